From an optimization exercise on the open Yosys and OpenROAD flow, aimed at small area, a short achievable clock period and few clock cycles per item; shortcuts taken in it are not production practice. Where RTL was checked, it was by simulation tests only, not by an equivalence proof against the original. Order is by start time. A run may have started before the one above it ended, and the first run may already hold edits. Some runs may be left out. An edit can pass the tests and still lose a function that they never use. The RTL of runs 3, 4, 11, 13 and 15 was laid out without a check of its function. Power and IR drop assume default switching activity.

$ cat flow/design.v
`default_nettype none
package routerPkg;
    localparam int packetWidth = 64;
    localparam int hopLsb      = 48;     
    localparam int hopWidth    = 8;
    localparam int dirBit      = 62;     
    typedef enum logic {
        dirCw  = 1'b0,
        dirCcw = 1'b1
    } dir_e;
    typedef struct packed {
        logic [packetWidth-dirBit-2:0]        spare;       
        dir_e                                 dir;         
        logic [dirBit-hopLsb-hopWidth-1:0]    reserved;    
        logic [hopWidth-1:0]                  hop;         
        logic [hopLsb-1:0]                    payload;     
    } packet_t;
    localparam int numVc   = 2;
    localparam int numChan = 3;
    typedef enum logic [1:0] {
        chanCw  = 2'd0,
        chanCcw = 2'd1,
        chanPe  = 2'd2
    } chan_e;
    typedef struct packed {
        logic    send;
        packet_t pkt;
    } linkIn_t;
    typedef struct packed {
        logic    send;
        packet_t pkt;
    } linkOut_t;
    typedef struct packed {
        logic    full;
        packet_t pkt;
    } slot_t;
    typedef struct packed {
        logic    write;
        packet_t pkt;
    } xfer_t;
endpackage
`default_nettype wire
`default_nettype none
`timescale 1ns/1ps
import routerPkg::*;
module vcArbiter (
    input  logic clk,
    input  logic reset,
    input  logic polarity,
    input  logic req0,
    input  logic req1,
    output logic grant0,
    output logic grant1
);
    logic [numVc-1:0] favor1;        
    logic             curFavor1;
    logic             conflict;
    assign curFavor1 = favor1[polarity];
    assign conflict  = req0 & req1;
    always_comb begin
        grant0 = req0 & (~req1 | ~curFavor1);
        grant1 = req1 & (~req0 | curFavor1);
    end
    always_ff @(posedge clk) begin
        if (reset) begin
            favor1 <= '0;
        end else if (conflict) begin
            favor1[polarity] <= ~curFavor1;
        end
    end
endmodule
`default_nettype wire
`default_nettype none
`timescale 1ns/1ps
import routerPkg::*;
module inputStage (
    input  logic                                        clk,
    input  logic                                        reset,
    input  logic                                        polarity,
    input  logic [packetWidth:0]                        cwIn,        
    input  logic [packetWidth:0]                        ccwIn,
    input  logic [packetWidth:0]                        peIn,
    output logic                                        cwReady,
    output logic                                        ccwReady,
    output logic                                        peReady,
    output logic [numChan-1:0][numVc-1:0]               slotFull,    
    output logic [numChan-1:0][numVc-1:0][packetWidth-1:0] slotData,
    input  logic [numChan-1:0][numVc-1:0]               readSlot
);
    logic [numChan-1:0][numVc-1:0]      load;
    logic [numChan-1:0]                 linkSend;
    logic [numChan-1:0][packetWidth-1:0] linkPkt;
    logic [numChan-1:0]                 ready;
    logic                               linkVc;
    assign linkVc = ~polarity;       
    assign {linkSend[chanCw], linkPkt[chanCw]}   = cwIn;
    assign {linkSend[chanCcw], linkPkt[chanCcw]} = ccwIn;
    assign {linkSend[chanPe], linkPkt[chanPe]}   = peIn;
    assign cwReady  = ready[chanCw];
    assign ccwReady = ready[chanCcw];
    assign peReady  = ready[chanPe];
    always_comb begin
        for (int ch = 0; ch < numChan; ch++) begin
            ready[ch] = ~(linkVc ? slotFull[ch][1] : slotFull[ch][0]);      
            for (int vc = 0; vc < numVc; vc++) begin
                load[ch][vc] = (vc == int'(linkVc)) & linkSend[ch] & ready[ch];
            end
        end
    end
    always_ff @(posedge clk) begin
        for (int ch = 0; ch < numChan; ch++) begin
            for (int vc = 0; vc < numVc; vc++) begin
                if (reset) begin
                    slotFull[ch][vc] <= 1'b0;
                end else if (load[ch][vc]) begin
                    slotFull[ch][vc] <= 1'b1;
                end else if (readSlot[ch][vc]) begin
                    slotFull[ch][vc] <= 1'b0;        
                end
            end
        end
    end
    always_ff @(posedge clk) begin
        for (int ch = 0; ch < numChan; ch++) begin
            for (int vc = 0; vc < numVc; vc++) begin
                if (load[ch][vc]) begin
                    slotData[ch][vc] <= linkPkt[ch];
                end
            end
        end
    end
endmodule
`default_nettype wire
`default_nettype none
`timescale 1ns/1ps
import routerPkg::*;
module switchAllocator (
    input  logic                                           clk,
    input  logic                                           reset,
    output logic                                           polarity,
    input  logic [numChan-1:0][numVc-1:0]                  slotFull,
    input  logic [numChan-1:0][numVc-1:0][packetWidth-1:0] slotData,
    input  logic [numChan-1:0][numVc-1:0]                  outFull,
    output logic [numChan-1:0][numVc-1:0]                  readSlot,
    output logic [numChan-1:0][numVc-1:0]                  xferWrite,
    output logic [numChan-1:0][numVc-1:0][packetWidth-1:0] xferData
);
    routerPkg::packet_t curCw, curCcw, curPe;          
    routerPkg::packet_t fwdCw, fwdCcw, fwdPe;          
    logic [numChan-1:0]                  curFull;
    routerPkg::chan_e  routeCw, routeCcw, routePe;     
    logic [numChan-1:0]                  outFree;
    logic [numChan-1:0]                  taken;
    logic [numChan-1:0]                  nextWrite;    
    logic [numChan-1:0][packetWidth-1:0] nextData;
    logic reqCwCw, reqPeCw;
    logic reqCcwCcw, reqPeCcw;
    logic reqCwPe, reqCcwPe;
    logic grantCwCw, grantPeCw;
    logic grantCcwCcw, grantPeCcw;
    logic grantCwPe, grantCcwPe;
    always_ff @(posedge clk) begin
        if (reset) begin
            polarity <= 1'b0;
        end else begin
            polarity <= ~polarity;
        end
    end
    always_comb begin
        curCw  = polarity ? slotData[chanCw][1] : slotData[chanCw][0];
        curCcw = polarity ? slotData[chanCcw][1] : slotData[chanCcw][0];
        curPe  = polarity ? slotData[chanPe][1] : slotData[chanPe][0];
        fwdCw      = curCw;
        fwdCw.hop  = curCw.hop >> 1;
        fwdCcw     = curCcw;
        fwdCcw.hop = curCcw.hop >> 1;
        fwdPe      = curPe;
        fwdPe.hop  = curPe.hop >> 1;
        for (int ch = 0; ch < numChan; ch++) begin
            curFull[ch] = polarity ? slotFull[ch][1] : slotFull[ch][0];
            outFree[ch] = ~(polarity ? outFull[ch][1] : outFull[ch][0]);
        end
    end
    always_comb begin
        routeCw  = curCw.hop[0] ? chanCw : chanPe;
        routeCcw = curCcw.hop[0] ? chanCcw : chanPe;
        routePe  = (curPe.dir == dirCw) ? chanCw : chanCcw;
    end
    always_comb begin
        reqCwCw   = curFull[chanCw] && routeCw == chanCw && outFree[chanCw];
        reqCwPe   = curFull[chanCw] && routeCw == chanPe && outFree[chanPe];
        reqCcwCcw = curFull[chanCcw] && routeCcw == chanCcw && outFree[chanCcw];
        reqCcwPe  = curFull[chanCcw] && routeCcw == chanPe && outFree[chanPe];
        reqPeCw   = curFull[chanPe] && routePe == chanCw && outFree[chanCw];
        reqPeCcw  = curFull[chanPe] && routePe == chanCcw && outFree[chanCcw];
    end
    vcArbiter cwArbiter_inst (
        .clk      (clk),
        .reset    (reset),
        .polarity (polarity),
        .req0     (reqCwCw),
        .req1     (reqPeCw),
        .grant0   (grantCwCw),
        .grant1   (grantPeCw)
    );
    vcArbiter ccwArbiter_inst (
        .clk      (clk),
        .reset    (reset),
        .polarity (polarity),
        .req0     (reqCcwCcw),
        .req1     (reqPeCcw),
        .grant0   (grantCcwCcw),
        .grant1   (grantPeCcw)
    );
    vcArbiter peArbiter_inst (
        .clk      (clk),
        .reset    (reset),
        .polarity (polarity),
        .req0     (reqCwPe),
        .req1     (reqCcwPe),
        .grant0   (grantCwPe),
        .grant1   (grantCcwPe)
    );
    always_comb begin
        taken[chanCw]  = grantCwCw | grantCwPe;
        taken[chanCcw] = grantCcwCcw | grantCcwPe;
        taken[chanPe]  = grantPeCw | grantPeCcw;
        nextWrite[chanCw]  = grantCwCw | grantPeCw;
        nextData[chanCw]   = grantPeCw ? fwdPe : fwdCw;
        nextWrite[chanCcw] = grantCcwCcw | grantPeCcw;
        nextData[chanCcw]  = grantPeCcw ? fwdPe : fwdCcw;
        nextWrite[chanPe]  = grantCwPe | grantCcwPe;
        nextData[chanPe]   = grantCcwPe ? fwdCcw : fwdCw;
    end
    always_comb begin
        for (int ch = 0; ch < numChan; ch++) begin
            for (int vc = 0; vc < numVc; vc++) begin
                readSlot[ch][vc]  = (vc == int'(polarity)) & taken[ch];
                xferWrite[ch][vc] = (vc == int'(polarity)) & nextWrite[ch];
                xferData[ch][vc]  = (vc == int'(polarity)) ? nextData[ch] : '0;
            end
        end
    end
endmodule
`default_nettype wire
`default_nettype none
`timescale 1ns/1ps
import routerPkg::*;
module outputStage (
    input  logic                                           clk,
    input  logic                                           reset,
    input  logic                                           polarity,
    input  logic [numChan-1:0][numVc-1:0]                  xferWrite,
    input  logic [numChan-1:0][numVc-1:0][packetWidth-1:0] xferData,
    output logic [numChan-1:0][numVc-1:0]                  outFull,
    input  logic                                           cwOutReady,
    input  logic                                           ccwOutReady,
    input  logic                                           peOutReady,
    output logic [packetWidth:0]                           cwOut,       
    output logic [packetWidth:0]                           ccwOut,
    output logic [packetWidth:0]                           peOut
);
    logic [numChan-1:0][numVc-1:0]                  slotFull;
    logic [numChan-1:0][numVc-1:0][packetWidth-1:0] slotData;
    logic [numChan-1:0][numVc-1:0]                  drain;
    logic [numChan-1:0]                             outReady;
    logic [numChan-1:0]                             linkSend;
    logic [numChan-1:0][packetWidth-1:0]            linkPkt;
    logic                                           linkVc;
    assign linkVc = ~polarity;
    assign outReady[chanCw]  = cwOutReady;
    assign outReady[chanCcw] = ccwOutReady;
    assign outReady[chanPe]  = peOutReady;
    assign cwOut  = {linkSend[chanCw], linkPkt[chanCw]};
    assign ccwOut = {linkSend[chanCcw], linkPkt[chanCcw]};
    assign peOut  = {linkSend[chanPe], linkPkt[chanPe]};
    always_comb begin
        for (int ch = 0; ch < numChan; ch++) begin
            linkSend[ch] = (linkVc ? slotFull[ch][1] : slotFull[ch][0]) & outReady[ch];   
            linkPkt[ch]  = linkVc ? slotData[ch][1] : slotData[ch][0];
            for (int vc = 0; vc < numVc; vc++) begin
                drain[ch][vc]   = (vc == int'(linkVc)) & linkSend[ch];
                outFull[ch][vc] = slotFull[ch][vc];
            end
        end
    end
    always_ff @(posedge clk) begin
        for (int ch = 0; ch < numChan; ch++) begin
            for (int vc = 0; vc < numVc; vc++) begin
                if (reset) begin
                    slotFull[ch][vc] <= 1'b0;
                end else if (xferWrite[ch][vc]) begin
                    slotFull[ch][vc] <= 1'b1;
                end else if (drain[ch][vc]) begin
                    slotFull[ch][vc] <= 1'b0;        
                end
            end
        end
    end
    always_ff @(posedge clk) begin
        for (int ch = 0; ch < numChan; ch++) begin
            for (int vc = 0; vc < numVc; vc++) begin
                if (xferWrite[ch][vc]) begin
                    slotData[ch][vc] <= xferData[ch][vc];
                end
            end
        end
    end
endmodule
`default_nettype wire
`default_nettype none
`timescale 1ns/1ps
import routerPkg::*;
module ringRouter (
    input  logic        clk,
    input  logic        reset,
    input  logic [64:0] cwIn,
    input  logic [64:0] ccwIn,
    input  logic [64:0] peIn,
    output logic        cwReady,
    output logic        ccwReady,
    output logic        peReady,
    output logic [64:0] cwOut,
    output logic [64:0] ccwOut,
    output logic [64:0] peOut,
    input  logic        cwOutReady,
    input  logic        ccwOutReady,
    input  logic        peOutReady,
    output logic        polarity
);
    logic [numChan-1:0][numVc-1:0]                  slotFull;   
    logic [numChan-1:0][numVc-1:0][packetWidth-1:0] slotData;
    logic [numChan-1:0][numVc-1:0]                  readSlot;
    logic [numChan-1:0][numVc-1:0]                  outFull;
    logic [numChan-1:0][numVc-1:0]                  xferWrite;
    logic [numChan-1:0][numVc-1:0][packetWidth-1:0] xferData;
    inputStage inputStage_inst (
        .clk      (clk),
        .reset    (reset),
        .polarity (polarity),
        .cwIn     (cwIn),
        .ccwIn    (ccwIn),
        .peIn     (peIn),
        .cwReady  (cwReady),
        .ccwReady (ccwReady),
        .peReady  (peReady),
        .slotFull (slotFull),
        .slotData (slotData),
        .readSlot (readSlot)
    );
    switchAllocator switchAllocator_inst (
        .clk       (clk),
        .reset     (reset),
        .polarity  (polarity),
        .slotFull  (slotFull),
        .slotData  (slotData),
        .outFull   (outFull),
        .readSlot  (readSlot),
        .xferWrite (xferWrite),
        .xferData  (xferData)
    );
    outputStage outputStage_inst (
        .clk         (clk),
        .reset       (reset),
        .polarity    (polarity),
        .xferWrite   (xferWrite),
        .xferData    (xferData),
        .outFull     (outFull),
        .cwOutReady  (cwOutReady),
        .ccwOutReady (ccwOutReady),
        .peOutReady  (peOutReady),
        .cwOut       (cwOut),
        .ccwOut      (ccwOut),
        .peOut       (peOut)
    );
endmodule
`default_nettype wire
$ cat flow/run.sh
#!/bin/bash
# synth_recipe.tcl (not shown) runs the flow's synth.tcl, then flattens the netlist and writes it again
# the make line also repeats each setting of config.mk as NAME=value (left out here)
make -C /OpenROAD-flow-scripts/flow DESIGN_CONFIG=/design/flow/config.mk WORK_HOME=/design/flow/orfs CLKGATE_MAP_FILE= SYNTH_SCRIPT=/design/flow/synth_recipe.tcl finish
$ cat flow/config.mk
export PLATFORM = sky130hd
export DESIGN_NAME = ringRouter
export DESIGN_NICKNAME = ringRouter
export VERILOG_FILES = /design/flow/design.v
export SDC_FILE = /design/flow/constraint.sdc
export NUM_CORES = 4
export LEC_CHECK = 0
export CAP_MARGIN = 20
export CORE_MARGIN = 2
export CORE_UTILIZATION = 40
export SLEW_MARGIN = 20
$ cat flow/constraint.sdc
create_clock -name core_clock -period 4.0 [get_ports {clk}]
set_input_delay 0.8000 -clock core_clock [delete_from_list [all_inputs] [get_ports {clk}]]
set_output_delay 0.8000 -clock core_clock [all_outputs]
set_load 0.01 [all_outputs]
==> results of run 1 <==
## layer usage
metal,GRT usage [%],share of wire [%],vias to the layer above
li1,-,-,10000
met1,32.6,39,11800
met2,40.9,49,1458
met3,4.25,9.5,213
met4,10.4,3.3,6
met5,0,0.034,-
## state kept, by name, indices dropped and copies added (netlist names), named ones only
register	cells
outputStage_inst.slotFull	6
inputStage_inst.slotData	382
switchAllocator_inst.polarity	1
inputStage_inst.slotFull	6
outputStage_inst.slotData	378
## worst reg2reg max path: cells and delay by family (launching register included)
| kind | cells | cell delay, ps |
|---|---|---|
| flip-flops | 1 | 630 |
| AO/OA/AOI/OAI | 3 | 1510 |
| buffers and inverters | 2 | 880 |
## power breakdown
| part | internal (mW) | switching [mW] |
|---|---|---|
| Combinational | 0.807 | 1.32 |
| Sequential | 9.42 | 0.142 |
| Clock | 4.40 | 3.19 |
| Total | 14.6 | 4.65 |
## area by class of cell
cell class                      instances  area share, %
Tap cell                             1070           3.29
Clock inverter                         56           1.23
Multi-Input combinational cell       1440           21.6
Sequential cell                       779           57.0
Clock buffer                           94           5.31
Timing Repair Buffer                  450           11.4
Inverter                                6         0.0738
Antenna cell                            9         0.0554
## cells in the final DEF, fill, tap and decap left out, types with 4 or more instances in the layout
cell type / Yosys / layout
buf_4: 13 / 33
nand3_1: 374 / 374
nor2_1: 20 / 15
o21ai_0: 380 / 380
a21oi_1: 392 / 392
nor2_4: 0 / 5
clkbuf_16: 0 / 85
a21boi_0: 5 / 4
inv_6: 0 / 5
nand2_1: 9 / 6
dfxtp_1: 19 / 18
clkinv_1: 0 / 22
o21ai_1: 7 / 6
diode_2: 0 / 9
buf_12: 0 / 23
clkinvlp_4: 0 / 8
clkbuf_1: 147 / 9
a211oi_1: 6 / 6
clkdlybuf4s50_1: 0 / 394
o22ai_1: 4 / 4
clkinv_2: 0 / 13
edfxtp_1: 760 / 760
bufinv_16: 0 / 8
mux2i_1: 9 / 9
xnor2_1: 5 / 5
mux2_2: 189 / 189
## how the worst min path moves through the flow
stage | start | endpoint | slack (ps)
2_1_floorplan | outputStage_inst.slotFull[5] | outputStage_inst.slotFull[5] | 470
3_3_place_gp | outputStage_inst.slotFull[5] | outputStage_inst.slotFull[5] | 490
3_5_place_dp | outputStage_inst.slotFull[4] | outputStage_inst.slotFull[4] | 510
4_1_cts | outputStage_inst.slotFull[4] | outputStage_inst.slotFull[4] | 520
5_1_grt | outputStage_inst.slotFull[5] | outputStage_inst.slotFull[5] | 560
6_report | outputStage_inst.slotFull[4] | outputStage_inst.slotFull[4] | 520
## cell families (layout without fill, tap and decap cells)
kind of cell	count (synthesis)	count (layout)	share of synthesized area, %
multiplexers	198	198	6.75
AND/OR/NAND/NOR	428	428	6.64
XOR/XNOR	5	5	0.133
AO/OA/AOI/OAI	806	806	12.6
flip-flops	779	779	70.6
other	1	12	0.0114
buffers and inverters	243	606	3.25
==> summary.txt, run 1 <==
HPWL Detailed 62300 um; power per cell area 474 mW/mm2; R2R cell count 5; Clock Pin Slew Worst Setup and Hold Paths 60 ps; # port buffers 394; critical path required time 3200 ps; Slew headroom 27.8%; final-report max-slew violation count 0; CTS tree built; mean routed wirelength per cell 27.9 um; Num CTS Buffers 82; Cell Area, Synth 0.0329 mm2; Worst Hold Depth 2; fin nets 2959; Vias 23500; number of H-tree levels 3; post-synthesis average cell area 13.4 um2; Distinct cells, synth 45; TNS Setup 0 ps; Setup crit start kind flip-flop; crit path from switchAllocator_inst.polarity; vias in the first global route 23100; top area cells in the synthesized netlist edfxtp_1, mux2_2, a21oi_1, o21ai_0, nand3_1; Post-Route WL 109000 um; worst path cell trace buf_12 > mux2_2 > clkdlybuf4s50_1; EDFF count, synth 760; Setup WS post-layout 301 ps; Primary FF master, synth edfxtp_1; Resize count post-CTS 0; crit path DAT 2900 ps; leakage 12.7 nW; register area 0.0232 mm2; CTS hold repair buffers 0; r2r startpoint switchAllocator_inst.polarity; Async SR Flop Fraction 0%; unrepaired setup endpoints after global routing false; Worst-Skew Late Latency 630 ps; synthesized flop and latch total 779; Yosys top cell by area edfxtp_1; Post-Place Cells 3745; fillers 6992; Setup crit end kind output port; multi-input logic area 0.00877 mm2; delay-heaviest family, CP buffers and inverters; Layout Cells excl Fill 3904; I/O pin cnt 399; first-pass GRT wire length 155000 um; Vias per Instance 6.02; Setup Fix Bufs, Post-CTS 0; chip height 291 um; status no timing/DRC/antenna violations; share of layout cells above drive strength 1 13.9%; CTS Root Cell clkbuf_16; Worst Hold Class flip-flop to flip-flop; Crit path largest cell delay 630 ps; Die W 291 um; final core utilization 49.8%; final worst path period need 3700 ps; Worst path slowest cell dfxtp_4; worst slew pin tran 1080 ps; clk buf depth 3; sequential element share of the synthesized area 70.6%; CP endpoint peOut[9]; core area 0.0817 mm2; Iter 0 DRT Violations 3071; Initial Util 40.2%; Final ANT Viol Nets 0; CP Buf/Inv Count 2; antenna violations before repair 11; # DRC 0; Post-Synthesis Cells 2460; TritonRoute pass-1 iters 7; FF-to-FF End inputStage_inst.slotFull[5]; setup violators final 0; max_cap viols 0; placed inst area 0.0380 mm2; Sink Count 779; final total power 19.3 mW; final worst-path cycle share 92.5%; dpl ws 884 ps; Layout Skew 12.7 ps; gr ovfl total 0; Hold Fails Final Rpt 0; Placer Congestion 0.810; hold_ws 518 ps; critical path depth 3; Total GRT Usage 24.9%; critical path type flip-flop to output port; fin area 0.0407 mm2; maximum fanout along the worst path 113; Area Overhead vs Synth 23.8%; Die Area 0.0845 mm2; largest net degree at the start of global routing 124; most frequent cell after synthesis edfxtp_1; share of the synthesized area in the top cell type 69.4%; maximum achievable frequency 270 MHz; worst IR drop on VDD 331 uV; Synth top cells by count edfxtp_1, a21oi_1, o21ai_0; worst reg-to-reg setup slack 870 ps; row cnt 105; Yosys warnings 4
Testbench counts, summed over its fixed seeds: cycles 5,601, items 9,600.
==> run 2, diff against run 1 <==
==> flow/design.v (replaced) <==
`default_nettype none
package routerPkg;
    localparam int packetWidth = 64;
    localparam int hopLsb      = 48;     
    localparam int hopWidth    = 8;
    localparam int dirBit      = 62;     
    localparam int storeWidth  = packetWidth - 1;
    localparam int numChan = 3;
endpackage
`default_nettype wire
`default_nettype none
`timescale 1ns/1ps
import routerPkg::*;
module vcArbiter (
    input  logic clk,
    input  logic reset,
    input  logic req0,
    input  logic req1,
    input  logic served,         
    output logic grant0,
    output logic grant1
);
    logic favor1;
    always_comb begin
        grant0 = req0 & (~req1 | ~favor1);
        grant1 = req1 & (~req0 | favor1);
    end
    always_ff @(posedge clk) begin
        if (reset) begin
            favor1 <= 1'b0;
        end else if (req0 & req1 & served) begin
            favor1 <= ~favor1;
        end
    end
endmodule
`default_nettype wire
`default_nettype none
`timescale 1ns/1ps
import routerPkg::*;
module inputStage #(
    parameter bit isPe = 1'b0
) (
    input  logic                      clk,
    input  logic                      reset,
    input  logic [packetWidth:0]      linkIn,      
    output logic                      ready,
    input  logic [1:0]                drain,       
    output logic [1:0]                full,
    output logic [1:0]                route,
    output logic                      older1,      
    output logic [1:0][storeWidth-1:0] data
);
    logic                   send;
    logic [packetWidth-1:0] pkt;
    logic [storeWidth-1:0]  fwd;
    logic                   rt;
    logic                   acc;
    logic [1:0]             load;
    assign {send, pkt} = linkIn;
    assign fwd = {pkt[63:56], pkt[55:49], pkt[47:0]};
    assign rt  = isPe ? pkt[dirBit] : pkt[hopLsb];
    assign ready = ~(full[0] & full[1]);
    assign acc   = send & ready;
    assign load[0] = acc & ~full[0];
    assign load[1] = acc & full[0];
    always_ff @(posedge clk) begin
        if (reset) begin
            full <= 2'b00;
        end else begin
            for (int k = 0; k < 2; k++) begin
                if (load[k]) begin
                    full[k] <= 1'b1;
                end else if (drain[k]) begin
                    full[k] <= 1'b0;
                end
            end
        end
    end
    always_ff @(posedge clk) begin
        if (load[0]) begin
            older1 <= 1'b1;
        end else if (load[1]) begin
            older1 <= 1'b0;
        end
    end
    always_ff @(posedge clk) begin
        for (int k = 0; k < 2; k++) begin
            if (load[k]) begin
                data[k]  <= fwd;
                route[k] <= rt;
            end
        end
    end
endmodule
`default_nettype wire
`default_nettype none
`timescale 1ns/1ps
import routerPkg::*;
module switchAllocator (
    input  logic clk,
    input  logic reset,
    output logic polarity
);
    always_ff @(posedge clk) begin
        if (reset) begin
            polarity <= 1'b0;
        end else begin
            polarity <= ~polarity;
        end
    end
endmodule
`default_nettype wire
`default_nettype none
`timescale 1ns/1ps
import routerPkg::*;
module outputStage (
    input  logic                       clk,
    input  logic                       reset,
    input  logic [1:0]                 reqA,        
    input  logic                       olderA1,
    input  logic [1:0][storeWidth-1:0] dataA,
    input  logic [1:0]                 reqB,        
    input  logic                       olderB1,
    input  logic [1:0][storeWidth-1:0] dataB,
    input  logic                       outReady,
    output logic [packetWidth:0]       linkOut,     
    output logic [1:0]                 drainA,
    output logic [1:0]                 drainB
);
    logic [1:0] pickA, pickB;        
    logic       grantA, grantB;
    logic       anyReq;
    logic       sendNow;
    logic [storeWidth-1:0] outData;
    always_comb begin
        pickA[1] = reqA[1] & (~reqA[0] | olderA1);
        pickA[0] = reqA[0] & ~pickA[1];
        pickB[1] = reqB[1] & (~reqB[0] | olderB1);
        pickB[0] = reqB[0] & ~pickB[1];
    end
    assign anyReq  = |reqA | |reqB;
    assign sendNow = anyReq & outReady;
    vcArbiter arbiter_inst (
        .clk    (clk),
        .reset  (reset),
        .req0   (|reqA),
        .req1   (|reqB),
        .served (outReady),
        .grant0 (grantA),
        .grant1 (grantB)
    );
    always_comb begin
        outData = ({storeWidth{grantA & pickA[0]}} & dataA[0])
                | ({storeWidth{grantA & pickA[1]}} & dataA[1])
                | ({storeWidth{grantB & pickB[0]}} & dataB[0])
                | ({storeWidth{grantB & pickB[1]}} & dataB[1]);
        drainA = {2{grantA & outReady}} & pickA;
        drainB = {2{grantB & outReady}} & pickB;
    end
    assign linkOut = {sendNow, outData[62:55], 1'b0, outData[54:0]};
endmodule
`default_nettype wire
`default_nettype none
`timescale 1ns/1ps
import routerPkg::*;
module ringRouter (
    input  logic        clk,
    input  logic        reset,
    input  logic [64:0] cwIn,
    input  logic [64:0] ccwIn,
    input  logic [64:0] peIn,
    output logic        cwReady,
    output logic        ccwReady,
    output logic        peReady,
    output logic [64:0] cwOut,
    output logic [64:0] ccwOut,
    output logic [64:0] peOut,
    input  logic        cwOutReady,
    input  logic        ccwOutReady,
    input  logic        peOutReady,
    output logic        polarity
);
    logic [1:0]                 cwFull, ccwFull, peFull;
    logic [1:0]                 cwRoute, ccwRoute, peRoute;
    logic                       cwOlder1, ccwOlder1, peOlder1;
    logic [1:0][storeWidth-1:0] cwData, ccwData, peData;
    logic [1:0]                 cwDrainRing, cwDrainPe;      
    logic [1:0]                 ccwDrainRing, ccwDrainPe;
    logic [1:0]                 peDrainCw, peDrainCcw;
    switchAllocator polarity_inst (
        .clk      (clk),
        .reset    (reset),
        .polarity (polarity)
    );
    inputStage #(.isPe(1'b0)) cwIn_inst (
        .clk    (clk),
        .reset  (reset),
        .linkIn (cwIn),
        .ready  (cwReady),
        .drain  (cwDrainRing | cwDrainPe),
        .full   (cwFull),
        .route  (cwRoute),
        .older1 (cwOlder1),
        .data   (cwData)
    );
    inputStage #(.isPe(1'b0)) ccwIn_inst (
        .clk    (clk),
        .reset  (reset),
        .linkIn (ccwIn),
        .ready  (ccwReady),
        .drain  (ccwDrainRing | ccwDrainPe),
        .full   (ccwFull),
        .route  (ccwRoute),
        .older1 (ccwOlder1),
        .data   (ccwData)
    );
    inputStage #(.isPe(1'b1)) peIn_inst (
        .clk    (clk),
        .reset  (reset),
        .linkIn (peIn),
        .ready  (peReady),
        .drain  (peDrainCw | peDrainCcw),
        .full   (peFull),
        .route  (peRoute),
        .older1 (peOlder1),
        .data   (peData)
    );
    outputStage cwOut_inst (
        .clk      (clk),
        .reset    (reset),
        .reqA     (cwFull & cwRoute),
        .olderA1  (cwOlder1),
        .dataA    (cwData),
        .reqB     (peFull & ~peRoute),
        .olderB1  (peOlder1),
        .dataB    (peData),
        .outReady (cwOutReady),
        .linkOut  (cwOut),
        .drainA   (cwDrainRing),
        .drainB   (peDrainCw)
    );
    outputStage ccwOut_inst (
        .clk      (clk),
        .reset    (reset),
        .reqA     (ccwFull & ccwRoute),
        .olderA1  (ccwOlder1),
        .dataA    (ccwData),
        .reqB     (peFull & peRoute),
        .olderB1  (peOlder1),
        .dataB    (peData),
        .outReady (ccwOutReady),
        .linkOut  (ccwOut),
        .drainA   (ccwDrainRing),
        .drainB   (peDrainCcw)
    );
    outputStage peOut_inst (
        .clk      (clk),
        .reset    (reset),
        .reqA     (cwFull & ~cwRoute),
        .olderA1  (cwOlder1),
        .dataA    (cwData),
        .reqB     (ccwFull & ~ccwRoute),
        .olderB1  (ccwOlder1),
        .dataB    (ccwData),
        .outReady (peOutReady),
        .linkOut  (peOut),
        .drainA   (cwDrainPe),
        .drainB   (ccwDrainPe)
    );
endmodule
`default_nettype wire
==> run 2 against run 1 <==
  * Non-clock buffer count shrank 4
  * Synthesized cell count shrank 42%
  * Clock power shrank about 50%
  * Largest cell class unchanged
  * Largest power group unchanged
  * Wire length shrank 36%
  * Total power shrank 46%
==> summary.txt, run 2 <==
Cell Area, Synth 0.0182 mm2; XOR/XNOR share of the synthesized area 0.145%; max_cap viols 0; share of the synthesized area in the top cell type 63.2%; leakage 7.73 nW; commonest non-fill, non-tap cell in the layout clkdlybuf4s50_1; post-synthesis average cell area 12.8 um2; r2r startpoint peIn_inst.full[0]; mean routed wirelength per cell 28.8 um; Iter 0 DRT Violations 1532; setup violators final 0; main combinational cell family by area after synthesis compound AO/OA/AOI/OAI gates; biggest regs ccwIn_inst.data (126), cwIn_inst.data (126), peIn_inst.data (126); Layout Skew 11.7 ps; Vias 15200; number of H-tree levels 2; Distinct cells, synth 51; Die Area 0.0471 mm2; Vias per Instance 6.33; crit path from peIn_inst.data[61]; final worst path period need 3910 ps; Synth top cells by count edfxtp_1, nand3_1, a221o_1; gr ovfl total 0; crit path DAT 3110 ps; Slew headroom 50.5%; Worst-Skew Late Latency 580 ps; Num CTS Buffers 44; compound-cell area share of the yosys netlist 19.7%; worst slew pin tran 740 ps; post-synthesis mux area share 0%; synthesized flop and latch total 395; TritonRoute pass-1 iters 5; chip height 217 um; worst reg-to-reg setup slack 1990 ps; hold_ws 414 ps; cell mode on critical path and2_1; Setup WS post-layout 86.6 ps; post-synthesis adder-cell area fraction 0%; Area Overhead vs Synth 33.1%; Post-Synthesis Cells 1420; # port buffers 394; CTS hold repair buffers 0; row cnt 78; Hold Fails Final Rpt 0; Total GRT Usage 28.4%; Async SR Flop Fraction 0%; final worst-path cycle share 97.8%; antenna violations before repair 9; CP endpoint ccwOut[17]; Sink Count 395; maximum achievable frequency 256 MHz; Yosys warnings 5; final core utilization 53.6%; critical path required time 3200 ps; clk buf depth 3; dpl ws 642 ps; CTS Root Cell clkbuf_16; R2R cell count 5; maximum fanout along the worst path 30; top area cells in the synthesized netlist edfxtp_1, a221o_1, nand3_1, a21oi_1, o211ai_1; Setup crit start kind flip-flop; final total power 10.4 mW; Post-Route WL 69200 um; TNS Setup 0 ps; vias in the first global route 15400; HPWL Detailed 42800 um; fin nets 1961; EDFF count, synth 382; unrepaired setup endpoints after global routing false; most frequent cell after synthesis edfxtp_1; sequential element share of the synthesized area 64.6%; Simple-Gate Fraction of Synth Area 11.2%; Initial Util 40.3%; Worst path slowest cell clkdlybuf4s50_1; final-report max-slew violation count 0; largest net degree at the start of global routing 67; power per cell area 429 mW/mm2; Worst Hold Class flip-flop to flip-flop; share of layout cells above drive strength 1 7.54%; I/O pin cnt 399; Final ANT Viol Nets 0; FF-to-FF End cwIn_inst.full[0]; Setup crit end kind output port; critical path type flip-flop to output port; Primary FF master, synth edfxtp_1; # DRC 0; core area 0.0451 mm2; Die W 217 um; first-pass GRT wire length 100000 um; Clock Pin Slew Worst Setup and Hold Paths 60 ps; status no timing/DRC/antenna violations; commonest cells after routing, fill and taps aside clkdlybuf4s50_1, edfxtp_1, nand3_1; Crit path largest cell delay 600 ps; worst path cell trace and2_1 > a221oi_4 > buf_4 > and2_1 > a221o_1 > clkdlybuf4s50_1; Placer Congestion 0.799; CTS tree built; worst IR drop on VDD 324 uV; Yosys top cell by area edfxtp_1
[run 2: cell count changes after synthesis, sizes merged, moves of 9 or more]
cell    change
nor2       -11
mux2      -189
mux2i       -9
clkbuf     -84
a21oi     -212
o211ai     +65
a221o     +185
o21ai     -370
and2       +20
nand3      -69
edfxtp    -378
nand2      +14
[run 2: worst min-delay path by stage]
| stage | from | end | slack (ps) | cells after the start |
|---|---|---|---|---|
| 6_report | polarity_inst.polarity | polarity_inst.polarity | 410 | 1 |
| 5_1_grt | polarity_inst.polarity | polarity_inst.polarity | 430 | 1 |
| 4_1_cts | polarity_inst.polarity | polarity_inst.polarity | 410 | 1 |
| 3_5_place_dp | polarity_inst.polarity | polarity_inst.polarity | 410 | 1 |
| 3_3_place_gp | polarity_inst.polarity | polarity_inst.polarity | 400 | 1 |
| 2_1_floorplan | polarity_inst.polarity | polarity_inst.polarity | 440 | 1 |
[run 2: repair_timing]
item                                    in CTS  in global routing
resized for setup                            0                  2
endpoints found under the setup margin       0                 39
setup buffers                                0                  0
[run 2: worst max-delay path, delay by kind of cell, from the launching register on]
kind / cells / cell delay (ps)
DFF: 1 / 490
and+or+nand+nor: 2 / 480
buffers and inverters: 2 / 1070
AOI/OAI and AO/OA: 2 / 470
[run 2: kinds of logic (layout without fill, tap and decap cells)]
| kind of cell | Yosys count | in the layout |
|---|---|---|
| AOI/OAI and AO/OA | 469 | 469 |
| DFF | 395 | 395 |
| and+or+nand+nor | 390 | 390 |
| buffers and inverters | 162 | 531 |
| xor gates and xnor gates | 3 | 3 |
| other | 1 | 10 |
[run 2: metal layers]
layer	global-route usage (%)	up-vias	share of wire [%]
met2	47.8	876	49
li1	-	6506	-
met1	36.3	7668	39
met3	6.01	117	9.0
met4	10.2	8	2.7
met5	0	-	0.075
[run 2: layout make-up]
| type | instances | area, um2 |
|---|---|---|
| fillers | 3872 | 20900 |
| flip-flops and latches | 395 | 11700 |
| multi-input cells | 865 | 5760 |
| repair buffers | 446 | 4580 |
| clock buffers | 60 | 1190 |
| well taps | 600 | 751 |
| clock inverters | 16 | 108 |
| inverters | 9 | 36.3 |
| diodes | 7 | 17.5 |
[run 2: where the power goes]
group | internal (mW) | switching, mW | total [mW]
registers | 4.81 | 0.121 | 4.94
logic | 0.779 | 0.860 | 1.64
clock network | 2.14 | 1.66 | 3.80
total | 7.74 | 2.64 | 10.4
[run 2: per-stage QoR]
step / cells / cell area [um2]
6_report: 2398 / 24200
5_1_grt: 2396 / 24200
3_3_place_gp: 2315 / 22800
2_1_floorplan: 1422 / 18200
3_5_place_dp: 2315 / 22800
4_1_cts: 2391 / 24100
Testbench counts for the RTL of run 2, summed over its fixed seeds: cycles 5,510, items 9,600.
==> run 3, diff against run 2 <==
==> flow/design.v (replaced) <==
`default_nettype none
package routerPkg;
    localparam int packetWidth = 64;
    localparam int hopLsb      = 48;     
    localparam int hopWidth    = 8;
    localparam int dirBit      = 62;     
    localparam int storeWidth  = packetWidth - 1;
    localparam int numChan = 3;
endpackage
`default_nettype wire
`default_nettype none
`timescale 1ns/1ps
import routerPkg::*;
module vcArbiter (
    input  logic clk,
    input  logic reset,
    input  logic req0,
    input  logic req1,
    input  logic served,         
    output logic grant0,
    output logic grant1
);
    logic favor1;
    always_comb begin
        grant0 = req0 & (~req1 | ~favor1);
        grant1 = req1 & (~req0 | favor1);
    end
    always_ff @(posedge clk) begin
        if (reset) begin
            favor1 <= 1'b0;
        end else if (req0 & req1 & served) begin
            favor1 <= ~favor1;
        end
    end
endmodule
`default_nettype wire
`default_nettype none
`timescale 1ns/1ps
import routerPkg::*;
module inputStage #(
    parameter bit isPe = 1'b0
) (
    input  logic                  clk,
    input  logic                  reset,
    input  logic [packetWidth:0]  linkIn,      
    output logic                  ready,
    input  logic                  drain,       
    output logic                  offer,       
    output logic                  route,
    output logic [storeWidth-1:0] data
);
    logic                   send;
    logic [packetWidth-1:0] pkt;
    logic [storeWidth-1:0]  fwd;
    logic                   rt;
    logic                   full;
    logic                   slotRoute;
    logic [storeWidth-1:0]  slotData;
    logic                   load;
    assign {send, pkt} = linkIn;
    assign fwd = {pkt[63:56], pkt[55:49], pkt[47:0]};
    assign rt  = isPe ? pkt[dirBit] : pkt[hopLsb];
    assign ready = ~full;
    assign offer = full | send;
    assign route = full ? slotRoute : rt;
    assign data  = full ? slotData : fwd;
    assign load  = ~full & send & ~drain;
    always_ff @(posedge clk) begin
        if (reset) begin
            full <= 1'b0;
        end else if (load) begin
            full <= 1'b1;
        end else if (drain) begin
            full <= 1'b0;
        end
    end
    always_ff @(posedge clk) begin
        if (load) begin
            slotData  <= fwd;
            slotRoute <= rt;
        end
    end
endmodule
`default_nettype wire
`default_nettype none
`timescale 1ns/1ps
import routerPkg::*;
module switchAllocator (
    input  logic clk,
    input  logic reset,
    output logic polarity
);
    always_ff @(posedge clk) begin
        if (reset) begin
            polarity <= 1'b0;
        end else begin
            polarity <= ~polarity;
        end
    end
endmodule
`default_nettype wire
`default_nettype none
`timescale 1ns/1ps
import routerPkg::*;
module outputStage (
    input  logic                  clk,
    input  logic                  reset,
    input  logic                  reqA,
    input  logic [storeWidth-1:0] dataA,
    input  logic                  reqB,
    input  logic [storeWidth-1:0] dataB,
    input  logic                  outReady,
    output logic [packetWidth:0]  linkOut,     
    output logic                  drainA,
    output logic                  drainB
);
    logic                  grantA, grantB;
    logic [storeWidth-1:0] outData;
    vcArbiter arbiter_inst (
        .clk    (clk),
        .reset  (reset),
        .req0   (reqA),
        .req1   (reqB),
        .served (outReady),
        .grant0 (grantA),
        .grant1 (grantB)
    );
    assign outData = grantB ? dataB : dataA;
    assign drainA  = grantA & outReady;
    assign drainB  = grantB & outReady;
    assign linkOut = {(reqA | reqB) & outReady, outData[62:55], 1'b0, outData[54:0]};
endmodule
`default_nettype wire
`default_nettype none
`timescale 1ns/1ps
import routerPkg::*;
module ringRouter (
    input  logic        clk,
    input  logic        reset,
    input  logic [64:0] cwIn,
    input  logic [64:0] ccwIn,
    input  logic [64:0] peIn,
    output logic        cwReady,
    output logic        ccwReady,
    output logic        peReady,
    output logic [64:0] cwOut,
    output logic [64:0] ccwOut,
    output logic [64:0] peOut,
    input  logic        cwOutReady,
    input  logic        ccwOutReady,
    input  logic        peOutReady,
    output logic        polarity
);
    logic                  cwOffer, ccwOffer, peOffer;
    logic                  cwRoute, ccwRoute, peRoute;
    logic [storeWidth-1:0] cwData, ccwData, peData;
    logic                  cwDrainRing, cwDrainPe;      
    logic                  ccwDrainRing, ccwDrainPe;
    logic                  peDrainCw, peDrainCcw;
    switchAllocator polarity_inst (
        .clk      (clk),
        .reset    (reset),
        .polarity (polarity)
    );
    inputStage #(.isPe(1'b0)) cwIn_inst (
        .clk    (clk),
        .reset  (reset),
        .linkIn (cwIn),
        .ready  (cwReady),
        .drain  (cwDrainRing | cwDrainPe),
        .offer  (cwOffer),
        .route  (cwRoute),
        .data   (cwData)
    );
    inputStage #(.isPe(1'b0)) ccwIn_inst (
        .clk    (clk),
        .reset  (reset),
        .linkIn (ccwIn),
        .ready  (ccwReady),
        .drain  (ccwDrainRing | ccwDrainPe),
        .offer  (ccwOffer),
        .route  (ccwRoute),
        .data   (ccwData)
    );
    inputStage #(.isPe(1'b1)) peIn_inst (
        .clk    (clk),
        .reset  (reset),
        .linkIn (peIn),
        .ready  (peReady),
        .drain  (peDrainCw | peDrainCcw),
        .offer  (peOffer),
        .route  (peRoute),
        .data   (peData)
    );
    outputStage cwOut_inst (
        .clk      (clk),
        .reset    (reset),
        .reqA     (cwOffer & cwRoute),
        .dataA    (cwData),
        .reqB     (peOffer & ~peRoute),
        .dataB    (peData),
        .outReady (cwOutReady),
        .linkOut  (cwOut),
        .drainA   (cwDrainRing),
        .drainB   (peDrainCw)
    );
    outputStage ccwOut_inst (
        .clk      (clk),
        .reset    (reset),
        .reqA     (ccwOffer & ccwRoute),
        .dataA    (ccwData),
        .reqB     (peOffer & peRoute),
        .dataB    (peData),
        .outReady (ccwOutReady),
        .linkOut  (ccwOut),
        .drainA   (ccwDrainRing),
        .drainB   (peDrainCcw)
    );
    outputStage peOut_inst (
        .clk      (clk),
        .reset    (reset),
        .reqA     (cwOffer & ~cwRoute),
        .dataA    (cwData),
        .reqB     (ccwOffer & ~ccwRoute),
        .dataB    (ccwData),
        .outReady (peOutReady),
        .linkOut  (peOut),
        .drainA   (cwDrainPe),
        .drainB   (ccwDrainPe)
    );
endmodule
`default_nettype wire
--- a/flow/config.mk
+++ b/flow/config.mk
@@ -7,5 +7,6 @@
 export LEC_CHECK = 0
 export CAP_MARGIN = 20
 export CORE_MARGIN = 2
-export CORE_UTILIZATION = 40
+export CORE_UTILIZATION = 50
+export SETUP_SLACK_MARGIN = 1.3
 export SLEW_MARGIN = 20
==> run 3 against run 2 <==
  * Hold slack improved by 16 ps
  * Utilization up 31 points
  * Wire length shrank 44%
  * Setup slack gained 690 ps
  * Area after synthesis decreased by 42%
  * Critical path type is now primary input to output port
  * Largest power group unchanged
==> summary.txt, run 3 <==
Setup crit start kind primary input; Hold Fails Final Rpt 0; worst IR drop on VDD 381 uV; Worst Hold Class flip-flop to flip-flop; Num CTS Buffers 17; Iter 0 DRT Violations 474; Slew headroom 63.9%; number of H-tree levels 4; Die Area 0.0221 mm2; Placer Congestion 0.829; Cell Area, Synth 0.0104 mm2; Final ANT Viol Nets 0; unrepaired setup endpoints after global routing true; hold_ws 430 ps; max_cap viols 0; most frequent cell after synthesis mux2i_1; antenna violations before repair 7; worst reg-to-reg setup slack 1430 ps; clk buf depth 2; maximum achievable frequency 311 MHz; Clock Pin Slew Worst Setup and Hold Paths 70 ps; fin nets 1393; status no timing/DRC/antenna violations; R2R cell count 9; Yosys warnings 4; Die W 149 um; maximum fanout along the worst path 6; Async SR Flop Fraction 0%; Worst-Skew Late Latency 440 ps; Setup crit end kind output port; chip height 149 um; final total power 6.73 mW; sequential element share of the synthesized area 56.2%; # DRC 0; Total GRT Usage 33.4%; critical path required time 3200 ps; I/O pin cnt 399; Yosys top cell by area edfxtp_1; Initial Util 51.3%; Primary FF master, synth edfxtp_1; # port buffers 394; first-pass GRT wire length 54100 um; hold_sp polarity_inst.polarity; biggest regs ccwIn_inst.slotData (63), cwIn_inst.slotData (63), peIn_inst.slotData (63); post-synthesis average cell area 15.3 um2; Vias per Instance 5.70; core area 0.0204 mm2; Post-Synthesis Cells 685; TNS Setup 0 ps; synthesized flop and latch total 198; leakage 6.69 nW; final worst-path cycle share 80.5%; EDFF count, synth 191; HPWL Detailed 24000 um; Hold Path Sink polarity_inst.polarity; row cnt 52; Sink Count 198; r2r startpoint ccwOut_inst.arbiter_inst.favor1; final-report max-slew violation count 0; final worst path period need 3220 ps; TritonRoute pass-1 iters 5; CTS Root Cell clkbuf_16; fillers 1081; setup violators final 0; FF-to-FF End peIn_inst.slotData[30]; vias in the first global route 8678; crit path DAT 2420 ps; Worst Hold Depth 1; power per cell area 392 mW/mm2; gr ovfl total 0; worst slew pin tran 538 ps; CTS tree built; Synth top cells by count mux2i_1, edfxtp_1, buf_2; critical path type primary input to output port; commonest cells after routing, fill and taps aside mux2i_1, clkdlybuf4s50_1, edfxtp_1; Distinct cells, synth 39; Post-Route WL 38600 um; share of layout cells above drive strength 1 37.6%; mean routed wirelength per cell 26.1 um; Area Overhead vs Synth 64.1%; Layout Skew 8.73 ps; register area 0.00589 mm2; Vias 8453; top area cells in the synthesized netlist edfxtp_1, mux2i_1, dfxtp_1, buf_2, buf_12; share of the synthesized area in the top cell type 54.9%; commonest non-fill, non-tap cell in the layout mux2i_1; largest net degree at the start of global routing 48; multi-input logic area 0.00499 mm2
## run 3: cell types whose count changed in the layout (fill, tap and decap cells not counted), moves of 20 or more
cell / previous run / this run
buf_12: 19 / 39
a21oi_1: 177 / 1
edfxtp_1: 382 / 191
clkdlybuf4s50_1: 394 / 195
mux2i_1: 0 / 306
nand3_1: 304 / 0
buf_2: 0 / 150
a221o_1: 187 / 0
mux2i_4: 0 / 53
clkbuf_16: 45 / 17
buf_6: 1 / 75
o211ai_1: 65 / 1
## run 3: power by group
group,leakage (nW),switching [mW],internal [mW]
clock,0.256,0.818,0.869
sequential,1.87,0.0537,2.47
combinational,4.57,1.20,1.32
## run 3: repair_timing
item	4_1_cts	5_1_grt
setup buffers	62	30
endpoints found under the setup margin	279	222
gates resized for setup	855	128
cloned	13	0
hold buffers	0	0
pin swaps	6	5
## run 3: layout make-up
type	instances	area share [%]
Antenna cell	7	0.102
Clock buffer	19	2.52
Clock inverter	13	0.722
Inverter	8	0.175
Multi-Input combinational cell	433	29.1
Sequential cell	198	34.3
Tap cell	270	1.97
Timing Repair Buffer	535	31.1
## run 3: cell families after synthesis
logic type	Yosys count	share of synthesized area, %
compound gates	17	1.27
xor+xnor	2	0.168
buf+inv	56	4.01
flops	198	56.2
mux	376	36.0
other cells	1	0.0359
simple gates	35	2.24
## run 3: worst max path at each step
stage / start / endpoint / depth (start not counted)
floorplan: cwIn[48] / ccwIn_inst.slotData[0] / 5
global placement: ccwIn[64] / peOut[43] / 7
detailed placement: ccwIn[64] / peOut[43] / 7
CTS: cwIn[64] / peOut[30] / 9
global route: cwIn[64] / peOut[2] / 10
finish: peIn[64] / ccwOut[39] / 10
## run 3: worst max-delay path, cell delays in order
cell and delay (ps):
buf_8 90, nand3b_1 180, a221oi_4 310, buf_12 170
buf_6 100, buf_12 90, buf_16 140, buf_12 130
mux2i_1 210, buf_2 170
## run 3: metrics by stage
step	area [um2]	std cells	util, %	setup slack, ps
after global placement	15500	1339	76.2	-54.2
after CTS	16600	1446	81.7	868
after global routing	17100	1483	84.2	713
after floorplan	11100	687	-	-29.9
final	17100	1483	84.2	780
after detailed placement	15500	1339	76.2	-120
## run 3: routing by layer
layer	part of all wire, %	GRT usage (%)	routed length (um)	vias up
met5	0	0	0	-
met4	3.9	15.4	1510	0
met3	9.3	9.85	3590	90
met2	50	55.6	19200	433
met1	37	40.1	14300	4190
li1	-	-	-	3740
==> run 4, diff against run 3 <==
==> flow/design.v (replaced) <==
`default_nettype none
package routerPkg;
    localparam int packetWidth = 64;
    localparam int hopLsb      = 48;     
    localparam int hopWidth    = 8;
    localparam int dirBit      = 62;     
    localparam int storeWidth  = packetWidth - 1;
    localparam int numChan = 3;
endpackage
`default_nettype wire
`default_nettype none
`timescale 1ns/1ps
import routerPkg::*;
module vcArbiter (
    input  logic       favor1,      
    input  logic [1:0] reqA,        
    input  logic       olderA1,     
    input  logic [1:0] reqB,
    input  logic       olderB1,
    output logic [3:0] sel          
);
    logic [1:0] pickA, pickB;
    logic       anyA, anyB;
    logic       grantA, grantB;
    always_comb begin
        pickA[1] = reqA[1] & (~reqA[0] | olderA1);
        pickA[0] = reqA[0] & ~pickA[1];
        pickB[1] = reqB[1] & (~reqB[0] | olderB1);
        pickB[0] = reqB[0] & ~pickB[1];
        anyA     = |reqA;
        anyB     = |reqB;
        grantA   = anyA & (~anyB | ~favor1);
        grantB   = anyB & (~anyA | favor1);
        sel      = {{2{grantB}} & pickB, {2{grantA}} & pickA};
    end
endmodule
`default_nettype wire
`default_nettype none
`timescale 1ns/1ps
import routerPkg::*;
module inputStage #(
    parameter bit isPe = 1'b0
) (
    input  logic                       clk,
    input  logic                       reset,
    input  logic [packetWidth:0]       linkIn,      
    output logic                       ready,
    input  logic [1:0]                 drain,       
    output logic [1:0][1:0]            dst,         
    output logic                       older1,
    output logic [1:0][1:0]            dstNext,     
    output logic                       older1Next,
    output logic [1:0][storeWidth-1:0] data
);
    logic                   send;
    logic [packetWidth-1:0] pkt;
    logic [storeWidth-1:0]  fwd;
    logic                   rt;
    logic [1:0]             full;
    logic                   acc;
    logic [1:0]             load;
    assign {send, pkt} = linkIn;
    assign fwd = {pkt[63:56], pkt[55:49], pkt[47:0]};
    assign rt  = isPe ? pkt[dirBit] : ~pkt[hopLsb];      
    assign full[0] = |dst[0];
    assign full[1] = |dst[1];
    assign ready   = ~(full[0] & full[1]);
    assign acc     = send & ready;
    assign load[0] = acc & ~full[0];
    assign load[1] = acc & full[0];
    always_comb begin
        for (int k = 0; k < 2; k++) begin
            if (load[k]) begin
                dstNext[k] = {rt, ~rt};
            end else if (drain[k]) begin
                dstNext[k] = 2'b00;
            end else begin
                dstNext[k] = dst[k];
            end
        end
        older1Next = load[0] ? 1'b1 : load[1] ? 1'b0 : older1;
    end
    always_ff @(posedge clk) begin
        if (reset) begin
            dst <= '0;
        end else begin
            dst <= dstNext;
        end
    end
    always_ff @(posedge clk) begin
        older1 <= older1Next;
    end
    always_ff @(posedge clk) begin
        for (int k = 0; k < 2; k++) begin
            if (load[k]) begin
                data[k] <= fwd;
            end
        end
    end
endmodule
`default_nettype wire
`default_nettype none
`timescale 1ns/1ps
import routerPkg::*;
module switchAllocator (
    input  logic clk,
    input  logic reset,
    output logic polarity
);
    always_ff @(posedge clk) begin
        if (reset) begin
            polarity <= 1'b0;
        end else begin
            polarity <= ~polarity;
        end
    end
endmodule
`default_nettype wire
`default_nettype none
`timescale 1ns/1ps
import routerPkg::*;
module outputStage (
    input  logic                       clk,
    input  logic                       reset,
    input  logic [1:0]                 reqA,        
    input  logic [1:0]                 reqB,
    input  logic [1:0]                 reqANext,    
    input  logic                       olderA1Next,
    input  logic [1:0]                 reqBNext,
    input  logic                       olderB1Next,
    input  logic [1:0][storeWidth-1:0] dataA,
    input  logic [1:0][storeWidth-1:0] dataB,
    input  logic                       outReady,
    output logic [packetWidth:0]       linkOut,     
    output logic [1:0]                 drainA,
    output logic [1:0]                 drainB
);
    logic [3:0]            sel, selNext;
    logic                  favor1, favor1Next;
    logic [storeWidth-1:0] outData;
    assign favor1Next = favor1 ^ ((|reqA) & (|reqB) & outReady);
    vcArbiter arbiter_inst (
        .favor1  (favor1Next),
        .reqA    (reqANext),
        .olderA1 (olderA1Next),
        .reqB    (reqBNext),
        .olderB1 (olderB1Next),
        .sel     (selNext)
    );
    always_ff @(posedge clk) begin
        if (reset) begin
            sel    <= 4'b0000;
            favor1 <= 1'b0;
        end else begin
            sel    <= selNext;
            favor1 <= favor1Next;
        end
    end
    always_comb begin
        outData = ({storeWidth{sel[0]}} & dataA[0])
                | ({storeWidth{sel[1]}} & dataA[1])
                | ({storeWidth{sel[2]}} & dataB[0])
                | ({storeWidth{sel[3]}} & dataB[1]);
        drainA = sel[1:0] & {2{outReady}};
        drainB = sel[3:2] & {2{outReady}};
    end
    assign linkOut = {(|sel) & outReady, outData[62:55], 1'b0, outData[54:0]};
endmodule
`default_nettype wire
`default_nettype none
`timescale 1ns/1ps
import routerPkg::*;
module ringRouter (
    input  logic        clk,
    input  logic        reset,
    input  logic [64:0] cwIn,
    input  logic [64:0] ccwIn,
    input  logic [64:0] peIn,
    output logic        cwReady,
    output logic        ccwReady,
    output logic        peReady,
    output logic [64:0] cwOut,
    output logic [64:0] ccwOut,
    output logic [64:0] peOut,
    input  logic        cwOutReady,
    input  logic        ccwOutReady,
    input  logic        peOutReady,
    output logic        polarity
);
    logic [1:0][1:0]            cwDst, ccwDst, peDst;
    logic [1:0][1:0]            cwDstN, ccwDstN, peDstN;
    logic                       cwOlder1, ccwOlder1, peOlder1;
    logic                       cwOlder1N, ccwOlder1N, peOlder1N;
    logic [1:0][storeWidth-1:0] cwData, ccwData, peData;
    logic [1:0]                 cwDrainRing, cwDrainPe;      
    logic [1:0]                 ccwDrainRing, ccwDrainPe;
    logic [1:0]                 peDrainCw, peDrainCcw;
    switchAllocator polarity_inst (
        .clk      (clk),
        .reset    (reset),
        .polarity (polarity)
    );
    inputStage #(.isPe(1'b0)) cwIn_inst (
        .clk        (clk),
        .reset      (reset),
        .linkIn     (cwIn),
        .ready      (cwReady),
        .drain      (cwDrainRing | cwDrainPe),
        .dst        (cwDst),
        .older1     (cwOlder1),
        .dstNext    (cwDstN),
        .older1Next (cwOlder1N),
        .data       (cwData)
    );
    inputStage #(.isPe(1'b0)) ccwIn_inst (
        .clk        (clk),
        .reset      (reset),
        .linkIn     (ccwIn),
        .ready      (ccwReady),
        .drain      (ccwDrainRing | ccwDrainPe),
        .dst        (ccwDst),
        .older1     (ccwOlder1),
        .dstNext    (ccwDstN),
        .older1Next (ccwOlder1N),
        .data       (ccwData)
    );
    inputStage #(.isPe(1'b1)) peIn_inst (
        .clk        (clk),
        .reset      (reset),
        .linkIn     (peIn),
        .ready      (peReady),
        .drain      (peDrainCw | peDrainCcw),
        .dst        (peDst),
        .older1     (peOlder1),
        .dstNext    (peDstN),
        .older1Next (peOlder1N),
        .data       (peData)
    );
    outputStage cwOut_inst (
        .clk         (clk),
        .reset       (reset),
        .reqA        ({cwDst[1][0], cwDst[0][0]}),
        .reqB        ({peDst[1][0], peDst[0][0]}),
        .reqANext    ({cwDstN[1][0], cwDstN[0][0]}),
        .olderA1Next (cwOlder1N),
        .reqBNext    ({peDstN[1][0], peDstN[0][0]}),
        .olderB1Next (peOlder1N),
        .dataA       (cwData),
        .dataB       (peData),
        .outReady    (cwOutReady),
        .linkOut     (cwOut),
        .drainA      (cwDrainRing),
        .drainB      (peDrainCw)
    );
    outputStage ccwOut_inst (
        .clk         (clk),
        .reset       (reset),
        .reqA        ({ccwDst[1][0], ccwDst[0][0]}),
        .reqB        ({peDst[1][1], peDst[0][1]}),
        .reqANext    ({ccwDstN[1][0], ccwDstN[0][0]}),
        .olderA1Next (ccwOlder1N),
        .reqBNext    ({peDstN[1][1], peDstN[0][1]}),
        .olderB1Next (peOlder1N),
        .dataA       (ccwData),
        .dataB       (peData),
        .outReady    (ccwOutReady),
        .linkOut     (ccwOut),
        .drainA      (ccwDrainRing),
        .drainB      (peDrainCcw)
    );
    outputStage peOut_inst (
        .clk         (clk),
        .reset       (reset),
        .reqA        ({cwDst[1][1], cwDst[0][1]}),
        .reqB        ({ccwDst[1][1], ccwDst[0][1]}),
        .reqANext    ({cwDstN[1][1], cwDstN[0][1]}),
        .olderA1Next (cwOlder1N),
        .reqBNext    ({ccwDstN[1][1], ccwDstN[0][1]}),
        .olderB1Next (ccwOlder1N),
        .dataA       (cwData),
        .dataB       (ccwData),
        .outReady    (peOutReady),
        .linkOut     (peOut),
        .drainA      (cwDrainPe),
        .drainB      (ccwDrainPe)
    );
endmodule
`default_nettype wire
--- a/flow/config.mk
+++ b/flow/config.mk
@@ -8,5 +8,5 @@
 export CAP_MARGIN = 20
 export CORE_MARGIN = 2
 export CORE_UTILIZATION = 50
-export SETUP_SLACK_MARGIN = 1.3
+export SETUP_SLACK_MARGIN = 1.6
 export SLEW_MARGIN = 20
==> run 4 against run 3 <==
  * Still clean
  * Global-route usage is 4.6 points higher
  * Critical path depth fell by 3
  * Non-clock buffer count is 78 higher
  * Largest cell class unchanged
==> summary.txt, run 4 <==
Num CTS Buffers 43; vias in the first global route 14400; gr ovfl total 0; TritonRoute pass-1 iters 8; Placer Congestion 0.831; Slew headroom 37.0%; final worst path period need 2650 ps; multi-input logic area 0.00569 mm2; Iter 0 DRT Violations 1716; Sink Count 409; HPWL Detailed 34000 um; setup violators final 0; Die W 186 um; commonest cells after routing, fill and taps aside edfxtp_1, a22oi_2, nand2_1; Yosys warnings 5; critical path required time 3200 ps; Yosys top cell by area edfxtp_1; synthesized flop and latch total 409; final worst-path cycle share 66.3%; power per cell area 422 mW/mm2; CTS Root Cell clkbuf_16; fin nets 1952; core area 0.0326 mm2; post-synthesis average cell area 14.1 um2; worst IR drop on VDD 442 uV; crit path DAT 1850 ps; Hold Fails Final Rpt 0; Setup crit start kind flip-flop; largest net degree at the start of global routing 48; Vias 14700; register area 0.0120 mm2; maximum achievable frequency 377 MHz; share of layout cells above drive strength 1 42.7%; Final ANT Viol Nets 0; Layout Skew 20.5 ps; CTS hold repair buffers 0; final total power 11.2 mW; Vias per Instance 6.55; final-report max-slew violation count 0; top area cells in the synthesized netlist edfxtp_1, a22oi_1, nand2_1, dfxtp_1, clkbuf_1; Post-Place Cells 1964; I/O pin cnt 399; worst slew pin tran 942 ps; maximum fanout along the worst path 8; status no timing/DRC/antenna violations; row cnt 66; hold_ws 418 ps; # DRC 0; unrepaired setup endpoints after global routing true; critical path type flip-flop to output port; Post-Synthesis Cells 1180; Worst Hold Class flip-flop to flip-flop; Worst-Skew Late Latency 550 ps; Area Overhead vs Synth 59.9%; first-pass GRT wire length 96100 um; Die Area 0.0347 mm2; sequential element share of the synthesized area 72.0%; worst reg-to-reg setup slack 1780 ps; Clock Pin Slew Worst Setup and Hold Paths 60 ps; commonest non-fill, non-tap cell in the layout edfxtp_1; Distinct cells, synth 39; clk buf depth 3; share of the synthesized area in the top cell type 68.3%; fillers 1708; Layout Cells excl Fill 2241; CTS tree built; leakage 10.0 nW; biggest regs ccwIn_inst.data (126), cwIn_inst.data (126), peIn_inst.data (126); EDFF count, synth 378; Cell Area, Synth 0.0166 mm2; most frequent cell after synthesis a22oi_1; mean routed wirelength per cell 32.1 um; max_cap viols 0; chip height 186 um; antenna violations before repair 15; Synth top cells by count a22oi_1, edfxtp_1, nand2_1; TNS Setup 0 ps; Async SR Flop Fraction 0%; Setup crit end kind output port; Total GRT Usage 38.0%; number of H-tree levels 2; # port buffers 394; Post-Route WL 71900 um; Initial Util 51.0%; Primary FF master, synth edfxtp_1
[run 4: cell families after synthesis]
kind of cell           Yosys count  share of synthesized area (%)
AO/OA/AOI/OAI                  422                           19.1
XOR/XNOR                         3                          0.158
AND/OR/NAND/NOR                254                           6.59
flip-flops                     409                           72.0
other                            1                         0.0226
buffers and inverters           91                           2.12
[run 4: through the flow]
step	cell area (um2)	util, %	worst slack [ps]
floorplan	16700	-	961
global placement	21300	65.2	1020
detailed placement	21300	65.2	1010
CTS	25500	78.3	1320
global route	26600	81.5	1300
finish	26600	81.5	1350
[run 4: worst max-delay path, stage by stage (launching register included)]
cell and delay (ps):
dfxtp_4 390, buf_6 140, buf_6 110, buf_12 120, buf_16 150, a22oi_2 190, nand2_1 90, buf_6 120
[run 4: cell type report]
| cell class | count | share of cell area [%] |
|---|---|---|
| repair buffers | 613 | 26.1 |
| well taps | 442 | 2.08 |
| flip-flops and latches | 409 | 45.2 |
| multi-input cells | 683 | 21.4 |
| clock inverters | 24 | 0.697 |
| inverters | 2 | 0.0282 |
| diodes | 15 | 0.141 |
| clock buffers | 53 | 4.39 |
[run 4: worst paths after layout]
check	cells after the start	endpoint	from
max	7	ccwOut[30]	ccwOut_inst.sel[2]
min	1	polarity_inst.polarity	polarity_inst.polarity
max reg2reg	9	ccwOut_inst.sel[2]	ccwOut_inst.sel[2]
min reg2reg	1	polarity_inst.polarity	polarity_inst.polarity
[run 4: metal layers]
metal | up-vias | global-route usage (%) | wire [um]
li1 | 5951 | - | -
met1 | 7313 | 46.4 | 24300
met2 | 1128 | 62.4 | 33900
met3 | 276 | 8.65 | 8460
met4 | 2 | 22.1 | 5190
met5 | - | 0 | 9
[run 4: power by group]
part	switching, mW	internal [mW]	total [mW]
registers	0.233	5.03	5.26
clock network	1.64	2.25	3.89
logic	1.07	0.988	2.06
total	2.94	8.27	11.2
[run 4: what timing repair did]
item                        CTS  global route
pin swaps                   105           125
setup endpoints to repair   235           223
resized for setup          1086           221
setup buffers               112            28
gates cloned                 37             8
==> run 5, diff against run 4 <==
==> flow/design.v (replaced) <==
`default_nettype none
package routerPkg;
    localparam int packetWidth = 64;
    localparam int hopLsb      = 48;     
    localparam int hopWidth    = 8;
    localparam int dirBit      = 62;     
    localparam int storeWidth  = packetWidth - 1;
    localparam int numChan = 3;
endpackage
`default_nettype wire
`default_nettype none
`timescale 1ns/1ps
import routerPkg::*;
module vcArbiter (
    input  logic clk,
    input  logic reset,
    input  logic req0,
    input  logic req1,
    input  logic served,         
    output logic grant0,
    output logic grant1
);
    logic favor1;
    always_comb begin
        grant0 = req0 & (~req1 | ~favor1);
        grant1 = req1 & (~req0 | favor1);
    end
    always_ff @(posedge clk) begin
        if (reset) begin
            favor1 <= 1'b0;
        end else if (req0 & req1 & served) begin
            favor1 <= ~favor1;
        end
    end
endmodule
`default_nettype wire
`default_nettype none
`timescale 1ns/1ps
import routerPkg::*;
module inputStage #(
    parameter bit isPe = 1'b0
) (
    input  logic                  clk,
    input  logic                  reset,
    input  logic [packetWidth:0]  linkIn,      
    output logic                  ready,
    output logic [1:0]            slotReq,     
    output logic [1:0]            linkReq,     
    output logic [storeWidth-1:0] slotData,
    output logic [storeWidth-1:0] linkData,
    input  logic                  taken        
);
    logic                   send;
    logic [packetWidth-1:0] pkt;
    logic                   rt;
    logic                   full;
    logic [1:0]             slotDst;
    assign {send, pkt} = linkIn;
    assign linkData = {pkt[63:56], pkt[55:49], pkt[47:0]};
    assign rt       = isPe ? pkt[dirBit] : ~pkt[hopLsb];
    assign full    = |slotDst;
    assign ready   = ~full;
    assign slotReq = slotDst;
    assign linkReq = {2{send & ~full}} & {rt, ~rt};
    always_ff @(posedge clk) begin
        if (reset) begin
            slotDst <= 2'b00;
        end else if (taken) begin
            slotDst <= 2'b00;
        end else if (~full) begin
            slotDst <= linkReq;
        end
    end
    always_ff @(posedge clk) begin
        if (~full) begin
            slotData <= linkData;
        end
    end
endmodule
`default_nettype wire
`default_nettype none
`timescale 1ns/1ps
import routerPkg::*;
module switchAllocator (
    input  logic clk,
    input  logic reset,
    output logic polarity
);
    always_ff @(posedge clk) begin
        if (reset) begin
            polarity <= 1'b0;
        end else begin
            polarity <= ~polarity;
        end
    end
endmodule
`default_nettype wire
`default_nettype none
`timescale 1ns/1ps
import routerPkg::*;
module outputStage (
    input  logic                  clk,
    input  logic                  reset,
    input  logic                  slotReqA,
    input  logic                  linkReqA,
    input  logic [storeWidth-1:0] slotDataA,
    input  logic [storeWidth-1:0] linkDataA,
    input  logic                  slotReqB,
    input  logic                  linkReqB,
    input  logic [storeWidth-1:0] slotDataB,
    input  logic [storeWidth-1:0] linkDataB,
    input  logic                  outReady,
    output logic [packetWidth:0]  linkOut,     
    output logic                  takenA,
    output logic                  takenB
);
    logic                  full;
    logic [storeWidth-1:0] data;
    logic                  free;
    logic                  reqA, reqB;
    logic                  grantA, grantB;
    logic                  load;
    logic [storeWidth-1:0] nextData;
    assign reqA = slotReqA | linkReqA;
    assign reqB = slotReqB | linkReqB;
    assign free = ~full | outReady;
    assign load = free & (reqA | reqB);
    vcArbiter arbiter_inst (
        .clk    (clk),
        .reset  (reset),
        .req0   (reqA),
        .req1   (reqB),
        .served (free),
        .grant0 (grantA),
        .grant1 (grantB)
    );
    assign takenA = grantA & free;
    assign takenB = grantB & free;
    assign nextData = ({storeWidth{grantA & slotReqA}} & slotDataA)
                    | ({storeWidth{grantA & linkReqA}} & linkDataA)
                    | ({storeWidth{grantB & slotReqB}} & slotDataB)
                    | ({storeWidth{grantB & linkReqB}} & linkDataB);
    always_ff @(posedge clk) begin
        if (reset) begin
            full <= 1'b0;
        end else begin
            full <= load | (full & ~outReady);
        end
    end
    always_ff @(posedge clk) begin
        if (load) begin
            data <= nextData;
        end
    end
    assign linkOut = {full & outReady, data[62:55], 1'b0, data[54:0]};
endmodule
`default_nettype wire
`default_nettype none
`timescale 1ns/1ps
import routerPkg::*;
module ringRouter (
    input  logic        clk,
    input  logic        reset,
    input  logic [64:0] cwIn,
    input  logic [64:0] ccwIn,
    input  logic [64:0] peIn,
    output logic        cwReady,
    output logic        ccwReady,
    output logic        peReady,
    output logic [64:0] cwOut,
    output logic [64:0] ccwOut,
    output logic [64:0] peOut,
    input  logic        cwOutReady,
    input  logic        ccwOutReady,
    input  logic        peOutReady,
    output logic        polarity
);
    logic [1:0]            cwSlotReq, ccwSlotReq, peSlotReq;
    logic [1:0]            cwLinkReq, ccwLinkReq, peLinkReq;
    logic [storeWidth-1:0] cwSlotData, ccwSlotData, peSlotData;
    logic [storeWidth-1:0] cwLinkData, ccwLinkData, peLinkData;
    logic                  cwTakenRing, cwTakenPe;       
    logic                  ccwTakenRing, ccwTakenPe;
    logic                  peTakenCw, peTakenCcw;
    switchAllocator polarity_inst (
        .clk      (clk),
        .reset    (reset),
        .polarity (polarity)
    );
    inputStage #(.isPe(1'b0)) cwIn_inst (
        .clk      (clk),
        .reset    (reset),
        .linkIn   (cwIn),
        .ready    (cwReady),
        .slotReq  (cwSlotReq),
        .linkReq  (cwLinkReq),
        .slotData (cwSlotData),
        .linkData (cwLinkData),
        .taken    (cwTakenRing | cwTakenPe)
    );
    inputStage #(.isPe(1'b0)) ccwIn_inst (
        .clk      (clk),
        .reset    (reset),
        .linkIn   (ccwIn),
        .ready    (ccwReady),
        .slotReq  (ccwSlotReq),
        .linkReq  (ccwLinkReq),
        .slotData (ccwSlotData),
        .linkData (ccwLinkData),
        .taken    (ccwTakenRing | ccwTakenPe)
    );
    inputStage #(.isPe(1'b1)) peIn_inst (
        .clk      (clk),
        .reset    (reset),
        .linkIn   (peIn),
        .ready    (peReady),
        .slotReq  (peSlotReq),
        .linkReq  (peLinkReq),
        .slotData (peSlotData),
        .linkData (peLinkData),
        .taken    (peTakenCw | peTakenCcw)
    );
    outputStage cwOut_inst (
        .clk       (clk),
        .reset     (reset),
        .slotReqA  (cwSlotReq[0]),
        .linkReqA  (cwLinkReq[0]),
        .slotDataA (cwSlotData),
        .linkDataA (cwLinkData),
        .slotReqB  (peSlotReq[0]),
        .linkReqB  (peLinkReq[0]),
        .slotDataB (peSlotData),
        .linkDataB (peLinkData),
        .outReady  (cwOutReady),
        .linkOut   (cwOut),
        .takenA    (cwTakenRing),
        .takenB    (peTakenCw)
    );
    outputStage ccwOut_inst (
        .clk       (clk),
        .reset     (reset),
        .slotReqA  (ccwSlotReq[0]),
        .linkReqA  (ccwLinkReq[0]),
        .slotDataA (ccwSlotData),
        .linkDataA (ccwLinkData),
        .slotReqB  (peSlotReq[1]),
        .linkReqB  (peLinkReq[1]),
        .slotDataB (peSlotData),
        .linkDataB (peLinkData),
        .outReady  (ccwOutReady),
        .linkOut   (ccwOut),
        .takenA    (ccwTakenRing),
        .takenB    (peTakenCcw)
    );
    outputStage peOut_inst (
        .clk       (clk),
        .reset     (reset),
        .slotReqA  (cwSlotReq[1]),
        .linkReqA  (cwLinkReq[1]),
        .slotDataA (cwSlotData),
        .linkDataA (cwLinkData),
        .slotReqB  (ccwSlotReq[1]),
        .linkReqB  (ccwLinkReq[1]),
        .slotDataB (ccwSlotData),
        .linkDataB (ccwLinkData),
        .outReady  (peOutReady),
        .linkOut   (peOut),
        .takenA    (cwTakenPe),
        .takenB    (ccwTakenPe)
    );
endmodule
`default_nettype wire
--- a/flow/config.mk
+++ b/flow/config.mk
@@ -8,5 +8,5 @@
 export CAP_MARGIN = 20
 export CORE_MARGIN = 2
 export CORE_UTILIZATION = 50
-export SETUP_SLACK_MARGIN = 1.6
+export SETUP_SLACK_MARGIN = 1.8
 export SLEW_MARGIN = 20
==> run 5 against run 4 <==
  * Clock power fell by 3%
  * Setup slack better by 440 ps
  * Clock skew fell by 1.8 ps
  * Cell count decreased by 17%
  * Die area down 2.5%
  * Still clean
  * First-iteration DRC count down 33%
  * Critical path depth decreased by 1
  * Register-to-register slack improved by 100 ps
  * Via count decreased by 17%
  * Combinational power shrank 29%
  * Critical endpoint is now ccwOut_inst.data[59]
==> summary.txt, run 5 <==
CTS Root Cell clkbuf_16; mean routed wirelength per cell 30.0 um; EDFF count, synth 378; commonest cells after routing, fill and taps aside edfxtp_1, clkdlybuf4s50_1, dlygate4sd2_1; Cell Area, Synth 0.0162 mm2; Iter 0 DRT Violations 1156; Vias 12200; Slew headroom 27.8%; Worst-Skew Late Latency 540 ps; worst reg-to-reg setup slack 1880 ps; row cnt 65; Worst Hold Class flip-flop to flip-flop; final-report max-slew violation count 0; power per cell area 453 mW/mm2; post-synthesis mux area share 0%; number of H-tree levels 2; worst IR drop on VDD 444 uV; Vias per Instance 6.51; compound-cell area share of the yosys netlist 21.5%; Initial Util 51.0%; Final ANT Viol Nets 0; CTS hold repair buffers 0; worst slew pin tran 1080 ps; vias in the first global route 12200; chip height 184 um; Yosys top cell by area edfxtp_1; Setup crit end kind flip-flop; Die Area 0.0338 mm2; Primary FF master, synth edfxtp_1; final worst path period need 2220 ps; Post-Synthesis Cells 1016; share of layout cells above drive strength 1 16.1%; # DRC 0; Total GRT Usage 32.7%; unrepaired setup endpoints after global routing true; met3 usage 7.19%; Sink Count 391; final total power 10.3 mW; Post-Route WL 56100 um; final worst-path cycle share 55.4%; Hold Fails Final Rpt 0; Die W 184 um; Placer Congestion 0.880; Setup crit start kind primary input; most frequent cell after synthesis edfxtp_1; critical path type primary input to flip-flop; share of the synthesized area in the top cell type 70.1%; Area Overhead vs Synth 40.8%; Synth top cells by count edfxtp_1, a221o_1, a22o_1; Yosys warnings 5; gr ovfl total 0; max_cap viols 0; TritonRoute pass-1 iters 7; sequential element share of the synthesized area 71.7%; I/O pin cnt 399; HPWL Detailed 32700 um; post-synthesis adder-cell area fraction 0%; leakage 9.01 nW; crit path DAT 2490 ps; Clock Pin Slew Worst Setup and Hold Paths 60 ps; fin nets 1628; maximum achievable frequency 451 MHz; top area cells in the synthesized netlist edfxtp_1, a221o_1, a22o_1, a22oi_1, dfxtp_1; maximum fanout along the worst path 46; core area 0.0317 mm2; Layout Skew 18.7 ps; Async SR Flop Fraction 0%; first-pass GRT wire length 80600 um; clk buf depth 3; status no timing/DRC/antenna violations; XOR/XNOR share of the synthesized area 0%; met2 GRT Util 55.2%; synthesized flop and latch total 391; # port buffers 394; Simple-Gate Fraction of Synth Area 4.00%; grt met1 use 41.5%; TNS Setup 0 ps; antenna violations before repair 8; Num CTS Buffers 42; Distinct cells, synth 47; Top Usage Layer GRT met2; post-synthesis average cell area 15.9 um2; largest net degree at the start of global routing 64; CTS tree built; commonest non-fill, non-tap cell in the layout edfxtp_1; setup violators final 0; main combinational cell family by area after synthesis compound AO/OA/AOI/OAI gates; critical path required time 4270 ps
run 5: changes by cell type after synthesis, moves of 5 or more:
| cell | previous run | this run |
|---|---|---|
| a22o_1 | 0 | 125 |
| nor2b_1 | 1 | 6 |
| buf_6 | 0 | 7 |
| buf_1 | 24 | 2 |
| buf_2 | 0 | 16 |
| dfxtp_1 | 31 | 13 |
| a221o_1 | 0 | 125 |
| a22oi_1 | 387 | 124 |
| nand2_1 | 204 | 68 |
run 5: through the flow:
step                instance area [um2]  util [%]  hold WS (ps)  instances  setup slack, ps
finish                            22800      71.9           407       1870             1780
global placement                  21100      66.5           398       1758              414
floorplan                         16800         -           428       1018             1420
global route                      22800      71.9           433       1868             1730
CTS                               22700      71.5           410       1862             1620
detailed placement                21100      66.5           404       1758              338
run 5: worst max-delay path, cell delays in order:
cell and delay, ps:
dlygate4sd2_1 280, nor4bb_1 490, a211oi_4 100, buf_12 230
a22o_1 270, a221o_1 260
run 5: cells by family (layout without fill, tap and decap cells):
logic type | Yosys count | after routing
AND/OR/NAND/NOR | 126 | 128
buffers and inverters | 95 | 535
flip-flops | 391 | 391
AO/OA/AOI/OAI | 403 | 404
other | 1 | 10
run 5: layer usage:
layer,routed length (um),part of all wire (%),vias up
li1,-,-,5215
met1,20800,37,6083
met2,27600,49,771
met3,5770,10,114
met4,1990,3.6,0
met5,0,0,-
run 5: path summary, 6_finish.rpt:
kind | endpoint | startpoint | cells past startpoint
setup / recovery | ccwOut_inst.data[59] | ccwIn[64] | 6
hold / removal | polarity_inst.polarity | polarity_inst.polarity | 1
setup reg to reg | peOut_inst.data[6] | peOut_inst.arbiter_inst.favor1 | 6
hold reg to reg | polarity_inst.polarity | polarity_inst.polarity | 1
run 5: what timing repair did:
action                                 4_1_cts  5_1_grt
pin swaps                                   12        2
endpoints found under the hold margin        0        0
setup buffers                               21        1
resized for setup                          214       51
cloned                                       6        0
setup endpoints to repair                  390      199
run 5: layout make-up:
| class | instances | area [um2] |
|---|---|---|
| timing repair buffer | 452 | 4600 |
| clock inverter | 23 | 183 |
| fill | 2189 | 8910 |
| antenna | 7 | 17.5 |
| inverter | 6 | 22.5 |
| tap | 402 | 503 |
| multi-input combinational | 535 | 4700 |
| clock buffer | 54 | 1150 |
| sequential | 391 | 11600 |
run 5: report_power, final:
group | leakage [nW] | switching, mW | internal, mW | total (mW)
clock | 0.661 | 1.58 | 2.21 | 3.79
combinational | 4.37 | 0.780 | 0.676 | 1.46
sequential | 3.98 | 0.139 | 4.93 | 5.07
total | 9.01 | 2.50 | 7.82 | 10.3
Testbench counts for the RTL of run 5, summed over its fixed seeds: cycles 5,605, items 9,600.
==> run 6, diff against run 5 <==
==> flow/flow/run.sh (new file) <==
#!/bin/bash
export BUFFER_PORTS_ARGS="-buffer_cell sky130_fd_sc_hd__buf_1"
bash standard.sh > standard.log 2>&1
==> flow/standard.sh (new file) <==
#!/bin/bash
# synth_recipe.tcl (not shown) runs the flow's synth.tcl, then flattens the netlist and writes it again
# the make line also repeats each setting of config.mk as NAME=value (left out here)
make -C /OpenROAD-flow-scripts/flow DESIGN_CONFIG=/design/flow/config.mk WORK_HOME=/design/flow/orfs CLKGATE_MAP_FILE= SYNTH_SCRIPT=/design/flow/synth_recipe.tcl "${@:-finish}"
--- a/flow/config.mk
+++ b/flow/config.mk
@@ -8,5 +8,7 @@
 export CAP_MARGIN = 20
 export CORE_MARGIN = 2
 export CORE_UTILIZATION = 50
-export SETUP_SLACK_MARGIN = 1.8
+export CTS_BUF_LIST = sky130_fd_sc_hd__clkbuf_8
+export CTS_CLUSTER_SIZE = 30
+export SETUP_SLACK_MARGIN = 1.95
 export SLEW_MARGIN = 20
removed: flow/run.sh
==> run 6 against run 5 <==
  * Via count up 5.0%
  * Still clean
  * Largest power group unchanged
  * Largest cell class unchanged
  * Flip-flop and latch count unchanged
  * Combinational power is 9% lower
  * Cell count up 3.8%
  * Die area did not move
==> summary.txt, run 6 <==
Distinct cells, synth 47; leakage 7.55 nW; setup violators final 0; fillers 2419; Post-Route WL 62000 um; Crit path largest cell delay 370 ps; Synth top cells by count edfxtp_1, a221o_1, a22o_1; maximum achievable frequency 463 MHz; number of H-tree levels 2; largest net degree at the start of global routing 64; Vias per Instance 6.59; max_cap viols 0; Sink Count 391; sequential element share of the synthesized area 71.7%; compound-cell area share of the yosys netlist 21.5%; I/O pin cnt 399; mean routed wirelength per cell 31.9 um; Yosys warnings 5; final worst-path cycle share 54.0%; Clock Pin Slew Worst Setup and Hold Paths 60 ps; row cnt 65; commonest cells after routing, fill and taps aside buf_1, edfxtp_1, a22o_1, a221o_1, nand2_1; Total GRT Usage 33.7%; main combinational cell family by area after synthesis compound AO/OA/AOI/OAI gates; synthesized flop and latch total 391; post-synthesis adder-cell area fraction 0%; Slew headroom 44.0%; Area Overhead vs Synth 29.5%; first-pass GRT wire length 81700 um; Die W 184 um; Die Area 0.0338 mm2; power per cell area 461 mW/mm2; Iter 0 DRT Violations 1274; Async SR Flop Fraction 0%; Num CTS Buffers 61; sequential share of power 52.5%; worst IR drop on VDD 274 uV; maximum fanout along the worst path 6; worst reg-to-reg setup slack 1880 ps; clk buf depth 3; fin nets 1686; CTS Root Cell clkbuf_8; gr ovfl total 0; final-report max-slew violation count 0; worst slew pin tran 841 ps; CP Buf/Inv Count 2; crit path DAT 1360 ps; share of the synthesized area in the top cell type 70.1%; most frequent cell after synthesis edfxtp_1; TNS Setup 0 ps; CTS hold repair buffers 0; combinational share of power 13.7%; Sw Pwr 2.55 mW; Worst-Skew Late Latency 620 ps; Setup crit end kind output port; top area cells in the synthesized netlist edfxtp_1, a221o_1, a22o_1, a22oi_1, dfxtp_1; Post-Synthesis Cells 1016; status no timing/DRC/antenna violations; antenna violations before repair 13; Layout Skew 25.7 ps; commonest non-fill, non-tap cell in the layout buf_1; critical path required time 3200 ps; core area 0.0317 mm2; final worst path period need 2160 ps; post-synthesis average cell area 15.9 um2; Vias 12800; final total power 9.66 mW; Cell Area, Synth 0.0162 mm2; HPWL Detailed 30700 um; TritonRoute pass-1 iters 5; # DRC 0; Worst path slowest cell dfxtp_4; post-synthesis mux area share 0%; CTS tree built; XOR/XNOR share of the synthesized area 0%; worst path cell trace nor2_4 > clkbuf_16 > buf_6; Hold Fails Final Rpt 0; share of layout cells above drive strength 1 19.2%; Simple-Gate Fraction of Synth Area 4.00%; unrepaired setup endpoints after global routing true; Primary FF master, synth edfxtp_1; chip height 184 um; Worst Hold Class flip-flop to flip-flop; Final ANT Viol Nets 0; Yosys top cell by area edfxtp_1; Placer Congestion 0.852; vias in the first global route 12000; Setup crit start kind flip-flop; Initial Util 51.0%; clock power share 33.8%; delay-heaviest family, CP flip-flops; EDFF count, synth 378; # port buffers 394; critical path type flip-flop to output port; Switching Share 26.4%; Pint 7.11 mW
## run 6: what timing repair did
item	in CTS	in global routing
cloned	14	11
setup buffers	22	26
pin swaps	11	16
setup endpoints to repair	348	299
gates resized for setup	41	30
## run 6: routing by layer
layer | track usage (%) | wire length, um | vias up
met5 | 0 | 68 | -
met4 | 12.5 | 2240 | 10
met3 | 10.4 | 7960 | 152
met2 | 53.4 | 29000 | 929
met1 | 44.0 | 22700 | 6358
li1 | - | - | 5348
## run 6: cells by family after synthesis
family,Yosys count
other,1
AOI/OAI and AO/OA,403
DFF,391
and+or+nand+nor,126
buffers and inverters,95
## run 6: power groups by stage
stage | combinational [mW] | clock, mW | sequential [mW]
global placement | 1.12 | 0 | 5.15
global route | 1.39 | 3.46 | 5.10
floorplan | 0.486 | 0 | 5.25
detailed placement | 1.13 | 0 | 5.15
finish | 1.33 | 3.26 | 5.07
CTS | 1.24 | 3.28 | 5.07
## run 6: final cells by class
cell class                      instances  area [um2]  area share (%)
Antenna cell                            9        22.5           0.107
Tap cell                              402         503            2.40
Sequential cell                       391       11600            55.5
Inverter                                6        22.5           0.107
Clock buffer                           62         853            4.07
Multi-Input combinational cell        542        4840            23.1
Clock inverter                         45         290            1.38
Timing Repair Buffer                  484        2800            13.3
## run 6: final timing paths
check | from | endpoint | cells past startpoint
setup reg to reg | cwIn_inst.slotDst[0] | cwOut_inst.data[2] | 6
setup / recovery | peIn_inst.slotDst[1] | peReady | 3
hold reg to reg | polarity_inst.polarity | polarity_inst.polarity | 1
hold / removal | polarity_inst.polarity | polarity_inst.polarity | 1
## run 6: per-stage QoR
stage	hold WS (ps)	cell area, um2	setup WS (ps)	std cells	util [%]
2_1_floorplan	428	16900	1420	1018	-
3_3_place_gp	396	18600	730	1752	58.7
3_5_place_dp	402	18600	676	1752	58.7
4_1_cts	413	20400	1820	1895	64.4
5_1_grt	421	21000	1790	1940	66.1
6_report	409	21000	1840	1941	66.1
==> run 7, diff against run 6 <==
--- a/flow/config.mk
+++ b/flow/config.mk
@@ -8,7 +8,5 @@
 export CAP_MARGIN = 20
 export CORE_MARGIN = 2
 export CORE_UTILIZATION = 50
-export CTS_BUF_LIST = sky130_fd_sc_hd__clkbuf_8
-export CTS_CLUSTER_SIZE = 30
 export SETUP_SLACK_MARGIN = 1.95
 export SLEW_MARGIN = 20
==> run 7 against run 6 <==
  * Still clean on timing, DRC and antenna
  * Hold slack improved by 1.3 ps
  * Flip-flop and latch count did not move
  * Non-clock buffer count fell by 11
  * Via count fell by 2.1%
  * Sequential power barely moved
  * Critical path depth did not move
  * Combinational power fell by 3%
  * First-iteration DRC count rose by 8.2%
  * Die area did not move
  * Design area fell by 0.24%
  * Cell count fell by 2.4%
  * Sequential share of layout area rose by 0.13 points
  * Critical path type unchanged
  * Critical endpoint unchanged
  * Largest power group unchanged
==> summary.txt, run 7 <==
status no timing/DRC/antenna violations; Primary FF master, synth edfxtp_1; Clock Pin Slew Worst Setup and Hold Paths 60 ps; Post-Synthesis Cells 1016; Setup crit end kind output port; final-report max-slew violation count 0; antenna violations before repair 13; Total GRT Usage 33.6%; unrepaired setup endpoints after global routing true; share of the synthesized area in the top cell type 70.1%; crit path DAT 1300 ps; HPWL Detailed 30700 um; Num CTS Buffers 41; gr ovfl total 0; Iter 0 DRT Violations 1379; Placer Congestion 0.852; CTS Root Cell clkbuf_16; register area 0.0116 mm2; CTS tree built; Setup crit start kind flip-flop; final total power 10.3 mW; worst IR drop on VDD 366 uV; sequential element share of the synthesized area 71.7%; # DRC 0; share of layout cells above drive strength 1 17.7%; Hold Fails Final Rpt 0; Async SR Flop Fraction 0%; Worst-Skew Late Latency 540 ps; worst reg-to-reg setup slack 1950 ps; Cell Area, Synth 0.0162 mm2; first-pass GRT wire length 81400 um; EDFF count, synth 378; Synth top cells by count edfxtp_1, a221o_1, a22o_1; worst slew pin tran 842 ps; Final ANT Viol Nets 0; Vias per Instance 6.62; r2r startpoint peOut_inst.arbiter_inst.favor1; Slew headroom 43.9%; commonest non-fill, non-tap cell in the layout buf_1; Worst Hold Class flip-flop to flip-flop; FF-to-FF End peOut_inst.data[29]; Worst Hold Depth 1; multi-input logic area 0.00482 mm2; Initial Util 51.0%; CTS hold repair buffers 0; max_cap viols 0; critical path required time 3200 ps; Area Overhead vs Synth 29.1%; top area cells in the synthesized netlist edfxtp_1, a221o_1, a22o_1, a22oi_1, dfxtp_1; fin nets 1654; power per cell area 491 mW/mm2; Die W 184 um; hold_sp polarity_inst.polarity; fillers 2404; Sink Count 391; commonest cells after routing, fill and taps aside buf_1, edfxtp_1, a22o_1, a221o_1, nand2_1; most frequent cell after synthesis edfxtp_1; Layout Skew 16.5 ps; final worst-path cycle share 52.4%; Post-Route WL 60200 um; largest net degree at the start of global routing 64; TritonRoute pass-1 iters 5; TNS Setup 0 ps; leakage 7.42 nW; chip height 184 um; mean routed wirelength per cell 31.8 um; clk buf depth 3; # port buffers 394; Hold Path Sink polarity_inst.polarity; R2R cell count 6; core area 0.0317 mm2; Distinct cells, synth 47; row cnt 65; Yosys top cell by area edfxtp_1; number of H-tree levels 2; maximum achievable frequency 477 MHz; setup violators final 0; maximum fanout along the worst path 5; I/O pin cnt 399; final worst path period need 2100 ps; post-synthesis average cell area 15.9 um2; Die Area 0.0338 mm2; Vias 12500; vias in the first global route 11900; synthesized flop and latch total 391; Yosys warnings 5; critical path type flip-flop to output port
==> run 7: cell counts after synthesis <==
No cell type changed its count.
==> run 7: metrics by stage <==
step / hold WS, ps / setup WS [ps] / instances / util (%) / area, um2
2_1_floorplan: 428 / 1420 / 1018 / - / 16900
3_3_place_gp: 396 / 730 / 1752 / 58.7 / 18600
3_5_place_dp: 402 / 676 / 1752 / 58.7 / 18600
4_1_cts: 413 / 1870 / 1855 / 64.5 / 20500
5_1_grt: 429 / 1860 / 1892 / 65.9 / 20900
6_report: 410 / 1900 / 1894 / 65.9 / 20900
==> run 7: report_power, final <==
part           total (mW)  switching, mW  internal (mW)  leakage, nW
clock network        3.92           1.57           2.34        0.663
logic                1.29          0.823          0.463         2.78
registers            5.07          0.138           4.93         3.98
==> run 7: critical path, stage by stage (launching register included) <==
cell       delay (ps)
dfxtp_4           360
nor2_4            140
clkbuf_16         160
buf_6              90
==> run 7: final cells by class <==
| class | count | share of cell area [%] |
|---|---|---|
| antenna | 9 | 0.108 |
| timing repair buffer | 473 | 12.2 |
| inverter | 6 | 0.108 |
| tap | 402 | 2.41 |
| sequential | 391 | 55.6 |
| clock buffer | 51 | 5.29 |
| clock inverter | 21 | 1.21 |
| multi-input combinational | 541 | 23.1 |
==> run 7: kinds of logic (layout without fill, tap and decap cells) <==
| family | count (synthesis) | after routing | share of synthesized area, % |
|---|---|---|---|
| flops | 391 | 391 | 71.7 |
| buf+inv | 95 | 551 | 2.72 |
| other cells | 1 | 12 | 0.0232 |
| compound gates | 403 | 406 | 21.5 |
| simple gates | 126 | 132 | 4.00 |
==> run 7: timing repair <==
action / 4_1_cts / 5_1_grt
pin swaps: 10 / 13
hold endpoints to repair: 0 / 0
resized for setup: 43 / 26
endpoints found under the setup margin: 348 / 272
setup buffers: 20 / 22
gates cloned: 11 / 8
==> run 7: worst max path at each step <==
stage / startpoint / endpoint / cells past startpoint
4_1_cts: ccwIn_inst.slotDst[0] / ccwReady / 2
3_5_place_dp: peIn[64] / ccwOut_inst.data[26] / 6
2_1_floorplan: ccwIn[48] / peOut_inst.data[0] / 3
5_1_grt: peIn_inst.slotDst[1] / peReady / 3
3_3_place_gp: peIn[64] / ccwOut_inst.data[62] / 6
6_report: peIn_inst.slotDst[1] / peReady / 3
==> run 7: metal layers <==
metal | global-route usage (%) | vias up | wire, um
met1 | 43.0 | 6246 | 22200
met4 | 13.7 | 10 | 2330
met3 | 10.3 | 144 | 7420
met5 | 0 | - | 65
met2 | 53.4 | 866 | 28200
li1 | - | 5267 | -
==> run 8, diff against run 7 <==
--- a/flow/design.v
+++ b/flow/design.v
@@ -55,11 +55,12 @@
     logic                   rt;
     logic                   full;
     logic [1:0]             slotDst;
+    logic                   readyReg;    
     assign {send, pkt} = linkIn;
     assign linkData = {pkt[63:56], pkt[55:49], pkt[47:0]};
     assign rt       = isPe ? pkt[dirBit] : ~pkt[hopLsb];
     assign full    = |slotDst;
-    assign ready   = ~full;
+    assign ready   = readyReg;
     assign slotReq = slotDst;
     assign linkReq = {2{send & ~full}} & {rt, ~rt};
     always_ff @(posedge clk) begin
@@ -70,6 +71,9 @@
         end else if (~full) begin
             slotDst <= linkReq;
         end
+    end
+    always_ff @(posedge clk) begin
+        readyReg <= reset | taken | (full ? 1'b0 : ~send);
     end
     always_ff @(posedge clk) begin
         if (~full) begin
@@ -148,7 +152,7 @@
         end
     end
     always_ff @(posedge clk) begin
-        if (load) begin
+        if (free) begin
             data <= nextData;
         end
     end
--- a/flow/config.mk
+++ b/flow/config.mk
@@ -7,6 +7,6 @@
 export LEC_CHECK = 0
 export CAP_MARGIN = 20
 export CORE_MARGIN = 2
-export CORE_UTILIZATION = 50
-export SETUP_SLACK_MARGIN = 1.95
+export CORE_UTILIZATION = 70
+export SETUP_SLACK_MARGIN = 2.0
 export SLEW_MARGIN = 20
==> run 8 against run 7 <==
  * First-iteration DRC count rose by 40%
  * Setup slack improved by 25 ps
  * Clock-buffer cell count rose by 1
  * Utilization rose by 22 points
  * Wire length fell by 6.7%
  * Clock skew rose by 1.1 ps
  * Still clean on timing, DRC and antenna
  * Largest power group unchanged
  * Via count rose by 4.3%
  * Sequential share of layout area rose by 3.0 points
  * Combinational power rose by 16%
  * Largest cell class unchanged
  * Sequential power rose by 4.9%
  * Register-to-register slack got worse by 20 ps
==> summary.txt, run 8 <==
status no timing/DRC/antenna violations; I/O pin cnt 399; Post-Place Cells 1573; delay-heaviest family, CP compound AO/OA/AOI/OAI gates; number of H-tree levels 2; worst reg-to-reg setup slack 1930 ps; maximum achievable frequency 483 MHz; worst slew pin tran 1110 ps; Num CTS Buffers 40; Yosys top cell by area edfxtp_1; critical path type flip-flop to flip-flop; worst IR drop on VDD 452 uV; fin area 0.0199 mm2; Worst Hold Class flip-flop to flip-flop; core area 0.0227 mm2; Async SR Flop Fraction 0%; power per cell area 511 mW/mm2; vias in the first global route 12300; final worst path period need 2070 ps; Iter 0 DRT Violations 1927; crit path from cwIn_inst.slotDst[1]; FF-to-FF End peOut_inst.data[21]; Worst path slowest cell dfxtp_2; final-report max-slew violation count 0; final total power 10.2 mW; EDFF count, synth 378; CP Buf/Inv Count 2; share of the synthesized area in the top cell type 69.9%; Clock Pin Slew Worst Setup and Hold Paths 60 ps; placed inst area 0.0180 mm2; fin nets 1573; fillers 971; commonest cells after routing, fill and taps aside buf_1, edfxtp_1, a22o_1; Primary FF master, synth edfxtp_1; Distinct cells, synth 50; Vias 13100; maximum fanout along the worst path 13; row cnt 55; sequential element share of the synthesized area 71.8%; final core utilization 87.8%; HPWL Detailed 28700 um; crit path DAT 2340 ps; R2R cell count 6; Die W 156 um; setup violators final 0; Sink Count 394; Cell Area, Synth 0.0162 mm2; gr ovfl total 0; Die Area 0.0244 mm2; antenna violations before repair 10; Layout Skew 17.6 ps; Final ANT Viol Nets 0; Total GRT Usage 42.4%; Yosys warnings 5; largest net degree at the start of global routing 64; Layout Cells excl Fill 1693; critical path depth 6; Slew headroom 25.9%; worst path cell trace nor2b_2 > nor3_4 > buf_6 > buf_12 > a22o_1 > a221o_1; final worst-path cycle share 51.8%; CTS tree built; clk buf depth 3; leakage 7.34 nW; Hold Fails Final Rpt 0; TritonRoute pass-1 iters 6; Vias per Instance 7.72; Setup crit end kind flip-flop; Synth top cells by count edfxtp_1, a22o_1, a221o_1; Post-Synthesis Cells 954; Placer Congestion 0.896; most frequent cell after synthesis edfxtp_1; chip height 156 um; TNS Setup 0 ps; # DRC 0; Area Overhead vs Synth 22.7%; Post-Route WL 56200 um; top area cells in the synthesized netlist edfxtp_1, a221o_1, a22o_1, dfxtp_1, clkbuf_1; CP endpoint peOut_inst.data[21]; post-synthesis average cell area 17.0 um2; Crit path largest cell delay 500 ps; first-pass GRT wire length 75400 um; Worst-Skew Late Latency 540 ps; # port buffers 394; max_cap viols 0; commonest non-fill, non-tap cell in the layout buf_1; Initial Util 71.6%; r2r startpoint cwIn_inst.slotDst[1]; critical path required time 4270 ps; unrepaired setup endpoints after global routing true; CTS Root Cell clkbuf_16; mean routed wirelength per cell 33.2 um; share of layout cells above drive strength 1 12.1%; Setup crit start kind flip-flop; synthesized flop and latch total 394
## run 8: how the worst min path moves through the flow
stage | endpoint | startpoint | slack, ps | cells after the start
after floorplan | polarity_inst.polarity | polarity_inst.polarity | 430 | 1
after global placement | polarity_inst.polarity | polarity_inst.polarity | 390 | 1
after detailed placement | polarity_inst.polarity | polarity_inst.polarity | 400 | 1
after CTS | polarity_inst.polarity | polarity_inst.polarity | 420 | 1
after global routing | polarity_inst.polarity | polarity_inst.polarity | 430 | 1
final | polarity_inst.polarity | polarity_inst.polarity | 420 | 1
## run 8: worst register-to-register path: cells and delay by family, from the launching register on
| family | cells | cell delay [ps] |
|---|---|---|
| buf+inv | 2 | 320 |
| simple gates | 2 | 440 |
| compound gates | 2 | 550 |
| flops | 1 | 500 |
## run 8: repair_timing
item	CTS	global route
hold buffers	0	0
pin swaps	9	9
endpoints found under the hold margin	0	0
gates cloned	8	10
gates resized for setup	44	30
endpoints found under the setup margin	189	198
setup buffers	16	9
## run 8: cell type report
type                       instances  area (um2)  share of cell area (%)
sequential                       394       11700                    58.6
multi-input combinational        477        4410                    22.1
timing repair buffer             457        2300                    11.6
clock buffer                      52        1070                    5.35
tap                              285         357                    1.79
clock inverter                    14        68.8                   0.345
antenna                           11        27.5                   0.138
inverter                           3        11.3                  0.0565
## run 8: cells by family after synthesis
family                 Yosys count  share of synthesized area, %
other                            1                        0.0231
AND/OR/NAND/NOR                 67                          2.75
AO/OA/AOI/OAI                  401                          22.8
XOR/XNOR                         1                        0.0539
buffers and inverters           90                          2.53
flip-flops                     394                          71.8
## run 8: stage by stage
step           setup WS [ps]  hold slack, ps
2_1_floorplan           1470             428
3_3_place_gp             610             394
3_5_place_dp             570             399
4_1_cts                 1970             418
5_1_grt                 1920             434
6_report                1930             421
## run 8: layer usage
layer	global-route usage, %	wire length [um]	up-vias
met5	0.828	13	-
met4	23.9	3790	2
met3	10.4	8950	320
met2	67.7	26100	1463
met1	53.8	17300	6189
li1	-	-	5099
## run 8: report_power, final
group	internal (mW)	switching [mW]
sequential	5.11	0.213
clock	1.87	1.50
combinational	0.547	0.951
Testbench counts for the RTL of run 8, summed over its fixed seeds: cycles 5,605, items 9,600.
==> run 9, diff against run 8 <==
--- a/flow/config.mk
+++ b/flow/config.mk
@@ -7,6 +7,6 @@
 export LEC_CHECK = 0
 export CAP_MARGIN = 20
 export CORE_MARGIN = 2
-export CORE_UTILIZATION = 70
-export SETUP_SLACK_MARGIN = 2.0
+export CORE_UTILIZATION = 60
+export SETUP_SLACK_MARGIN = 2.2
 export SLEW_MARGIN = 20
==> run 9 against run 8 <==
  * Synthesized cell count unchanged
  * Via count up 1.8%
  * Cell count up 7.0%
  * Clock-buffer cell count increased by 4
  * First-iteration DRC count grew 15%
  * Critical path type unchanged
  * Highest routed layer unchanged
==> summary.txt, run 9 <==
Slew headroom 36.2%; Layout Cells excl Fill 1811; Initial Util 60.6%; unrepaired setup endpoints after global routing true; core area 0.0268 mm2; vias in the first global route 12200; synthesized flop and latch total 394; Vias 13300; Layout Skew 26.7 ps; Die Area 0.0284 mm2; mean routed wirelength per cell 34.2 um; TritonRoute pass-1 iters 6; FF-to-FF End peOut_inst.data[56]; share of the synthesized area in the top cell type 69.9%; maximum fanout along the worst path 9; Post-Synthesis Cells 954; Async SR Flop Fraction 0%; Worst path slowest cell or4b_4; placed inst area 0.0182 mm2; worst IR drop on VDD 357 uV; highest routed layer met5; hold_ws 392 ps; Sink Count 394; commonest non-fill, non-tap cell in the layout edfxtp_1; Setup crit start kind flip-flop; setup violators final 0; most frequent cell after synthesis edfxtp_1; r2r startpoint cwIn_inst.slotDst[1]; CP endpoint peOut_inst.data[56]; Post-Place Cells 1632; register area 0.0117 mm2; Worst Hold Class flip-flop to flip-flop; Iter 0 DRT Violations 2225; chip height 169 um; Distinct cells, synth 50; HPWL Detailed 29000 um; Crit path largest cell delay 530 ps; first-pass GRT wire length 78100 um; crit path DAT 2440 ps; row cnt 60; top area cells in the synthesized netlist edfxtp_1, a221o_1, a22o_1, dfxtp_1, clkbuf_1; CTS Root Cell clkbuf_16; Yosys warnings 5; Yosys top cell by area edfxtp_1; crit path from cwIn_inst.slotDst[1]; clk buf depth 3; multi-input logic area 0.00449 mm2; post-synthesis average cell area 17.0 um2; critical path required time 4390 ps; fin area 0.0216 mm2; I/O pin cnt 399; met3 routed WL 9100 um; max_cap viols 0; Primary FF master, synth edfxtp_1; power per cell area 489 mW/mm2; R2R cell count 7; # DRC 0; worst reg-to-reg setup slack 1960 ps; Setup crit end kind flip-flop; final worst-path cycle share 51.0%; fillers 1485; antenna violations before repair 4; Area Overhead vs Synth 33.2%; critical path type flip-flop to flip-flop; Num CTS Buffers 40; worst path cell trace or4b_4 > a211oi_4 > buf_12 > buf_12 > buf_16 > a22o_1 > a221o_1; Final ANT Viol Nets 0; Worst-Skew Late Latency 550 ps; Cell Area, Synth 0.0162 mm2; number of H-tree levels 2; share of layout cells above drive strength 1 28.9%; worst slew pin tran 958 ps; final worst path period need 2040 ps; Hold Fails Final Rpt 0; maximum achievable frequency 490 MHz; Post-Route WL 61900 um; EDFF count, synth 378; gr ovfl total 0; Total GRT Usage 37.6%; Clock Pin Slew Worst Setup and Hold Paths 70 ps; largest net degree at the start of global routing 64; Placer Congestion 0.857; commonest cells after routing, fill and taps aside edfxtp_1, buf_1, a22o_1; fin nets 1638; TNS Setup 0 ps; met2 wire length 28500 um; cell mode on critical path buf_12; met1 wire length 20500 um; # port buffers 394; leakage 8.53 nW; Synth top cells by count edfxtp_1, a22o_1, a221o_1; status no timing/DRC/antenna violations; CTS tree built; final-report max-slew violation count 0; Vias per Instance 7.35; sequential element share of the synthesized area 71.8%; Die W 169 um
==> run 9: cell counts after synthesis <==
No cell type changed its count.
==> run 9: cell type report <==
type	instances	area share, %
clock inverters	13	0.399
multi-input cells	479	20.7
clock buffers	56	5.05
flip-flops and latches	394	54.1
diodes	5	0.0578
inverters	3	0.0751
repair buffers	520	17.6
well taps	341	1.97
==> run 9: kinds of logic (layout without fill, tap and decap cells) <==
family	Yosys count	after routing	synth area share (%)
xor gates and xnor gates	1	1	0.0539
other	1	8	0.0231
buffers and inverters	90	592	2.53
and+or+nand+nor	67	73	2.75
AOI/OAI and AO/OA	401	402	22.8
DFF	394	394	71.8
==> run 9: how the worst min path moves through the flow <==
stage                                 startpoint                endpoint  cells past startpoint  slack [ps]
final                     polarity_inst.polarity  polarity_inst.polarity                      1         390
after global routing      polarity_inst.polarity  polarity_inst.polarity                      1         400
after CTS                 polarity_inst.polarity  polarity_inst.polarity                      1         410
after detailed placement  polarity_inst.polarity  polarity_inst.polarity                      1         400
after global placement    polarity_inst.polarity  polarity_inst.polarity                      1         400
after floorplan           polarity_inst.polarity  polarity_inst.polarity                      1         430
==> run 9: through the flow <==
| stage | util, % | power [mW] | setup WS (ps) |
|---|---|---|---|
| floorplan | - | 6.07 | 1470 |
| global placement | 67.8 | 6.67 | 955 |
| detailed placement | 67.8 | 6.70 | 931 |
| CTS | 76.6 | 10.3 | 2030 |
| global route | 80.8 | 10.8 | 1930 |
| finish | 80.8 | 10.6 | 1960 |
==> run 9: where the power goes <==
group	internal [mW]	switching (mW)	leakage, nW
combinational	0.746	1.01	3.72
sequential	5.10	0.206	4.22
clock	1.97	1.56	0.583
==> run 9: metal layers <==
layer / global-route usage [%] / vias to the layer above
met1: 50.5 / 6415
met5: 0 / -
met2: 60.3 / 1372
li1: - / 5248
met3: 8.93 / 269
met4: 14.8 / 2
==> run 9: critical path: cells and delay by family, from the launching register on <==
family | cells | cell delay, ps
AOI/OAI and AO/OA | 3 | 490
buffers and inverters | 3 | 460
DFF | 1 | 400
and+or+nand+nor | 1 | 530
==> run 9: timing repair <==
item	in CTS	in global routing
setup buffers	36	23
pin swaps	16	70
gates resized for setup	172	180
gates cloned	20	26
endpoints found under the setup margin	562	499
hold buffers	0	0
==> run 10, diff against run 9 <==
--- a/flow/config.mk
+++ b/flow/config.mk
@@ -8,5 +8,5 @@
 export CAP_MARGIN = 20
 export CORE_MARGIN = 2
 export CORE_UTILIZATION = 60
-export SETUP_SLACK_MARGIN = 2.2
+export SETUP_SLACK_MARGIN = 2.0
 export SLEW_MARGIN = 20
==> run 10 against run 9 <==
  * Critical path depth is 1 lower
  * Setup slack gained 19 ps
  * Sequential share of layout area increased by 4.8 points
  * Area after synthesis did not move
  * Design area fell by 8.3%
  * Via count down 8.0%
  * Largest power group unchanged
  * Flip-flop and latch count is the same
  * Critical path type is now primary input to flip-flop
  * Synthesized cell count stayed put
  * Clock-buffer cell count shrank 4
  * Non-clock buffer count down 73
  * Total power decreased by 3.5%
  * Global-route usage down 1.5 points
==> summary.txt, run 10 <==
status no timing/DRC/antenna violations; Synth top cells by count edfxtp_1, a22o_1, a221o_1; synthesized flop and latch total 394; delay-heaviest family, CP simple AND/OR/NAND/NOR gates; Slew headroom 22.8%; maximum achievable frequency 494 MHz; maximum fanout along the worst path 29; mean routed wirelength per cell 30.8 um; final worst path period need 2020 ps; critical path type primary input to flip-flop; Die Area 0.0284 mm2; Clock Pin Slew Worst Setup and Hold Paths 60 ps; # DRC 0; final worst-path cycle share 50.6%; combinational share of power 13.9%; r2r startpoint ccwIn_inst.slotDst[0]; CTS tree built; row cnt 60; Sink Count 394; worst IR drop on VDD 382 uV; TritonRoute pass-1 iters 5; Worst path slowest cell or4b_4; Die W 169 um; post-synthesis average cell area 17.0 um2; share of layout cells above drive strength 1 11.4%; CTS Root Cell clkbuf_16; Setup crit end kind flip-flop; met1 wire length 19600 um; crit path from ccwIn[48]; Worst Hold Class flip-flop to flip-flop; Crit path largest cell delay 540 ps; placed inst area 0.0182 mm2; # port buffers 394; worst reg-to-reg setup slack 1990 ps; max_cap viols 0; fin nets 1564; Distinct cells, synth 50; final core utilization 74.1%; HPWL Detailed 28800 um; Async SR Flop Fraction 0%; antenna violations before repair 11; clk buf depth 3; worst slew pin tran 1160 ps; clock power share 34.2%; leakage 7.27 nW; Pint 7.62 mW; final total power 10.2 mW; Sw Pwr 2.59 mW; Primary FF master, synth edfxtp_1; Total GRT Usage 36.1%; Initial Util 60.6%; Yosys warnings 5; sequential element share of the synthesized area 71.8%; Num CTS Buffers 41; unrepaired setup endpoints after global routing true; largest net degree at the start of global routing 64; share of the synthesized area in the top cell type 69.9%; Placer Congestion 0.832; FF-to-FF End peOut_inst.data[38]; Final ANT Viol Nets 0; TNS Setup 0 ps; I/O pin cnt 399; critical path required time 4380 ps; Post-Synthesis Cells 954; first-pass GRT wire length 75000 um; gr ovfl total 0; chip height 169 um; worst path cell trace buf_2 > or4b_4 > nor3_4 > buf_6 > a22o_1 > a221o_1; vias in the first global route 11700; Yosys top cell by area edfxtp_1; met3 routed WL 6760 um; most frequent cell after synthesis edfxtp_1; core area 0.0268 mm2; Area Overhead vs Synth 22.1%; register area 0.0117 mm2; R2R cell count 5; commonest cells after routing, fill and taps aside buf_1, edfxtp_1, a22o_1; Hold Fails Final Rpt 0; Layout Skew 19.2 ps; crit path DAT 2410 ps; fillers 1780; Worst-Skew Late Latency 530 ps; CP Buf/Inv Count 2; number of H-tree levels 2; commonest non-fill, non-tap cell in the layout buf_1; Vias per Instance 7.04; power per cell area 515 mW/mm2; Hold Path Sink polarity_inst.polarity; CTS hold repair buffers 0; met2 wire length 24800 um; Worst Hold Depth 1; setup violators final 0; sequential share of power 51.9%; Post-Route WL 53600 um; fin area 0.0198 mm2; Switching Share 25.4%; top area cells in the synthesized netlist edfxtp_1, a221o_1, a22o_1, dfxtp_1, clkbuf_1; Iter 0 DRT Violations 1703; hold_sp polarity_inst.polarity; Vias 12200; Setup crit start kind primary input; final-report max-slew violation count 0; hold_ws 416 ps; Cell Area, Synth 0.0162 mm2; highest routed layer met5; multi-input logic area 0.00442 mm2; EDFF count, synth 378
## run 10: what timing repair did
item,in CTS,in global routing
setup endpoints to repair,189,154
setup buffers,16,2
resized for setup,44,23
pin swaps,5,3
gates cloned,6,5
## run 10: layout make-up
type                    count  share of cell area [%]
diodes                      8                   0.101
flip-flops and latches    394                    58.9
multi-input cells         477                    22.3
well taps                 341                    2.15
repair buffers            447                    10.5
clock buffers              52                    5.38
inverters                   3                  0.0567
clock inverters            16                   0.611
## run 10: cell families (layout without fill, tap and decap cells)
family	after synthesis	count (layout)	synth area share [%]
flops	394	394	71.8
xor+xnor	1	1	0.0539
other cells	1	11	0.0231
compound gates	401	402	22.8
buf+inv	90	518	2.53
simple gates	67	71	2.75
## run 10: worst max-delay path by stage
stage | cells past startpoint | slack [ps] | endpoint
final | 6 | 1980 | peOut_inst.data[38]
after global routing | 7 | 1970 | peOut_inst.data[59]
after CTS | 8 | 2000 | ccwOut_inst.data[52]
after detailed placement | 6 | 970 | cwOut_inst.data[5]
after global placement | 6 | 990 | cwOut_inst.data[5]
after floorplan | 6 | 1470 | cwOut_inst.data[10]
## run 10: power groups by stage
stage | clock, mW | combinational [mW] | sequential [mW]
2_1_floorplan | 0 | 0.577 | 5.50
3_3_place_gp | 0 | 1.31 | 5.36
3_5_place_dp | 0 | 1.32 | 5.38
4_1_cts | 3.51 | 1.37 | 5.30
5_1_grt | 3.68 | 1.49 | 5.34
6_report | 3.49 | 1.42 | 5.30
## run 10: metal layers
metal	vias to the layer above	GRT usage, %
met3	155	7.53
met1	6019	50.2
met5	-	0
li1	5085	-
met4	6	14.1
met2	977	56.8
## run 10: per-stage QoR
stage / cells / worst slack (ps)
6_report: 1738 / 1980
5_1_grt: 1736 / 1970
4_1_cts: 1723 / 2000
3_5_place_dp: 1633 / 965
3_3_place_gp: 1633 / 991
2_1_floorplan: 956 / 1470
==> run 11, diff against run 10 <==
--- a/flow/design.v
+++ b/flow/design.v
@@ -16,19 +16,23 @@
     input  logic reset,
     input  logic req0,
     input  logic req1,
+    input  logic slot0,          
+    input  logic slot1,
     input  logic served,         
     output logic grant0,
     output logic grant1
 );
     logic favor1;
+    logic win1;                  
+    assign win1 = (slot0 == slot1) ? favor1 : slot1;
     always_comb begin
-        grant0 = req0 & (~req1 | ~favor1);
-        grant1 = req1 & (~req0 | favor1);
+        grant0 = req0 & (~req1 | ~win1);
+        grant1 = req1 & (~req0 | win1);
     end
     always_ff @(posedge clk) begin
         if (reset) begin
             favor1 <= 1'b0;
-        end else if (req0 & req1 & served) begin
+        end else if (req0 & req1 & served & (slot0 == slot1)) begin
             favor1 <= ~favor1;
         end
     end
@@ -134,6 +138,8 @@
         .reset  (reset),
         .req0   (reqA),
         .req1   (reqB),
+        .slot0  (slotReqA),
+        .slot1  (slotReqB),
         .served (free),
         .grant0 (grantA),
         .grant1 (grantB)
--- a/flow/config.mk
+++ b/flow/config.mk
@@ -8,5 +8,7 @@
 export CAP_MARGIN = 20
 export CORE_MARGIN = 2
 export CORE_UTILIZATION = 60
+export CTS_CLUSTER_DIAMETER = 80
+export CTS_CLUSTER_SIZE = 22
 export SETUP_SLACK_MARGIN = 2.0
 export SLEW_MARGIN = 20
==> run 11 against run 10 <==
  * Combinational power is 49% higher
  * Utilization fell by 0.68 points
  * Critical path depth is the same
  * Wire length is 2.4% lower
  * Register-to-register slack gained 30 ps
  * Sequential power increased by 8.1%
  * Non-clock buffer count increased by 8
  * Critical path type unchanged
  * Highest routed layer unchanged
==> summary.txt, run 11 <==
largest net degree at the start of global routing 67; worst reg-to-reg setup slack 2020 ps; antenna violations before repair 7; Vias per Instance 6.70; unrepaired setup endpoints after global routing true; CP Buf/Inv Count 2; Switching Share 29.7%; Crit path largest cell delay 410 ps; Setup crit end kind flip-flop; share of layout cells above drive strength 1 9.41%; Sw Pwr 3.01 mW; final core utilization 73.4%; maximum fanout along the worst path 8; register area 0.0117 mm2; Post-Place Cells 1816; I/O pin cnt 399; Slew headroom 43.9%; HPWL Detailed 29500 um; Iter 0 DRT Violations 2861; delay-heaviest family, CP compound AO/OA/AOI/OAI gates; Placer Congestion 0.884; row cnt 59; Worst Hold Depth 1; Yosys top cell by area edfxtp_1; # DRC 0; post-synthesis mux area share 0.202%; Clock Pin Slew Worst Setup and Hold Paths 90 ps; final worst path period need 2020 ps; Setup crit start kind primary input; R2R cell count 5; worst IR drop on VDD 335 uV; critical path type primary input to flip-flop; compound-cell area share of the yosys netlist 13.7%; gr ovfl total 0; critical path required time 4280 ps; clock power share 22.6%; highest routed layer met5; Num CTS Buffers 21; first-pass GRT wire length 74800 um; worst slew pin tran 840 ps; met2 wire length 24900 um; chip height 168 um; combinational share of power 20.8%; post-synthesis adder-cell area fraction 0%; fillers 1780; final worst-path cycle share 50.4%; post-synthesis average cell area 14.1 um2; Post-Route WL 52300 um; Simple-Gate Fraction of Synth Area 10.5%; maximum achievable frequency 496 MHz; Final ANT Viol Nets 0; Post-Synthesis Cells 1142; Sink Count 394; main combinational cell family by area after synthesis compound AO/OA/AOI/OAI gates; sequential element share of the synthesized area 72.4%; clk buf depth 3; met1 wire length 17800 um; top area cells in the synthesized netlist edfxtp_1, a222oi_1, nand2_1, dfxtp_1, clkbuf_1; Layout Skew 23.7 ps; met3 routed WL 7620 um; CTS tree built; Worst path slowest cell or3b_4; number of H-tree levels 1; crit path DAT 2300 ps; final-report max-slew violation count 0; Pint 7.13 mW; commonest non-fill, non-tap cell in the layout buf_1; synthesized flop and latch total 394; Layout Cells excl Fill 1893; Yosys warnings 5; power per cell area 527 mW/mm2; Die Area 0.0282 mm2; share of the synthesized area in the top cell type 70.4%; Vias 12700; hold_sp polarity_inst.polarity; multi-input logic area 0.00417 mm2; status no timing/DRC/antenna violations; r2r startpoint cwIn_inst.slotDst[1]; # port buffers 394; Async SR Flop Fraction 0%; TritonRoute pass-1 iters 12; XOR/XNOR share of the synthesized area 0.0543%; FF-to-FF End peOut_inst.data[14]; fin nets 1739; Synth top cells by count edfxtp_1, nand2_1, a222oi_1; core area 0.0262 mm2; worst path cell trace buf_12 > or3b_4 > o211a_4 > buf_8 > a222oi_1 > nand2_1; EDFF count, synth 378; Primary FF master, synth edfxtp_1; setup violators final 0; TNS Setup 0 ps; CTS Root Cell clkbuf_16; mean routed wirelength per cell 27.6 um; Total GRT Usage 35.7%; Worst-Skew Late Latency 540 ps; Area Overhead vs Synth 19.3%; Hold Path Sink polarity_inst.polarity; max_cap viols 0; Die W 168 um; Distinct cells, synth 51; sequential share of power 56.5%; Initial Util 61.5%; Worst Hold Class flip-flop to flip-flop; vias in the first global route 12000; leakage 7.29 nW; Cell Area, Synth 0.0161 mm2; commonest cells after routing, fill and taps aside buf_1, nand2_1, edfxtp_1; Hold Fails Final Rpt 0
==> run 11: changes by cell type after synthesis, sizes merged, moves of 4 or more <==
cell    before  now
nand2        6  378
a222oi       0  189
a22o       188    0
a221o      187    0
buf         21   34
clkbuf      66   53
inv          3    9
a21boi       0    5
and3b        6    1
nor3         7    3
==> run 11: how the worst max path moves through the flow <==
| stage | from | end | slack, ps | cells past startpoint |
|---|---|---|---|---|
| final | cwIn[48] | peOut_inst.data[14] | 1980 | 6 |
| after floorplan | peOutReady | cwIn_inst.slotDst[1] | 1440 | 5 |
| after CTS | peOut_inst.arbiter_inst.favor1 | peOut_inst.data[44] | 1990 | 4 |
| after global placement | cwIn[64] | peOut_inst.data[46] | 900 | 6 |
| after detailed placement | cwIn[64] | peOut_inst.data[58] | 850 | 6 |
| after global routing | cwIn_inst.slotDst[1] | peOut_inst.data[2] | 1940 | 5 |
==> run 11: final cells by class <==
| cell class | instances | area share (%) |
|---|---|---|
| Multi-Input combinational cell | 658 | 21.7 |
| Tap cell | 335 | 2.18 |
| Inverter | 9 | 0.234 |
| Antenna cell | 6 | 0.0781 |
| Timing Repair Buffer | 455 | 11.9 |
| Clock buffer | 36 | 3.08 |
| Sequential cell | 394 | 60.8 |
==> run 11: cells by family (layout without fill, tap and decap cells) <==
logic type             Yosys count  count (layout)
AO/OA/AOI/OAI                  224             227
buffers and inverters           96             500
other                            1               9
multiplexers                     3               3
XOR/XNOR                         1               1
AND/OR/NAND/NOR                423             424
flip-flops                     394             394
==> run 11: worst register-to-register path: cells and delay by family (launching register included) <==
kind / cells / cell delay (ps)
AO/OA/AOI/OAI: 2 / 650
buffers and inverters: 1 / 180
flip-flops: 1 / 560
AND/OR/NAND/NOR: 2 / 360
==> run 11: through the flow <==
stage / total power [mW] / setup slack [ps] / instance area, um2 / hold WS, ps
finish: 10.1 / 1980 / 19200 / 414
detailed placement: 7.74 / 847 / 18000 / 397
CTS: 10.1 / 1990 / 19100 / 413
floorplan: 6.85 / 1440 / 16300 / 428
global route: 10.4 / 1940 / 19200 / 422
global placement: 7.69 / 903 / 18000 / 395
==> run 11: layer usage <==
metal / vias up / GRT usage (%)
li1: 5415 / -
met1: 5967 / 48.6
met2: 1154 / 56.9
met3: 145 / 7.90
met4: 2 / 13.8
met5: - / 0
==> run 11: power by group through the flow <==
stage / Combinational [mW] / Sequential [mW] / Clock, mW
after global routing: 2.23 / 5.80 / 2.41
after floorplan: 0.864 / 5.98 / 0
after detailed placement: 1.92 / 5.82 / 0
final: 2.11 / 5.73 / 2.29
after global placement: 1.90 / 5.80 / 0
after CTS: 2.04 / 5.72 / 2.28
==> run 11: what timing repair did <==
action,in CTS,in global routing
hold buffers,0,0
cloned,8,2
pin swaps,11,19
endpoints found under the setup margin,230,189
endpoints found under the hold margin,0,0
resized for setup,58,25
setup buffers,18,7
==> run 12, diff against run 11 <==
--- a/flow/design.v
+++ b/flow/design.v
@@ -16,23 +16,19 @@
     input  logic reset,
     input  logic req0,
     input  logic req1,
-    input  logic slot0,          
-    input  logic slot1,
     input  logic served,         
     output logic grant0,
     output logic grant1
 );
     logic favor1;
-    logic win1;                  
-    assign win1 = (slot0 == slot1) ? favor1 : slot1;
     always_comb begin
-        grant0 = req0 & (~req1 | ~win1);
-        grant1 = req1 & (~req0 | win1);
+        grant0 = req0 & (~req1 | ~favor1);
+        grant1 = req1 & (~req0 | favor1);
     end
     always_ff @(posedge clk) begin
         if (reset) begin
             favor1 <= 1'b0;
-        end else if (req0 & req1 & served & (slot0 == slot1)) begin
+        end else if (req0 & req1 & served) begin
             favor1 <= ~favor1;
         end
     end
@@ -138,8 +134,6 @@
         .reset  (reset),
         .req0   (reqA),
         .req1   (reqB),
-        .slot0  (slotReqA),
-        .slot1  (slotReqB),
         .served (free),
         .grant0 (grantA),
         .grant1 (grantB)
==> run 12 against run 11 <==
  * Non-clock buffer count decreased by 8
  * Cell count shrank 10%
  * Total power fell by 12%
  * Die area rose by 0.81%
  * Global-route usage decreased by 0.46 points
  * Utilization decreased by 1.6 points
  * Combinational power fell by 33%
  * Wire length hardly changed
  * Register-to-register slack lost 20 ps
  * Critical path type unchanged
==> summary.txt, run 12 <==
status no timing/DRC/antenna violations; most frequent cell after synthesis edfxtp_1; mean routed wirelength per cell 30.8 um; top area cells in the synthesized netlist edfxtp_1, a221o_1, a22o_1, dfxtp_1, clkbuf_1; Placer Congestion 0.832; FF-to-FF End peOut_inst.data[38]; post-synthesis average cell area 17.0 um2; register area 0.0117 mm2; post-synthesis mux area share 0%; CTS Root Cell clkbuf_16; Num CTS Buffers 21; r2r startpoint peOut_inst.arbiter_inst.favor1; Vias 12000; Distinct cells, synth 50; leakage 6.95 nW; Die W 169 um; R2R cell count 5; worst reg-to-reg setup slack 2000 ps; critical path type primary input to flip-flop; Async SR Flop Fraction 0%; TritonRoute pass-1 iters 6; Iter 0 DRT Violations 1707; Layout Cells excl Fill 1701; synthesized flop and latch total 394; worst IR drop on VDD 372 uV; Hold Fails Final Rpt 0; # DRC 0; Yosys warnings 5; Initial Util 60.6%; crit path DAT 2390 ps; setup violators final 0; unrepaired setup endpoints after global routing true; Worst Hold Depth 1; multi-input logic area 0.00441 mm2; main combinational cell family by area after synthesis compound AO/OA/AOI/OAI gates; worst slew pin tran 1100 ps; Post-Place Cells 1633; Vias per Instance 7.07; Total GRT Usage 35.2%; hold_sp polarity_inst.polarity; largest net degree at the start of global routing 64; placed inst area 0.0182 mm2; Synth top cells by count edfxtp_1, a22o_1, a221o_1; Yosys top cell by area edfxtp_1; max_cap viols 0; CTS tree built; vias in the first global route 11300; critical path required time 4390 ps; fin area 0.0192 mm2; Setup crit end kind flip-flop; Worst-Skew Late Latency 540 ps; number of H-tree levels 1; Hold Path Sink polarity_inst.polarity; antenna violations before repair 11; XOR/XNOR share of the synthesized area 0.0539%; share of the synthesized area in the top cell type 69.9%; Setup crit start kind primary input; fillers 1838; Post-Synthesis Cells 954; first-pass GRT wire length 73500 um; # port buffers 394; Die Area 0.0284 mm2; HPWL Detailed 28800 um; Worst Hold Class flip-flop to flip-flop; CTS hold repair buffers 0; compound-cell area share of the yosys netlist 22.8%; fin nets 1544; chip height 169 um; Sink Count 394; Simple-Gate Fraction of Synth Area 2.75%; row cnt 60; final worst path period need 2000 ps; core area 0.0268 mm2; crit path from cwIn[48]; commonest cells after routing, fill and taps aside buf_1, edfxtp_1, a22o_1; Post-Route WL 52300 um; maximum achievable frequency 500 MHz; Area Overhead vs Synth 18.3%; Layout Skew 10.6 ps; sequential element share of the synthesized area 71.8%; Primary FF master, synth edfxtp_1; maximum fanout along the worst path 16; Clock Pin Slew Worst Setup and Hold Paths 90 ps; final-report max-slew violation count 0; power per cell area 464 mW/mm2; post-synthesis adder-cell area fraction 0%; Slew headroom 26.9%; I/O pin cnt 399; EDFF count, synth 378; share of layout cells above drive strength 1 9.92%; Final ANT Viol Nets 0; Cell Area, Synth 0.0162 mm2; commonest non-fill, non-tap cell in the layout buf_1; gr ovfl total 0; final worst-path cycle share 50.0%; TNS Setup 0 ps; final total power 8.93 mW; clk buf depth 3
-- run 12: cell count changes after synthesis, sizes merged, moves of 13 or more --
cell | previous run | this run
a221o | 0 | 187
a222oi | 189 | 0
a22o | 0 | 188
buf | 34 | 21
clkbuf | 53 | 66
nand2 | 378 | 6
-- run 12: worst max-delay path by stage --
stage	endpoint	slack, ps	cells after the start
after floorplan	cwOut_inst.data[10]	1470	6
after global placement	cwOut_inst.data[5]	990	6
after detailed placement	cwOut_inst.data[5]	970	6
after CTS	peOut_inst.data[38]	2000	7
after global routing	peOut_inst.data[38]	1990	5
final	peOut_inst.data[38]	2000	7
-- run 12: repair_timing --
action | 4_1_cts | 5_1_grt
pin swaps | 6 | 3
setup buffers | 19 | 1
setup endpoints to repair | 191 | 149
gates resized for setup | 45 | 26
cloned | 6 | 3
-- run 12: logic make-up (layout without fill, tap and decap cells) --
logic type      after synthesis  in the layout
buf+inv                      90            480
compound gates              401            402
simple gates                 67             71
flops                       394            394
xor+xnor                      1              1
other cells                   1             12
-- run 12: routing by layer --
layer	vias to the layer above	global-route usage, %	part of all wire, %
met5	-	0	0.052
met4	4	12.7	3.8
met2	923	56.0	46
met1	5951	49.3	38
li1	5019	-	-
met3	134	6.76	12
-- run 12: cell type report --
cell class              instances  area share [%]
clock inverters                 1          0.0195
repair buffers                447            10.9
flip-flops and latches        394            60.9
multi-input cells             477            22.9
inverters                       3          0.0586
well taps                     341            2.22
clock buffers                  29            2.89
diodes                          9           0.117
-- run 12: stage by stage --
stage,hold WS (ps),setup slack [ps],utilization (%)
floorplan,428,1470,-
detailed placement,402,965,67.7
global route,428,1990,71.7
CTS,418,2000,71.2
global placement,393,991,67.7
finish,420,2000,71.7
-- run 12: power breakdown --
group          switching [mW]  leakage, nW  internal (mW)
combinational           0.892         2.46          0.519
sequential              0.197         4.22           5.09
clock                    1.26        0.270          0.973
total                    2.35         6.95           6.58
-- run 12: worst max-delay path, cell delays in order --
cell and delay [ps]:
buf_2 140, or4b_4 540, a211oi_4 240, buf_6 180, buf_8 190, a22o_1 140
a221o_1 150
Testbench counts for the RTL of run 12, summed over its fixed seeds: cycles 5,605, items 9,600.
==> run 13, diff against run 12 <==
--- a/flow/design.v
+++ b/flow/design.v
@@ -16,19 +16,23 @@
     input  logic reset,
     input  logic req0,
     input  logic req1,
+    input  logic slot0,          
+    input  logic slot1,
     input  logic served,         
     output logic grant0,
     output logic grant1
 );
     logic favor1;
+    logic win1;                  
+    assign win1 = (slot0 == slot1) ? favor1 : slot1;
     always_comb begin
-        grant0 = req0 & (~req1 | ~favor1);
-        grant1 = req1 & (~req0 | favor1);
+        grant0 = req0 & (~req1 | ~win1);
+        grant1 = req1 & (~req0 | win1);
     end
     always_ff @(posedge clk) begin
         if (reset) begin
             favor1 <= 1'b0;
-        end else if (req0 & req1 & served) begin
+        end else if (req0 & req1 & served & (slot0 == slot1)) begin
             favor1 <= ~favor1;
         end
     end
@@ -134,6 +138,8 @@
         .reset  (reset),
         .req0   (reqA),
         .req1   (reqB),
+        .slot0  (slotReqA),
+        .slot1  (slotReqB),
         .served (free),
         .grant0 (grantA),
         .grant1 (grantB)
--- a/flow/config.mk
+++ b/flow/config.mk
@@ -12,3 +12,4 @@
 export CTS_CLUSTER_SIZE = 22
 export SETUP_SLACK_MARGIN = 2.0
 export SLEW_MARGIN = 20
+export TNS_END_PERCENT = 5
==> run 13 against run 12 <==
  * Flip-flop and latch count did not move
  * Clock-buffer cell count rose by 5
  * Wire length rose by 1.3%
  * Sequential power rose by 8.5%
  * Sequential share of layout area rose by 0.65 points
  * Combinational power rose by 48%
  * Area after synthesis fell by 0.82%
  * Register-to-register slack got worse by 200 ps
  * Clock skew rose by 1.9 ps
  * Critical path depth fell by 2
  * Hold slack got worse by 1.4 ps
  * Critical path type is now flip-flop to flip-flop
==> summary.txt, run 13 <==
Area Overhead vs Synth 17.9%; Worst-Skew Late Latency 540 ps; commonest cells after routing, fill and taps aside buf_1, nand2_1, edfxtp_1; Cell Area, Synth 0.0161 mm2; Num CTS Buffers 21; crit path from ccwIn_inst.slotDst[1]; maximum achievable frequency 455 MHz; status no timing/DRC/antenna violations; power per cell area 530 mW/mm2; Async SR Flop Fraction 0%; antenna violations before repair 4; Worst path slowest cell dfxtp_4; share of the synthesized area in the top cell type 70.4%; max_cap viols 0; top area cells in the synthesized netlist edfxtp_1, a222oi_1, nand2_1, dfxtp_1, clkbuf_1; Total GRT Usage 35.2%; worst slew pin tran 1070 ps; vias in the first global route 12100; HPWL Detailed 30000 um; Iter 0 DRT Violations 2949; Simple-Gate Fraction of Synth Area 10.5%; setup violators final 0; commonest non-fill, non-tap cell in the layout buf_1; delay-heaviest family, CP simple AND/OR/NAND/NOR gates; Post-Synthesis Cells 1142; unrepaired setup endpoints after global routing true; Slew headroom 29.0%; Initial Util 61.5%; number of H-tree levels 1; final worst-path cycle share 55.0%; post-synthesis adder-cell area fraction 0%; compound-cell area share of the yosys netlist 13.7%; Die Area 0.0282 mm2; post-synthesis mux area share 0.202%; main combinational cell family by area after synthesis compound AO/OA/AOI/OAI gates; Clock Pin Slew Worst Setup and Hold Paths 90 ps; CP Buf/Inv Count 1; clk buf depth 3; Primary FF master, synth edfxtp_1; Vias per Instance 6.78; hold_sp polarity_inst.polarity; Sink Count 394; Yosys warnings 5; maximum fanout along the worst path 24; XOR/XNOR share of the synthesized area 0.0543%; fin nets 1731; Yosys top cell by area edfxtp_1; gr ovfl total 0; I/O pin cnt 399; row cnt 59; first-pass GRT wire length 73900 um; Worst Hold Depth 1; CTS hold repair buffers 0; # port buffers 394; final worst path period need 2200 ps; chip height 168 um; Die W 168 um; sequential element share of the synthesized area 72.4%; share of layout cells above drive strength 1 7.97%; Worst Hold Class flip-flop to flip-flop; final-report max-slew violation count 0; EDFF count, synth 378; leakage 7.16 nW; R2R cell count 5; worst IR drop on VDD 388 uV; Hold Fails Final Rpt 0; critical path type flip-flop to flip-flop; # DRC 0; CTS Root Cell clkbuf_16; Crit path largest cell delay 470 ps; TNS Setup 0 ps; Post-Route WL 53000 um; Synth top cells by count edfxtp_1, nand2_1, a222oi_1; synthesized flop and latch total 394; Distinct cells, synth 51; Setup crit start kind flip-flop; mean routed wirelength per cell 28.1 um; Vias 12800; crit path DAT 2480 ps; worst path cell trace and4bb_2 > and3b_4 > buf_4 > a222oi_1 > nand2_1; r2r startpoint ccwIn_inst.slotDst[1]; Layout Skew 12.4 ps; TritonRoute pass-1 iters 14; Setup crit end kind flip-flop; Placer Congestion 0.841; CTS tree built; final core utilization 72.5%; core area 0.0262 mm2; critical path required time 4280 ps; Final ANT Viol Nets 0; post-synthesis average cell area 14.1 um2; worst reg-to-reg setup slack 1800 ps; largest net degree at the start of global routing 64; Hold Path Sink polarity_inst.polarity; FF-to-FF End ccwOut_inst.data[44]
[run 13: cell count changes in the layout (fill, tap and decap cells not counted), moves of 5 or more]
cell      change
o211a_4       +7
buf_1         +5
a221o_1     -187
nand2_1     +373
buf_2         -5
a22o_1      -188
a222oi_1    +189
dfxtp_1       +5
and3b_1       -5
clkbuf_1      +5
[run 13: stage by stage]
step / hold WS (ps) / total power [mW] / instances / worst slack, ps / cell area (um2)
floorplan: 428 / 6.83 / 1144 / 1440 / 16200
global placement: 395 / 7.70 / 1814 / 1060 / 18000
detailed placement: 396 / 7.74 / 1814 / 1030 / 18000
CTS: 414 / 9.97 / 1859 / 1710 / 18700
global route: 423 / 10.4 / 1881 / 1750 / 19000
finish: 419 / 10.1 / 1884 / 1800 / 19000
[run 13: area by class of cell]
cell class,count,area (um2)
sequential,394,11700
timing repair buffer,443,2040
multi-input combinational,662,4220
clock buffer,34,574
antenna,6,15.0
fill,1806,7200
clock inverter,1,3.75
tap,335,419
inverter,9,42.5
[run 13: worst max path at each step]
stage	slack, ps	cells after the start	end
finish	1800	5	ccwOut_inst.data[44]
global route	1750	5	ccwOut_inst.data[34]
CTS	1710	6	peOut_inst.data[13]
detailed placement	1030	5	peOut_inst.data[56]
global placement	1060	5	peOut_inst.data[29]
floorplan	1440	5	cwIn_inst.slotDst[1]
[run 13: kinds of logic (layout without fill, tap and decap cells)]
kind of cell              after synthesis  after routing
muxes                                   3              3
DFF                                   394            394
xor gates and xnor gates                1              1
and+or+nand+nor                       423            425
AOI/OAI and AO/OA                     224            230
other                                   1              9
buffers and inverters                  96            487
[run 13: repair_timing]
| item | CTS | global route |
|---|---|---|
| endpoints found under the setup margin | 221 | 199 |
| gates resized for setup | 17 | 25 |
| setup buffers | 6 | 12 |
| cloned | 4 | 7 |
| pin swaps | 1 | 14 |
[run 13: metal layers]
| metal | wire length, um | global-route usage (%) | vias up |
|---|---|---|---|
| met4 | 2360 | 15.7 | 2 |
| li1 | - | - | 5401 |
| met5 | 8 | 0 | - |
| met3 | 7470 | 7.95 | 164 |
| met2 | 24700 | 56.0 | 1174 |
| met1 | 18400 | 47.0 | 6034 |
[run 13: report_power, final]
part	switching, mW	internal (mW)	leakage [nW]
clock network	1.26	0.992	0.276
logic	1.42	0.656	2.69
registers	0.308	5.43	4.19
==> run 14, diff against run 13 <==
--- a/flow/design.v
+++ b/flow/design.v
@@ -16,23 +16,19 @@
     input  logic reset,
     input  logic req0,
     input  logic req1,
-    input  logic slot0,          
-    input  logic slot1,
     input  logic served,         
     output logic grant0,
     output logic grant1
 );
     logic favor1;
-    logic win1;                  
-    assign win1 = (slot0 == slot1) ? favor1 : slot1;
     always_comb begin
-        grant0 = req0 & (~req1 | ~win1);
-        grant1 = req1 & (~req0 | win1);
+        grant0 = req0 & (~req1 | ~favor1);
+        grant1 = req1 & (~req0 | favor1);
     end
     always_ff @(posedge clk) begin
         if (reset) begin
             favor1 <= 1'b0;
-        end else if (req0 & req1 & served & (slot0 == slot1)) begin
+        end else if (req0 & req1 & served) begin
             favor1 <= ~favor1;
         end
     end
@@ -138,8 +134,6 @@
         .reset  (reset),
         .req0   (reqA),
         .req1   (reqB),
-        .slot0  (slotReqA),
-        .slot1  (slotReqB),
         .served (free),
         .grant0 (grantA),
         .grant1 (grantB)
--- a/flow/config.mk
+++ b/flow/config.mk
@@ -7,9 +7,8 @@
 export LEC_CHECK = 0
 export CAP_MARGIN = 20
 export CORE_MARGIN = 2
-export CORE_UTILIZATION = 60
+export CORE_UTILIZATION = 55
 export CTS_CLUSTER_DIAMETER = 80
 export CTS_CLUSTER_SIZE = 22
-export SETUP_SLACK_MARGIN = 2.0
+export SETUP_SLACK_MARGIN = 2.05
 export SLEW_MARGIN = 20
-export TNS_END_PERCENT = 5
==> run 14 against run 13 <==
  * Still clean on timing, DRC and antenna
  * Utilization down 4.1 points
  * Fmax up 11%
  * Clock-buffer cell count up 3
  * Global-route usage down 0.67 points
  * Hold slack worse by 1.6 ps
  * Setup slack better by 220 ps
  * Clock skew up 1.7 ps
  * Register-to-register slack better by 240 ps
  * First-iteration DRC count down 45%
  * Synthesized cell count down 16%
  * Non-clock buffer count up 30
  * Wire length up 7.5%
  * Largest cell class unchanged
==> summary.txt, run 14 <==
status no timing/DRC/antenna violations; fin nets 1571; delay-heaviest family, CP simple AND/OR/NAND/NOR gates; sequential share of power 57.9%; maximum achievable frequency 505 MHz; Synth top cells by count edfxtp_1, a22o_1, a221o_1; synthesized flop and latch total 394; worst slew pin tran 879 ps; leakage 7.21 nW; Num CTS Buffers 21; clk buf depth 3; combinational share of power 16.7%; setup violators final 0; Yosys top cell by area edfxtp_1; Clock Pin Slew Worst Setup and Hold Paths 90 ps; Total GRT Usage 34.5%; Pint 6.68 mW; share of the synthesized area in the top cell type 69.9%; critical path type primary input to flip-flop; final worst path period need 1980 ps; HPWL Detailed 29400 um; I/O pin cnt 399; commonest non-fill, non-tap cell in the layout buf_1; share of layout cells above drive strength 1 12.3%; gr ovfl total 0; antenna violations before repair 8; hold_ws 417 ps; Vias per Instance 6.87; number of H-tree levels 1; TritonRoute pass-1 iters 6; Die Area 0.0309 mm2; Post-Route WL 57000 um; Distinct cells, synth 50; Sw Pwr 2.44 mW; vias in the first global route 11700; Worst-Skew Late Latency 550 ps; Final ANT Viol Nets 0; core area 0.0289 mm2; Post-Place Cells 1675; # port buffers 394; Yosys warnings 5; CTS tree built; Slew headroom 41.4%; Hold Fails Final Rpt 0; top area cells in the synthesized netlist edfxtp_1, a221o_1, a22o_1, dfxtp_1, clkbuf_1; Cell Area, Synth 0.0162 mm2; mean routed wirelength per cell 32.1 um; CP Buf/Inv Count 3; crit path DAT 2380 ps; Setup crit end kind flip-flop; worst IR drop on VDD 306 uV; Async SR Flop Fraction 0%; power per cell area 461 mW/mm2; largest net degree at the start of global routing 64; chip height 176 um; unrepaired setup endpoints after global routing true; # DRC 0; Setup crit start kind primary input; Die W 176 um; TNS Setup 0 ps; most frequent cell after synthesis edfxtp_1; Initial Util 56.2%; clock power share 25.4%; Sink Count 394; fillers 2101; Crit path largest cell delay 500 ps; row cnt 62; Worst path slowest cell or4b_4; EDFF count, synth 378; Area Overhead vs Synth 21.8%; final total power 9.12 mW; final-report max-slew violation count 0; Vias 12200; maximum fanout along the worst path 8; Worst Hold Class flip-flop to flip-flop; post-synthesis average cell area 17.0 um2; final worst-path cycle share 49.5%; max_cap viols 0; CTS Root Cell clkbuf_16; first-pass GRT wire length 77400 um; commonest cells after routing, fill and taps aside buf_1, edfxtp_1, a22o_1; Iter 0 DRT Violations 1610; Primary FF master, synth edfxtp_1; critical path required time 4400 ps; Switching Share 26.7%; Post-Synthesis Cells 954; Layout Cells excl Fill 1777; Layout Skew 14.1 ps; Placer Congestion 0.842; worst path cell trace clkbuf_4 > or4b_4 > nor3_4 > buf_12 > clkbuf_16 > a22o_1 > a221o_1; sequential element share of the synthesized area 71.8%
## run 14: cell count changes after synthesis, moves of 3 or more
| cell | change |
|---|---|
| or3_1 | +3 |
| clkbuf_1 | +12 |
| a21boi_0 | -3 |
| inv_1 | -7 |
| nor3_1 | +3 |
| nand2_1 | -372 |
| and3b_1 | +5 |
| a222oi_1 | -189 |
| buf_2 | -3 |
| buf_6 | -7 |
| a22o_1 | +188 |
| or2_2 | -3 |
| a221o_1 | +187 |
## run 14: stage by stage
| stage | utilization, % | cell area [um2] | setup slack, ps |
|---|---|---|---|
| 2_1_floorplan | - | 16400 | 1470 |
| 3_3_place_gp | 63.1 | 18300 | 1140 |
| 3_5_place_dp | 63.1 | 18300 | 1080 |
| 4_1_cts | 67.3 | 19500 | 2020 |
| 5_1_grt | 68.4 | 19800 | 1990 |
| 6_report | 68.4 | 19800 | 2020 |
## run 14: power groups by stage
| stage | registers (mW) | logic (mW) | clock network [mW] |
|---|---|---|---|
| floorplan | 5.50 | 0.577 | 0 |
| global placement | 5.36 | 1.32 | 0 |
| detailed placement | 5.38 | 1.33 | 0 |
| CTS | 5.28 | 1.44 | 2.32 |
| global route | 5.33 | 1.59 | 2.46 |
| finish | 5.28 | 1.52 | 2.32 |
## run 14: path summary, 6_finish.rpt
path                     startpoint                      to  slack, ps  cells after the start
max reg2reg   ccwIn_inst.slotDst[0]     peOut_inst.data[16]       2040                      6
min reg2reg  polarity_inst.polarity  polarity_inst.polarity        420                      1
min          polarity_inst.polarity  polarity_inst.polarity        420                      1
max                       ccwIn[64]     peOut_inst.data[16]       2020                      7
## run 14: what timing repair did
item / 4_1_cts / 5_1_grt
setup endpoints to repair: 192 / 283
gates resized for setup: 54 / 36
hold buffers: 0 / 0
cloned: 13 / 8
pin swaps: 13 / 45
setup buffers: 29 / 7
## run 14: cell families after synthesis
kind of cell | Yosys count | synth area share, %
and+or+nand+nor | 67 | 2.75
AOI/OAI and AO/OA | 401 | 22.8
DFF | 394 | 71.8
other | 1 | 0.0231
xor gates and xnor gates | 1 | 0.0539
buffers and inverters | 90 | 2.53
## run 14: area by class of cell
cell class                      instances  area (um2)  area share (%)
Antenna cell                            8        20.0           0.101
Multi-Input combinational cell        478        4410            22.3
Inverter                                3        11.3          0.0569
Tap cell                              384         480            2.43
Clock buffer                           37         596            3.01
Timing Repair Buffer                  473        2570            13.0
Sequential cell                       394       11700            59.2
## run 14: layer usage
layer	GRT usage (%)	share of wire, %
met4	12.6	3.4
met3	7.55	13
met1	45.9	37
met5	0	0.049
met2	56.3	47
Testbench counts for the RTL of run 14, summed over its fixed seeds: cycles 5,605, items 9,600.
==> run 15, diff against run 14 <==
--- a/flow/design.v
+++ b/flow/design.v
@@ -16,19 +16,23 @@
     input  logic reset,
     input  logic req0,
     input  logic req1,
+    input  logic slot0,          
+    input  logic slot1,
     input  logic served,         
     output logic grant0,
     output logic grant1
 );
     logic favor1;
+    logic win1;                  
+    assign win1 = (slot0 == slot1) ? favor1 : slot1;
     always_comb begin
-        grant0 = req0 & (~req1 | ~favor1);
-        grant1 = req1 & (~req0 | favor1);
+        grant0 = req0 & (~req1 | ~win1);
+        grant1 = req1 & (~req0 | win1);
     end
     always_ff @(posedge clk) begin
         if (reset) begin
             favor1 <= 1'b0;
-        end else if (req0 & req1 & served) begin
+        end else if (req0 & req1 & served & (slot0 == slot1)) begin
             favor1 <= ~favor1;
         end
     end
@@ -134,6 +138,8 @@
         .reset  (reset),
         .req0   (reqA),
         .req1   (reqB),
+        .slot0  (slotReqA),
+        .slot1  (slotReqB),
         .served (free),
         .grant0 (grantA),
         .grant1 (grantB)
--- a/flow/config.mk
+++ b/flow/config.mk
@@ -7,8 +7,8 @@
 export LEC_CHECK = 0
 export CAP_MARGIN = 20
 export CORE_MARGIN = 2
-export CORE_UTILIZATION = 55
+export CORE_UTILIZATION = 60
 export CTS_CLUSTER_DIAMETER = 80
 export CTS_CLUSTER_SIZE = 22
-export SETUP_SLACK_MARGIN = 2.05
+export SETUP_SLACK_MARGIN = 1.9
 export SLEW_MARGIN = 20
==> run 15 against run 14 <==
  * Clock-buffer cell count stayed put
  * Fmax is 6.2% lower
  * Design area shrank 4.1%
  * Wire length down 7.1%
  * Die area is 8.9% lower
  * Still clean on timing, DRC and antenna
  * Largest power group unchanged
  * Setup slack lost 130 ps
  * Highest routed layer unchanged
  * Cell count grew 6.4%
  * Critical path type is now flip-flop to flip-flop
  * Sequential share of layout area grew 2.4 points
  * Area after synthesis down 0.82%
  * Utilization grew 4.0 points
==> summary.txt, run 15 <==
chip height 168 um; FF-to-FF End cwOut_inst.data[17]; dpl ws 990 ps; Die Area 0.0282 mm2; top area cells in the synthesized netlist edfxtp_1, a222oi_1, nand2_1, dfxtp_1, clkbuf_1; Worst-Skew Late Latency 530 ps; Worst path slowest cell or4b_4; Area Overhead vs Synth 17.8%; final worst path period need 2110 ps; Layout Skew 11.1 ps; CTS Root Cell clkbuf_16; worst slew pin tran 884 ps; commonest non-fill, non-tap cell in the layout buf_1; CTS tree built; setup violators final 0; Clock Pin Slew Worst Setup and Hold Paths 90 ps; Cell Area, Synth 0.0161 mm2; TritonRoute pass-1 iters 11; maximum achievable frequency 474 MHz; Yosys warnings 5; I/O pin cnt 399; EDFF count, synth 378; sequential element share of the synthesized area 72.4%; hold_ws 412 ps; post-synthesis average cell area 14.1 um2; Hold Path Sink polarity_inst.polarity; CP Buf/Inv Count 2; vias in the first global route 12100; Setup crit start kind flip-flop; final core utilization 72.4%; gr ovfl total 0; antenna violations before repair 6; Vias 12700; clk buf depth 3; maximum fanout along the worst path 23; Total GRT Usage 35.6%; Placer Congestion 0.866; hold_sp polarity_inst.polarity; Die W 168 um; worst reg-to-reg setup slack 1890 ps; Setup WS post-layout 1890 ps; critical path type flip-flop to flip-flop; largest net degree at the start of global routing 47; TNS Setup 0 ps; row cnt 59; delay-heaviest family, CP simple AND/OR/NAND/NOR gates; Post-Synthesis Cells 1142; Worst Hold Depth 1; Vias per Instance 6.74; R2R cell count 6; Yosys top cell by area edfxtp_1; commonest cells after routing, fill and taps aside buf_1, nand2_1, edfxtp_1; Num CTS Buffers 21; max_cap viols 0; Sink Count 394; status no timing/DRC/antenna violations; crit path DAT 2500 ps; Post-Route WL 53000 um; core area 0.0262 mm2; Initial Util 61.5%; # port buffers 394; critical path required time 4390 ps; HPWL Detailed 30400 um; Setup crit end kind flip-flop; Hold Fails Final Rpt 0; final-report max-slew violation count 0; Slew headroom 40.9%; Iter 0 DRT Violations 2548; critical path depth 6; number of H-tree levels 1; Distinct cells, synth 51; leakage 7.17 nW; power per cell area 532 mW/mm2; fin nets 1736; r2r startpoint peIn_inst.slotDst[0]; worst path cell trace or4b_4 > a311oi_4 > buf_4 > buf_6 > a222oi_1 > nand2_1; Synth top cells by count edfxtp_1, nand2_1, a222oi_1; # DRC 0; CTS hold repair buffers 0; share of layout cells above drive strength 1 8.65%; unrepaired setup endpoints after global routing true; Worst Hold Class flip-flop to flip-flop; first-pass GRT wire length 74500 um; share of the synthesized area in the top cell type 70.4%; Primary FF master, synth edfxtp_1; worst IR drop on VDD 333 uV; mean routed wirelength per cell 28.0 um; final worst-path cycle share 52.7%; fillers 1903; Crit path largest cell delay 570 ps; Async SR Flop Fraction 0%; synthesized flop and latch total 394; Final ANT Viol Nets 0
run 15: changes by cell type in the layout (fill, tap and decap cells not counted), sizes merged, moves of 5 or more:
cell,previous run,this run
a21boi,0,7
buf,462,438
nand2,6,378
o211a,0,7
a221o,187,0
a22o,188,0
a222oi,0,189
clkbuf,48,43
run 15: power by group:
group	switching, mW	internal, mW	total (mW)
sequential	0.318	5.43	5.75
clock	1.29	1.02	2.30
combinational	1.42	0.636	2.05
run 15: repair_timing:
action	in CTS	in global routing
gates resized for setup	26	22
setup endpoints to repair	235	200
pin swaps	3	9
cloned	8	5
setup buffers	8	8
endpoints found under the hold margin	0	0
run 15: area by class of cell:
class | count | area, um2 | area share, %
Timing Repair Buffer | 444 | 1950 | 10.3
Timing Repair inverter | 1 | 5.00 | 0.0264
Multi-Input combinational cell | 665 | 4260 | 22.4
Tap cell | 335 | 419 | 2.21
Inverter | 9 | 45.0 | 0.237
Antenna cell | 5 | 12.5 | 0.0659
Sequential cell | 394 | 11700 | 61.6
Clock buffer | 37 | 596 | 3.14
run 15: worst max-delay path by stage:
stage	start	endpoint	slack (ps)
global placement	peIn[62]	cwOut_inst.data[13]	1050
CTS	peIn_inst.slotDst[0]	ccwOut_inst.data[26]	1880
global route	peIn_inst.slotDst[0]	cwOut_inst.data[51]	1850
finish	peIn_inst.slotDst[0]	cwOut_inst.data[17]	1890
detailed placement	cwIn[64]	cwOut_inst.data[13]	990
floorplan	peOutReady	cwIn_inst.slotDst[1]	1440
run 15: stage by stage:
step           cells  area (um2)  total power, mW
6_report        1890       19000             10.1
3_3_place_gp    1819       18000             7.69
5_1_grt         1888       19000             10.4
4_1_cts         1872       18800             10.0
3_5_place_dp    1819       18000             7.73
2_1_floorplan   1144       16300             6.85
run 15: cell families (layout without fill, tap and decap cells):
kind of cell / Yosys count / after routing / synth area share, %
AOI/OAI and AO/OA: 224 / 232 / 13.7
xor gates and xnor gates: 1 / 1 / 0.0544
buffers and inverters: 96 / 491 / 3.07
DFF: 394 / 394 / 72.4
muxes: 3 / 3 / 0.202
other: 1 / 8 / 0.0233
and+or+nand+nor: 423 / 426 / 10.5
run 15: per-layer routing:
metal | GRT usage (%) | part of all wire (%) | up-vias
met5 | 0 | 0.047 | -
met4 | 16.1 | 4.4 | 4
met3 | 8.82 | 15 | 155
met2 | 56.5 | 46 | 1171
met1 | 47.2 | 34 | 5999
li1 | - | - | 5415
==> run 16, diff against run 15 <==
--- a/flow/design.v
+++ b/flow/design.v
@@ -16,23 +16,19 @@
     input  logic reset,
     input  logic req0,
     input  logic req1,
-    input  logic slot0,          
-    input  logic slot1,
     input  logic served,         
     output logic grant0,
     output logic grant1
 );
     logic favor1;
-    logic win1;                  
-    assign win1 = (slot0 == slot1) ? favor1 : slot1;
     always_comb begin
-        grant0 = req0 & (~req1 | ~win1);
-        grant1 = req1 & (~req0 | win1);
+        grant0 = req0 & (~req1 | ~favor1);
+        grant1 = req1 & (~req0 | favor1);
     end
     always_ff @(posedge clk) begin
         if (reset) begin
             favor1 <= 1'b0;
-        end else if (req0 & req1 & served & (slot0 == slot1)) begin
+        end else if (req0 & req1 & served) begin
             favor1 <= ~favor1;
         end
     end
@@ -138,8 +134,6 @@
         .reset  (reset),
         .req0   (reqA),
         .req1   (reqB),
-        .slot0  (slotReqA),
-        .slot1  (slotReqB),
         .served (free),
         .grant0 (grantA),
         .grant1 (grantB)
==> run 16 against run 15 <==
  * Sequential share of layout area fell by 0.31 points
  * Clock power barely moved
  * Flip-flop and latch count did not move
  * Critical path depth did not move
  * Still clean
  * Fmax rose by 2.2%
  * Largest power group unchanged
  * Die area rose by 0.81%
  * Cell count fell by 10%
  * Non-clock buffer count fell by 5
  * Register-to-register slack improved by 70 ps
  * Utilization fell by 1.3 points
  * Critical path type is now primary input to flip-flop
  * Largest cell class unchanged
  * Total power fell by 11%
  * Global-route usage fell by 1.0 points
==> summary.txt, run 16 <==
placed inst area 0.0181 mm2; critical path required time 4380 ps; chip height 169 um; Num CTS Buffers 21; mean routed wirelength per cell 30.2 um; Setup WS post-layout 1940 ps; Yosys warnings 5; CP Buf/Inv Count 2; Worst-Skew Late Latency 530 ps; Die W 169 um; Sink Count 394; CTS tree built; # DRC 0; final worst path period need 2060 ps; top area cells in the synthesized netlist edfxtp_1, a221o_1, a22o_1, dfxtp_1, clkbuf_1; final core utilization 71.1%; Layout Skew 10.3 ps; Setup crit start kind primary input; core area 0.0268 mm2; Post-Place Cells 1630; synthesized flop and latch total 394; Final ANT Viol Nets 0; CTS hold repair buffers 0; final-report max-slew violation count 0; Crit path largest cell delay 320 ps; Clock Pin Slew Worst Setup and Hold Paths 90 ps; Total GRT Usage 34.6%; Async SR Flop Fraction 0%; Hold Fails Final Rpt 0; fillers 1873; critical path type primary input to flip-flop; Worst path slowest cell nor2_1; number of H-tree levels 1; post-synthesis average cell area 17.0 um2; Synth top cells by count edfxtp_1, a22o_1, a221o_1; share of the synthesized area in the top cell type 69.9%; Vias 12000; vias in the first global route 11600; I/O pin cnt 399; share of layout cells above drive strength 1 8.15%; Post-Synthesis Cells 954; worst reg-to-reg setup slack 1960 ps; clk buf depth 3; gr ovfl total 0; maximum achievable frequency 485 MHz; Yosys top cell by area edfxtp_1; worst slew pin tran 1070 ps; EDFF count, synth 378; most frequent cell after synthesis edfxtp_1; Area Overhead vs Synth 17.3%; commonest cells after routing, fill and taps aside buf_1, edfxtp_1, a22o_1; Iter 0 DRT Violations 1440; antenna violations before repair 9; worst path cell trace buf_1 > and4bb_1 > nor2_1 > and2_4 > buf_12 > a221o_1; TNS Setup 0 ps; Placer Congestion 0.871; leakage 6.87 nW; unrepaired setup endpoints after global routing true; row cnt 60; power per cell area 470 mW/mm2; Die Area 0.0284 mm2; hold_ws 431 ps; final total power 8.95 mW; Vias per Instance 7.08; Distinct cells, synth 50; CTS Root Cell clkbuf_16; Primary FF master, synth edfxtp_1; Initial Util 60.6%; dpl ws 825 ps; delay-heaviest family, CP simple AND/OR/NAND/NOR gates; commonest non-fill, non-tap cell in the layout buf_1; Post-Route WL 51300 um; maximum fanout along the worst path 41; fin nets 1537; max_cap viols 0; setup violators final 0; status no timing/DRC/antenna violations; first-pass GRT wire length 72400 um; crit path DAT 2440 ps; sequential element share of the synthesized area 71.8%; largest net degree at the start of global routing 64; final worst-path cycle share 51.6%; Slew headroom 28.5%; # port buffers 394; HPWL Detailed 29000 um; fin area 0.0191 mm2; Layout Cells excl Fill 1699; TritonRoute pass-1 iters 8; Cell Area, Synth 0.0162 mm2; worst IR drop on VDD 322 uV; Setup crit end kind flip-flop; Worst Hold Class flip-flop to flip-flop
## run 16: path summary, 6_finish.rpt
kind / start / to / depth (start not counted)
hold / removal: polarity_inst.polarity / polarity_inst.polarity / 1
hold reg to reg: polarity_inst.polarity / polarity_inst.polarity / 1
setup reg to reg: cwIn_inst.slotDst[0] / peOut_inst.data[39] / 6
setup / recovery: peIn[62] / cwOut_inst.data[40] / 6
## run 16: logic make-up after synthesis
kind of cell	share of synthesized area, %
buf+inv	2.53
simple gates	2.75
flops	71.8
compound gates	22.8
other cells	0.0231
xor+xnor	0.0539
## run 16: routing by layer
metal,track usage [%],wire [um]
met2,56.3,24500
met4,13.3,1880
met3,6.20,5960
met5,0,37
met1,47.2,19000
## run 16: area by class of cell
class / instances / area, um2 / share of cell area, %
Tap cell: 341 / 427 / 2.24
Inverter: 3 / 11.3 / 0.0591
Clock buffer: 36 / 592 / 3.10
Antenna cell: 8 / 20.0 / 0.105
Timing Repair Buffer: 439 / 1950 / 10.2
Sequential cell: 394 / 11700 / 61.3
Multi-Input combinational cell: 478 / 4380 / 23.0
## run 16: power breakdown
part | leakage, nW | internal, mW | total [mW] | switching (mW)
registers | 4.22 | 5.09 | 5.29 | 0.199
logic | 2.37 | 0.497 | 1.37 | 0.874
clock network | 0.283 | 1.02 | 2.29 | 1.27
total | 6.87 | 6.61 | 8.95 | 2.35
## run 16: timing repair
action / CTS / global route
pin swaps: 4 / 2
setup buffers: 9 / 9
resized for setup: 22 / 11
endpoints found under the setup margin: 188 / 187
cloned: 6 / 1
Testbench counts for the RTL of run 16, summed over its fixed seeds: cycles 5,605, items 9,600.

==> afterwards: timing with drivers on the ports <==
How much do the figures lean on ideal ports? The routed layouts below were timed once more, with nothing changed but the port constraints.
Step 1: set_driving_cell puts a clkbuf_16 on clk and a buf_2 on each other input, an assumption about the parent block.
Step 2 also shifts input and output timing later by t, the mid clock arrival at the registers, as if the neighbouring blocks saw the same clock.
Three values: ideal, step 1, step 2; two values: the first two.
| run | t, ns | slack for setup (ns) | latest minus earliest clock arrival (ns) |
|---|---|---|---|
| run 1 | 0.680 | 0.301 / 0.237 / 0.866 | 0.020 / 0.021 |
| run 2 | 0.629 | 0.087 / 0.031 / 0.660 | 0.017 / 0.016 |
| run 3 | 0.485 | 0.780 / 0.711 / 0.711 | 0.012 / 0.011 |
| run 4 | 0.591 | 1.348 / 1.293 / 1.087 | 0.023 / 0.023 |
| run 5 | 0.581 | 1.783 / 1.750 / 1.170 | 0.021 / 0.021 |
| run 6 | 0.656 | 1.840 / 1.790 / 1.291 | 0.030 / 0.030 |
| run 7 | 0.588 | 1.904 / 1.852 / 1.367 | 0.024 / 0.024 |
| run 8 | 0.579 | 1.929 / 1.929 / 1.359 | 0.018 / 0.018 |
| run 9 | 0.589 | 1.958 / 1.955 / 1.366 | 0.028 / 0.028 |
| run 10 | 0.569 | 1.977 / 1.979 / 1.431 | 0.026 / 0.026 |
| run 11 | 0.579 | 1.982 / 1.948 / 1.369 | 0.026 / 0.025 |
| run 12 | 0.585 | 2.002 / 1.984 / 1.427 | 0.017 / 0.017 |
| run 13 | 0.579 | 1.801 / 1.801 / 1.306 | 0.014 / 0.014 |
| run 14 | 0.589 | 2.022 / 1.988 / 1.430 | 0.014 / 0.014 |
| run 15 | 0.578 | 1.890 / 1.867 / 1.324 | 0.012 / 0.012 |
| run 16 | 0.572 | 1.936 / 1.926 / 1.374 | 0.013 / 0.012 |
After both steps every run listed still meets setup and hold.
